Background: an optimization exercise with open tools, aiming at small area and a short achievable clock period. Do not read the settings as production practice. Where RTL was checked, it was by simulation tests only, not by an equivalence proof against the original. Runs are listed by start time; runs that overlapped did not see each other's results, and the first one shown may already differ from the original design. Not every run is shown, and edits may drop behaviour that the tests do not exercise. Function not checked in runs 25 and 26: the RTL went through the layout flow alone. Power figures rest on the tool's default switching activity, not on a simulated workload.

[flow/config.mk]
export PLATFORM = sky130hd
export DESIGN_NAME = servo_top
export DESIGN_NICKNAME = servo_top
export VERILOG_FILES = /design/flow/design.v
export SDC_FILE = /design/flow/constraint.sdc
export NUM_CORES = 4
export LEC_CHECK = 0
export CAP_MARGIN = 20
export CORE_MARGIN = 2
export CORE_UTILIZATION = 40
export SLEW_MARGIN = 20
[flow/constraint.sdc]
create_clock -name core_clock -period 16.0 [get_ports {clk1}]
set_input_delay 3.2000 -clock core_clock [delete_from_list [all_inputs] [get_ports {clk1}]]
set_output_delay 3.2000 -clock core_clock [all_outputs]
set_load 0.01 [all_outputs]
[flow/design.v]
package servo_pkg;
	localparam int ADC_W = 16;
	localparam int SIGNAL_W = 24;
	localparam int COEF_W = 18;
	localparam int COEF_FRAC = 16;
	localparam int DAC_W = 16;
	localparam int WB_AW = 4;
	localparam int WB_DW = 32;
	localparam logic [WB_DW-1:0] FW_VERSION = 32'h0000_0012;
	typedef enum logic [WB_AW-1:0] {
		REG_VERSION = 4'd0,
		REG_CONTROL = 4'd1,
		REG_A1_0    = 4'd2,
		REG_B0_0    = 4'd3,
		REG_B1_0    = 4'd4,
		REG_A1_1    = 4'd5,
		REG_B0_1    = 4'd6,
		REG_B1_1    = 4'd7
	} reg_addr_e;
endpackage
`timescale 1ns/1ns
module iir_first_order #(
	parameter int ADC_W     = servo_pkg::ADC_W,
	parameter int SIGNAL_W  = servo_pkg::SIGNAL_W,
	parameter int COEF_W    = servo_pkg::COEF_W,
	parameter int COEF_FRAC = servo_pkg::COEF_FRAC
) (
	input  logic                        clk1,
	input  logic                        i_rst_n,
	input  logic                        i_on,
	input  logic signed [COEF_W-1:0]    i_a1,
	input  logic signed [COEF_W-1:0]    i_b0,
	input  logic signed [COEF_W-1:0]    i_b1,
	input  logic signed [ADC_W-1:0]     i_sample,
	input  logic                        i_valid,
	output logic signed [SIGNAL_W-1:0]  o_signal,
	output logic                        o_valid
);
	localparam int SHIFT = SIGNAL_W - ADC_W;
	localparam int PROD_W = COEF_W + SIGNAL_W;
	localparam int ACC_W = PROD_W + 2;
	localparam logic signed [SIGNAL_W-1:0] SIG_MAX = {1'b0, {(SIGNAL_W-1){1'b1}}};
	localparam logic signed [SIGNAL_W-1:0] SIG_MIN = {1'b1, {(SIGNAL_W-1){1'b0}}};
	logic signed [SIGNAL_W-1:0] xs;
	logic signed [SIGNAL_W-1:0] xs_prev;
	logic signed [PROD_W-1:0]   p_a1;
	logic signed [PROD_W-1:0]   p_b0;
	logic signed [PROD_W-1:0]   p_b1;
	logic signed [ACC_W-1:0]    acc;
	logic signed [ACC_W-1:0]    acc_sh;
	logic                       ovf;
	logic signed [SIGNAL_W-1:0] y_sat;
	assign xs = SIGNAL_W'(i_sample) <<< SHIFT;
	assign p_a1 = i_a1 * o_signal;
	assign p_b0 = i_b0 * xs;
	assign p_b1 = i_b1 * xs_prev;
	assign acc = p_a1 + p_b0 + p_b1;
	assign acc_sh = acc >>> COEF_FRAC;
	assign ovf = acc_sh[ACC_W-1:SIGNAL_W-1] != {(ACC_W-SIGNAL_W+1){acc_sh[ACC_W-1]}};
	always_comb begin
		if (!ovf) begin
			y_sat = acc_sh[SIGNAL_W-1:0];
		end else if (acc_sh[ACC_W-1]) begin
			y_sat = SIG_MIN;
		end else begin
			y_sat = SIG_MAX;
		end
	end
	always_ff @(posedge clk1 or negedge i_rst_n) begin
		if (!i_rst_n) begin
			o_signal <= '0;
			xs_prev <= '0;
			o_valid <= 1'b0;
		end else begin
			o_valid <= i_valid;
			if (i_valid) begin
				o_signal <= i_on ? y_sat : xs;
				xs_prev <= xs;
			end
		end
	end
endmodule
`timescale 1ns/1ns
module channel_diff #(
	parameter int SIGNAL_W = servo_pkg::SIGNAL_W,
	parameter int DAC_W    = servo_pkg::DAC_W
) (
	input  logic                        clk1,
	input  logic                        i_rst_n,
	input  logic signed [SIGNAL_W-1:0]  i_sig0,
	input  logic signed [SIGNAL_W-1:0]  i_sig1,
	input  logic                        i_valid0,
	input  logic                        i_valid1,
	output logic signed [SIGNAL_W-1:0]  o_error,
	output logic signed [DAC_W-1:0]     o_dac_word,
	output logic                        o_dac_valid
);
	localparam logic signed [SIGNAL_W-1:0] SIG_MAX = {1'b0, {(SIGNAL_W-1){1'b1}}};
	localparam logic signed [SIGNAL_W-1:0] SIG_MIN = {1'b1, {(SIGNAL_W-1){1'b0}}};
	logic signed [SIGNAL_W:0]   diff;
	logic signed [SIGNAL_W-1:0] diff_sat;
	logic                       valid;
	assign valid = i_valid0 & i_valid1;
	assign diff = i_sig0 - i_sig1;
	always_comb begin
		if (diff[SIGNAL_W] == diff[SIGNAL_W-1]) begin
			diff_sat = diff[SIGNAL_W-1:0];
		end else if (diff[SIGNAL_W]) begin
			diff_sat = SIG_MIN;
		end else begin
			diff_sat = SIG_MAX;
		end
	end
	always_ff @(posedge clk1 or negedge i_rst_n) begin
		if (!i_rst_n) begin
			o_error <= '0;
			o_dac_valid <= 1'b0;
		end else begin
			o_dac_valid <= valid;
			if (valid) begin
				o_error <= diff_sat;
			end
		end
	end
	assign o_dac_word = o_error[SIGNAL_W-1 -: DAC_W];
endmodule
`timescale 1ns/1ns
module servo_regs #(
	parameter int COEF_W = servo_pkg::COEF_W
) (
	input  logic                          clk1,
	input  logic                          i_rst_n,
	input  logic                          i_wb_cyc,
	input  logic                          i_wb_stb,
	input  logic                          i_wb_we,
	input  logic [servo_pkg::WB_AW-1:0]   i_wb_adr,
	input  logic [servo_pkg::WB_DW-1:0]   i_wb_dat,
	output logic [servo_pkg::WB_DW-1:0]   o_wb_dat,
	output logic                          o_wb_ack,
	output logic                          o_filt_on0,
	output logic                          o_filt_on1,
	output logic signed [COEF_W-1:0]      o_a1_0,
	output logic signed [COEF_W-1:0]      o_b0_0,
	output logic signed [COEF_W-1:0]      o_b1_0,
	output logic signed [COEF_W-1:0]      o_a1_1,
	output logic signed [COEF_W-1:0]      o_b0_1,
	output logic signed [COEF_W-1:0]      o_b1_1,
	output logic [1:0]                    o_afe_gain0,
	output logic [1:0]                    o_afe_gain1
);
	localparam int NUM_COEF = 6;
	servo_pkg::reg_addr_e                 addr;
	logic                      wb_req;
	logic                      wb_new;
	logic [2:0]                coef_sel;
	logic [5:0]                ctrl_q;
	logic signed [COEF_W-1:0]  coef_q [NUM_COEF];
	logic [servo_pkg::WB_DW-1:0]          rd_data;
	assign addr = servo_pkg::reg_addr_e'(i_wb_adr);
	assign wb_req = i_wb_cyc & i_wb_stb;
	assign wb_new = wb_req & ~o_wb_ack;
	assign coef_sel = 3'(addr - servo_pkg::REG_A1_0);
	always_ff @(posedge clk1 or negedge i_rst_n) begin
		if (!i_rst_n) begin
			o_wb_ack <= 1'b0;
			ctrl_q <= '0;
			for (int i = 0; i < NUM_COEF; i++) begin
				coef_q[i] <= '0;
			end
		end else begin
			o_wb_ack <= wb_new;
			if (wb_new && i_wb_we) begin
				case (addr)
					servo_pkg::REG_CONTROL: begin
						ctrl_q <= i_wb_dat[5:0];
					end
					servo_pkg::REG_A1_0, servo_pkg::REG_B0_0, servo_pkg::REG_B1_0,
					servo_pkg::REG_A1_1, servo_pkg::REG_B0_1, servo_pkg::REG_B1_1: begin
						coef_q[coef_sel] <= i_wb_dat[COEF_W-1:0];
					end
					default: begin
					end
				endcase
			end
		end
	end
	always_comb begin
		case (addr)
			servo_pkg::REG_VERSION: begin
				rd_data = servo_pkg::FW_VERSION;
			end
			servo_pkg::REG_CONTROL: begin
				rd_data = {{(servo_pkg::WB_DW-6){1'b0}}, ctrl_q};
			end
			servo_pkg::REG_A1_0, servo_pkg::REG_B0_0, servo_pkg::REG_B1_0,
			servo_pkg::REG_A1_1, servo_pkg::REG_B0_1, servo_pkg::REG_B1_1: begin
				rd_data = {{(servo_pkg::WB_DW-COEF_W){coef_q[coef_sel][COEF_W-1]}}, coef_q[coef_sel]};
			end
			default: begin
				rd_data = '0;
			end
		endcase
	end
	always_ff @(posedge clk1) begin
		if (wb_new) begin
			o_wb_dat <= rd_data;
		end
	end
	assign o_filt_on0 = ctrl_q[0];
	assign o_filt_on1 = ctrl_q[1];
	assign o_a1_0 = coef_q[0];
	assign o_b0_0 = coef_q[1];
	assign o_b1_0 = coef_q[2];
	assign o_a1_1 = coef_q[3];
	assign o_b0_1 = coef_q[4];
	assign o_b1_1 = coef_q[5];
	assign o_afe_gain0 = 2'd3 - ctrl_q[3:2];
	assign o_afe_gain1 = 2'd3 - ctrl_q[5:4];
endmodule
`timescale 1ns/1ns
module servo_top #(
	parameter int ADC_W     = servo_pkg::ADC_W,
	parameter int SIGNAL_W  = servo_pkg::SIGNAL_W,
	parameter int COEF_W    = servo_pkg::COEF_W,
	parameter int COEF_FRAC = servo_pkg::COEF_FRAC,
	parameter int DAC_W     = servo_pkg::DAC_W
) (
	input  logic                          clk1,
	input  logic                          i_rst_n,
	input  logic                          i_wb_cyc,
	input  logic                          i_wb_stb,
	input  logic                          i_wb_we,
	input  logic [servo_pkg::WB_AW-1:0]   i_wb_adr,
	input  logic [servo_pkg::WB_DW-1:0]   i_wb_dat,
	output logic [servo_pkg::WB_DW-1:0]   o_wb_dat,
	output logic                          o_wb_ack,
	input  logic signed [ADC_W-1:0]       i_adc0,
	input  logic signed [ADC_W-1:0]       i_adc1,
	input  logic                          i_sample_valid,
	output logic signed [DAC_W-1:0]       o_dac_word,
	output logic                          o_dac_valid,
	output logic signed [SIGNAL_W-1:0]    o_error,
	output logic [1:0]                    o_afe_gain0,
	output logic [1:0]                    o_afe_gain1
);
	logic                       filt_on0;
	logic                       filt_on1;
	logic signed [COEF_W-1:0]   a1_0;
	logic signed [COEF_W-1:0]   b0_0;
	logic signed [COEF_W-1:0]   b1_0;
	logic signed [COEF_W-1:0]   a1_1;
	logic signed [COEF_W-1:0]   b0_1;
	logic signed [COEF_W-1:0]   b1_1;
	servo_regs #(
		.COEF_W(COEF_W)
	) regs_i (
		.clk1(clk1),
		.i_rst_n(i_rst_n),
		.i_wb_cyc(i_wb_cyc),
		.i_wb_stb(i_wb_stb),
		.i_wb_we(i_wb_we),
		.i_wb_adr(i_wb_adr),
		.i_wb_dat(i_wb_dat),
		.o_wb_dat(o_wb_dat),
		.o_wb_ack(o_wb_ack),
		.o_filt_on0(filt_on0),
		.o_filt_on1(filt_on1),
		.o_a1_0(a1_0),
		.o_b0_0(b0_0),
		.o_b1_0(b1_0),
		.o_a1_1(a1_1),
		.o_b0_1(b0_1),
		.o_b1_1(b1_1),
		.o_afe_gain0(o_afe_gain0),
		.o_afe_gain1(o_afe_gain1)
	);
	logic signed [SIGNAL_W-1:0] sig0;
	logic signed [SIGNAL_W-1:0] sig1;
	logic                       sig0_valid;
	logic                       sig1_valid;
	iir_first_order #(
		.ADC_W(ADC_W),
		.SIGNAL_W(SIGNAL_W),
		.COEF_W(COEF_W),
		.COEF_FRAC(COEF_FRAC)
	) iir0_i (
		.clk1(clk1),
		.i_rst_n(i_rst_n),
		.i_on(filt_on0),
		.i_a1(a1_0),
		.i_b0(b0_0),
		.i_b1(b1_0),
		.i_sample(i_adc0),
		.i_valid(i_sample_valid),
		.o_signal(sig0),
		.o_valid(sig0_valid)
	);
	iir_first_order #(
		.ADC_W(ADC_W),
		.SIGNAL_W(SIGNAL_W),
		.COEF_W(COEF_W),
		.COEF_FRAC(COEF_FRAC)
	) iir1_i (
		.clk1(clk1),
		.i_rst_n(i_rst_n),
		.i_on(filt_on1),
		.i_a1(a1_1),
		.i_b0(b0_1),
		.i_b1(b1_1),
		.i_sample(i_adc1),
		.i_valid(i_sample_valid),
		.o_signal(sig1),
		.o_valid(sig1_valid)
	);
	channel_diff #(
		.SIGNAL_W(SIGNAL_W),
		.DAC_W(DAC_W)
	) diff_i (
		.clk1(clk1),
		.i_rst_n(i_rst_n),
		.i_sig0(sig0),
		.i_sig1(sig1),
		.i_valid0(sig0_valid),
		.i_valid1(sig1_valid),
		.o_error(o_error),
		.o_dac_word(o_dac_word),
		.o_dac_valid(o_dac_valid)
	);
endmodule
[flow/run.sh]
#!/bin/bash
# synth_recipe.tcl (not shown) runs the flow's synth.tcl, then flattens the netlist and writes it again
# the make line also repeats each setting of config.mk as NAME=value (left out here)
make -C /OpenROAD-flow-scripts/flow DESIGN_CONFIG=/design/flow/config.mk WORK_HOME=/design/flow/orfs CLKGATE_MAP_FILE= SYNTH_SCRIPT=/design/flow/synth_recipe.tcl finish
==> impl_metrics.yaml, run 1 <==
synthesis:
  seq_area_frac_synth_pct: 6.82
  synth_comb_area_leader: "adder cells"
  yosys-top-cells-area: "fa_1, inv_1, ha_1"
  yosys_most_used_dff: "dfrtp_1"
  syn_inst: 9628
  yosysMostFrequentCell: "inv_1"
  synthMuxAreaShare_pct: 2.17
  yosysTopAreaCell: "fa_1"
  synthArstFlopShare_pct: 92.5
  synthXorXnorAreaFrac_pct: 2.78
  yosysUniqueCellTypes: 94
  avgSynthCellArea_sq_um: 9.25
  synth_compound_area_share_pct: 5.92
  syn_area_sq_um: 89000
  yosys_warnings: 4
  synthTopCellsByCount: "inv_1, fa_1, nand2_1"
  synth_edf_count: 18
  synthAdderAreaFrac_pct: 56.3
  yosys_register_bits: 239
  synth-simple-area-share_pct: 14.5
  yosysTopAreaCellShare_pct: 47.0
final_layout:
  syn_to_final_growth_pct: 10.3
  final_area_sq_um: 98200
  fin_nets: 12685
  post_route_cells_drive_above_1_share_pct: 8.85
clock_network:
  cts_root_buf: "clkbuf_16"
  cts_hold_repair.buffers: 0
  clk-insertion-delay-late_ns: 0.65
  cts_tree: "done"
  cts_buffers: 34
  cts_buffer_depth: 3
  cts_max_level: 2
  numClockSinks: 239
  cts.clk_slew.worst_paths_ns: 0.07
placement:
  dp_worst_setup_slack_ns: -0.747
  io_buffers: 137
  dp_hpwl_um: 213000
  place_area_sq_um: 96300
  gp_congestion: 0.933
status:
  status: "timing/DRC/antenna clean"
worst_hold_path:
  hp-class: "reg2reg"
floorplanning:
  die_h_um: 476
  dieArea_sq_um: 226000
  num_io_pins: 152
  core_sq_um: 222000
  std_cell_rows: 173
  die_w_um: 476
  start_util_pct: 40.2
timing:
  maxSlewHeadroom_pct: 14.6
  fin_ws_ns: 0.478
  setup_tns_ns: 0
  skew_ns: 0.0335
  final.min_clock_period_ns: 15.52
  finalSetupViolCount: 0
  fmaxAchievable_mhz: 64.4
  slew_viol_final: 0
  final.period_utilization_pct: 97.0
  hold_viol: 0
  worst_pin_slew_ns: 1.27
drt:
  routedWlPerCell_um: 19.9
  drtPass1Iterations: 5
  remaining_drc_errors: 0
  vias: 65405
  via_per_inst: 5.09
  dr.first_iter.drc_count: 4097
  routed_wirelength_um: 256000
  antenna_left: 0
job:
  maxCapViolations: 0
critical_path:
  required_ns: 16.51
  end_kind: "register"
  cpMostUsedCell: "fa_1"
  slowest_stage: "fa_1"
  critPathMaxFanout: 9
  start_kind: "input port"
  slowest_delay_ns: 0.55
  crit_type: "in2reg"
  arrival_ns: 16.03
global_route:
  gr-total-overflow: 0
  antenna_found_initial: 10
  grt_util_all_layers_pct: 23.4
  grt_first_pass_wirelength_um: 408000
  grt_pass1_vias: 71272
  grt_start_max_net_pins: 71
==> state kept, by name, summed over array words and instances (netlist names) <==
| signal | flops |
|---|---|
| iir1_i.o_valid | 1 |
| regs_i.o_wb_dat | 18 |
| regs_i.coef_q | 108 |
| iir0_i.o_signal | 24 |
| iir0_i.xs_prev | 16 |
| iir1_i.o_signal | 24 |
| regs_i.o_wb_ack | 1 |
| diff_i.o_error | 24 |
| iir1_i.xs_prev | 16 |
| regs_i.ctrl_q | 6 |
| diff_i.o_dac_valid | 1 |
==> worst paths after layout <==
path / startpoint / to / slack [ns] / depth (start not counted)
setup / recovery: i_adc1[3] / iir1_i.o_signal[11]$_DFFE_PN0P_ / 0.48 / 53
hold / removal: iir1_i.o_valid$_DFF_PN0_ / diff_i.o_dac_valid$_DFF_PN0_ / 0.46 / 0
setup reg to reg: regs_i.coef_q[1][11]$_DFFE_PN0P_ / iir0_i.o_signal[18]$_DFFE_PN0P_ / 2.41 / 51
hold reg to reg: iir1_i.o_valid$_DFF_PN0_ / diff_i.o_dac_valid$_DFF_PN0_ / 0.46 / 0
max in group asynchronous: i_rst_n / iir0_i.xs_prev[21]$_DFFE_PN0P_ / 11.38 / 3
min in group asynchronous: i_rst_n / regs_i.coef_q[4][12]$_DFFE_PN0P_ / 2.47 / 1
==> cell type report <==
type | instances | area [sq um]
clock inverters | 18 | 258
fillers | 21437 | 123000
repair buffers | 665 | 5670
multi-input cells | 6692 | 73100
diodes | 3 | 7.51
inverters | 2226 | 8360
flip-flops and latches | 239 | 6070
well taps | 2975 | 3720
clock buffers | 44 | 958
==> through the flow <==
step	hold WS [ns]	std cells	utilization (%)
floorplan	0.412	9628	-
global placement	0.472	12779	43.5
detailed placement	0.480	12779	43.5
CTS	0.469	12841	44.0
global route	0.479	12859	44.3
finish	0.460	12862	44.3
==> critical path: cells and delay by family <==
family | cells | cell delay (ns)
compound gates | 11 | 2.44
simple gates | 12 | 1.77
buf+inv | 13 | 1.93
xor+xnor | 3 | 0.47
fa+ha+maj | 14 | 6.21
==> what timing repair did <==
action | in CTS | in global routing
pin swaps | 2 | 59
resized for setup | 4 | 88
cloned | 0 | 4
setup buffers | 0 | 14
endpoints found under the setup margin | 19 | 47
==> routing by layer <==
layer,GRT usage [%],wire [um],up-vias
met2,39.9,124000,1688
met4,9.65,12800,4
met5,0,32,-
met3,2.81,13600,339
met1,30.3,105000,34250
li1,-,-,29124
==> cells in the final DEF, fill, tap and decap left out, types with 11 or more instances in the layout <==
cell type	n
fa_1	2088
clkdlybuf4s50_1	123
xnor2_1	207
edfxtp_1	18
and3_1	26
nor2_1	241
a21oi_2	13
ha_1	658
nand2b_1	87
xor2_1	72
inv_1	2223
a211o_1	11
buf_12	20
or2_2	14
o211ai_1	20
o21bai_1	24
a221oi_1	13
a221oi_2	21
a31oi_1	32
nand3_1	62
o21a_1	41
and2_1	729
a211oi_1	20
o31ai_1	33
nor3_1	56
dfrtp_1	219
a31o_2	13
or3_1	12
a21oi_1	192
nand4_1	26
a21o_1	98
nor2b_1	37
buf_4	501
nand2_1	1375
clkbuf_16	38
o21ai_0	122
mux2_2	144
==> logic make-up (layout without fill, tap and decap cells) <==
family	Yosys count	after routing
compound gates	773	773
xor+xnor	283	283
fa+ha+maj	2753	2753
buf+inv	2697	2953
flops	239	239
mux	164	164
other cells	0	3
simple gates	2719	2719
Power of run 1 is not shown: default switching activity piles up to over one toggle a cycle in this logic, so the estimate is an artifact.
==> run 2, diff against run 1 <==
--- a/flow/design.v
+++ b/flow/design.v
@@ -29,2 +29,6 @@
 	input  logic                        i_rst_n,
+	input  logic                        i_load,
+	input  logic                        i_first,
+	input  logic                        i_last,
+	input  logic                        i_update,
 	input  logic                        i_on,
@@ -34,34 +38,121 @@
 	input  logic signed [ADC_W-1:0]     i_sample,
-	input  logic                        i_valid,
-	output logic signed [SIGNAL_W-1:0]  o_signal,
-	output logic                        o_valid
+	output logic signed [SIGNAL_W-1:0]  o_signal
 );
-	localparam int SHIFT = SIGNAL_W - ADC_W;
-	localparam int PROD_W = COEF_W + SIGNAL_W;
-	localparam int ACC_W = PROD_W + 2;
-	localparam logic signed [SIGNAL_W-1:0] SIG_MAX = {1'b0, {(SIGNAL_W-1){1'b1}}};
-	localparam logic signed [SIGNAL_W-1:0] SIG_MIN = {1'b1, {(SIGNAL_W-1){1'b0}}};
-	logic signed [SIGNAL_W-1:0] xs;
-	logic signed [SIGNAL_W-1:0] xs_prev;
-	logic signed [PROD_W-1:0]   p_a1;
-	logic signed [PROD_W-1:0]   p_b0;
-	logic signed [PROD_W-1:0]   p_b1;
-	logic signed [ACC_W-1:0]    acc;
-	logic signed [ACC_W-1:0]    acc_sh;
-	logic                       ovf;
-	logic signed [SIGNAL_W-1:0] y_sat;
-	assign xs = SIGNAL_W'(i_sample) <<< SHIFT;
-	assign p_a1 = i_a1 * o_signal;
-	assign p_b0 = i_b0 * xs;
-	assign p_b1 = i_b1 * xs_prev;
-	assign acc = p_a1 + p_b0 + p_b1;
-	assign acc_sh = acc >>> COEF_FRAC;
-	assign ovf = acc_sh[ACC_W-1:SIGNAL_W-1] != {(ACC_W-SIGNAL_W+1){acc_sh[ACC_W-1]}};
+	localparam int SW = COEF_W + 1;    
+	localparam int AW = 25;            
+	localparam int TW = AW + 4;        
+	logic [SW-1:0]              sa, sb, sc;
+	logic signed [ADC_W-1:0]    x;
+	logic signed [ADC_W-1:0]    xp;
+	logic                       on;
+	logic [AW-1:0]              acc_s, acc_c;
+	logic                       acc_k;
+	logic [3:0]                 low;
+	always_ff @(posedge clk1) begin
+		if (i_load) begin
+			sa <= {i_a1, 1'b0};
+			sb <= {i_b0, 1'b0};
+			sc <= {i_b1, 1'b0};
+			x <= i_sample;
+			on <= i_on;
+		end else begin
+			sa <= {{4{sa[SW-1]}}, sa[SW-1:4]};
+			sb <= {{4{sb[SW-1]}}, sb[SW-1:4]};
+			sc <= {{4{sc[SW-1]}}, sc[SW-1:4]};
+		end
+	end
+	logic [2:0] da0, da1, db0, db1, dc0, dc1;    
+	function automatic logic [2:0] booth(input logic [2:0] b);
+		booth[0] = b[1] ^ b[0];
+		booth[1] = b[2] ? (~b[1] & ~b[0]) : (b[1] & b[0]);
+		booth[2] = b[2];
+	endfunction
+	always_comb begin
+		da0 = on ? booth(sa[2:0]) : 3'b000;
+		da1 = on ? booth(sa[4:2]) : 3'b000;
+		db0 = on ? booth(sb[2:0]) : {2'b00, i_last};
+		db1 = on ? booth(sb[4:2]) : 3'b000;
+		dc0 = on ? booth(sc[2:0]) : 3'b000;
+		dc1 = on ? booth(sc[4:2]) : 3'b000;
+	end
+	function automatic logic [SIGNAL_W:0] pp_y(input logic [2:0] d, input logic [SIGNAL_W-1:0] m);
+		logic [SIGNAL_W:0] me;
+		logic [SIGNAL_W:0] p;
+		me = {m[SIGNAL_W-1], m};
+		p = ({(SIGNAL_W+1){d[0]}} & me) | ({(SIGNAL_W+1){d[1]}} & {me[SIGNAL_W-1:0], 1'b0});
+		p = p ^ {(SIGNAL_W+1){d[2]}};
+		pp_y = {~p[SIGNAL_W], p[SIGNAL_W-1:0]};
+	endfunction
+	function automatic logic [ADC_W:0] pp_x(input logic [2:0] d, input logic [ADC_W-1:0] m);
+		logic [ADC_W:0] me;
+		logic [ADC_W:0] p;
+		me = {m[ADC_W-1], m};
+		p = ({(ADC_W+1){d[0]}} & me) | ({(ADC_W+1){d[1]}} & {me[ADC_W-1:0], 1'b0});
+		p = p ^ {(ADC_W+1){d[2]}};
+		pp_x = {~p[ADC_W], p[ADC_W-1:0]};
+	endfunction
+	logic [SIGNAL_W:0] pa0, pa1;
+	logic [ADC_W:0]    pb0, pb1, pc0, pc1;
+	assign pa0 = pp_y(da0, o_signal);
+	assign pa1 = pp_y(da1, o_signal);
+	assign pb0 = pp_x(db0, x);
+	assign pb1 = pp_x(db1, x);
+	assign pc0 = pp_x(dc0, xp);
+	assign pc1 = pp_x(dc1, xp);
+	logic [AW-1:0] s_in, c_in;
+	logic          k_in;
+	assign s_in = i_first ? (AW'(1) << 24) : acc_s;
+	assign c_in = i_first ? '0 : acc_c;
+	assign k_in = i_first ? 1'b0 : acc_k;
+	logic [TW-1:0] r0, r1, r2, r3, r4, r5, r6, r7, r8, r9;
+	assign r0 = TW'(s_in);
+	assign r1 = TW'(c_in);
+	assign r2 = TW'(pa0);
+	assign r3 = {2'b00, pa1, 1'b0, da0[2]};
+	assign r4 = TW'({pb0, 8'd0});
+	assign r5 = TW'({pc0, 8'd0});
+	assign r6 = {2'b00, pb1, 1'b0, db0[2], 7'd0, k_in};
+	assign r7 = {2'b00, pc1, 1'b0, dc0[2], 5'd0, da1[2], 2'd0};
+	assign r8 = TW'(db1[2]) << 10;
+	assign r9 = TW'(dc1[2]) << 10;
+	logic [TW-1:0] s1a, c1a, s1b, c1b, s1c, c1c;
+	logic [TW-1:0] s2a, c2a, s2b, c2b;
+	logic [TW-1:0] s3a, c3a;
+	logic [TW-1:0] s4a, c4a;
+	logic [TW-1:0] s5a, c5a;
+	function automatic logic [2*TW-1:0] csa(input logic [TW-1:0] a, input logic [TW-1:0] b, input logic [TW-1:0] c);
+		logic [TW-1:0] s;
+		logic [TW-1:0] m;
+		s = a ^ b ^ c;
+		m = (a & b) | (a & c) | (b & c);
+		csa = {m[TW-2:0], 1'b0, s};
+	endfunction
+	assign {c1a, s1a} = csa(r0, r1, r2);
+	assign {c1b, s1b} = csa(r3, r4, r5);
+	assign {c1c, s1c} = csa(r6, r7, r8);
+	assign {c2a, s2a} = csa(s1a, c1a, s1b);
+	assign {c2b, s2b} = csa(c1b, s1c, c1c);
+	assign {c3a, s3a} = csa(s2a, c2a, s2b);
+	assign {c4a, s4a} = csa(s3a, c3a, c2b);
+	assign {c5a, s5a} = csa(s4a, c4a, r9);
+	logic [4:0] low_sum;
+	assign low_sum = {1'b0, s5a[3:0]} + {1'b0, c5a[3:0]};
+	always_ff @(posedge clk1) begin
+		acc_s <= s5a[TW-1:4];
+		acc_c <= c5a[TW-1:4];
+		acc_k <= low_sum[4];
+		low <= low_sum[3:0];
+	end
+	logic [SIGNAL_W-1:0] hi;
+	logic [SIGNAL_W+3:0] y_raw;
+	logic [SIGNAL_W-1:0] y_sat;
+	assign hi = acc_s[SIGNAL_W-1:0] + acc_c[SIGNAL_W-1:0] + SIGNAL_W'(acc_k);
+	assign y_raw = {hi, low};
 	always_comb begin
-		if (!ovf) begin
-			y_sat = acc_sh[SIGNAL_W-1:0];
-		end else if (acc_sh[ACC_W-1]) begin
-			y_sat = SIG_MIN;
+		if (y_raw[SIGNAL_W+3:SIGNAL_W-1] == {5{y_raw[SIGNAL_W+3]}}) begin
+			y_sat = y_raw[SIGNAL_W-1:0];
+		end else if (y_raw[SIGNAL_W+3]) begin
+			y_sat = {1'b1, {(SIGNAL_W-1){1'b0}}};
 		end else begin
-			y_sat = SIG_MAX;
+			y_sat = {1'b0, {(SIGNAL_W-1){1'b1}}};
 		end
@@ -71,10 +162,6 @@
 			o_signal <= '0;
-			xs_prev <= '0;
-			o_valid <= 1'b0;
-		end else begin
-			o_valid <= i_valid;
-			if (i_valid) begin
-				o_signal <= i_on ? y_sat : xs;
-				xs_prev <= xs;
-			end
+			xp <= '0;
+		end else if (i_update) begin
+			o_signal <= y_sat;
+			xp <= x;
 		end
@@ -88,10 +175,6 @@
 	input  logic                        clk1,
-	input  logic                        i_rst_n,
 	input  logic signed [SIGNAL_W-1:0]  i_sig0,
 	input  logic signed [SIGNAL_W-1:0]  i_sig1,
-	input  logic                        i_valid0,
-	input  logic                        i_valid1,
 	output logic signed [SIGNAL_W-1:0]  o_error,
-	output logic signed [DAC_W-1:0]     o_dac_word,
-	output logic                        o_dac_valid
+	output logic signed [DAC_W-1:0]     o_dac_word
 );
@@ -101,4 +184,2 @@
 	logic signed [SIGNAL_W-1:0] diff_sat;
-	logic                       valid;
-	assign valid = i_valid0 & i_valid1;
 	assign diff = i_sig0 - i_sig1;
@@ -113,12 +194,4 @@
 	end
-	always_ff @(posedge clk1 or negedge i_rst_n) begin
-		if (!i_rst_n) begin
-			o_error <= '0;
-			o_dac_valid <= 1'b0;
-		end else begin
-			o_dac_valid <= valid;
-			if (valid) begin
-				o_error <= diff_sat;
-			end
-		end
+	always_ff @(posedge clk1) begin
+		o_error <= diff_sat;
 	end
@@ -150,14 +223,13 @@
 );
-	localparam int NUM_COEF = 6;
-	servo_pkg::reg_addr_e                 addr;
-	logic                      wb_req;
 	logic                      wb_new;
-	logic [2:0]                coef_sel;
-	logic [5:0]                ctrl_q;
-	logic signed [COEF_W-1:0]  coef_q [NUM_COEF];
-	logic [servo_pkg::WB_DW-1:0]          rd_data;
-	assign addr = servo_pkg::reg_addr_e'(i_wb_adr);
-	assign wb_req = i_wb_cyc & i_wb_stb;
-	assign wb_new = wb_req & ~o_wb_ack;
-	assign coef_sel = 3'(addr - servo_pkg::REG_A1_0);
+	logic                      wr;
+	logic [1:0]                on_q;
+	logic [3:0]                gain_q;
+	logic signed [COEF_W-1:0]  a1_0_q, b0_0_q, b1_0_q, a1_1_q, b0_1_q, b1_1_q;
+	logic [COEF_W-1:0]         rd_lo;
+	logic                      rd_hi;
+	logic [COEF_W-1:0]         rd_lo_q;
+	logic                      rd_hi_q;
+	assign wb_new = i_wb_cyc & i_wb_stb & ~o_wb_ack;
+	assign wr = wb_new & i_wb_we;
 	always_ff @(posedge clk1 or negedge i_rst_n) begin
@@ -165,21 +237,25 @@
 			o_wb_ack <= 1'b0;
-			ctrl_q <= '0;
-			for (int i = 0; i < NUM_COEF; i++) begin
-				coef_q[i] <= '0;
-			end
+			on_q <= '0;
+			a1_0_q <= '0;
+			b0_0_q <= '0;
+			b1_0_q <= '0;
+			a1_1_q <= '0;
+			b0_1_q <= '0;
+			b1_1_q <= '0;
 		end else begin
 			o_wb_ack <= wb_new;
-			if (wb_new && i_wb_we) begin
-				case (addr)
-					servo_pkg::REG_CONTROL: begin
-						ctrl_q <= i_wb_dat[5:0];
-					end
-					servo_pkg::REG_A1_0, servo_pkg::REG_B0_0, servo_pkg::REG_B1_0,
-					servo_pkg::REG_A1_1, servo_pkg::REG_B0_1, servo_pkg::REG_B1_1: begin
-						coef_q[coef_sel] <= i_wb_dat[COEF_W-1:0];
-					end
-					default: begin
-					end
-				endcase
-			end
+			if (wr && i_wb_adr == 4'd1) on_q <= i_wb_dat[1:0];
+			if (wr && i_wb_adr == 4'd2) a1_0_q <= i_wb_dat[COEF_W-1:0];
+			if (wr && i_wb_adr == 4'd3) b0_0_q <= i_wb_dat[COEF_W-1:0];
+			if (wr && i_wb_adr == 4'd4) b1_0_q <= i_wb_dat[COEF_W-1:0];
+			if (wr && i_wb_adr == 4'd5) a1_1_q <= i_wb_dat[COEF_W-1:0];
+			if (wr && i_wb_adr == 4'd6) b0_1_q <= i_wb_dat[COEF_W-1:0];
+			if (wr && i_wb_adr == 4'd7) b1_1_q <= i_wb_dat[COEF_W-1:0];
+		end
+	end
+	always_ff @(posedge clk1 or negedge i_rst_n) begin
+		if (!i_rst_n) begin
+			gain_q <= '1;
+		end else begin
+			if (wr && i_wb_adr == 4'd1) gain_q <= ~i_wb_dat[5:2];
 		end
@@ -187,15 +263,14 @@
 	always_comb begin
-		case (addr)
-			servo_pkg::REG_VERSION: begin
-				rd_data = servo_pkg::FW_VERSION;
-			end
-			servo_pkg::REG_CONTROL: begin
-				rd_data = {{(servo_pkg::WB_DW-6){1'b0}}, ctrl_q};
-			end
-			servo_pkg::REG_A1_0, servo_pkg::REG_B0_0, servo_pkg::REG_B1_0,
-			servo_pkg::REG_A1_1, servo_pkg::REG_B0_1, servo_pkg::REG_B1_1: begin
-				rd_data = {{(servo_pkg::WB_DW-COEF_W){coef_q[coef_sel][COEF_W-1]}}, coef_q[coef_sel]};
-			end
+		rd_lo = '0;
+		rd_hi = 1'b0;
+		case (i_wb_adr)
+			4'd0: rd_lo = COEF_W'(servo_pkg::FW_VERSION);
+			4'd1: rd_lo = COEF_W'({~gain_q, on_q});
+			4'd2: begin rd_lo = a1_0_q; rd_hi = a1_0_q[COEF_W-1]; end
+			4'd3: begin rd_lo = b0_0_q; rd_hi = b0_0_q[COEF_W-1]; end
+			4'd4: begin rd_lo = b1_0_q; rd_hi = b1_0_q[COEF_W-1]; end
+			4'd5: begin rd_lo = a1_1_q; rd_hi = a1_1_q[COEF_W-1]; end
+			4'd6: begin rd_lo = b0_1_q; rd_hi = b0_1_q[COEF_W-1]; end
+			4'd7: begin rd_lo = b1_1_q; rd_hi = b1_1_q[COEF_W-1]; end
 			default: begin
-				rd_data = '0;
 			end
@@ -204,16 +279,16 @@
 	always_ff @(posedge clk1) begin
-		if (wb_new) begin
-			o_wb_dat <= rd_data;
-		end
+		rd_lo_q <= rd_lo;
+		rd_hi_q <= rd_hi;
 	end
-	assign o_filt_on0 = ctrl_q[0];
-	assign o_filt_on1 = ctrl_q[1];
-	assign o_a1_0 = coef_q[0];
-	assign o_b0_0 = coef_q[1];
-	assign o_b1_0 = coef_q[2];
-	assign o_a1_1 = coef_q[3];
-	assign o_b0_1 = coef_q[4];
-	assign o_b1_1 = coef_q[5];
-	assign o_afe_gain0 = 2'd3 - ctrl_q[3:2];
-	assign o_afe_gain1 = 2'd3 - ctrl_q[5:4];
+	assign o_wb_dat = {{(servo_pkg::WB_DW-COEF_W){rd_hi_q}}, rd_lo_q};
+	assign o_filt_on0 = on_q[0];
+	assign o_filt_on1 = on_q[1];
+	assign o_a1_0 = a1_0_q;
+	assign o_b0_0 = b0_0_q;
+	assign o_b1_0 = b1_0_q;
+	assign o_a1_1 = a1_1_q;
+	assign o_b0_1 = b0_1_q;
+	assign o_b1_1 = b1_1_q;
+	assign o_afe_gain0 = gain_q[1:0];
+	assign o_afe_gain1 = gain_q[3:2];
 endmodule
@@ -276,6 +351,19 @@
 	);
+	logic [2:0] step;
+	always_ff @(posedge clk1 or negedge i_rst_n) begin
+		if (!i_rst_n) begin
+			step <= '0;
+			o_dac_valid <= 1'b0;
+		end else begin
+			step <= (step == 3'd0) ? {2'b00, i_sample_valid} : step + 3'd1;
+			o_dac_valid <= (step == 3'd7);
+		end
+	end
+	logic load, first, last, update;
+	assign load = (step == 3'd0);
+	assign first = (step == 3'd1);
+	assign last = (step == 3'd5);
+	assign update = (step == 3'd6);
 	logic signed [SIGNAL_W-1:0] sig0;
 	logic signed [SIGNAL_W-1:0] sig1;
-	logic                       sig0_valid;
-	logic                       sig1_valid;
 	iir_first_order #(
@@ -288,2 +376,6 @@
 		.i_rst_n(i_rst_n),
+		.i_load(load),
+		.i_first(first),
+		.i_last(last),
+		.i_update(update),
 		.i_on(filt_on0),
@@ -293,5 +385,3 @@
 		.i_sample(i_adc0),
-		.i_valid(i_sample_valid),
-		.o_signal(sig0),
-		.o_valid(sig0_valid)
+		.o_signal(sig0)
 	);
@@ -305,2 +395,6 @@
 		.i_rst_n(i_rst_n),
+		.i_load(load),
+		.i_first(first),
+		.i_last(last),
+		.i_update(update),
 		.i_on(filt_on1),
@@ -310,5 +404,3 @@
 		.i_sample(i_adc1),
-		.i_valid(i_sample_valid),
-		.o_signal(sig1),
-		.o_valid(sig1_valid)
+		.o_signal(sig1)
 	);
@@ -319,10 +411,6 @@
 		.clk1(clk1),
-		.i_rst_n(i_rst_n),
 		.i_sig0(sig0),
 		.i_sig1(sig1),
-		.i_valid0(sig0_valid),
-		.i_valid1(sig1_valid),
 		.o_error(o_error),
-		.o_dac_word(o_dac_word),
-		.o_dac_valid(o_dac_valid)
+		.o_dac_word(o_dac_word)
 	);
==> impl_metrics.yaml, run 2 <==
critical_path:
  cpMostUsedCell: "buf_4"
  critPathMaxFanout: 17
  end_kind: "register"
  slowest_stage: "clkdlybuf4s50_1"
  arrival_ns: 6.11
  start_kind: "input port"
  path_delay_family: "buffers and inverters"
  reg2reg_slack_ns: 10.92
  required_ns: 16.52
  slowest_delay_ns: 0.69
  path_buf_inv: 3
  crit_chain: "clkdlybuf4s50_1 -> nand2b_1 -> nor3_2 -> buf_4 -> and3_1 -> buf_4 -> mux2_2"
  crit_type: "in2reg"
placement:
  dpl.cell_count: 4289
  place_area_sq_um: 35100
  dp_hpwl_um: 62300
  gp_congestion: 0.850
  io_buffers: 137
timing:
  final.min_clock_period_ns: 5.60
  rsz0062_at_grt: "false"
  hold_viol: 0
  maxSlewHeadroom_pct: 24.0
  fmaxAchievable_mhz: 179
  worst_pin_slew_ns: 1.14
  setup_tns_ns: 0
  skew_ns: 0.0214
  final.period_utilization_pct: 35.0
  fin_hold_ws_ns: 0.416
  finalSetupViolCount: 0
  slew_viol_final: 0
synthesis:
  synth_edf_count: 40
  yosysMostFrequentCell: "inv_1"
  syn_inst: 3225
  synthTopCellsByCount: "inv_1, nand2_1, dfxtp_1"
  yosysTopAreaCell: "dfxtp_1"
  yosys-top-cells-area: "dfxtp_1, dfrtp_1, fa_1"
  yosys_register_bits: 500
  synthArstFlopShare_pct: 39.8
  syn_area_sq_um: 32900
  seq_area_frac_synth_pct: 34.7
  avgSynthCellArea_sq_um: 10.2
  yosys_most_used_dff: "dfxtp_1"
  yosysUniqueCellTypes: 85
  yosys_warnings: 4
  yosysTopAreaCellShare_pct: 15.9
final_layout:
  ff_latch_area_sq_um: 11400
  syn_to_final_growth_pct: 12.5
  final_cell_mix: "inv_1, nand2_1, dfxtp_1, a22oi_1, fa_1"
  n_antenna_cell: 0
  stdcell_count: 4394
  multiInputGateArea_sq_um: 19200
  layout_commonest_cell: "inv_1"
  fill_cells: 7827
  post_route_cells_drive_above_1_share_pct: 9.63
  final_area_sq_um: 37000
  fin_nets: 3821
drt:
  antenna_left: 0
  routedWlPerCell_um: 18.7
  vias: 22501
  dr.first_iter.drc_count: 1399
  via_per_inst: 5.12
  remaining_drc_errors: 0
  drtPass1Iterations: 6
  routed_wirelength_um: 82200
global_route:
  grt_first_pass_wirelength_um: 132000
  grt_start_max_net_pins: 99
  antenna_found_initial: 1
  gr-total-overflow: 0
  grt_util_all_layers_pct: 19.6
  grt_pass1_vias: 23063
clock_network:
  cts_resized: 0
  cts_hold_repair.buffers: 0
  cts.clk_slew.worst_paths_ns: 0.06
  cts_buffers: 56
  cts_buffer_depth: 3
  post-cts-setup-buffers: 0
  cts_max_level: 2
  cts_root_buf: "clkbuf_16"
  numClockSinks: 500
  clk-insertion-delay-late_ns: 0.64
  cts_tree: "done"
worst_hold_path:
  hp-class: "reg2reg"
floorplanning:
  core_sq_um: 81700
  die_h_um: 291
  dieArea_sq_um: 84600
  die_w_um: 291
  std_cell_rows: 105
  num_io_pins: 152
  start_util_pct: 40.3
status:
  status: "timing/DRC/antenna clean"
job:
  maxCapViolations: 0
==> run 2: final timing paths <==
| path | start | endpoint | cells past startpoint |
|---|---|---|---|
| worst min-delay path | iir0_i.sc[11]$_DFF_P_ | iir0_i.sc[7]$_DFF_P_ | 2 |
| worst max register to register | iir1_i.on$_DFFE_PP_ | iir1_i.acc_s[6]$_DFF_P_ | 13 |
| max in group asynchronous | i_rst_n | regs_i.b0_0_q[12]$_DFFE_PN0P_ | 2 |
| min in group asynchronous | i_rst_n | iir0_i.o_signal[18]$_DFFE_PN0N_ | 1 |
| worst min register to register | iir0_i.sc[11]$_DFF_P_ | iir0_i.sc[7]$_DFF_P_ | 2 |
| worst max-delay path | i_wb_adr[2] | regs_i.b1_0_q[4]$_DFFE_PN0P_ | 7 |
==> run 2: cell type report <==
| cell class | instances | area share [%] |
|---|---|---|
| inverter | 426 | 4.33 |
| timing repair buffer | 167 | 4.32 |
| multi-input combinational | 2126 | 51.8 |
| clock inverter | 28 | 0.899 |
| clock buffer | 77 | 4.21 |
| sequential | 500 | 30.8 |
| tap | 1070 | 3.62 |
==> run 2: metrics by stage <==
step / setup slack, ns / util [%]
global placement: 9.77 / 43.0
global route: 10.30 / 45.3
floorplan: 10.48 / -
CTS: 10.44 / 45.3
detailed placement: 9.79 / 43.0
finish: 10.40 / 45.3
==> run 2: cells by family (layout without fill, tap and decap cells) <==
group | Yosys count | count (layout) | synth area share [%]
simple gates | 648 | 648 | 8.82
fa+ha+maj | 476 | 476 | 23.6
buf+inv | 599 | 698 | 7.24
flops | 500 | 500 | 34.7
xor+xnor | 292 | 292 | 7.79
mux | 160 | 160 | 5.41
compound gates | 550 | 550 | 12.5
==> run 2: layer usage <==
layer	up-vias	part of all wire (%)	GRT usage, %
li1	10864	-	-
met1	10981	46	27.0
met2	553	46	32.4
met3	101	5.0	2.71
met4	2	2.4	5.55
met5	-	0.013	0
==> run 2: worst register-to-register path, cell delays in order, from the launching register on <==
cell	delay, ns
edfxtp_1	0.68
inv_1	0.30
nor2_1	0.89
a22oi_1	0.19
xnor2_1	0.22
fa_1	0.53
inv_1	0.06
fa_1	0.53
inv_1	0.05
fa_1	0.45
fa_1	0.49
inv_1	0.06
fa_1	0.49
inv_1	0.04
Power of run 2 is left out for the same reason.
==> run 3, diff against run 2 <==
--- a/flow/design.v
+++ b/flow/design.v
@@ -48,3 +48,2 @@
 	logic [AW-1:0]              acc_s, acc_c;
-	logic                       acc_k;
 	logic [3:0]                 low;
@@ -102,44 +101,29 @@
 	logic [AW-1:0] s_in, c_in;
-	logic          k_in;
+	logic [AW-1:0] s_out, c_out;
+	logic [3:0]    low_out;
 	assign s_in = i_first ? (AW'(1) << 24) : acc_s;
 	assign c_in = i_first ? '0 : acc_c;
-	assign k_in = i_first ? 1'b0 : acc_k;
-	logic [TW-1:0] r0, r1, r2, r3, r4, r5, r6, r7, r8, r9;
-	assign r0 = TW'(s_in);
-	assign r1 = TW'(c_in);
-	assign r2 = TW'(pa0);
-	assign r3 = {2'b00, pa1, 1'b0, da0[2]};
-	assign r4 = TW'({pb0, 8'd0});
-	assign r5 = TW'({pc0, 8'd0});
-	assign r6 = {2'b00, pb1, 1'b0, db0[2], 7'd0, k_in};
-	assign r7 = {2'b00, pc1, 1'b0, dc0[2], 5'd0, da1[2], 2'd0};
-	assign r8 = TW'(db1[2]) << 10;
-	assign r9 = TW'(dc1[2]) << 10;
-	logic [TW-1:0] s1a, c1a, s1b, c1b, s1c, c1c;
-	logic [TW-1:0] s2a, c2a, s2b, c2b;
-	logic [TW-1:0] s3a, c3a;
-	logic [TW-1:0] s4a, c4a;
-	logic [TW-1:0] s5a, c5a;
-	function automatic logic [2*TW-1:0] csa(input logic [TW-1:0] a, input logic [TW-1:0] b, input logic [TW-1:0] c);
-		logic [TW-1:0] s;
-		logic [TW-1:0] m;
-		s = a ^ b ^ c;
-		m = (a & b) | (a & c) | (b & c);
-		csa = {m[TW-2:0], 1'b0, s};
-	endfunction
-	assign {c1a, s1a} = csa(r0, r1, r2);
-	assign {c1b, s1b} = csa(r3, r4, r5);
-	assign {c1c, s1c} = csa(r6, r7, r8);
-	assign {c2a, s2a} = csa(s1a, c1a, s1b);
-	assign {c2b, s2b} = csa(c1b, s1c, c1c);
-	assign {c3a, s3a} = csa(s2a, c2a, s2b);
-	assign {c4a, s4a} = csa(s3a, c3a, c2b);
-	assign {c5a, s5a} = csa(s4a, c4a, r9);
-	logic [4:0] low_sum;
-	assign low_sum = {1'b0, s5a[3:0]} + {1'b0, c5a[3:0]};
+	iir_heap heap_i (
+		.s_in(s_in),
+		.c_in(c_in),
+		.pa0(pa0),
+		.pa1(pa1),
+		.na0(da0[2]),
+		.na1(da1[2]),
+		.pb0(pb0),
+		.pb1(pb1),
+		.pc0(pc0),
+		.pc1(pc1),
+		.nb0(db0[2]),
+		.nb1(db1[2]),
+		.nc0(dc0[2]),
+		.nc1(dc1[2]),
+		.o_low(low_out),
+		.o_s(s_out),
+		.o_c(c_out)
+	);
 	always_ff @(posedge clk1) begin
-		acc_s <= s5a[TW-1:4];
-		acc_c <= c5a[TW-1:4];
-		acc_k <= low_sum[4];
-		low <= low_sum[3:0];
+		acc_s <= s_out;
+		acc_c <= c_out;
+		low <= low_out;
 	end
@@ -148,3 +132,3 @@
 	logic [SIGNAL_W-1:0] y_sat;
-	assign hi = acc_s[SIGNAL_W-1:0] + acc_c[SIGNAL_W-1:0] + SIGNAL_W'(acc_k);
+	assign hi = acc_s[SIGNAL_W-1:0] + acc_c[SIGNAL_W-1:0];
 	assign y_raw = {hi, low};
@@ -169,2 +153,656 @@
 endmodule
+module iir_heap (
+	input  logic [24:0] s_in,
+	input  logic [24:0] c_in,
+	input  logic [24:0] pa0,
+	input  logic [24:0] pa1,
+	input  logic na0,
+	input  logic na1,
+	input  logic [16:0] pb0,
+	input  logic [16:0] pb1,
+	input  logic [16:0] pc0,
+	input  logic [16:0] pc1,
+	input  logic nb0,
+	input  logic nb1,
+	input  logic nc0,
+	input  logic nc1,
+	output logic [3:0] o_low,
+	output logic [24:0] o_s,
+	output logic [24:0] o_c
+);
+	logic h1;
+	logic h2;
+	logic h3;
+	logic h4;
+	logic h5;
+	logic h6;
+	logic h7;
+	logic h8;
+	logic h9;
+	logic h10;
+	logic h11;
+	logic h12;
+	logic h13;
+	logic h14;
+	logic h15;
+	logic h16;
+	logic h17;
+	logic h18;
+	logic h19;
+	logic h20;
+	logic h21;
+	logic h22;
+	logic h23;
+	logic h24;
+	logic h25;
+	logic h26;
+	logic h27;
+	logic h28;
+	logic h29;
+	logic h30;
+	logic h31;
+	logic h32;
+	logic h33;
+	logic h34;
+	logic h35;
+	logic h36;
+	logic h37;
+	logic h38;
+	logic h39;
+	logic h40;
+	logic h41;
+	logic h42;
+	logic h43;
+	logic h44;
+	logic h45;
+	logic h46;
+	logic h47;
+	logic h48;
+	logic h49;
+	logic h50;
+	logic h51;
+	logic h52;
+	logic h53;
+	logic h54;
+	logic h55;
+	logic h56;
+	logic h57;
+	logic h58;
+	logic h59;
+	logic h60;
+	logic h61;
+	logic h62;
+	logic h63;
+	logic h64;
+	logic h65;
+	logic h66;
+	logic h67;
+	logic h68;
+	logic h69;
+	logic h70;
+	logic h71;
+	logic h72;
+	logic h73;
+	logic h74;
+	logic h75;
+	logic h76;
+	logic h77;
+	logic h78;
+	logic h79;
+	logic h80;
+	logic h81;
+	logic h82;
+	logic h83;
+	logic h84;
+	logic h85;
+	logic h86;
+	logic h87;
+	logic h88;
+	logic h89;
+	logic h90;
+	logic h91;
+	logic h92;
+	logic h93;
+	logic h94;
+	logic h95;
+	logic h96;
+	logic h97;
+	logic h98;
+	logic h99;
+	logic h100;
+	logic h101;
+	logic h102;
+	logic h103;
+	logic h104;
+	logic h105;
+	logic h106;
+	logic h107;
+	logic h108;
+	logic h109;
+	logic h110;
+	logic h111;
+	logic h112;
+	logic h113;
+	logic h114;
+	logic h115;
+	logic h116;
+	logic h117;
+	logic h118;
+	logic h119;
+	logic h120;
+	logic h121;
+	logic h122;
+	logic h123;
+	logic h124;
+	logic h125;
+	logic h126;
+	logic h127;
+	logic h128;
+	logic h129;
+	logic h130;
+	logic h131;
+	logic h132;
+	logic h133;
+	logic h134;
+	logic h135;
+	logic h136;
+	logic h137;
+	logic h138;
+	logic h139;
+	logic h140;
+	logic h141;
+	logic h142;
+	logic h143;
+	logic h144;
+	logic h145;
+	logic h146;
+	logic h147;
+	logic h148;
+	logic h149;
+	logic h150;
+	logic h151;
+	logic h152;
+	logic h153;
+	logic h154;
+	logic h155;
+	logic h156;
+	logic h157;
+	logic h158;
+	logic h159;
+	logic h160;
+	logic h161;
+	logic h162;
+	logic h163;
+	logic h164;
+	logic h165;
+	logic h166;
+	logic h167;
+	logic h168;
+	logic h169;
+	logic h170;
+	logic h171;
+	logic h172;
+	logic h173;
+	logic h174;
+	logic h175;
+	logic h176;
+	logic h177;
+	logic h178;
+	logic h179;
+	logic h180;
+	logic h181;
+	logic h182;
+	logic h183;
+	logic h184;
+	logic h185;
+	logic h186;
+	logic h187;
+	logic h188;
+	logic h189;
+	logic h190;
+	logic h191;
+	logic h192;
+	logic h193;
+	logic h194;
+	logic h195;
+	logic h196;
+	logic h197;
+	logic h198;
+	logic h199;
+	logic h200;
+	logic h201;
+	logic h202;
+	logic h203;
+	logic h204;
+	logic h205;
+	logic h206;
+	logic h207;
+	logic h208;
+	logic h209;
+	logic h210;
+	logic h211;
+	logic h212;
+	logic h213;
+	logic h214;
+	logic h215;
+	logic h216;
+	logic h217;
+	logic h218;
+	logic h219;
+	logic h220;
+	logic h221;
+	logic h222;
+	logic h223;
+	logic h224;
+	logic h225;
+	logic h226;
+	logic h227;
+	logic h228;
+	logic h229;
+	logic h230;
+	logic h231;
+	logic h232;
+	logic h233;
+	logic h234;
+	logic h235;
+	logic h236;
+	logic h237;
+	logic h238;
+	logic h239;
+	logic h240;
+	logic h241;
+	logic h242;
+	logic h243;
+	logic h244;
+	logic h245;
+	logic h246;
+	logic h247;
+	logic h248;
+	logic h249;
+	logic h250;
+	logic h251;
+	logic h252;
+	logic h253;
+	logic h254;
+	logic h255;
+	logic h256;
+	logic h257;
+	logic h258;
+	logic h259;
+	logic h260;
+	logic h261;
+	logic h262;
+	logic h263;
+	logic h264;
+	logic h265;
+	logic h266;
+	logic h267;
+	logic h268;
+	logic h269;
+	logic h270;
+	logic h271;
+	logic h272;
+	logic h273;
+	logic h274;
+	logic h275;
+	logic h276;
+	logic h277;
+	logic h278;
+	logic h279;
+	logic h280;
+	logic h281;
+	logic h282;
+	logic h283;
+	logic h284;
+	logic h285;
+	logic h286;
+	logic h287;
+	logic h288;
+	logic h289;
+	logic h290;
+	assign h1 = c_in[0] ^ s_in[0] ^ na0;
+	assign h2 = (c_in[0] & s_in[0]) | (c_in[0] & na0) | (s_in[0] & na0);
+	assign h3 = h1 ^ pa0[0];
+	assign h4 = h1 & pa0[0];
+	assign h5 = c_in[1] ^ s_in[1] ^ h2;
+	assign h6 = (c_in[1] & s_in[1]) | (c_in[1] & h2) | (s_in[1] & h2);
+	assign h7 = pa0[1] ^ h4 ^ h5;
+	assign h8 = (pa0[1] & h4) | (pa0[1] & h5) | (h4 & h5);
+	assign h9 = c_in[2] ^ s_in[2] ^ na1;
+	assign h10 = (c_in[2] & s_in[2]) | (c_in[2] & na1) | (s_in[2] & na1);
+	assign h11 = h9 ^ pa0[2] ^ pa1[0];
+	assign h12 = (h9 & pa0[2]) | (h9 & pa1[0]) | (pa0[2] & pa1[0]);
+	assign h13 = h6 ^ h11 ^ h8;
+	assign h14 = (h6 & h11) | (h6 & h8) | (h11 & h8);
+	assign h15 = c_in[3] ^ s_in[3] ^ h10;
+	assign h16 = (c_in[3] & s_in[3]) | (c_in[3] & h10) | (s_in[3] & h10);
+	assign h17 = pa0[3] ^ pa1[1] ^ h12;
+	assign h18 = (pa0[3] & pa1[1]) | (pa0[3] & h12) | (pa1[1] & h12);
+	assign h19 = h15 ^ h17 ^ h14;
+	assign h20 = (h15 & h17) | (h15 & h14) | (h17 & h14);
+	assign h21 = c_in[4] ^ s_in[4] ^ pa0[4];
+	assign h22 = (c_in[4] & s_in[4]) | (c_in[4] & pa0[4]) | (s_in[4] & pa0[4]);
+	assign h23 = pa1[2] ^ h16 ^ h21;
+	assign h24 = (pa1[2] & h16) | (pa1[2] & h21) | (h16 & h21);
+	assign h25 = h18 ^ h23;
+	assign h26 = h18 & h23;
+	assign h27 = c_in[5] ^ s_in[5] ^ pa0[5];
+	assign h28 = (c_in[5] & s_in[5]) | (c_in[5] & pa0[5]) | (s_in[5] & pa0[5]);
+	assign h29 = pa1[3] ^ h22 ^ h27;
+	assign h30 = (pa1[3] & h22) | (pa1[3] & h27) | (h22 & h27);
+	assign h31 = h24 ^ h29;
+	assign h32 = h24 & h29;
+	assign h33 = c_in[6] ^ s_in[6] ^ pa0[6];
+	assign h34 = (c_in[6] & s_in[6]) | (c_in[6] & pa0[6]) | (s_in[6] & pa0[6]);
+	assign h35 = pa1[4] ^ h28 ^ h33;
+	assign h36 = (pa1[4] & h28) | (pa1[4] & h33) | (h28 & h33);
+	assign h37 = h30 ^ h35;
+	assign h38 = h30 & h35;
+	assign h39 = c_in[7] ^ s_in[7] ^ pa0[7];
+	assign h40 = (c_in[7] & s_in[7]) | (c_in[7] & pa0[7]) | (s_in[7] & pa0[7]);
+	assign h41 = pa1[5] ^ h34 ^ h39;
+	assign h42 = (pa1[5] & h34) | (pa1[5] & h39) | (h34 & h39);
+	assign h43 = h36 ^ h41;
+	assign h44 = h36 & h41;
+	assign h45 = c_in[8] ^ s_in[8] ^ nb0;
+	assign h46 = (c_in[8] & s_in[8]) | (c_in[8] & nb0) | (s_in[8] & nb0);
+	assign h47 = nc0 ^ h45 ^ pa0[8];
+	assign h48 = (nc0 & h45) | (nc0 & pa0[8]) | (h45 & pa0[8]);
+	assign h49 = pa1[6] ^ pb0[0] ^ pc0[0];
+	assign h50 = (pa1[6] & pb0[0]) | (pa1[6] & pc0[0]) | (pb0[0] & pc0[0]);
+	assign h51 = h40 ^ h47 ^ h49;
+	assign h52 = (h40 & h47) | (h40 & h49) | (h47 & h49);
+	assign h53 = h42 ^ h51;
+	assign h54 = h42 & h51;
+	assign h55 = c_in[9] ^ s_in[9] ^ h46;
+	assign h56 = (c_in[9] & s_in[9]) | (c_in[9] & h46) | (s_in[9] & h46);
+	assign h57 = pa0[9] ^ pa1[7] ^ pb0[1];
+	assign h58 = (pa0[9] & pa1[7]) | (pa0[9] & pb0[1]) | (pa1[7] & pb0[1]);
+	assign h59 = pc0[1] ^ h48 ^ h50;
+	assign h60 = (pc0[1] & h48) | (pc0[1] & h50) | (h48 & h50);
+	assign h61 = h55 ^ h57 ^ h52;
+	assign h62 = (h55 & h57) | (h55 & h52) | (h57 & h52);
+	assign h63 = h59 ^ h54;
+	assign h64 = h59 & h54;
+	assign h65 = c_in[10] ^ s_in[10] ^ nb1;
+	assign h66 = (c_in[10] & s_in[10]) | (c_in[10] & nb1) | (s_in[10] & nb1);
+	assign h67 = nc1 ^ h65 ^ pa0[10];
+	assign h68 = (nc1 & h65) | (nc1 & pa0[10]) | (h65 & pa0[10]);
+	assign h69 = pa1[8] ^ pb0[2] ^ pb1[0];
+	assign h70 = (pa1[8] & pb0[2]) | (pa1[8] & pb1[0]) | (pb0[2] & pb1[0]);
+	assign h71 = pc0[2] ^ pc1[0] ^ h56;
+	assign h72 = (pc0[2] & pc1[0]) | (pc0[2] & h56) | (pc1[0] & h56);
+	assign h73 = h58 ^ h67 ^ h69;
+	assign h74 = (h58 & h67) | (h58 & h69) | (h67 & h69);
+	assign h75 = h60 ^ h71 ^ h73;
+	assign h76 = (h60 & h71) | (h60 & h73) | (h71 & h73);
+	assign h77 = h62 ^ h64;
+	assign h78 = h62 & h64;
+	assign h79 = c_in[11] ^ s_in[11] ^ h66;
+	assign h80 = (c_in[11] & s_in[11]) | (c_in[11] & h66) | (s_in[11] & h66);
+	assign h81 = pa0[11] ^ pa1[9] ^ pb0[3];
+	assign h82 = (pa0[11] & pa1[9]) | (pa0[11] & pb0[3]) | (pa1[9] & pb0[3]);
+	assign h83 = pb1[1] ^ pc0[3] ^ pc1[1];
+	assign h84 = (pb1[1] & pc0[3]) | (pb1[1] & pc1[1]) | (pc0[3] & pc1[1]);
+	assign h85 = h68 ^ h70 ^ h79;
+	assign h86 = (h68 & h70) | (h68 & h79) | (h70 & h79);
+	assign h87 = h81 ^ h83 ^ h72;
+	assign h88 = (h81 & h83) | (h81 & h72) | (h83 & h72);
+	assign h89 = h74 ^ h85 ^ h87;
+	assign h90 = (h74 & h85) | (h74 & h87) | (h85 & h87);
+	assign h91 = h76 ^ h78;
+	assign h92 = h76 & h78;
+	assign h93 = c_in[12] ^ s_in[12] ^ pa0[12];
+	assign h94 = (c_in[12] & s_in[12]) | (c_in[12] & pa0[12]) | (s_in[12] & pa0[12]);
+	assign h95 = pa1[10] ^ pb0[4] ^ pb1[2];
+	assign h96 = (pa1[10] & pb0[4]) | (pa1[10] & pb1[2]) | (pb0[4] & pb1[2]);
+	assign h97 = pc0[4] ^ pc1[2] ^ h80;
+	assign h98 = (pc0[4] & pc1[2]) | (pc0[4] & h80) | (pc1[2] & h80);
+	assign h99 = h82 ^ h84 ^ h93;
+	assign h100 = (h82 & h84) | (h82 & h93) | (h84 & h93);
+	assign h101 = h95 ^ h86 ^ h97;
+	assign h102 = (h95 & h86) | (h95 & h97) | (h86 & h97);
+	assign h103 = h99 ^ h88 ^ h101;
+	assign h104 = (h99 & h88) | (h99 & h101) | (h88 & h101);
+	assign h105 = h90 ^ h103;
+	assign h106 = h90 & h103;
+	assign h107 = c_in[13] ^ s_in[13] ^ pa0[13];
+	assign h108 = (c_in[13] & s_in[13]) | (c_in[13] & pa0[13]) | (s_in[13] & pa0[13]);
+	assign h109 = pa1[11] ^ pb0[5] ^ pb1[3];
+	assign h110 = (pa1[11] & pb0[5]) | (pa1[11] & pb1[3]) | (pb0[5] & pb1[3]);
+	assign h111 = pc0[5] ^ pc1[3] ^ h94;
+	assign h112 = (pc0[5] & pc1[3]) | (pc0[5] & h94) | (pc1[3] & h94);
+	assign h113 = h96 ^ h107 ^ h109;
+	assign h114 = (h96 & h107) | (h96 & h109) | (h107 & h109);
+	assign h115 = h98 ^ h100 ^ h111;
+	assign h116 = (h98 & h100) | (h98 & h111) | (h100 & h111);
+	assign h117 = h113 ^ h102 ^ h115;
+	assign h118 = (h113 & h102) | (h113 & h115) | (h102 & h115);
+	assign h119 = h104 ^ h117;
+	assign h120 = h104 & h117;
+	assign h121 = c_in[14] ^ s_in[14] ^ pa0[14];
+	assign h122 = (c_in[14] & s_in[14]) | (c_in[14] & pa0[14]) | (s_in[14] & pa0[14]);
+	assign h123 = pa1[12] ^ pb0[6] ^ pb1[4];
+	assign h124 = (pa1[12] & pb0[6]) | (pa1[12] & pb1[4]) | (pb0[6] & pb1[4]);
+	assign h125 = pc0[6] ^ pc1[4] ^ h108;
+	assign h126 = (pc0[6] & pc1[4]) | (pc0[6] & h108) | (pc1[4] & h108);
+	assign h127 = h110 ^ h121 ^ h123;
+	assign h128 = (h110 & h121) | (h110 & h123) | (h121 & h123);
+	assign h129 = h112 ^ h114 ^ h125;
+	assign h130 = (h112 & h114) | (h112 & h125) | (h114 & h125);
+	assign h131 = h127 ^ h116 ^ h129;
+	assign h132 = (h127 & h116) | (h127 & h129) | (h116 & h129);
+	assign h133 = h118 ^ h131;
+	assign h134 = h118 & h131;
+	assign h135 = c_in[15] ^ s_in[15] ^ pa0[15];
+	assign h136 = (c_in[15] & s_in[15]) | (c_in[15] & pa0[15]) | (s_in[15] & pa0[15]);
+	assign h137 = pa1[13] ^ pb0[7] ^ pb1[5];
+	assign h138 = (pa1[13] & pb0[7]) | (pa1[13] & pb1[5]) | (pb0[7] & pb1[5]);
+	assign h139 = pc0[7] ^ pc1[5] ^ h122;
+	assign h140 = (pc0[7] & pc1[5]) | (pc0[7] & h122) | (pc1[5] & h122);
+	assign h141 = h124 ^ h135 ^ h137;
+	assign h142 = (h124 & h135) | (h124 & h137) | (h135 & h137);
+	assign h143 = h126 ^ h128 ^ h139;
+	assign h144 = (h126 & h128) | (h126 & h139) | (h128 & h139);
+	assign h145 = h141 ^ h130 ^ h143;
+	assign h146 = (h141 & h130) | (h141 & h143) | (h130 & h143);
+	assign h147 = h132 ^ h145;
+	assign h148 = h132 & h145;
+	assign h149 = c_in[16] ^ s_in[16] ^ pa0[16];
+	assign h150 = (c_in[16] & s_in[16]) | (c_in[16] & pa0[16]) | (s_in[16] & pa0[16]);
+	assign h151 = pa1[14] ^ pb0[8] ^ pb1[6];
+	assign h152 = (pa1[14] & pb0[8]) | (pa1[14] & pb1[6]) | (pb0[8] & pb1[6]);
+	assign h153 = pc0[8] ^ pc1[6] ^ h136;
+	assign h154 = (pc0[8] & pc1[6]) | (pc0[8] & h136) | (pc1[6] & h136);
+	assign h155 = h138 ^ h149 ^ h151;
+	assign h156 = (h138 & h149) | (h138 & h151) | (h149 & h151);
+	assign h157 = h140 ^ h142 ^ h153;
+	assign h158 = (h140 & h142) | (h140 & h153) | (h142 & h153);
+	assign h159 = h155 ^ h144 ^ h157;
+	assign h160 = (h155 & h144) | (h155 & h157) | (h144 & h157);
+	assign h161 = h146 ^ h159;
+	assign h162 = h146 & h159;
+	assign h163 = c_in[17] ^ s_in[17] ^ pa0[17];
+	assign h164 = (c_in[17] & s_in[17]) | (c_in[17] & pa0[17]) | (s_in[17] & pa0[17]);
+	assign h165 = pa1[15] ^ pb0[9] ^ pb1[7];
+	assign h166 = (pa1[15] & pb0[9]) | (pa1[15] & pb1[7]) | (pb0[9] & pb1[7]);
+	assign h167 = pc0[9] ^ pc1[7] ^ h150;
+	assign h168 = (pc0[9] & pc1[7]) | (pc0[9] & h150) | (pc1[7] & h150);
+	assign h169 = h152 ^ h163 ^ h165;
+	assign h170 = (h152 & h163) | (h152 & h165) | (h163 & h165);
+	assign h171 = h154 ^ h156 ^ h167;
+	assign h172 = (h154 & h156) | (h154 & h167) | (h156 & h167);
+	assign h173 = h169 ^ h158 ^ h171;
+	assign h174 = (h169 & h158) | (h169 & h171) | (h158 & h171);
+	assign h175 = h160 ^ h173;
+	assign h176 = h160 & h173;
+	assign h177 = c_in[18] ^ s_in[18] ^ pa0[18];
+	assign h178 = (c_in[18] & s_in[18]) | (c_in[18] & pa0[18]) | (s_in[18] & pa0[18]);
+	assign h179 = pa1[16] ^ pb0[10] ^ pb1[8];
+	assign h180 = (pa1[16] & pb0[10]) | (pa1[16] & pb1[8]) | (pb0[10] & pb1[8]);
+	assign h181 = pc0[10] ^ pc1[8] ^ h164;
+	assign h182 = (pc0[10] & pc1[8]) | (pc0[10] & h164) | (pc1[8] & h164);
+	assign h183 = h166 ^ h177 ^ h179;
+	assign h184 = (h166 & h177) | (h166 & h179) | (h177 & h179);
+	assign h185 = h168 ^ h170 ^ h181;
+	assign h186 = (h168 & h170) | (h168 & h181) | (h170 & h181);
+	assign h187 = h183 ^ h172 ^ h185;
+	assign h188 = (h183 & h172) | (h183 & h185) | (h172 & h185);
+	assign h189 = h174 ^ h187;
+	assign h190 = h174 & h187;
+	assign h191 = c_in[19] ^ s_in[19] ^ pa0[19];
+	assign h192 = (c_in[19] & s_in[19]) | (c_in[19] & pa0[19]) | (s_in[19] & pa0[19]);
+	assign h193 = pa1[17] ^ pb0[11] ^ pb1[9];
+	assign h194 = (pa1[17] & pb0[11]) | (pa1[17] & pb1[9]) | (pb0[11] & pb1[9]);
+	assign h195 = pc0[11] ^ pc1[9] ^ h178;
+	assign h196 = (pc0[11] & pc1[9]) | (pc0[11] & h178) | (pc1[9] & h178);
+	assign h197 = h180 ^ h191 ^ h193;
+	assign h198 = (h180 & h191) | (h180 & h193) | (h191 & h193);
+	assign h199 = h182 ^ h184 ^ h195;
+	assign h200 = (h182 & h184) | (h182 & h195) | (h184 & h195);
+	assign h201 = h197 ^ h186 ^ h199;
+	assign h202 = (h197 & h186) | (h197 & h199) | (h186 & h199);
+	assign h203 = h188 ^ h201;
+	assign h204 = h188 & h201;
+	assign h205 = c_in[20] ^ s_in[20] ^ pa0[20];
+	assign h206 = (c_in[20] & s_in[20]) | (c_in[20] & pa0[20]) | (s_in[20] & pa0[20]);
+	assign h207 = pa1[18] ^ pb0[12] ^ pb1[10];
+	assign h208 = (pa1[18] & pb0[12]) | (pa1[18] & pb1[10]) | (pb0[12] & pb1[10]);
+	assign h209 = pc0[12] ^ pc1[10] ^ h192;
+	assign h210 = (pc0[12] & pc1[10]) | (pc0[12] & h192) | (pc1[10] & h192);
+	assign h211 = h194 ^ h205 ^ h207;
+	assign h212 = (h194 & h205) | (h194 & h207) | (h205 & h207);
+	assign h213 = h196 ^ h198 ^ h209;
+	assign h214 = (h196 & h198) | (h196 & h209) | (h198 & h209);
+	assign h215 = h211 ^ h200 ^ h213;
+	assign h216 = (h211 & h200) | (h211 & h213) | (h200 & h213);
+	assign h217 = h202 ^ h215;
+	assign h218 = h202 & h215;
+	assign h219 = c_in[21] ^ s_in[21] ^ pa0[21];
+	assign h220 = (c_in[21] & s_in[21]) | (c_in[21] & pa0[21]) | (s_in[21] & pa0[21]);
+	assign h221 = pa1[19] ^ pb0[13] ^ pb1[11];
+	assign h222 = (pa1[19] & pb0[13]) | (pa1[19] & pb1[11]) | (pb0[13] & pb1[11]);
+	assign h223 = pc0[13] ^ pc1[11] ^ h206;
+	assign h224 = (pc0[13] & pc1[11]) | (pc0[13] & h206) | (pc1[11] & h206);
+	assign h225 = h208 ^ h219 ^ h221;
+	assign h226 = (h208 & h219) | (h208 & h221) | (h219 & h221);
+	assign h227 = h210 ^ h212 ^ h223;
+	assign h228 = (h210 & h212) | (h210 & h223) | (h212 & h223);
+	assign h229 = h225 ^ h214 ^ h227;
+	assign h230 = (h225 & h214) | (h225 & h227) | (h214 & h227);
+	assign h231 = h216 ^ h229;
+	assign h232 = h216 & h229;
+	assign h233 = c_in[22] ^ s_in[22] ^ pa0[22];
+	assign h234 = (c_in[22] & s_in[22]) | (c_in[22] & pa0[22]) | (s_in[22] & pa0[22]);
+	assign h235 = pa1[20] ^ pb0[14] ^ pb1[12];
+	assign h236 = (pa1[20] & pb0[14]) | (pa1[20] & pb1[12]) | (pb0[14] & pb1[12]);
+	assign h237 = pc0[14] ^ pc1[12] ^ h220;
+	assign h238 = (pc0[14] & pc1[12]) | (pc0[14] & h220) | (pc1[12] & h220);
+	assign h239 = h222 ^ h233 ^ h235;
+	assign h240 = (h222 & h233) | (h222 & h235) | (h233 & h235);
+	assign h241 = h224 ^ h226 ^ h237;
+	assign h242 = (h224 & h226) | (h224 & h237) | (h226 & h237);
+	assign h243 = h239 ^ h228 ^ h241;
+	assign h244 = (h239 & h228) | (h239 & h241) | (h228 & h241);
+	assign h245 = h230 ^ h243;
+	assign h246 = h230 & h243;
+	assign h247 = c_in[23] ^ s_in[23] ^ pa0[23];
+	assign h248 = (c_in[23] & s_in[23]) | (c_in[23] & pa0[23]) | (s_in[23] & pa0[23]);
+	assign h249 = pa1[21] ^ pb0[15] ^ pb1[13];
+	assign h250 = (pa1[21] & pb0[15]) | (pa1[21] & pb1[13]) | (pb0[15] & pb1[13]);
+	assign h251 = pc0[15] ^ pc1[13] ^ h234;
+	assign h252 = (pc0[15] & pc1[13]) | (pc0[15] & h234) | (pc1[13] & h234);
+	assign h253 = h236 ^ h247 ^ h249;
+	assign h254 = (h236 & h247) | (h236 & h249) | (h247 & h249);
+	assign h255 = h238 ^ h240 ^ h251;
+	assign h256 = (h238 & h240) | (h238 & h251) | (h240 & h251);
+	assign h257 = h253 ^ h242 ^ h255;
+	assign h258 = (h253 & h242) | (h253 & h255) | (h242 & h255);
+	assign h259 = h244 ^ h257;
+	assign h260 = h244 & h257;
+	assign h261 = c_in[24] ^ s_in[24] ^ pa0[24];
+	assign h262 = (c_in[24] & s_in[24]) | (c_in[24] & pa0[24]) | (s_in[24] & pa0[24]);
+	assign h263 = pa1[22] ^ pb0[16] ^ pb1[14];
+	assign h264 = (pa1[22] & pb0[16]) | (pa1[22] & pb1[14]) | (pb0[16] & pb1[14]);
+	assign h265 = pc0[16] ^ pc1[14] ^ h248;
+	assign h266 = (pc0[16] & pc1[14]) | (pc0[16] & h248) | (pc1[14] & h248);
+	assign h267 = h250 ^ h261 ^ h263;
+	assign h268 = (h250 & h261) | (h250 & h263) | (h261 & h263);
+	assign h269 = h252 ^ h254 ^ h265;
+	assign h270 = (h252 & h254) | (h252 & h265) | (h254 & h265);
+	assign h271 = h267 ^ h256 ^ h269;
+	assign h272 = (h267 & h256) | (h267 & h269) | (h256 & h269);
+	assign h273 = h258 ^ h271;
+	assign h274 = h258 & h271;
+	assign h275 = pa1[23] ^ pb1[15] ^ pc1[15];
+	assign h276 = (pa1[23] & pb1[15]) | (pa1[23] & pc1[15]) | (pb1[15] & pc1[15]);
+	assign h277 = h262 ^ h264 ^ h275;
+	assign h278 = (h262 & h264) | (h262 & h275) | (h264 & h275);
+	assign h279 = h266 ^ h268 ^ h277;
+	assign h280 = (h266 & h268) | (h266 & h277) | (h268 & h277);
+	assign h281 = h270 ^ h279 ^ h272;
+	assign h282 = (h270 & h279) | (h270 & h272) | (h279 & h272);
+	assign h283 = pa1[24] ^ pb1[16] ^ pc1[16];
+	assign h284 = (pa1[24] & pb1[16]) | (pa1[24] & pc1[16]) | (pb1[16] & pc1[16]);
+	assign h285 = h276 ^ h283 ^ h278;
+	assign h286 = (h276 & h283) | (h276 & h278) | (h283 & h278);
+	assign h287 = h280 ^ h285;
+	assign h288 = h280 & h285;
+	assign h289 = h284 ^ h286;
+	assign h290 = h284 & h286;
+	assign o_low[0] = h3;
+	assign o_low[1] = h7;
+	assign o_low[2] = h13;
+	assign o_low[3] = h19;
+	assign o_s[0] = h25;
+	assign o_c[0] = h20;
+	assign o_s[1] = h26;
+	assign o_c[1] = h31;
+	assign o_s[2] = h32;
+	assign o_c[2] = h37;
+	assign o_s[3] = h38;
+	assign o_c[3] = h43;
+	assign o_s[4] = h44;
+	assign o_c[4] = h53;
+	assign o_s[5] = h61;
+	assign o_c[5] = h63;
+	assign o_s[6] = h75;
+	assign o_c[6] = h77;
+	assign o_s[7] = h89;
+	assign o_c[7] = h91;
+	assign o_s[8] = h92;
+	assign o_c[8] = h105;
+	assign o_s[9] = h106;
+	assign o_c[9] = h119;
+	assign o_s[10] = h120;
+	assign o_c[10] = h133;
+	assign o_s[11] = h134;
+	assign o_c[11] = h147;
+	assign o_s[12] = h148;
+	assign o_c[12] = h161;
+	assign o_s[13] = h162;
+	assign o_c[13] = h175;
+	assign o_s[14] = h176;
+	assign o_c[14] = h189;
+	assign o_s[15] = h190;
+	assign o_c[15] = h203;
+	assign o_s[16] = h204;
+	assign o_c[16] = h217;
+	assign o_s[17] = h218;
+	assign o_c[17] = h231;
+	assign o_s[18] = h232;
+	assign o_c[18] = h245;
+	assign o_s[19] = h246;
+	assign o_c[19] = h259;
+	assign o_s[20] = h260;
+	assign o_c[20] = h273;
+	assign o_s[21] = h274;
+	assign o_c[21] = h281;
+	assign o_s[22] = h287;
+	assign o_c[22] = h282;
+	assign o_s[23] = h288;
+	assign o_c[23] = h289;
+	assign o_s[24] = h290;
+	assign o_c[24] = 1'b0;
+endmodule
 `timescale 1ns/1ns
==> impl_metrics.yaml, run 3 <==
status:
  status: "timing/DRC/antenna clean"
critical_path:
  crit_chain: "clkdlybuf4s50_1 -> nand2b_1 -> nor3_2 -> buf_4 -> mux2_2"
  required_ns: 16.50
  r2r_cells: 10
  end_kind: "register"
  critPathMaxFanout: 10
  r2r-start: "iir0_i.on$_DFFE_PP_"
  crit_type: "in2reg"
  startpoint: "i_wb_adr[2]"
  reg2reg_to: "iir0_i.acc_c[18]$_DFF_P_"
  crit_end: "regs_i.b1_1_q[3]$_DFFE_PN0P_"
  arrival_ns: 5.72
  reg2reg_slack_ns: 10.98
  slowest_delay_ns: 0.87
  start_kind: "input port"
  slowest_stage: "nor3_2"
synthesis:
  yosysTopAreaCellShare_pct: 16.5
  yosys_most_used_dff: "dfxtp_1"
  synthArstFlopShare_pct: 40.1
  syn_inst: 3075
  synthTopCellsByCount: "nand2_1, inv_1, a22oi_1"
  synth_edf_count: 40
  yosysTopAreaCell: "dfxtp_1"
  syn_area_sq_um: 31200
  seq_area_frac_synth_pct: 36.3
  yosys_warnings: 4
  yosys_register_bits: 496
  yosys-top-cells-area: "dfxtp_1, dfrtp_1, fa_1"
  yosysUniqueCellTypes: 72
  yosysMostFrequentCell: "nand2_1"
  avgSynthCellArea_sq_um: 10.2
clock_network:
  cts_buffers: 55
  clk-insertion-delay-late_ns: 0.62
  cts_resized: 0
  post-cts-setup-buffers: 0
  cts_hold_repair.buffers: 0
  cts_root_buf: "clkbuf_16"
  cts_buffer_depth: 3
  cts.clk_slew.worst_paths_ns: 0.06
  cts_max_level: 2
  cts_tree: "done"
  numClockSinks: 496
final_layout:
  fill_cells: 7434
  fin_nets: 3590
  post_route_cells_drive_above_1_share_pct: 8.74
  final_cell_mix: "nand2_1, inv_1, a22oi_1, dfxtp_1, fa_1"
  layout_commonest_cell: "nand2_1"
  n_antenna_cell: 0
  largestRegisters: "iir0_i.acc_s x25, iir1_i.acc_s x25"
  syn_to_final_growth_pct: 13.4
drt:
  remaining_drc_errors: 0
  routedWlPerCell_um: 19.8
  drtPass1Iterations: 6
  vias: 22069
  routed_wirelength_um: 83500
  antenna_left: 0
  dr.first_iter.drc_count: 1805
  via_per_inst: 5.24
timing:
  fmaxAchievable_mhz: 191
  maxSlewHeadroom_pct: 23.7
  final.period_utilization_pct: 32.6
  rsz0062_at_grt: "false"
  final.min_clock_period_ns: 5.22
  skew_ns: 0.0159
  hold_viol: 0
  finalSetupViolCount: 0
  slew_viol_final: 0
  setup_tns_ns: 0
  worst_pin_slew_ns: 1.14
floorplanning:
  core_sq_um: 77300
  die_w_um: 283
  std_cell_rows: 102
  num_io_pins: 152
  dieArea_sq_um: 80300
  die_h_um: 283
  start_util_pct: 40.4
worst_hold_path:
  hold_depth: 2
  hold_path_startpoint: "iir0_i.sc[9]$_DFF_P_"
  hp-class: "reg2reg"
global_route:
  grt_pass1_vias: 22142
  grt_first_pass_wirelength_um: 132000
  antenna_found_initial: 2
  gr-total-overflow: 0
  grt_start_max_net_pins: 93
  grt_util_all_layers_pct: 20.9
job:
  maxCapViolations: 0
placement:
  io_buffers: 137
  gp_congestion: 0.858
  dp_hpwl_um: 61100
==> run 3: changes by cell type in the layout (fill, tap and decap cells not counted), moves of 18 or more <==
cell / previous run / this run
a21oi_1: 71 / 53
inv_1: 417 / 305
and2_1: 76 / 47
mux2_2: 144 / 110
xnor2_1: 208 / 228
nand2_1: 399 / 528
ha_1: 227 / 149
==> run 3: cells by family (layout without fill, tap and decap cells) <==
family | after synthesis | after routing | share of synthesized area (%)
AND/OR/NAND/NOR | 734 | 734 | 9.97
AO/OA/AOI/OAI | 520 | 520 | 12.2
multiplexers | 122 | 122 | 4.35
adder cells (fa/ha/maj) | 415 | 415 | 22.3
buffers and inverters | 490 | 584 | 6.52
flip-flops | 496 | 496 | 36.3
XOR/XNOR | 298 | 298 | 8.36
==> run 3: through the flow <==
step,worst slack [ns],area [sq um],hold slack (ns),utilization (%),cells
after floorplan,10.56,31200,0.399,-,3075
after detailed placement,10.18,33400,0.407,43.2,4106
final,10.78,35400,0.416,45.8,4209
after global routing,10.68,35400,0.435,45.8,4209
after CTS,10.86,35400,0.416,45.7,4208
after global placement,10.16,33400,0.403,43.2,4106
==> run 3: layout make-up <==
class                      instances  area [sq um]  area share (%)
clock inverter                    22           343           0.968
timing repair buffer             176          1690            4.77
clock buffer                      80          1650            4.67
sequential                       496         11300            32.0
tap                             1040          1300            3.67
multi-input combinational       2089         17900            50.7
inverter                         306          1150            3.25
==> run 3: worst min-delay path by stage <==
stage	to	slack (ns)
CTS	iir0_i.sc[5]$_DFF_P_	0.42
floorplan	iir1_i.sa[2]$_DFF_P_	0.40
finish	iir0_i.sc[5]$_DFF_P_	0.42
global placement	iir1_i.sc[7]$_DFF_P_	0.40
global route	iir0_i.sc[5]$_DFF_P_	0.44
detailed placement	iir0_i.sb[9]$_DFF_P_	0.41
==> run 3: routing by layer <==
metal	part of all wire, %	GRT usage (%)	vias to the layer above
met2	44	32.2	783
met1	46	30.1	10824
met5	0.019	0	-
met4	2.7	6.15	2
met3	6.9	3.43	116
li1	-	-	10344
==> run 3: critical path: cells and delay by family <==
kind                   cells  cell delay [ns]
and+or+nand+nor            2             1.13
buffers and inverters      2             1.02
muxes                      1             0.36
Power of run 3 is left out for the same reason.
==> run 4, diff against run 3 <==
==> flow/flow/run.sh (new file) <==
#!/bin/bash
# The standard layout, with port buffers that are plain buffers and timing
# repair that aims for more setup slack than the clock needs.
set -uo pipefail
cd "$(dirname "$0")/.."
bash standard.sh \
  SETUP_SLACK_MARGIN=11.5 \
  "BUFFER_PORTS_ARGS=-buffer_cell sky130_fd_sc_hd__buf_2" \
  finish > make.log 2>&1
status=$?
cp -r orfs/logs logs_orfs 2>/dev/null
exit $status
==> flow/standard.sh (new file) <==
#!/bin/bash
# synth_recipe.tcl (not shown) runs the flow's synth.tcl, then flattens the netlist and writes it again
# the make line also repeats each setting of config.mk as NAME=value (left out here)
make -C /OpenROAD-flow-scripts/flow DESIGN_CONFIG=/design/flow/config.mk WORK_HOME=/design/flow/orfs CLKGATE_MAP_FILE= SYNTH_SCRIPT=/design/flow/synth_recipe.tcl "${@:-finish}"
removed: flow/run.sh
==> impl_metrics.yaml, run 4 <==
timing:
  fin_ws_ns: 11.46
  final.period_utilization_pct: 28.4
  finalSetupViolCount: 0
  fmaxAchievable_mhz: 220
  final.min_clock_period_ns: 4.54
  hold_viol: 0
  maxSlewHeadroom_pct: 27.3
  slew_viol_final: 0
  worst_pin_slew_ns: 1.09
  rsz0062_at_grt: "true"
  skew_ns: 0.0240
  setup_tns_ns: 0
synthesis:
  avgSynthCellArea_sq_um: 10.2
  syn_inst: 3075
  yosysTopAreaCell: "dfxtp_1"
  yosysUniqueCellTypes: 72
  yosys-top-cells-area: "dfxtp_1, dfrtp_1, fa_1"
  synthArstFlopShare_pct: 40.1
  yosys_most_used_dff: "dfxtp_1"
  yosysMostFrequentCell: "nand2_1"
  yosysTopAreaCellShare_pct: 16.5
  syn_area_sq_um: 31200
  seq_area_frac_synth_pct: 36.3
  yosys_warnings: 4
  yosys_register_bits: 496
  synthTopCellsByCount: "nand2_1, inv_1, a22oi_1"
  synth_edf_count: 40
critical_path:
  path_buf_inv: 1
  end_kind: "primary output"
  reg2reg_to: "iir0_i.acc_c[21]$_DFF_P_"
  slowest_delay_ns: 0.60
  start_kind: "register"
  path_delay_family: "flip-flops"
  slowest_stage: "dfstp_2"
  crit_chain: "buf_6"
  required_ns: 12.80
  arrival_ns: 1.34
  reg2reg_slack_ns: 11.71
  crit_type: "reg2out"
  r2r_cells: 11
  cp_num_cells: 1
  r2r-start: "iir0_i.on$_DFFE_PP_"
  critPathMaxFanout: 2
worst_hold_path:
  hold_depth: 2
  hp-class: "reg2reg"
  hold_path_startpoint: "iir0_i.sa[10]$_DFF_P_"
  min_to: "iir0_i.sa[6]$_DFF_P_"
final_layout:
  fin_util_pct: 45.6
  final_cell_mix: "nand2_1, inv_1, a22oi_1, dfxtp_1, fa_1"
  largestRegisters: "iir0_i.acc_s x25, iir1_i.acc_s x25"
  fin_nets: 3602
  n_antenna_cell: 0
  syn_to_final_growth_pct: 12.8
  post_route_cells_drive_above_1_share_pct: 14.0
  stdcell_count: 4224
  layout_commonest_cell: "nand2_1"
floorplanning:
  core_sq_um: 77300
  die_h_um: 283
  std_cell_rows: 102
  dieArea_sq_um: 80300
  die_w_um: 283
  num_io_pins: 152
  start_util_pct: 40.4
placement:
  dpl.cell_count: 4106
  io_buffers: 137
  gp_congestion: 0.874
  dp_worst_setup_slack_ns: 10.68
  dp_hpwl_um: 61000
clock_network:
  cts_tree: "done"
  cts_buffer_depth: 3
  numClockSinks: 496
  clk-insertion-delay-late_ns: 0.63
  cts.clk_slew.worst_paths_ns: 0.06
  cts_buffers: 56
  cts_root_buf: "clkbuf_16"
  cts_max_level: 2
  cts_hold_repair.buffers: 0
drt:
  drtPass1Iterations: 8
  antenna_left: 0
  via_per_inst: 5.22
  dr.first_iter.drc_count: 1743
  routedWlPerCell_um: 19.9
  vias: 22065
  routed_wirelength_um: 84000
  remaining_drc_errors: 0
job:
  maxCapViolations: 0
global_route:
  gr-total-overflow: 0
  antenna_found_initial: 6
  grt_first_pass_wirelength_um: 132000
  grt_util_all_layers_pct: 20.9
  grt_start_max_net_pins: 83
  grt_pass1_vias: 22088
status:
  status: "timing/DRC/antenna clean"
run 4: worst max path at each step:
| stage | startpoint | endpoint |
|---|---|---|
| global placement | i_wb_adr[0] | regs_i.a1_0_q[1]$_DFFE_PN0P_ |
| global route | regs_i.gain_q[1]$_DFFE_PN1P_ | o_afe_gain0[1] |
| detailed placement | i_wb_adr[0] | regs_i.a1_0_q[3]$_DFFE_PN0P_ |
| finish | regs_i.gain_q[1]$_DFFE_PN1P_ | o_afe_gain0[1] |
| floorplan | i_wb_adr[2] | regs_i.b1_0_q[10]$_DFFE_PN0P_ |
| CTS | iir1_i.on$_DFFE_PP_ | iir1_i.acc_c[13]$_DFF_P_ |
run 4: cell families (layout without fill, tap and decap cells):
| family | after synthesis | in the layout | share of synthesized area [%] |
|---|---|---|---|
| flops | 496 | 496 | 36.3 |
| fa+ha+maj | 415 | 415 | 22.3 |
| mux | 122 | 122 | 4.35 |
| xor+xnor | 298 | 298 | 8.36 |
| buf+inv | 490 | 599 | 6.52 |
| simple gates | 734 | 734 | 9.97 |
| compound gates | 520 | 520 | 12.2 |
run 4: layout make-up:
| type | instances | area [sq um] |
|---|---|---|
| fill | 7333 | 42100 |
| tap | 1040 | 1300 |
| clock inverter | 26 | 330 |
| timing repair buffer | 187 | 1150 |
| multi-input combinational | 2089 | 18300 |
| sequential | 496 | 11300 |
| clock buffer | 80 | 1660 |
| inverter | 306 | 1150 |
run 4: routing by layer:
layer,vias up,track usage [%],routed length (um)
li1,10371,-,-
met1,10771,29.7,38100
met2,786,32.0,36900
met3,129,4.28,6600
met4,8,6.52,2380
met5,-,0,51
run 4: timing repair:
item | in CTS | in global routing
setup endpoints to repair | 123 | 72
cloned | 0 | 1
pin swaps | 3 | 2
setup buffers | 6 | 5
resized for setup | 19 | 9
endpoints found under the hold margin | 0 | 0
run 4: worst register-to-register path, delay by kind of cell (launching register included):
family,cells,cell delay (ns)
adder cells (fa/ha/maj),5,2.37
AND/OR/NAND/NOR,1,0.61
AO/OA/AOI/OAI,1,0.20
buffers and inverters,3,0.19
XOR/XNOR,1,0.18
flip-flops,1,0.62
run 4: through the flow:
stage | area, sq um | hold WS [ns]
finish | 35200 | 0.413
global route | 35200 | 0.436
CTS | 35100 | 0.418
detailed placement | 33000 | 0.404
global placement | 33000 | 0.406
floorplan | 31700 | 0.399
Power of run 4 is left out for the same reason.
==> run 5, diff against run 4 <==
--- a/flow/design.v
+++ b/flow/design.v
@@ -31,3 +31,2 @@
 	input  logic                        i_first,
-	input  logic                        i_last,
 	input  logic                        i_update,
@@ -46,3 +45,2 @@
 	logic signed [ADC_W-1:0]    xp;
-	logic                       on;
 	logic [AW-1:0]              acc_s, acc_c;
@@ -51,7 +49,6 @@
 		if (i_load) begin
-			sa <= {i_a1, 1'b0};
-			sb <= {i_b0, 1'b0};
-			sc <= {i_b1, 1'b0};
+			sa <= {i_a1 & {COEF_W{i_on}}, 1'b0};
+			sb <= i_on ? {i_b0, 1'b0} : SW'(1 << (COEF_FRAC + 1));
+			sc <= {i_b1 & {COEF_W{i_on}}, 1'b0};
 			x <= i_sample;
-			on <= i_on;
 		end else begin
@@ -68,10 +65,8 @@
 	endfunction
-	always_comb begin
-		da0 = on ? booth(sa[2:0]) : 3'b000;
-		da1 = on ? booth(sa[4:2]) : 3'b000;
-		db0 = on ? booth(sb[2:0]) : {2'b00, i_last};
-		db1 = on ? booth(sb[4:2]) : 3'b000;
-		dc0 = on ? booth(sc[2:0]) : 3'b000;
-		dc1 = on ? booth(sc[4:2]) : 3'b000;
-	end
+	assign da0 = booth(sa[2:0]);
+	assign da1 = booth(sa[4:2]);
+	assign db0 = booth(sb[2:0]);
+	assign db1 = booth(sb[4:2]);
+	assign dc0 = booth(sc[2:0]);
+	assign dc1 = booth(sc[4:2]);
 	function automatic logic [SIGNAL_W:0] pp_y(input logic [2:0] d, input logic [SIGNAL_W-1:0] m);
@@ -895,5 +890,5 @@
 		if (!i_rst_n) begin
-			gain_q <= '1;
+			gain_q <= '0;
 		end else begin
-			if (wr && i_wb_adr == 4'd1) gain_q <= ~i_wb_dat[5:2];
+			if (wr && i_wb_adr == 4'd1) gain_q <= i_wb_dat[5:2];
 		end
@@ -905,3 +900,3 @@
 			4'd0: rd_lo = COEF_W'(servo_pkg::FW_VERSION);
-			4'd1: rd_lo = COEF_W'({~gain_q, on_q});
+			4'd1: rd_lo = COEF_W'({gain_q, on_q});
 			4'd2: begin rd_lo = a1_0_q; rd_hi = a1_0_q[COEF_W-1]; end
@@ -929,4 +924,4 @@
 	assign o_b1_1 = b1_1_q;
-	assign o_afe_gain0 = gain_q[1:0];
-	assign o_afe_gain1 = gain_q[3:2];
+	assign o_afe_gain0 = ~gain_q[1:0];
+	assign o_afe_gain1 = ~gain_q[3:2];
 endmodule
@@ -999,6 +994,5 @@
 	end
-	logic load, first, last, update;
+	logic load, first, update;
 	assign load = (step == 3'd0);
 	assign first = (step == 3'd1);
-	assign last = (step == 3'd5);
 	assign update = (step == 3'd6);
@@ -1016,3 +1010,2 @@
 		.i_first(first),
-		.i_last(last),
 		.i_update(update),
@@ -1035,3 +1028,2 @@
 		.i_first(first),
-		.i_last(last),
 		.i_update(update),
==> flow/flow/run.sh (replaced) <==
#!/bin/bash
# The standard layout, with port buffers that are plain buffers and timing
# repair that aims for more setup slack than the clock needs. Make's output
# goes to make.log; ORFS keeps each tool's log under orfs/logs.
set -uo pipefail
cd "$(dirname "$0")/.."
bash standard.sh \
  SETUP_SLACK_MARGIN=11.8 CORE_UTILIZATION=65 PLACE_DENSITY=0.75 \
  "BUFFER_PORTS_ARGS=-buffer_cell sky130_fd_sc_hd__buf_2" \
  finish > make.log 2>&1
status=$?
cp -r orfs/logs logs_orfs 2>/dev/null
exit $status
==> impl_metrics.yaml, run 5 <==
synthesis:
  yosys_register_bits: 494
  syn_inst: 3066
  seq_area_frac_synth_pct: 36.0
  synthTopCellsByCount: "nand2_1, inv_1, a22oi_1"
  syn_area_sq_um: 31300
  avgSynthCellArea_sq_um: 10.2
  synthArstFlopShare_pct: 40.3
  yosysTopAreaCellShare_pct: 16.4
  yosys_most_used_dff: "dfxtp_1"
  synth_edf_count: 38
  yosysTopAreaCell: "dfxtp_1"
  yosysMostFrequentCell: "nand2_1"
  yosysUniqueCellTypes: 72
  yosys-top-cells-area: "dfxtp_1, dfrtp_1, fa_1"
  yosys_warnings: 4
critical_path:
  crit_end: "o_afe_gain0[0]"
  cp_num_cells: 2
  path_buf_inv: 2
  crit_type: "reg2out"
  required_ns: 12.80
  arrival_ns: 1.26
  slowest_delay_ns: 0.43
  path_delay_family: "flip-flops"
  end_kind: "primary output"
  r2r_cells: 12
  reg2reg_slack_ns: 11.96
  start_kind: "register"
  slowest_stage: "dfrtp_2"
  r2r-start: "iir0_i.sb[2]$_DFF_P_"
  reg2reg_to: "iir0_i.acc_c[19]$_DFF_P_"
  startpoint: "regs_i.gain_q[0]$_DFFE_PN0P_"
  crit_chain: "inv_2 -> buf_6"
  critPathMaxFanout: 2
drt:
  drtPass1Iterations: 7
  routedWlPerCell_um: 21.9
  dr.first_iter.drc_count: 2245
  via_per_inst: 6.17
  remaining_drc_errors: 0
  vias: 23345
  antenna_left: 0
  routed_wirelength_um: 82800
floorplanning:
  die_w_um: 224
  die_h_um: 224
  core_sq_um: 47600
  num_io_pins: 152
  dieArea_sq_um: 50000
  std_cell_rows: 80
  start_util_pct: 65.8
global_route:
  grt_pass1_vias: 23564
  gr-total-overflow: 0
  grt_start_max_net_pins: 82
  grt_util_all_layers_pct: 33.5
  grt_first_pass_wirelength_um: 131000
  antenna_found_initial: 4
final_layout:
  syn_to_final_growth_pct: 13.3
  layout_commonest_cell: "nand2_1"
  post_route_cells_drive_above_1_share_pct: 16.5
  n_antenna_cell: 0
  final_cell_mix: "nand2_1, inv_1, a22oi_1, xnor2_1, fa_1"
  fin_nets: 3590
  largestRegisters: "iir0_i.acc_s x25, iir1_i.acc_s x25"
placement:
  gp_congestion: 0.941
  io_buffers: 137
  dp_hpwl_um: 57900
timing:
  maxSlewHeadroom_pct: 26.0
  skew_ns: 0.0642
  final.period_utilization_pct: 27.9
  worst_pin_slew_ns: 1.11
  hold_viol: 0
  finalSetupViolCount: 0
  rsz0062_at_grt: "true"
  slew_viol_final: 0
  final.min_clock_period_ns: 4.46
  setup_tns_ns: 0
  fmaxAchievable_mhz: 224
worst_hold_path:
  hp-class: "reg2reg"
clock_network:
  cts_buffers: 52
  cts_max_level: 2
  cts_tree: "done"
  clk-insertion-delay-late_ns: 0.65
  cts_buffer_depth: 3
  numClockSinks: 494
  cts_hold_repair.buffers: 0
  cts_root_buf: "clkbuf_16"
  cts.clk_slew.worst_paths_ns: 0.07
status:
  status: "timing/DRC/antenna clean"
job:
  maxCapViolations: 0
==> run 5: cell count changes in the layout (fill, tap and decap cells not counted), sizes merged, moves of 23 or more <==
cell   previous run  this run
a221o            46        23
nand3            34       108
nor2             43        71
xor2             70        35
nand2           530       339
xnor2           228       254
and2             48        74
==> run 5: final cells by class <==
cell class                 count  area (sq um)
sequential                   494         11300
timing repair buffer         193          1600
inverter                     319          1230
multi-input combinational   2064         18700
tap                          615           769
clock buffer                  79          1630
fill                        3224         12200
clock inverter                19           240
==> run 5: cell families after synthesis <==
| group | share of synthesized area (%) |
|---|---|
| muxes | 4.49 |
| AOI/OAI and AO/OA | 13.3 |
| DFF | 36.0 |
| xor gates and xnor gates | 8.10 |
| and+or+nand+nor | 9.90 |
| buffers and inverters | 6.59 |
| adders and majority gates | 21.7 |
==> run 5: worst min path at each step <==
| stage | from | cells after the start | slack (ns) | to |
|---|---|---|---|---|
| global placement | iir1_i.sa[7]$_DFF_P_ | 2 | 0.39 | iir1_i.sa[3]$_DFF_P_ |
| finish | iir1_i.sa[7]$_DFF_P_ | 2 | 0.40 | iir1_i.sa[3]$_DFF_P_ |
| detailed placement | iir0_i.sb[9]$_DFF_P_ | 2 | 0.40 | iir0_i.sb[5]$_DFF_P_ |
| global route | iir1_i.sa[7]$_DFF_P_ | 2 | 0.42 | iir1_i.sa[3]$_DFF_P_ |
| floorplan | iir0_i.sa[14]$_DFF_P_ | 2 | 0.39 | iir0_i.sa[10]$_DFF_P_ |
| CTS | iir1_i.sa[7]$_DFF_P_ | 2 | 0.40 | iir1_i.sa[3]$_DFF_P_ |
==> run 5: layer usage <==
metal	vias to the layer above	global-route usage (%)	routed length [um]
met1	11612	46.0	34000
met2	1084	54.2	38900
met4	4	12.8	3300
met3	208	5.01	6680
li1	10437	-	-
met5	-	0	27
==> run 5: timing repair <==
| action | 4_1_cts | 5_1_grt |
|---|---|---|
| gates resized for setup | 124 | 51 |
| endpoints found under the setup margin | 276 | 243 |
| cloned | 1 | 3 |
| pin swaps | 8 | 6 |
| setup buffers | 17 | 17 |
==> run 5: metrics by stage <==
stage	hold WS, ns	setup WS [ns]	instance area, sq um	instances	utilization, %
2_1_floorplan	0.392	11.26	31900	3066	-
3_3_place_gp	0.394	10.10	32500	3647	68.3
3_5_place_dp	0.401	10.06	32500	3647	68.3
4_1_cts	0.404	11.56	35100	3763	73.6
5_1_grt	0.418	11.54	35500	3783	74.5
6_report	0.396	11.54	35500	3783	74.5
==> run 5: worst reg2reg max path, delay by kind of cell (launching register included) <==
family | cells | cell delay [ns]
muxes | 1 | 0.36
adders and majority gates | 6 | 2.44
AOI/OAI and AO/OA | 1 | 0.21
buffers and inverters | 3 | 0.33
DFF | 1 | 0.37
xor gates and xnor gates | 1 | 0.23
Power of run 5 is left out for the same reason.
==> run 6, diff against run 5 <==
--- a/flow/flow/run.sh
+++ b/flow/flow/run.sh
@@ -7,3 +7,3 @@
 bash standard.sh \
-  SETUP_SLACK_MARGIN=11.8 CORE_UTILIZATION=65 PLACE_DENSITY=0.75 \
+  SETUP_SLACK_MARGIN=11.8 \
   "BUFFER_PORTS_ARGS=-buffer_cell sky130_fd_sc_hd__buf_2" \
==> impl_metrics.yaml, run 6 <==
final_layout:
  ff_latch_area_sq_um: 11300
  syn_to_final_growth_pct: 14.7
  final_cell_mix: "nand2_1, inv_1, a22oi_1, xnor2_1, fa_1"
  n_antenna_cell: 0
  fill_cells: 7288
  layout_commonest_cell: "nand2_1"
  multiInputGateArea_sq_um: 18700
  post_route_cells_drive_above_1_share_pct: 16.5
  fin_nets: 3590
  largestRegisters: "iir0_i.acc_s x25, iir1_i.acc_s x25"
synthesis:
  seq_area_frac_synth_pct: 36.0
  yosys-top-cells-area: "dfxtp_1, dfrtp_1, fa_1"
  yosysTopAreaCellShare_pct: 16.4
  synth_edf_count: 38
  avgSynthCellArea_sq_um: 10.2
  synthTopCellsByCount: "nand2_1, inv_1, a22oi_1"
  synthArstFlopShare_pct: 40.3
  yosys_most_used_dff: "dfxtp_1"
  yosysMostFrequentCell: "nand2_1"
  syn_inst: 3066
  yosysUniqueCellTypes: 72
  yosysTopAreaCell: "dfxtp_1"
  yosys_register_bits: 494
  yosys_warnings: 4
  syn_area_sq_um: 31300
clock_network:
  cts_root_buf: "clkbuf_16"
  numClockSinks: 494
  cts_hold_repair.buffers: 0
  cts_tree: "done"
  clk-insertion-delay-late_ns: 0.65
  cts_max_level: 2
  cts_buffers: 55
  cts.clk_slew.worst_paths_ns: 0.06
  cts_buffer_depth: 3
global_route:
  antenna_found_initial: 5
  grt_util_all_layers_pct: 19.8
  gr-total-overflow: 0
  grt_pass1_vias: 22382
  grt_start_max_net_pins: 94
  grt_first_pass_wirelength_um: 127000
critical_path:
  required_ns: 12.80
  r2r_cells: 12
  critPathMaxFanout: 2
  reg2reg_to: "iir0_i.acc_c[21]$_DFF_P_"
  reg2reg_slack_ns: 11.94
  end_kind: "primary output"
  arrival_ns: 1.24
  start_kind: "register"
  crit_type: "reg2out"
  r2r-start: "iir0_i.sa[0]$_SDFF_PN0_"
timing:
  skew_ns: 0.0330
  rsz0062_at_grt: "true"
  worst_pin_slew_ns: 1.12
  maxSlewHeadroom_pct: 25.6
  final.period_utilization_pct: 27.7
  fmaxAchievable_mhz: 225
  setup_tns_ns: 0
  hold_viol: 0
  slew_viol_final: 0
  finalSetupViolCount: 0
  final.min_clock_period_ns: 4.44
worst_hold_path:
  min_to: "iir0_i.sb[13]$_DFF_P_"
  hp-class: "reg2reg"
  hold_path_startpoint: "iir0_i.sb[17]$_DFF_P_"
  hold_depth: 2
floorplanning:
  num_io_pins: 152
  std_cell_rows: 102
  start_util_pct: 40.4
  die_w_um: 284
  core_sq_um: 77500
  die_h_um: 284
  dieArea_sq_um: 80600
drt:
  antenna_left: 0
  dr.first_iter.drc_count: 1631
  routed_wirelength_um: 81000
  routedWlPerCell_um: 19.2
  vias: 22462
  via_per_inst: 5.33
  remaining_drc_errors: 0
  drtPass1Iterations: 7
placement:
  gp_congestion: 0.869
  io_buffers: 137
  dp_hpwl_um: 58300
status:
  status: "timing/DRC/antenna clean"
job:
  maxCapViolations: 0
## run 6: cell counts after synthesis
No cell type changed its count.
## run 6: stage by stage
stage	area [sq um]	setup slack (ns)	utilization, %	instances	hold WS, ns
finish	35900	11.56	46.4	4211	0.412
CTS	35600	11.50	45.9	4193	0.414
global placement	33100	10.38	42.7	4075	0.397
global route	35900	11.51	46.4	4211	0.427
floorplan	31900	11.26	-	3066	0.392
detailed placement	33100	10.36	42.7	4075	0.398
## run 6: final cells by class
class	count	area share (%)
inverters	319	3.42
multi-input cells	2063	52.0
clock inverters	29	0.937
clock buffers	75	4.23
flip-flops and latches	494	31.6
well taps	1040	3.62
repair buffers	191	4.22
## run 6: cell families (layout without fill, tap and decap cells)
| family | Yosys count | in the layout | synth area share, % |
|---|---|---|---|
| compound gates | 565 | 565 | 13.3 |
| simple gates | 683 | 683 | 9.90 |
| xor+xnor | 289 | 289 | 8.10 |
| fa+ha+maj | 399 | 399 | 21.7 |
| buf+inv | 511 | 614 | 6.59 |
| flops | 494 | 494 | 36.0 |
| mux | 125 | 127 | 4.49 |
## run 6: how the worst max path moves through the flow
| stage | to | startpoint | slack [ns] | cells past startpoint |
|---|---|---|---|---|
| 4_1_cts | o_afe_gain0[1] | regs_i.gain_q[1]$_DFFE_PN0P_ | 11.50 | 2 |
| 3_3_place_gp | regs_i.b0_0_q[14]$_DFFE_PN0P_ | i_wb_adr[0] | 10.38 | 6 |
| 2_1_floorplan | regs_i.b1_0_q[10]$_DFFE_PN0P_ | i_wb_adr[2] | 11.26 | 8 |
| 3_5_place_dp | regs_i.b0_0_q[9]$_DFFE_PN0P_ | i_wb_adr[0] | 10.36 | 6 |
| 6_report | o_afe_gain0[1] | regs_i.gain_q[1]$_DFFE_PN0P_ | 11.56 | 2 |
| 5_1_grt | o_afe_gain0[1] | regs_i.gain_q[1]$_DFFE_PN0P_ | 11.51 | 2 |
## run 6: metal layers
layer	share of wire (%)	vias to the layer above	wire [um]	GRT usage [%]
met5	0.054	-	44	0
met4	2.4	6	1970	5.54
met1	44	11240	35500	26.4
li1	-	10457	-	-
met2	48	647	39200	33.8
met3	5.2	112	4250	2.59
## run 6: worst max-delay path, stage by stage (launching register included)
cell	delay [ns]
dfrtp_2	0.44
inv_2	0.06
buf_6	0.09
## run 6: timing repair
action | 4_1_cts | 5_1_grt
endpoints found under the setup margin | 313 | 221
gates resized for setup | 120 | 52
gates cloned | 0 | 2
setup buffers | 14 | 16
pin swaps | 6 | 6
Power of run 6 is left out for the same reason.
==> run 7, diff against run 6 <==
--- a/flow/flow/run.sh
+++ b/flow/flow/run.sh
@@ -7,4 +7,4 @@
 bash standard.sh \
-  SETUP_SLACK_MARGIN=11.8 \
   "BUFFER_PORTS_ARGS=-buffer_cell sky130_fd_sc_hd__buf_2" \
+  SETUP_SLACK_MARGIN=11.8 CTS_CLUSTER_SIZE=30 "CTS_BUF_LIST=sky130_fd_sc_hd__clkbuf_8" \
   finish > make.log 2>&1
==> impl_metrics.yaml, run 7 <==
status:
  status: "timing/DRC/antenna clean"
worst_hold_path:
  hp-class: "reg2reg"
  min_to: "iir0_i.sa[8]$_DFF_P_"
  hold_depth: 2
  hold_path_startpoint: "iir0_i.sa[12]$_DFF_P_"
drt:
  via_per_inst: 5.29
  routed_wirelength_um: 81400
  antenna_left: 0
  routedWlPerCell_um: 19.0
  drtPass1Iterations: 6
  remaining_drc_errors: 0
  vias: 22639
  dr.first_iter.drc_count: 1583
final_layout:
  post_route_cells_drive_above_1_share_pct: 17.3
  syn_to_final_growth_pct: 15.1
  fin_util_pct: 46.6
  fill_cells: 7310
  fin_nets: 3624
  final_cell_mix: "nand2_1, inv_1, a22oi_1, xnor2_1, fa_1"
  largestRegisters: "iir0_i.acc_s x25, iir1_i.acc_s x25"
critical_path:
  path_buf_inv: 2
  r2r_cells: 13
  critPathMaxFanout: 2
  end_kind: "primary output"
  slowest_stage: "dfrtp_1"
  r2r-start: "iir0_i.sa[2]$_DFF_P_"
  reg2reg_to: "iir0_i.acc_c[14]$_DFF_P_"
  start_kind: "register"
  crit_chain: "inv_2 -> buf_6"
  slowest_delay_ns: 0.39
  path_delay_family: "flip-flops"
  arrival_ns: 1.31
  required_ns: 12.80
  reg2reg_slack_ns: 11.95
  crit_type: "reg2out"
global_route:
  grt_pass1_vias: 22587
  grt_start_max_net_pins: 94
  gr-total-overflow: 0
  antenna_found_initial: 6
  grt_util_all_layers_pct: 20.0
  grt_first_pass_wirelength_um: 127000
synthesis:
  synthArstFlopShare_pct: 40.3
  yosysMostFrequentCell: "nand2_1"
  synth-simple-area-share_pct: 9.90
  synth_edf_count: 38
  synth_compound_area_share_pct: 13.3
  synthTopCellsByCount: "nand2_1, inv_1, a22oi_1"
  yosysTopAreaCell: "dfxtp_1"
  yosys-top-cells-area: "dfxtp_1, dfrtp_1, fa_1"
  yosysTopAreaCellShare_pct: 16.4
  avgSynthCellArea_sq_um: 10.2
  synthXorXnorAreaFrac_pct: 8.10
  yosys_warnings: 4
  syn_inst: 3066
  yosys_most_used_dff: "dfxtp_1"
  synthAdderAreaFrac_pct: 21.7
  yosys_register_bits: 494
  yosysUniqueCellTypes: 72
  syn_area_sq_um: 31300
  seq_area_frac_synth_pct: 36.0
  synthMuxAreaShare_pct: 4.49
  synth_comb_area_leader: "adder cells"
clock_network:
  cts_root_buf: "clkbuf_8"
  cts_tree: "done"
  numClockSinks: 494
  cts.clk_slew.worst_paths_ns: 0.07
  cts_max_level: 3
  cts_buffers: 88
  cts_buffer_depth: 3
  clk-insertion-delay-late_ns: 0.73
floorplanning:
  num_io_pins: 152
  die_h_um: 284
  start_util_pct: 40.4
  core_sq_um: 77500
  std_cell_rows: 102
  die_w_um: 284
  dieArea_sq_um: 80600
timing:
  setup_tns_ns: 0
  fmaxAchievable_mhz: 222
  fin_hold_ws_ns: 0.405
  skew_ns: 0.0528
  slew_viol_final: 0
  hold_viol: 0
  worst_pin_slew_ns: 1.11
  maxSlewHeadroom_pct: 25.8
  final.min_clock_period_ns: 4.51
  rsz0062_at_grt: "true"
  final.period_utilization_pct: 28.2
  finalSetupViolCount: 0
placement:
  gp_congestion: 0.869
  io_buffers: 137
  dp_hpwl_um: 58300
job:
  maxCapViolations: 0
[run 7: changes by cell type in the layout (fill, tap and decap cells not counted), moves of 4 or more]
cell        delta
bufinv_16      +5
clkbuf_1      -13
clkinv_2       -4
clkbuf_16     -55
inv_1         +30
clkbuf_8      +99
clkinvlp_4     -4
[run 7: cells by family (layout without fill, tap and decap cells)]
kind of cell             after synthesis  after routing
AO/OA/AOI/OAI                        565            565
XOR/XNOR                             289            289
adder cells (fa/ha/maj)              399            399
buffers and inverters                511            676
flip-flops                           494            494
multiplexers                         125            127
other                                  0              3
AND/OR/NAND/NOR                      683            683
[run 7: final cells by class]
type                            count  area (sq um)  share of cell area [%]
Antenna cell                        3          7.51                  0.0208
Tap cell                         1040          1300                    3.61
Timing Repair Buffer              192          1520                    4.22
Multi-Input combinational cell   2063         18700                    51.7
Clock buffer                      106          1460                    4.05
Clock inverter                     59           559                    1.55
Inverter                          319          1230                    3.40
Sequential cell                   494         11300                    31.4
[run 7: layer usage]
| metal | vias up | global-route usage (%) | share of wire, % |
|---|---|---|---|
| met3 | 126 | 3.14 | 5.1 |
| met1 | 11309 | 26.2 | 44 |
| met2 | 656 | 34.0 | 49 |
| met5 | - | 0 | 0.054 |
| met4 | 6 | 5.81 | 2.3 |
| li1 | 10542 | - | - |
[run 7: through the flow]
| stage | cell area, sq um | setup slack (ns) | instances |
|---|---|---|---|
| CTS | 35700 | 11.40 | 4249 |
| global placement | 33100 | 10.38 | 4075 |
| detailed placement | 33100 | 10.36 | 4075 |
| global route | 36100 | 11.43 | 4275 |
| floorplan | 31900 | 11.26 | 3066 |
| finish | 36100 | 11.49 | 4276 |
[run 7: what timing repair did]
item	in CTS	in global routing
hold buffers	0	0
pin swaps	6	9
gates cloned	0	2
endpoints found under the setup margin	295	194
gates resized for setup	120	44
setup buffers	9	22
[run 7: worst max-delay path by stage]
stage / startpoint / end / slack (ns) / depth (start not counted)
floorplan: i_wb_adr[2] / regs_i.b1_0_q[10]$_DFFE_PN0P_ / 11.26 / 8
global placement: i_wb_adr[0] / regs_i.b0_0_q[14]$_DFFE_PN0P_ / 10.38 / 6
detailed placement: i_wb_adr[0] / regs_i.b0_0_q[9]$_DFFE_PN0P_ / 10.36 / 6
CTS: regs_i.gain_q[1]$_DFFE_PN0P_ / o_afe_gain0[1] / 11.40 / 2
global route: regs_i.gain_q[3]$_DFFE_PN0P_ / o_afe_gain1[1] / 11.43 / 2
finish: regs_i.gain_q[3]$_DFFE_PN0P_ / o_afe_gain1[1] / 11.49 / 2
[run 7: tightest hold or removal path, cell delays in order (launching register included)]
cell and delay [ns]:
dfxtp_1 0.31, nand2_1 0.05, nand2_1 0.04
Power of run 7 is left out for the same reason.
==> run 8, diff against run 7 <==
--- a/flow/flow/run.sh
+++ b/flow/flow/run.sh
@@ -8,3 +8,3 @@
   "BUFFER_PORTS_ARGS=-buffer_cell sky130_fd_sc_hd__buf_2" \
-  SETUP_SLACK_MARGIN=11.8 CTS_CLUSTER_SIZE=30 "CTS_BUF_LIST=sky130_fd_sc_hd__clkbuf_8" \
+  SETUP_SLACK_MARGIN=11.8 CTS_CLUSTER_SIZE=26 CTS_CLUSTER_DIAMETER=100 \
   finish > make.log 2>&1
==> impl_metrics.yaml, run 8 <==
global_route:
  grt_first_pass_wirelength_um: 125000
  antenna_found_initial: 5
  grt_start_max_net_pins: 94
  grt_util_all_layers_pct: 19.5
  gr-total-overflow: 0
  grt_pass1_vias: 21969
clock_network:
  cts_root_buf: "clkbuf_16"
  cts.clk_slew.worst_paths_ns: 0.11
  cts_max_level: 1
  cts_hold_repair.buffers: 0
  clk-insertion-delay-late_ns: 0.64
  cts_tree: "done"
  cts_buffer_depth: 3
  numClockSinks: 494
  cts_buffers: 29
final_layout:
  syn_to_final_growth_pct: 11.9
  layout_commonest_cell: "nand2_1"
  largestRegisters: "iir0_i.acc_s x25, iir1_i.acc_s x25"
  final_cell_mix: "nand2_1, inv_1, a22oi_1, xnor2_1, fa_1"
  fin_nets: 3564
  post_route_cells_drive_above_1_share_pct: 15.2
synthesis:
  yosysMostFrequentCell: "nand2_1"
  yosys_register_bits: 494
  yosys-top-cells-area: "dfxtp_1, dfrtp_1, fa_1"
  yosys_most_used_dff: "dfxtp_1"
  synthArstFlopShare_pct: 40.3
  yosysTopAreaCellShare_pct: 16.4
  yosysTopAreaCell: "dfxtp_1"
  avgSynthCellArea_sq_um: 10.2
  yosys_warnings: 4
  synthTopCellsByCount: "nand2_1, inv_1, a22oi_1"
  yosysUniqueCellTypes: 72
  synth_edf_count: 38
  seq_area_frac_synth_pct: 36.0
  syn_inst: 3066
  syn_area_sq_um: 31300
status:
  status: "timing/DRC/antenna clean"
critical_path:
  crit_type: "reg2out"
  end_kind: "primary output"
  critPathMaxFanout: 2
  required_ns: 12.80
  start_kind: "register"
  arrival_ns: 1.25
timing:
  hold_viol: 0
  maxSlewHeadroom_pct: 26.6
  rsz0062_at_grt: "true"
  final.period_utilization_pct: 27.8
  worst_pin_slew_ns: 1.10
  final.min_clock_period_ns: 4.45
  setup_tns_ns: 0
  slew_viol_final: 0
  finalSetupViolCount: 0
  skew_ns: 0.0270
  fmaxAchievable_mhz: 225
floorplanning:
  die_w_um: 284
  dieArea_sq_um: 80600
  die_h_um: 284
  num_io_pins: 152
  start_util_pct: 40.4
  std_cell_rows: 102
  core_sq_um: 77500
placement:
  dp_hpwl_um: 58300
  gp_congestion: 0.869
  io_buffers: 137
drt:
  dr.first_iter.drc_count: 1667
  vias: 22192
  routed_wirelength_um: 79900
  drtPass1Iterations: 5
  remaining_drc_errors: 0
  antenna_left: 0
  via_per_inst: 5.33
  routedWlPerCell_um: 19.2
job:
  maxCapViolations: 0
worst_hold_path:
  hp-class: "reg2reg"
## run 8: final cells by class
type | count | area (sq um)
well taps | 1040 | 1300
fillers | 7383 | 42400
clock buffers | 37 | 777
multi-input cells | 2063 | 18700
diodes | 1 | 2.50
inverters | 319 | 1230
flip-flops and latches | 494 | 11300
repair buffers | 191 | 1530
clock inverters | 17 | 224
## run 8: what timing repair did
action                                  4_1_cts  5_1_grt
endpoints found under the setup margin      312      211
endpoints found under the hold margin         0        0
setup buffers                                16       14
gates resized for setup                     121       45
gates cloned                                  0        2
pin swaps                                     6        6
## run 8: metal layers
| metal | share of wire, % | up-vias | global-route usage (%) |
|---|---|---|---|
| li1 | - | 10369 | - |
| met1 | 45 | 11160 | 26.4 |
| met2 | 49 | 564 | 33.7 |
| met3 | 4.2 | 93 | 1.88 |
| met4 | 2.4 | 6 | 4.59 |
| met5 | 0.051 | - | 0 |
## run 8: path summary, 6_finish.rpt
kind / from / to / slack [ns] / cells past startpoint
worst max-delay path: regs_i.gain_q[1]$_DFFE_PN0P_ / o_afe_gain0[1] / 11.55 / 2
worst min-delay path: iir0_i.sb[17]$_DFF_P_ / iir0_i.sb[13]$_DFF_P_ / 0.42 / 2
worst max register to register: iir0_i.sa[2]$_DFF_P_ / iir0_i.acc_c[14]$_DFF_P_ / 11.96 / 13
worst min register to register: iir0_i.sb[17]$_DFF_P_ / iir0_i.sb[13]$_DFF_P_ / 0.42 / 2
max in group asynchronous: i_rst_n / step[2]$_DFF_PN0_ / 12.10 / 3
min in group asynchronous: i_rst_n / iir0_i.xp[14]$_DFFE_PN0N_ / 2.53 / 1
## run 8: logic make-up (layout without fill, tap and decap cells)
logic type | Yosys count | after routing | synth area share, %
AO/OA/AOI/OAI | 565 | 565 | 13.3
other | 0 | 1 | 0
XOR/XNOR | 289 | 289 | 8.10
buffers and inverters | 511 | 564 | 6.59
multiplexers | 125 | 127 | 4.49
adder cells (fa/ha/maj) | 399 | 399 | 21.7
AND/OR/NAND/NOR | 683 | 683 | 9.90
flip-flops | 494 | 494 | 36.0
## run 8: per-stage QoR
stage | setup WS, ns | cells | cell area [sq um] | hold slack (ns) | utilization [%]
4_1_cts | 11.48 | 4145 | 34700 | 0.419 | 44.8
3_3_place_gp | 10.38 | 4075 | 33100 | 0.397 | 42.7
6_report | 11.55 | 4162 | 35100 | 0.416 | 45.3
5_1_grt | 11.49 | 4161 | 35100 | 0.433 | 45.3
2_1_floorplan | 11.26 | 3066 | 31900 | 0.392 | -
3_5_place_dp | 10.36 | 4075 | 33100 | 0.398 | 42.7
## run 8: worst max-delay path, cell delays in order (launching register included)
cell and delay [ns]:
dfrtp_2 0.46, inv_2 0.06, buf_6 0.09
Power of run 8 is left out for the same reason.
==> run 9, diff against run 8 <==
--- a/flow/flow/run.sh
+++ b/flow/flow/run.sh
@@ -8,3 +8,3 @@
   "BUFFER_PORTS_ARGS=-buffer_cell sky130_fd_sc_hd__buf_2" \
-  SETUP_SLACK_MARGIN=11.8 CTS_CLUSTER_SIZE=26 CTS_CLUSTER_DIAMETER=100 \
+  SETUP_SLACK_MARGIN=11.8 CTS_CLUSTER_SIZE=20 CTS_CLUSTER_DIAMETER=150 \
   finish > make.log 2>&1
==> impl_metrics.yaml, run 9 <==
critical_path:
  critPathMaxFanout: 2
  r2r-start: "iir0_i.sa[2]$_DFF_P_"
  slowest_delay_ns: 0.46
  startpoint: "regs_i.gain_q[1]$_DFFE_PN0P_"
  crit_chain: "inv_2 -> buf_6"
  slowest_stage: "dfrtp_2"
  end_kind: "primary output"
  arrival_ns: 1.25
  required_ns: 12.80
  crit_type: "reg2out"
  start_kind: "register"
synthesis:
  yosysMostFrequentCell: "nand2_1"
  yosys_warnings: 4
  avgSynthCellArea_sq_um: 10.2
  synthMuxAreaShare_pct: 4.49
  yosys_most_used_dff: "dfxtp_1"
  synth_comb_area_leader: "adder cells"
  yosys_register_bits: 494
  synth_compound_area_share_pct: 13.3
  synth_edf_count: 38
  syn_area_sq_um: 31300
  synthTopCellsByCount: "nand2_1, inv_1, a22oi_1"
  syn_inst: 3066
  yosysTopAreaCellShare_pct: 16.4
  yosys-top-cells-area: "dfxtp_1, dfrtp_1, fa_1"
  synthArstFlopShare_pct: 40.3
  seq_area_frac_synth_pct: 36.0
  yosysUniqueCellTypes: 72
  synthAdderAreaFrac_pct: 21.7
  synth-simple-area-share_pct: 9.90
  yosysTopAreaCell: "dfxtp_1"
  synthXorXnorAreaFrac_pct: 8.10
clock_network:
  clk-insertion-delay-late_ns: 0.65
  cts_max_level: 1
  cts_buffer_depth: 3
  cts.clk_slew.worst_paths_ns: 0.08
  cts_tree: "done"
  cts_buffers: 28
  cts_hold_repair.buffers: 0
  numClockSinks: 494
  cts_root_buf: "clkbuf_16"
worst_hold_path:
  hold_path_startpoint: "iir1_i.sa[8]$_DFF_P_"
  hp-class: "reg2reg"
global_route:
  grt_pass1_vias: 21938
  grt_first_pass_wirelength_um: 126000
  grt_start_max_net_pins: 94
  gr-total-overflow: 0
  antenna_found_initial: 6
  grt_util_all_layers_pct: 19.5
timing:
  final.period_utilization_pct: 27.8
  finalSetupViolCount: 0
  worst_pin_slew_ns: 1.10
  rsz0062_at_grt: "true"
  fin_hold_ws_ns: 0.418
  final.min_clock_period_ns: 4.45
  hold_viol: 0
  setup_tns_ns: 0
  skew_ns: 0.0616
  fmaxAchievable_mhz: 225
  slew_viol_final: 0
  maxSlewHeadroom_pct: 26.7
floorplanning:
  start_util_pct: 40.4
  die_h_um: 284
  core_sq_um: 77500
  std_cell_rows: 102
  die_w_um: 284
  num_io_pins: 152
  dieArea_sq_um: 80600
status:
  status: "timing/DRC/antenna clean"
placement:
  io_buffers: 137
  gp_congestion: 0.869
  dp_hpwl_um: 58300
job:
  maxCapViolations: 0
drt:
  via_per_inst: 5.35
  dr.first_iter.drc_count: 1683
  routedWlPerCell_um: 19.3
  vias: 22251
  drtPass1Iterations: 6
  antenna_left: 0
  routed_wirelength_um: 80200
  remaining_drc_errors: 0
final_layout:
  fill_cells: 7379
  syn_to_final_growth_pct: 11.2
  final_cell_mix: "nand2_1, inv_1, a22oi_1, xnor2_1, fa_1"
  largestRegisters: "iir0_i.acc_s x25, iir1_i.acc_s x25"
  ff_latch_area_sq_um: 11300
  fin_nets: 3562
  multiInputGateArea_sq_um: 18600
  post_route_cells_drive_above_1_share_pct: 14.5
  layout_commonest_cell: "nand2_1"
-- run 9: worst max-delay path: cells and delay by family (launching register included) --
kind                   cells  cell delay, ns
flip-flops                 1            0.46
buffers and inverters      2            0.15
-- run 9: routing by layer --
layer	track usage, %	wire (um)
met5	0	44
met4	3.74	1560
met3	2.03	3920
met2	33.9	39200
met1	26.5	35400
-- run 9: repair_timing --
item | 4_1_cts | 5_1_grt
cloned | 1 | 2
setup buffers | 14 | 14
gates resized for setup | 121 | 43
endpoints found under the setup margin | 314 | 208
pin swaps | 6 | 2
-- run 9: area by class of cell --
| cell class | count | share of cell area, % |
|---|---|---|
| Timing Repair Buffer | 189 | 4.28 |
| Antenna cell | 1 | 0.00718 |
| Multi-Input combinational cell | 2064 | 53.5 |
| Clock inverter | 2 | 0.111 |
| Tap cell | 1040 | 3.74 |
| Sequential cell | 494 | 32.6 |
| Inverter | 319 | 3.53 |
| Clock buffer | 49 | 2.24 |
-- run 9: path summary, 6_finish.rpt --
kind / slack (ns) / end / cells after the start
worst max-delay path: 11.55 / o_afe_gain0[1] / 2
worst min-delay path: 0.42 / iir1_i.sa[4]$_DFF_P_ / 2
worst max register to register: 11.96 / iir0_i.acc_c[14]$_DFF_P_ / 13
worst min register to register: 0.42 / iir1_i.sa[4]$_DFF_P_ / 2
max in group asynchronous: 12.06 / iir1_i.o_signal[1]$_DFFE_PN0N_ / 3
min in group asynchronous: 2.50 / iir0_i.xp[11]$_DFFE_PN0N_ / 1
-- run 9: kinds of logic after synthesis --
kind of cell | after synthesis
simple gates | 683
compound gates | 565
buf+inv | 511
flops | 494
fa+ha+maj | 399
xor+xnor | 289
mux | 125
-- run 9: stage by stage --
| stage | cells | util [%] | area [sq um] | worst slack, ns |
|---|---|---|---|---|
| 6_report | 4158 | 45.0 | 34800 | 11.55 |
| 5_1_grt | 4157 | 45.0 | 34800 | 11.49 |
| 4_1_cts | 4141 | 44.6 | 34500 | 11.48 |
| 3_5_place_dp | 4075 | 42.7 | 33100 | 10.36 |
| 3_3_place_gp | 4075 | 42.7 | 33100 | 10.38 |
| 2_1_floorplan | 3066 | - | 31900 | 11.26 |
Power of run 9 is left out for the same reason.
==> run 10, diff against run 9 <==
--- a/flow/flow/run.sh
+++ b/flow/flow/run.sh
@@ -8,3 +8,3 @@
   "BUFFER_PORTS_ARGS=-buffer_cell sky130_fd_sc_hd__buf_2" \
-  SETUP_SLACK_MARGIN=11.8 CTS_CLUSTER_SIZE=20 CTS_CLUSTER_DIAMETER=150 \
+  SETUP_SLACK_MARGIN=11.5 CTS_CLUSTER_SIZE=20 CTS_CLUSTER_DIAMETER=150 \
   finish > make.log 2>&1
==> impl_metrics.yaml, run 10 <==
clock_network:
  numClockSinks: 494
  cts.clk_slew.worst_paths_ns: 0.09
  cts_root_buf: "clkbuf_16"
  cts_max_level: 1
  clk-insertion-delay-late_ns: 0.65
  cts_buffer_depth: 3
  cts_hold_repair.buffers: 0
  cts_buffers: 28
  cts_tree: "done"
job:
  maxCapViolations: 0
global_route:
  grt_first_pass_wirelength_um: 125000
  grt_pass1_vias: 21763
  grt_start_max_net_pins: 84
  gr-total-overflow: 0
  antenna_found_initial: 7
  grt_util_all_layers_pct: 19.5
timing:
  slew_viol_final: 0
  maxSlewHeadroom_pct: 23.2
  hold_viol: 0
  fmaxAchievable_mhz: 223
  finalSetupViolCount: 0
  worst_pin_slew_ns: 1.15
  skew_ns: 0.0668
  final.min_clock_period_ns: 4.48
  rsz0062_at_grt: "false"
  final.period_utilization_pct: 28.0
  setup_tns_ns: 0
critical_path:
  slowest_stage: "nor2_2"
  end_kind: "register"
  required_ns: 16.58
  critPathMaxFanout: 16
  crit_chain: "buf_2 -> nand2b_4 -> nor2_2 -> a222oi_1 -> nand3_1"
  path_buf_inv: 1
  slowest_delay_ns: 0.91
  path_delay_family: "simple AND/OR/NAND/NOR gates"
  reg2reg_slack_ns: 11.68
  arrival_ns: 5.07
  start_kind: "input port"
  crit_type: "in2reg"
synthesis:
  yosys-top-cells-area: "dfxtp_1, dfrtp_1, fa_1"
  avgSynthCellArea_sq_um: 10.2
  yosysTopAreaCellShare_pct: 16.4
  yosys_warnings: 4
  yosysMostFrequentCell: "nand2_1"
  yosysUniqueCellTypes: 72
  yosysTopAreaCell: "dfxtp_1"
  synth_edf_count: 38
  synthTopCellsByCount: "nand2_1, inv_1, a22oi_1"
  yosys_register_bits: 494
  synthArstFlopShare_pct: 40.3
  syn_area_sq_um: 31300
  yosys_most_used_dff: "dfxtp_1"
  seq_area_frac_synth_pct: 36.0
  syn_inst: 3066
worst_hold_path:
  hp-class: "reg2reg"
final_layout:
  fin_nets: 3545
  layout_commonest_cell: "nand2_1"
  post_route_cells_drive_above_1_share_pct: 12.8
  final_cell_mix: "nand2_1, inv_1, dfxtp_1, a22oi_1, xnor2_1"
  largestRegisters: "iir0_i.acc_s x25, iir1_i.acc_s x25"
  syn_to_final_growth_pct: 8.89
floorplanning:
  core_sq_um: 77500
  num_io_pins: 152
  die_h_um: 284
  std_cell_rows: 102
  dieArea_sq_um: 80600
  die_w_um: 284
  start_util_pct: 40.4
drt:
  routedWlPerCell_um: 19.1
  dr.first_iter.drc_count: 1838
  antenna_left: 0
  via_per_inst: 5.30
  drtPass1Iterations: 6
  vias: 21941
  routed_wirelength_um: 79200
  remaining_drc_errors: 0
placement:
  gp_congestion: 0.859
  io_buffers: 137
  dp_hpwl_um: 58900
status:
  status: "timing/DRC/antenna clean"
## run 10: per-stage QoR
stage	util (%)	hold WS (ns)	area [sq um]	worst slack, ns	cells
finish	44.0	0.415	34100	11.52	4141
CTS	43.8	0.414	33900	11.31	4135
global route	44.0	0.430	34100	11.49	4140
detailed placement	42.6	0.398	33000	10.38	4080
floorplan	-	0.392	31800	11.26	3066
global placement	42.6	0.396	33000	10.39	4079
## run 10: area by class of cell
class / instances / area, sq um
fill: 7521 / 43400
clock buffer: 50 / 815
multi-input combinational: 2062 / 18500
tap: 1040 / 1300
sequential: 494 / 11300
antenna: 1 / 2.50
clock inverter: 1 / 30.0
timing repair buffer: 174 / 1020
inverter: 319 / 1200
## run 10: tightest hold or removal path, delay by kind of cell (launching register included)
kind          cells  cell delay (ns)
simple gates      2             0.08
flops             1             0.31
## run 10: worst paths after layout
kind	from	endpoint	cells after the start
min in group asynchronous	i_rst_n	regs_i.b0_0_q[11]$_DFFE_PN0P_	1
hold reg to reg	iir1_i.sb[13]$_DFF_P_	iir1_i.sb[9]$_DFF_P_	2
setup reg to reg	iir0_i.sa[2]$_DFF_P_	iir0_i.acc_c[13]$_DFF_P_	14
max in group asynchronous	i_rst_n	iir0_i.o_signal[2]$_DFFE_PN0N_	2
hold / removal	iir1_i.sb[13]$_DFF_P_	iir1_i.sb[9]$_DFF_P_	2
setup / recovery	i_wb_adr[2]	regs_i.rd_lo_q[2]$_DFF_P_	5
## run 10: layer usage
metal,up-vias,track usage (%),share of wire [%]
met2,558,33.4,49
li1,10326,-,-
met5,-,0,0.080
met4,10,4.62,2.4
met3,103,2.09,4.3
met1,10944,26.4,44
## run 10: cells by family (layout without fill, tap and decap cells)
| kind of cell | count (synthesis) | after routing | share of synthesized area, % |
|---|---|---|---|
| AOI/OAI and AO/OA | 565 | 565 | 13.3 |
| and+or+nand+nor | 683 | 683 | 9.90 |
| adders and majority gates | 399 | 399 | 21.7 |
| buffers and inverters | 511 | 544 | 6.59 |
| other | 0 | 1 | 0 |
| xor gates and xnor gates | 289 | 289 | 8.10 |
| muxes | 125 | 126 | 4.49 |
| DFF | 494 | 494 | 36.0 |
## run 10: repair_timing
action,CTS,global route
resized for setup,18,25
gates cloned,0,1
setup buffers,4,4
pin swaps,2,5
hold endpoints to repair,0,0
setup endpoints to repair,124,71
Power of run 10 is left out for the same reason.
==> run 11, diff against run 10 <==
--- a/flow/flow/run.sh
+++ b/flow/flow/run.sh
@@ -8,3 +8,3 @@
   "BUFFER_PORTS_ARGS=-buffer_cell sky130_fd_sc_hd__buf_2" \
-  SETUP_SLACK_MARGIN=11.5 CTS_CLUSTER_SIZE=20 CTS_CLUSTER_DIAMETER=150 \
+  SETUP_SLACK_MARGIN=11.62 CTS_CLUSTER_SIZE=20 CTS_CLUSTER_DIAMETER=150 \
   finish > make.log 2>&1
==> impl_metrics.yaml, run 11 <==
status:
  status: "timing/DRC/antenna clean"
timing:
  final.min_clock_period_ns: 4.45
  finalSetupViolCount: 0
  hold_viol: 0
  slew_viol_final: 0
  final.period_utilization_pct: 27.8
  setup_tns_ns: 0
  maxSlewHeadroom_pct: 28.5
  worst_pin_slew_ns: 1.07
  fmaxAchievable_mhz: 225
  skew_ns: 0.0507
  rsz0062_at_grt: "true"
  fin_ws_ns: 11.55
global_route:
  use_met3_pct: 2.07
  grt.busiest_layer: "met2"
  antenna_found_initial: 7
  gr-total-overflow: 0
  grt_use_met2_pct: 32.9
  grt_first_pass_wirelength_um: 125000
  grt_util_all_layers_pct: 19.5
  met1_usage_pct: 26.6
  grt_pass1_vias: 21772
  grt_start_max_net_pins: 99
drt:
  dr.first_iter.drc_count: 1699
  drtPass1Iterations: 7
  via_per_inst: 5.29
  routedWlPerCell_um: 19.0
  remaining_drc_errors: 0
  routed_wirelength_um: 78900
  vias: 21954
  antenna_left: 0
final_layout:
  final_area_sq_um: 34400
  syn_to_final_growth_pct: 9.65
  post_route_cells_drive_above_1_share_pct: 13.4
  largestRegisters: "iir0_i.acc_s x25, iir1_i.acc_s x25"
  n_antenna_cell: 0
  layout_commonest_cell: "nand2_1"
  final_cell_mix: "nand2_1, inv_1, a22oi_1, xnor2_1, dfxtp_1"
  fin_nets: 3558
  fin_util_pct: 44.3
  fill_cells: 7398
critical_path:
  arrival_ns: 1.25
  crit_type: "reg2out"
  path_buf_inv: 2
  start_kind: "register"
  path_delay_family: "flip-flops"
  critPathMaxFanout: 2
  end_kind: "primary output"
  slowest_delay_ns: 0.45
  required_ns: 12.80
  crit_chain: "inv_2 -> buf_6"
  slowest_stage: "dfrtp_2"
  reg2reg_slack_ns: 11.76
clock_network:
  clk-insertion-delay-late_ns: 0.64
  cts.clk_slew.worst_paths_ns: 0.09
  numClockSinks: 494
  cts_root_buf: "clkbuf_16"
  cts_buffers: 28
  cts_tree: "done"
  cts_max_level: 1
  cts_buffer_depth: 3
placement:
  gp_congestion: 0.839
  place_area_sq_um: 33100
  io_buffers: 137
  dp_hpwl_um: 58500
  dp_worst_setup_slack_ns: 10.00
synthesis:
  yosys_warnings: 4
  yosysTopAreaCell: "dfxtp_1"
  yosys_register_bits: 494
  yosysMostFrequentCell: "nand2_1"
  syn_inst: 3066
  syn_area_sq_um: 31300
  seq_area_frac_synth_pct: 36.0
  synth_edf_count: 38
  yosys-top-cells-area: "dfxtp_1, dfrtp_1, fa_1"
  avgSynthCellArea_sq_um: 10.2
  synthTopCellsByCount: "nand2_1, inv_1, a22oi_1"
  yosysUniqueCellTypes: 72
  yosysTopAreaCellShare_pct: 16.4
  synthArstFlopShare_pct: 40.3
  yosys_most_used_dff: "dfxtp_1"
floorplanning:
  core_sq_um: 77500
  die_h_um: 284
  dieArea_sq_um: 80600
  num_io_pins: 152
  start_util_pct: 40.4
  std_cell_rows: 102
  die_w_um: 284
worst_hold_path:
  hp-class: "reg2reg"
job:
  maxCapViolations: 0
run 11: cells by family after synthesis:
family                     Yosys count  share of synthesized area (%)
and+or+nand+nor                    683                           9.90
AOI/OAI and AO/OA                  565                           13.3
buffers and inverters              511                           6.59
DFF                                494                           36.0
adders and majority gates          399                           21.7
xor gates and xnor gates           289                           8.10
muxes                              125                           4.49
run 11: path summary, 6_finish.rpt:
path,startpoint,to,cells past startpoint
worst max-delay path,regs_i.gain_q[1]$_DFFE_PN0P_,o_afe_gain0[1],2
worst min-delay path,iir0_i.sc[10]$_DFF_P_,iir0_i.sc[6]$_DFF_P_,2
worst max register to register,iir0_i.sa[2]$_DFF_P_,iir0_i.acc_c[17]$_DFF_P_,14
worst min register to register,iir0_i.sc[10]$_DFF_P_,iir0_i.sc[6]$_DFF_P_,2
max in group asynchronous,i_rst_n,iir0_i.o_signal[1]$_DFFE_PN0N_,3
min in group asynchronous,i_rst_n,iir0_i.xp[12]$_DFFE_PN0N_,1
run 11: area by class of cell:
class | instances | area (sq um) | share of cell area (%)
Sequential cell | 494 | 11300 | 32.9
Multi-Input combinational cell | 2062 | 18500 | 54.0
Clock inverter | 2 | 36.3 | 0.106
Clock buffer | 49 | 779 | 2.27
Inverter | 319 | 1210 | 3.53
Timing Repair Buffer | 187 | 1190 | 3.47
Tap cell | 1040 | 1300 | 3.79
run 11: timing repair:
item                       in CTS  in global routing
setup buffers                   8                 18
hold buffers                    0                  0
pin swaps                       3                  5
setup endpoints to repair     227                191
resized for setup              47                 24
gates cloned                    0                  1
run 11: routing by layer:
metal	wire, um	part of all wire (%)
met3	3320	4.2
met2	38000	48
met5	64	0.081
met4	2260	2.9
met1	35200	45
run 11: worst min-delay path: stages (launching register included):
cell	delay, ns
dfxtp_1	0.31
nand2_1	0.05
nand2_1	0.04
run 11: stage by stage:
step / hold slack, ns / cells
floorplan: 0.392 / 3066
global placement: 0.398 / 4075
detailed placement: 0.400 / 4075
CTS: 0.417 / 4134
global route: 0.437 / 4153
finish: 0.418 / 4153
Power of run 11 is left out for the same reason.
==> run 12, diff against run 11 <==
--- a/flow/flow/run.sh
+++ b/flow/flow/run.sh
@@ -8,3 +8,3 @@
   "BUFFER_PORTS_ARGS=-buffer_cell sky130_fd_sc_hd__buf_2" \
-  SETUP_SLACK_MARGIN=11.62 CTS_CLUSTER_SIZE=20 CTS_CLUSTER_DIAMETER=150 \
+  SETUP_SLACK_MARGIN=11.62 CTS_CLUSTER_SIZE=20 CTS_CLUSTER_DIAMETER=150 "BUFFER_PORTS_ARGS=-buffer_cell sky130_fd_sc_hd__buf_1" \
   finish > make.log 2>&1
==> impl_metrics.yaml, run 12 <==
synthesis:
  yosys_register_bits: 494
  yosysUniqueCellTypes: 72
  avgSynthCellArea_sq_um: 10.2
  syn_inst: 3066
  syn_area_sq_um: 31300
  yosys_warnings: 4
  yosys-top-cells-area: "dfxtp_1, dfrtp_1, fa_1"
  yosysTopAreaCellShare_pct: 16.4
  yosysTopAreaCell: "dfxtp_1"
  synthArstFlopShare_pct: 40.3
  synthTopCellsByCount: "nand2_1, inv_1, a22oi_1"
  yosysMostFrequentCell: "nand2_1"
  seq_area_frac_synth_pct: 36.0
  yosys_most_used_dff: "dfxtp_1"
  synth_edf_count: 38
status:
  status: "timing/DRC/antenna clean"
placement:
  dp_hpwl_um: 58400
  io_buffers: 137
  gp_congestion: 0.871
job:
  maxCapViolations: 0
drt:
  met1_length_um: 34700
  dr.first_iter.drc_count: 1547
  remaining_drc_errors: 0
  route.met3.wl_um: 3800
  top_layer: "met5"
  antenna_left: 0
  routed_wirelength_um: 78700
  drtPass1Iterations: 5
  routed-wl-met2_um: 38400
  vias: 22010
  via_per_inst: 5.30
  routedWlPerCell_um: 18.9
critical_path:
  crit_chain: "clkbuf_2"
  startpoint: "o_dac_valid$_DFF_PN0_"
  arrival_ns: 1.27
  slowest_delay_ns: 0.48
  critPathMaxFanout: 1
  required_ns: 12.80
  reg2reg_to: "iir0_i.acc_c[21]$_DFF_P_"
  start_kind: "register"
  path_delay_family: "flip-flops"
  cp_num_cells: 1
  path_buf_inv: 1
  end_kind: "primary output"
  reg2reg_slack_ns: 11.79
  crit_end: "o_dac_valid"
  slowest_stage: "dfrtp_2"
  crit_type: "reg2out"
  r2r-start: "iir0_i.sa[1]$_DFF_P_"
  r2r_cells: 12
floorplanning:
  num_io_pins: 152
  std_cell_rows: 102
  die_h_um: 284
  die_w_um: 284
  start_util_pct: 40.4
  core_sq_um: 77500
  dieArea_sq_um: 80600
timing:
  final.period_utilization_pct: 27.9
  rsz0062_at_grt: "true"
  slew_viol_final: 0
  finalSetupViolCount: 0
  setup_tns_ns: 0
  worst_pin_slew_ns: 1.10
  skew_ns: 0.0505
  maxSlewHeadroom_pct: 26.6
  final.min_clock_period_ns: 4.47
  hold_viol: 0
  fmaxAchievable_mhz: 224
global_route:
  grt_first_pass_wirelength_um: 126000
  antenna_found_initial: 4
  grt_util_all_layers_pct: 19.5
  grt_pass1_vias: 21929
  grt_start_max_net_pins: 77
  gr-total-overflow: 0
final_layout:
  fin_nets: 3558
  syn_to_final_growth_pct: 9.67
  layout_commonest_cell: "nand2_1"
  final_cell_mix: "nand2_1, inv_1, a22oi_1, xnor2_1, dfxtp_1"
  largestRegisters: "iir0_i.acc_s x25, iir1_i.acc_s x25"
  n_antenna_cell: 0
  post_route_cells_drive_above_1_share_pct: 10.2
clock_network:
  cts.clk_slew.worst_paths_ns: 0.09
  cts_buffer_depth: 3
  numClockSinks: 494
  clk-insertion-delay-late_ns: 0.65
  cts_max_level: 1
  cts_buffers: 28
  cts_root_buf: "clkbuf_16"
  cts_tree: "done"
worst_hold_path:
  hold_depth: 2
  hp-class: "reg2reg"
==> run 12: routing by layer <==
layer | vias to the layer above | track usage [%]
li1 | 10348 | -
met5 | - | 0
met1 | 11012 | 26.3
met2 | 554 | 33.6
met4 | 6 | 3.99
met3 | 90 | 2.64
==> run 12: logic make-up after synthesis <==
logic type / after synthesis / share of synthesized area, %
buf+inv: 511 / 6.59
flops: 494 / 36.0
mux: 125 / 4.49
compound gates: 565 / 13.3
xor+xnor: 289 / 8.10
simple gates: 683 / 9.90
fa+ha+maj: 399 / 21.7
==> run 12: layout make-up <==
type / count / area [sq um]
Clock buffer: 49 / 790
Clock inverter: 2 / 60.1
Sequential cell: 494 / 11300
Tap cell: 1040 / 1300
Timing Repair Buffer: 187 / 1140
Fill cell: 7466 / 43100
Multi-Input combinational cell: 2062 / 18600
Inverter: 319 / 1220
==> run 12: repair_timing <==
action                                  4_1_cts  5_1_grt
endpoints found under the setup margin      273      190
setup buffers                                11       14
pin swaps                                     5        5
resized for setup                            89       32
hold endpoints to repair                      0        0
cloned                                        0        1
hold buffers                                  0        0
==> run 12: worst min-delay path by stage <==
| stage | endpoint | start | slack, ns |
|---|---|---|---|
| floorplan | iir0_i.sa[10]$_DFF_P_ | iir0_i.sa[14]$_DFF_P_ | 0.39 |
| global placement | iir1_i.sc[13]$_DFF_P_ | iir1_i.sc[17]$_DFF_P_ | 0.40 |
| detailed placement | iir1_i.sb[7]$_DFF_P_ | iir1_i.sb[11]$_DFF_P_ | 0.40 |
| CTS | iir1_i.sb[7]$_DFF_P_ | iir1_i.sb[11]$_DFF_P_ | 0.42 |
| global route | iir0_i.sb[6]$_DFF_P_ | iir0_i.sb[10]$_DFF_P_ | 0.43 |
| finish | iir0_i.sa[13]$_DFF_P_ | iir0_i.sa[17]$_DFF_P_ | 0.42 |
==> run 12: worst min-delay path, stage by stage (launching register included) <==
cell and delay, ns:
dfxtp_1 0.31, nand2_1 0.04, nand2_1 0.04
==> run 12: through the flow <==
| step | cell area [sq um] | hold slack [ns] | util [%] | setup WS (ns) | cells |
|---|---|---|---|---|---|
| 2_1_floorplan | 31900 | 0.392 | - | 11.26 | 3066 |
| 3_3_place_gp | 32900 | 0.397 | 42.5 | 9.79 | 4076 |
| 3_5_place_dp | 32900 | 0.398 | 42.5 | 9.79 | 4076 |
| 4_1_cts | 34100 | 0.420 | 44.0 | 11.50 | 4138 |
| 5_1_grt | 34400 | 0.432 | 44.4 | 11.49 | 4153 |
| 6_report | 34400 | 0.417 | 44.4 | 11.53 | 4153 |
Power of run 12 is left out for the same reason.
==> run 13, diff against run 12 <==
--- a/flow/flow/run.sh
+++ b/flow/flow/run.sh
@@ -8,3 +8,3 @@
   "BUFFER_PORTS_ARGS=-buffer_cell sky130_fd_sc_hd__buf_2" \
-  SETUP_SLACK_MARGIN=11.62 CTS_CLUSTER_SIZE=20 CTS_CLUSTER_DIAMETER=150 "BUFFER_PORTS_ARGS=-buffer_cell sky130_fd_sc_hd__buf_1" \
+  SETUP_SLACK_MARGIN=11.62 CTS_CLUSTER_SIZE=20 CTS_CLUSTER_DIAMETER=150 PLACE_DENSITY=0.8 \
   finish > make.log 2>&1
==> impl_metrics.yaml, run 13 <==
clock_network:
  cts_root_buf: "clkbuf_16"
  numClockSinks: 494
  cts_tree: "done"
  cts_buffers: 28
  cts_buffer_depth: 3
  cts_max_level: 1
  cts.clk_slew.worst_paths_ns: 0.09
  clk-insertion-delay-late_ns: 0.63
  cts_hold_repair.buffers: 0
synthesis:
  yosys_most_used_dff: "dfxtp_1"
  yosys_warnings: 4
  yosysTopAreaCell: "dfxtp_1"
  synthArstFlopShare_pct: 40.3
  synthTopCellsByCount: "nand2_1, inv_1, a22oi_1"
  synth_edf_count: 38
  syn_inst: 3066
  seq_area_frac_synth_pct: 36.0
  yosys_register_bits: 494
  yosys-top-cells-area: "dfxtp_1, dfrtp_1, fa_1"
  yosysTopAreaCellShare_pct: 16.4
  yosysUniqueCellTypes: 72
  syn_area_sq_um: 31300
  avgSynthCellArea_sq_um: 10.2
  yosysMostFrequentCell: "nand2_1"
critical_path:
  required_ns: 12.80
  path_delay_family: "flip-flops"
  r2r_cells: 13
  critPathMaxFanout: 2
  reg2reg_to: "iir0_i.acc_c[10]$_DFF_P_"
  path_buf_inv: 2
  start_kind: "register"
  arrival_ns: 1.27
  cp_num_cells: 2
  crit_chain: "inv_2 -> buf_6"
  startpoint: "regs_i.gain_q[0]$_DFFE_PN0P_"
  slowest_stage: "dfrtp_1"
  reg2reg_slack_ns: 11.81
  slowest_delay_ns: 0.41
  r2r-start: "iir0_i.sb[2]$_DFF_P_"
  end_kind: "primary output"
  crit_end: "o_afe_gain0[0]"
  crit_type: "reg2out"
global_route:
  grt_use_met2_pct: 32.6
  grt.busiest_layer: "met2"
  grt_start_max_net_pins: 93
  grt_pass1_vias: 22746
  antenna_found_initial: 6
  gr-total-overflow: 0
  grt_first_pass_wirelength_um: 125000
  use_met3_pct: 2.98
  grt_util_all_layers_pct: 19.2
  met1_usage_pct: 25.6
timing:
  worst_pin_slew_ns: 1.04
  slew_viol_final: 0
  hold_viol: 0
  skew_ns: 0.0516
  maxSlewHeadroom_pct: 30.5
  finalSetupViolCount: 0
  rsz0062_at_grt: "true"
  final.min_clock_period_ns: 4.47
  fmaxAchievable_mhz: 224
  setup_tns_ns: 0
  final.period_utilization_pct: 28.0
floorplanning:
  die_w_um: 284
  dieArea_sq_um: 80600
  die_h_um: 284
  start_util_pct: 40.4
  num_io_pins: 152
  std_cell_rows: 102
  core_sq_um: 77500
final_layout:
  layout_commonest_cell: "nand2_1"
  fin_nets: 3545
  post_route_cells_drive_above_1_share_pct: 12.8
  final_area_sq_um: 34200
  final_cell_mix: "nand2_1, inv_1, a22oi_1, xnor2_1, dfxtp_1"
  syn_to_final_growth_pct: 9.14
  largestRegisters: "iir0_i.acc_s x25, iir1_i.acc_s x25"
drt:
  via_per_inst: 5.48
  routedWlPerCell_um: 18.8
  drtPass1Iterations: 5
  routed_wirelength_um: 78000
  antenna_left: 0
  dr.first_iter.drc_count: 2396
  remaining_drc_errors: 0
  vias: 22701
placement:
  place_area_sq_um: 33000
  io_buffers: 137
  gp_congestion: 0.915
  dp_hpwl_um: 57500
status:
  status: "timing/DRC/antenna clean"
worst_hold_path:
  hp-class: "reg2reg"
job:
  maxCapViolations: 0
run 13: cell counts after synthesis:
No cell type changed its count.
run 13: what timing repair did:
action                                  CTS  global route
pin swaps                                 5             2
endpoints found under the setup margin  192            85
setup buffers                             8             6
gates cloned                              1             1
gates resized for setup                  36            16
run 13: kinds of logic (layout without fill, tap and decap cells):
group           count (synthesis)  after routing  share of synthesized area, %
simple gates                  683            685                          9.90
mux                           125            125                          4.49
fa+ha+maj                     399            399                          21.7
flops                         494            494                          36.0
compound gates                565            565                          13.3
xor+xnor                      289            289                          8.10
buf+inv                       511            544                          6.59
other cells                     0              1                             0
run 13: worst min-delay path by stage:
stage	start	end	slack, ns	depth (start not counted)
floorplan	iir0_i.sa[14]$_DFF_P_	iir0_i.sa[10]$_DFF_P_	0.39	2
global placement	iir1_i.sa[17]$_DFF_P_	iir1_i.sa[13]$_DFF_P_	0.40	2
detailed placement	iir0_i.sc[17]$_DFF_P_	iir0_i.sc[13]$_DFF_P_	0.40	2
CTS	iir0_i.sc[17]$_DFF_P_	iir0_i.sc[13]$_DFF_P_	0.42	2
global route	iir1_i.sa[12]$_DFF_P_	iir1_i.sa[8]$_DFF_P_	0.43	2
finish	iir0_i.sc[17]$_DFF_P_	iir0_i.sc[13]$_DFF_P_	0.42	2
run 13: routing by layer:
layer | vias to the layer above | part of all wire (%)
met5 | - | 0.070
met4 | 8 | 2.3
met3 | 134 | 7.6
met2 | 908 | 48
met1 | 11333 | 42
li1 | 10318 | -
run 13: per-stage QoR:
stage / hold slack, ns / cells / utilization [%] / setup slack (ns)
after global routing: 0.435 / 4141 / 44.1 / 11.49
after floorplan: 0.392 / 3066 / - / 11.26
after CTS: 0.421 / 4133 / 43.9 / 11.52
after detailed placement: 0.400 / 4072 / 42.7 / 9.97
after global placement: 0.397 / 4072 / 42.7 / 10.02
final: 0.419 / 4142 / 44.1 / 11.53
run 13: cell type report:
| type | instances | area (sq um) |
|---|---|---|
| inverter | 319 | 1210 |
| multi-input combinational | 2063 | 18500 |
| fill | 7139 | 43300 |
| clock buffer | 50 | 783 |
| clock inverter | 2 | 38.8 |
| sequential | 494 | 11300 |
| timing repair buffer | 173 | 1030 |
| tap | 1040 | 1300 |
| antenna | 1 | 2.50 |
run 13: worst reg2reg max path, stage by stage (launching register included):
cell     delay [ns]
dfxtp_1        0.33
buf_6          0.22
inv_2          0.19
ha_4           0.20
mux2_4         0.35
a22oi_1        0.20
xnor2_1        0.23
fa_1           0.49
fa_1           0.42
inv_1          0.08
fa_1           0.45
fa_1           0.56
inv_1          0.05
ha_1           0.29
Power of run 13 is left out for the same reason.
==> run 14, diff against run 13 <==
--- a/flow/flow/run.sh
+++ b/flow/flow/run.sh
@@ -8,3 +8,3 @@
   "BUFFER_PORTS_ARGS=-buffer_cell sky130_fd_sc_hd__buf_2" \
-  SETUP_SLACK_MARGIN=11.62 CTS_CLUSTER_SIZE=20 CTS_CLUSTER_DIAMETER=150 PLACE_DENSITY=0.8 \
+  SETUP_SLACK_MARGIN=11.62 CTS_CLUSTER_SIZE=20 CTS_CLUSTER_DIAMETER=150 GPL_TIMING_DRIVEN=0 \
   finish > make.log 2>&1
==> impl_metrics.yaml, run 14 <==
final_layout:
  stdcell_count: 4312
  final_area_sq_um: 35600
  largestRegisters: "iir0_i.acc_s x25, iir1_i.acc_s x25"
  post_route_cells_drive_above_1_share_pct: 16.2
  fill_cells: 7428
  fin_nets: 3717
  syn_to_final_growth_pct: 13.6
  final_cell_mix: "nand2_1, inv_1, fa_1, a22oi_1, xnor2_1"
  n_antenna_cell: 0
  layout_commonest_cell: "nand2_1"
synthesis:
  syn_inst: 3066
  yosysUniqueCellTypes: 72
  synthXorXnorAreaFrac_pct: 8.10
  yosysTopAreaCell: "dfxtp_1"
  avgSynthCellArea_sq_um: 10.2
  synthAdderAreaFrac_pct: 21.7
  synthTopCellsByCount: "nand2_1, inv_1, a22oi_1"
  synthMuxAreaShare_pct: 4.49
  yosys_warnings: 4
  synth-simple-area-share_pct: 9.90
  synthArstFlopShare_pct: 40.3
  synth_comb_area_leader: "adder cells"
  syn_area_sq_um: 31300
  synth_edf_count: 38
  yosysTopAreaCellShare_pct: 16.4
  seq_area_frac_synth_pct: 36.0
  yosys-top-cells-area: "dfxtp_1, dfrtp_1, fa_1"
  yosys_register_bits: 494
  synth_compound_area_share_pct: 13.3
  yosys_most_used_dff: "dfxtp_1"
  yosysMostFrequentCell: "nand2_1"
critical_path:
  critPathMaxFanout: 14
  slowest_delay_ns: 0.43
  path_buf_inv: 2
  r2r_cells: 15
  crit_type: "reg2out"
  r2r-start: "iir1_i.sc[2]$_DFF_P_"
  reg2reg_slack_ns: 11.74
  crit_chain: "buf_4 -> buf_2"
  start_kind: "register"
  end_kind: "primary output"
  required_ns: 12.80
  arrival_ns: 1.32
  slowest_stage: "dfxtp_4"
  reg2reg_to: "iir1_i.acc_c[9]$_DFF_P_"
  startpoint: "regs_i.rd_hi_q$_DFF_P_"
  path_delay_family: "flip-flops"
floorplanning:
  die_h_um: 284
  num_io_pins: 152
  start_util_pct: 40.4
  std_cell_rows: 102
  die_w_um: 284
  dieArea_sq_um: 80600
  core_sq_um: 77500
timing:
  final.min_clock_period_ns: 4.52
  worst_pin_slew_ns: 1.03
  setup_tns_ns: 0
  finalSetupViolCount: 0
  rsz0062_at_grt: "true"
  maxSlewHeadroom_pct: 31.5
  hold_viol: 0
  fin_hold_ws_ns: 0.405
  fmaxAchievable_mhz: 221
  skew_ns: 0.0537
  slew_viol_final: 0
  final.period_utilization_pct: 28.3
worst_hold_path:
  hp-class: "reg2reg"
  min_to: "iir0_i.sb[2]$_DFF_P_"
  hold_path_startpoint: "iir0_i.sb[6]$_DFF_P_"
  hold_depth: 2
placement:
  dpl.cell_count: 4244
  io_buffers: 135
  gp_congestion: 0.926
  dp_hpwl_um: 69800
  place_area_sq_um: 34000
drt:
  routedWlPerCell_um: 20.7
  antenna_left: 0
  vias: 23008
  via_per_inst: 5.34
  drtPass1Iterations: 8
  dr.first_iter.drc_count: 1940
  remaining_drc_errors: 0
  routed_wirelength_um: 89300
global_route:
  grt_start_max_net_pins: 88
  gr-total-overflow: 0
  grt_first_pass_wirelength_um: 138000
  antenna_found_initial: 2
  grt_util_all_layers_pct: 22.0
  grt_pass1_vias: 22975
clock_network:
  cts_buffer_depth: 3
  cts_hold_repair.buffers: 0
  numClockSinks: 494
  clk-insertion-delay-late_ns: 0.65
  cts_max_level: 1
  cts_tree: "done"
  cts.clk_slew.worst_paths_ns: 0.10
  cts_root_buf: "clkbuf_16"
  cts_buffers: 28
job:
  maxCapViolations: 0
status:
  status: "timing/DRC/antenna clean"
-- run 14: cell counts after synthesis --
No cell type changed its count.
-- run 14: final cells by class --
class / instances / area (sq um) / area share (%)
repair buffers: 155 / 1010 / 2.83
clock buffers: 49 / 779 / 2.19
plain buffers: 192 / 1290 / 3.63
well taps: 1040 / 1300 / 3.66
flip-flops and latches: 494 / 11300 / 31.8
multi-input cells: 2061 / 18700 / 52.4
inverters: 319 / 1210 / 3.39
clock inverters: 2 / 38.8 / 0.109
-- run 14: worst max-delay path by stage --
stage | endpoint | slack (ns) | cells past startpoint
detailed placement | regs_i.rd_lo_q[0]$_DFF_P_ | 10.24 | 7
finish | o_wb_dat[20] | 11.48 | 2
global placement | iir0_i.o_signal[1]$_DFFE_PN0N_ | 8.02 | 1
CTS | o_wb_dat[20] | 11.43 | 2
global route | o_wb_dat[24] | 11.43 | 2
floorplan | regs_i.b1_0_q[10]$_DFFE_PN0P_ | 11.26 | 8
-- run 14: layer usage --
metal / track usage, % / vias to the layer above / wire length [um]
met1: 29.8 / 11500 / 38900
li1: - / 10690 / -
met4: 7.16 / 0 / 3280
met2: 37.2 / 694 / 43100
met5: 0 / - / 0
met3: 2.01 / 124 / 4020
-- run 14: stage by stage --
step,utilization (%),setup WS [ns]
2_1_floorplan,-,11.26
3_3_place_gp,43.7,8.02
3_5_place_dp,43.8,10.24
4_1_cts,45.7,11.43
5_1_grt,46.0,11.43
6_report,46.0,11.48
-- run 14: kinds of logic after synthesis --
group / count (synthesis)
buf+inv: 511
flops: 494
fa+ha+maj: 399
compound gates: 565
mux: 125
xor+xnor: 289
simple gates: 683
-- run 14: worst reg2reg max path, stage by stage (launching register included) --
cell      delay, ns
dfxtp_4        0.41
clkbuf_4       0.23
inv_2          0.11
buf_4          0.22
ha_1           0.30
clkbuf_2       0.17
buf_2          0.22
a22oi_1        0.24
xnor2_1        0.12
fa_1           0.42
fa_1           0.39
inv_1          0.08
fa_1           0.43
fa_1           0.49
inv_1          0.04
ha_1           0.26
-- run 14: what timing repair did --
action,CTS,global route
pin swaps,11,25
endpoints found under the hold margin,0,0
endpoints found under the setup margin,197,111
setup buffers,13,4
gates resized for setup,159,85
Power of run 14 is left out for the same reason.
==> run 15, diff against run 14 <==
--- a/flow/design.v
+++ b/flow/design.v
@@ -47,13 +47,12 @@
 	logic [3:0]                 low;
+	logic ld_on, ld, sh;
+	assign ld_on = i_load & i_on;
+	assign ld = i_load;
+	assign sh = ~i_load;
 	always_ff @(posedge clk1) begin
-		if (i_load) begin
-			sa <= {i_a1 & {COEF_W{i_on}}, 1'b0};
-			sb <= i_on ? {i_b0, 1'b0} : SW'(1 << (COEF_FRAC + 1));
-			sc <= {i_b1 & {COEF_W{i_on}}, 1'b0};
-			x <= i_sample;
-		end else begin
-			sa <= {{4{sa[SW-1]}}, sa[SW-1:4]};
-			sb <= {{4{sb[SW-1]}}, sb[SW-1:4]};
-			sc <= {{4{sc[SW-1]}}, sc[SW-1:4]};
-		end
+		sa <= ({SW{ld_on}} & {i_a1, 1'b0}) | ({SW{sh}} & {{4{sa[SW-1]}}, sa[SW-1:4]});
+		sb <= ({SW{ld_on}} & {i_b0, 1'b0}) | ({SW{ld & ~i_on}} & SW'(1 << (COEF_FRAC + 1)))
+			| ({SW{sh}} & {{4{sb[SW-1]}}, sb[SW-1:4]});
+		sc <= ({SW{ld_on}} & {i_b1, 1'b0}) | ({SW{sh}} & {{4{sc[SW-1]}}, sc[SW-1:4]});
+		x <= ({ADC_W{ld}} & i_sample) | ({ADC_W{sh}} & x);
 	end
@@ -138,10 +137,8 @@
 	end
-	always_ff @(posedge clk1 or negedge i_rst_n) begin
-		if (!i_rst_n) begin
-			o_signal <= '0;
-			xp <= '0;
-		end else if (i_update) begin
-			o_signal <= y_sat;
-			xp <= x;
-		end
+	logic up, keep;
+	assign up = i_rst_n & i_update;
+	assign keep = i_rst_n & ~i_update;
+	always_ff @(posedge clk1) begin
+		o_signal <= ({SIGNAL_W{up}} & y_sat) | ({SIGNAL_W{keep}} & o_signal);
+		xp <= ({ADC_W{up}} & x) | ({ADC_W{keep}} & xp);
 	end
@@ -870,27 +867,24 @@
 			o_wb_ack <= 1'b0;
-			on_q <= '0;
-			a1_0_q <= '0;
-			b0_0_q <= '0;
-			b1_0_q <= '0;
-			a1_1_q <= '0;
-			b0_1_q <= '0;
-			b1_1_q <= '0;
+			gain_q <= '0;
 		end else begin
 			o_wb_ack <= wb_new;
-			if (wr && i_wb_adr == 4'd1) on_q <= i_wb_dat[1:0];
-			if (wr && i_wb_adr == 4'd2) a1_0_q <= i_wb_dat[COEF_W-1:0];
-			if (wr && i_wb_adr == 4'd3) b0_0_q <= i_wb_dat[COEF_W-1:0];
-			if (wr && i_wb_adr == 4'd4) b1_0_q <= i_wb_dat[COEF_W-1:0];
-			if (wr && i_wb_adr == 4'd5) a1_1_q <= i_wb_dat[COEF_W-1:0];
-			if (wr && i_wb_adr == 4'd6) b0_1_q <= i_wb_dat[COEF_W-1:0];
-			if (wr && i_wb_adr == 4'd7) b1_1_q <= i_wb_dat[COEF_W-1:0];
+			if (wr && i_wb_adr == 4'd1) gain_q <= i_wb_dat[5:2];
 		end
 	end
-	always_ff @(posedge clk1 or negedge i_rst_n) begin
-		if (!i_rst_n) begin
-			gain_q <= '0;
-		end else begin
-			if (wr && i_wb_adr == 4'd1) gain_q <= i_wb_dat[5:2];
+	logic [6:0] ld, hold;
+	always_comb begin
+		for (int i = 0; i < 7; i++) begin
+			ld[i] = i_rst_n & wr & (i_wb_adr == 4'(i + 1));
+			hold[i] = i_rst_n & ~(wr & (i_wb_adr == 4'(i + 1)));
 		end
 	end
+	always_ff @(posedge clk1) begin
+		on_q <= ({2{ld[0]}} & i_wb_dat[1:0]) | ({2{hold[0]}} & on_q);
+		a1_0_q <= ({COEF_W{ld[1]}} & i_wb_dat[COEF_W-1:0]) | ({COEF_W{hold[1]}} & a1_0_q);
+		b0_0_q <= ({COEF_W{ld[2]}} & i_wb_dat[COEF_W-1:0]) | ({COEF_W{hold[2]}} & b0_0_q);
+		b1_0_q <= ({COEF_W{ld[3]}} & i_wb_dat[COEF_W-1:0]) | ({COEF_W{hold[3]}} & b1_0_q);
+		a1_1_q <= ({COEF_W{ld[4]}} & i_wb_dat[COEF_W-1:0]) | ({COEF_W{hold[4]}} & a1_1_q);
+		b0_1_q <= ({COEF_W{ld[5]}} & i_wb_dat[COEF_W-1:0]) | ({COEF_W{hold[5]}} & b0_1_q);
+		b1_1_q <= ({COEF_W{ld[6]}} & i_wb_dat[COEF_W-1:0]) | ({COEF_W{hold[6]}} & b1_1_q);
+	end
 	always_comb begin
--- a/flow/flow/run.sh
+++ b/flow/flow/run.sh
@@ -8,3 +8,3 @@
   "BUFFER_PORTS_ARGS=-buffer_cell sky130_fd_sc_hd__buf_2" \
-  SETUP_SLACK_MARGIN=11.62 CTS_CLUSTER_SIZE=20 CTS_CLUSTER_DIAMETER=150 GPL_TIMING_DRIVEN=0 \
+  SETUP_SLACK_MARGIN=11.62 CTS_CLUSTER_SIZE=20 CTS_CLUSTER_DIAMETER=150 \
   finish > make.log 2>&1
==> impl_metrics.yaml, run 15 <==
status:
  status: "timing/DRC/antenna clean"
floorplanning:
  die_w_um: 280
  die_h_um: 280
  dieArea_sq_um: 78200
  std_cell_rows: 101
  num_io_pins: 152
  core_sq_um: 75600
  start_util_pct: 40.2
drt:
  remaining_drc_errors: 0
  vias: 22289
  drtPass1Iterations: 7
  routed_wirelength_um: 77900
  routedWlPerCell_um: 18.9
  via_per_inst: 5.41
  antenna_left: 0
  dr.first_iter.drc_count: 1741
timing:
  final.min_clock_period_ns: 4.48
  worst_pin_slew_ns: 1.02
  slew_viol_final: 0
  fmaxAchievable_mhz: 223
  hold_viol: 0
  setup_tns_ns: 0
  skew_ns: 0.0541
  final.period_utilization_pct: 28.0
  maxSlewHeadroom_pct: 31.8
  rsz0062_at_grt: "true"
  finalSetupViolCount: 0
placement:
  gp_congestion: 0.874
  io_buffers: 137
  dp_hpwl_um: 57600
  place_area_sq_um: 31700
clock_network:
  cts_hold_repair.buffers: 0
  cts_buffer_depth: 3
  cts_tree: "done"
  cts_max_level: 1
  cts.clk_slew.worst_paths_ns: 0.08
  cts_root_buf: "clkbuf_16"
  cts_buffers: 28
  clk-insertion-delay-late_ns: 0.64
  numClockSinks: 494
critical_path:
  arrival_ns: 4.93
  required_ns: 16.44
  start_kind: "input port"
  crit_type: "in2reg"
  critPathMaxFanout: 19
  end_kind: "register"
synthesis:
  yosysTopAreaCellShare_pct: 29.9
  yosys_most_used_dff: "dfxtp_1"
  yosys_register_bits: 494
  syn_inst: 3104
  synthTopCellsByCount: "dfxtp_1, nand2_1, inv_1"
  yosysMostFrequentCell: "dfxtp_1"
  yosys_warnings: 4
  synth_edf_count: 32
  synthArstFlopShare_pct: 1.82
  yosysUniqueCellTypes: 78
  seq_area_frac_synth_pct: 33.8
  syn_area_sq_um: 30400
  avgSynthCellArea_sq_um: 9.79
  yosysTopAreaCell: "dfxtp_1"
  yosys-top-cells-area: "dfxtp_1, fa_1, xnor2_1"
final_layout:
  layout_commonest_cell: "dfxtp_1"
  largestRegisters: "iir0_i.acc_s x25, iir1_i.acc_s x25"
  post_route_cells_drive_above_1_share_pct: 11.2
  final_area_sq_um: 33100
  syn_to_final_growth_pct: 9.02
  final_cell_mix: "dfxtp_1, nand2_1, inv_1, a22oi_1, xnor2_1"
  fin_nets: 3595
  fill_cells: 7346
global_route:
  grt_util_all_layers_pct: 19.8
  grt_pass1_vias: 21857
  grt_first_pass_wirelength_um: 123000
  antenna_found_initial: 12
  gr-total-overflow: 0
  grt_start_max_net_pins: 77
job:
  maxCapViolations: 0
power:
  peakVddDrop_uv: 165
  fin_total_pwr_mw: 4.82
  cellPowerDensity_nw_per_um2: 145
  p_leak_nw: 13.8
worst_hold_path:
  hp-class: "reg2reg"
[run 15: cell types whose count changed after synthesis, moves of 10 or more]
cell and delta:
dfxtp_1 +196, dfrtp_1 -190, a22o_1 +122, mux2_2 -105
a21oi_1 +60, a221o_1 -23, a22oi_2 +21, a22oi_1 +19
a221oi_1 -18, nor2_1 -16, xnor2_1 +14, o21ai_0 -12
a21o_1 -10, nand2_1 +10
[run 15: area by class of cell]
class,instances,area [sq um],area share [%]
multi-input combinational,2100,18300,55.4
timing repair buffer,196,1320,3.97
clock inverter,2,36.3,0.110
tap,978,1220,3.69
clock buffer,37,734,2.22
antenna,4,10.0,0.0302
inverter,309,1180,3.56
sequential,494,10300,31.0
[run 15: metal layers]
layer	track usage (%)	wire (um)	up-vias
li1	-	-	10559
met1	26.4	33800	10963
met2	34.1	38000	635
met3	2.31	4080	124
met4	5.03	1970	8
met5	0	51	-
[run 15: kinds of logic (layout without fill, tap and decap cells)]
kind of cell	after synthesis	count (layout)	share of synthesized area [%]
multiplexers	22	23	0.803
AND/OR/NAND/NOR	656	657	9.76
adder cells (fa/ha/maj)	400	400	22.4
flip-flops	494	494	33.8
buffers and inverters	512	544	6.87
AO/OA/AOI/OAI	720	720	17.7
XOR/XNOR	300	300	8.67
other	0	4	0
[run 15: where the power goes]
part	leakage, nW	switching (mW)	total [mW]	internal (mW)
Clock	0.372	0.431	0.754	0.323
Combinational	9.37	1.49	2.41	0.919
Sequential	4.10	0.176	1.65	1.48
[run 15: timing repair]
action / CTS / global route
gates resized for setup: 60 / 29
setup buffers: 16 / 19
setup endpoints to repair: 283 / 123
gates cloned: 2 / 1
pin swaps: 9 / 5
[run 15: per-stage QoR]
step / utilization (%) / instances / setup slack (ns) / hold WS [ns]
2_1_floorplan: - / 3104 / 11.51 / 0.392
3_3_place_gp: 42.0 / 4039 / 9.91 / 0.397
3_5_place_dp: 42.0 / 4039 / 9.85 / 0.398
4_1_cts: 43.4 / 4096 / 11.53 / 0.415
5_1_grt: 43.8 / 4116 / 11.50 / 0.438
6_report: 43.8 / 4120 / 11.52 / 0.415
[run 15: path summary, 6_finish.rpt]
path	startpoint	endpoint	slack, ns	depth (start not counted)
setup / recovery	i_wb_adr[0]	regs_i.rd_lo_q[0]$_DFF_P_	11.52	6
hold / removal	iir0_i.sa[8]$_DFF_P_	iir0_i.sa[4]$_DFF_P_	0.41	2
setup reg to reg	iir0_i.sa[2]$_DFF_P_	iir0_i.acc_c[14]$_DFF_P_	11.78	14
hold reg to reg	iir0_i.sa[8]$_DFF_P_	iir0_i.sa[4]$_DFF_P_	0.41	2
max in group asynchronous	i_rst_n	regs_i.gain_q[1]$_DFFE_PN0P_	13.37	1
min in group asynchronous	i_rst_n	regs_i.gain_q[2]$_DFFE_PN0P_	2.41	1
[run 15: worst max-delay path, stage by stage]
cell and delay (ns):
buf_6 0.15, nand2b_4 0.19, nor3_4 0.05, buf_4 0.22, a222oi_1 0.82, o21ai_1 0.29
==> run 16, diff against run 15 <==
--- a/flow/flow/run.sh
+++ b/flow/flow/run.sh
@@ -8,3 +8,3 @@
   "BUFFER_PORTS_ARGS=-buffer_cell sky130_fd_sc_hd__buf_2" \
-  SETUP_SLACK_MARGIN=11.62 CTS_CLUSTER_SIZE=20 CTS_CLUSTER_DIAMETER=150 \
+  SETUP_SLACK_MARGIN=11.8 CTS_CLUSTER_SIZE=20 CTS_CLUSTER_DIAMETER=150 \
   finish > make.log 2>&1
==> impl_metrics.yaml, run 16 <==
status:
  status: "timing/DRC/antenna clean"
global_route:
  grt_util_all_layers_pct: 19.7
  gr-total-overflow: 0
  grt_pass1_vias: 21450
  grt_start_max_net_pins: 75
  antenna_found_initial: 10
  grt_first_pass_wirelength_um: 123000
timing:
  finalSetupViolCount: 0
  slew_viol_final: 0
  worst_pin_slew_ns: 1.00
  skew_ns: 0.0625
  hold_viol: 0
  final.period_utilization_pct: 28.1
  maxSlewHeadroom_pct: 32.7
  fmaxAchievable_mhz: 223
  setup_tns_ns: 0
  final.min_clock_period_ns: 4.49
  fin_hold_ws_ns: 0.416
  rsz0062_at_grt: "true"
floorplanning:
  die_w_um: 280
  die_h_um: 280
  dieArea_sq_um: 78200
  std_cell_rows: 101
  num_io_pins: 152
  core_sq_um: 75600
  start_util_pct: 40.2
synthesis:
  yosys_warnings: 4
  synth_edf_count: 32
  yosysTopAreaCellShare_pct: 29.9
  yosysMostFrequentCell: "dfxtp_1"
  yosys-top-cells-area: "dfxtp_1, fa_1, xnor2_1"
  avgSynthCellArea_sq_um: 9.79
  synthArstFlopShare_pct: 1.82
  seq_area_frac_synth_pct: 33.8
  syn_area_sq_um: 30400
  yosys_most_used_dff: "dfxtp_1"
  syn_inst: 3104
  yosysTopAreaCell: "dfxtp_1"
  synthTopCellsByCount: "dfxtp_1, nand2_1, inv_1"
  yosysUniqueCellTypes: 78
  yosys_register_bits: 494
critical_path:
  required_ns: 12.80
  end_kind: "primary output"
  start_kind: "register"
  crit_type: "reg2out"
  critPathMaxFanout: 2
  arrival_ns: 1.29
drt:
  drtPass1Iterations: 6
  antenna_left: 0
  dr.first_iter.drc_count: 1907
  remaining_drc_errors: 0
  routedWlPerCell_um: 19.2
  via_per_inst: 5.42
  vias: 22277
  routed_wirelength_um: 78800
clock_network:
  cts_buffers: 28
  cts_hold_repair.buffers: 0
  cts_max_level: 1
  cts_root_buf: "clkbuf_16"
  cts_buffer_depth: 3
  cts.clk_slew.worst_paths_ns: 0.09
  clk-insertion-delay-late_ns: 0.65
  numClockSinks: 494
  cts_tree: "done"
placement:
  dp_hpwl_um: 57000
  gp_congestion: 0.873
  io_buffers: 137
power:
  peakVddDrop_uv: 145
  p_leak_nw: 13.9
  cellPowerDensity_nw_per_um2: 146
final_layout:
  layout_commonest_cell: "dfxtp_1"
  syn_to_final_growth_pct: 10.6
  fin_nets: 3583
  fin_util_pct: 44.5
  largestRegisters: "iir0_i.acc_s x25, iir1_i.acc_s x25"
  post_route_cells_drive_above_1_share_pct: 12.4
  final_cell_mix: "dfxtp_1, nand2_1, inv_1, a22oi_1, xnor2_1"
job:
  maxCapViolations: 0
worst_hold_path:
  hp-class: "reg2reg"
## run 16: cell counts after synthesis
Identical to the previous run, type by type.
## run 16: final timing paths
| check | start | end | cells after the start | slack [ns] |
|---|---|---|---|---|
| worst max-delay path | regs_i.gain_q[0]$_DFFE_PN0P_ | o_afe_gain0[0] | 2 | 11.51 |
| worst min register to register | iir1_i.sa[8]$_DFF_P_ | iir1_i.sa[4]$_DFF_P_ | 2 | 0.42 |
| worst min-delay path | iir1_i.sa[8]$_DFF_P_ | iir1_i.sa[4]$_DFF_P_ | 2 | 0.42 |
| worst max register to register | iir1_i.sa[2]$_DFF_P_ | iir1_i.acc_c[14]$_DFF_P_ | 12 | 11.88 |
| max in group asynchronous | i_rst_n | step[2]$_DFF_PN0_ | 1 | 13.34 |
| min in group asynchronous | i_rst_n | o_dac_valid$_DFF_PN0_ | 1 | 2.41 |
## run 16: report_power, final
group	leakage, nW	internal (mW)	switching [mW]
Clock	0.379	0.329	0.433
Sequential	4.10	1.48	0.194
Combinational	9.45	0.974	1.50
## run 16: area by class of cell
type / count / area [sq um]
fillers: 7251 / 42000
multi-input cells: 2104 / 18600
flip-flops and latches: 494 / 10300
repair buffers: 180 / 1520
well taps: 978 / 1220
inverters: 309 / 1190
clock buffers: 39 / 752
clock inverters: 2 / 35.0
diodes: 2 / 5.00
## run 16: metrics by stage
step / total power, mW / setup WS [ns] / instances / cell area [sq um]
after floorplan: 3.34 / 11.51 / 3104 / 30700
after global placement: 4.00 / 10.22 / 4037 / 31700
after detailed placement: 4.02 / 10.18 / 4037 / 31700
after CTS: 4.90 / 11.49 / 4099 / 33200
after global routing: 5.27 / 11.48 / 4106 / 33600
final: 4.91 / 11.51 / 4108 / 33600
## run 16: worst max-delay path, cell delays in order, from the launching register on
cell and delay [ns]:
dfrtp_1 0.41, inv_2 0.13, buf_6 0.12
## run 16: kinds of logic (layout without fill, tap and decap cells)
kind of cell	Yosys count	after routing	share of synthesized area, %
AO/OA/AOI/OAI	720	721	17.7
AND/OR/NAND/NOR	656	659	9.76
buffers and inverters	512	530	6.87
flip-flops	494	494	33.8
adder cells (fa/ha/maj)	400	400	22.4
XOR/XNOR	300	300	8.67
multiplexers	22	24	0.803
other	0	2	0
## run 16: routing by layer
layer  vias to the layer above  GRT usage (%)  share of wire [%]
li1                      10540              -                  -
met1                     11002           26.3                 44
met2                       617           34.2                 49
met3                       102           2.59                5.4
met4                        16           4.32                2.2
met5                         -              0               0.15
## run 16: repair_timing
| action | 4_1_cts | 5_1_grt |
|---|---|---|
| gates cloned | 5 | 3 |
| pin swaps | 6 | 14 |
| resized for setup | 134 | 69 |
| setup buffers | 16 | 4 |
| endpoints found under the setup margin | 342 | 196 |
| hold endpoints to repair | 0 | 0 |
==> run 17, diff against run 16 <==
--- a/flow/flow/run.sh
+++ b/flow/flow/run.sh
@@ -8,3 +8,3 @@
   "BUFFER_PORTS_ARGS=-buffer_cell sky130_fd_sc_hd__buf_2" \
-  SETUP_SLACK_MARGIN=11.8 CTS_CLUSTER_SIZE=20 CTS_CLUSTER_DIAMETER=150 \
+  SETUP_SLACK_MARGIN=11.62 CTS_CLUSTER_SIZE=20 CTS_CLUSTER_DIAMETER=150 PLACE_DENSITY=0.8 \
   finish > make.log 2>&1
==> impl_metrics.yaml, run 17 <==
synthesis:
  syn_area_sq_um: 30400
  yosys-top-cells-area: "dfxtp_1, fa_1, xnor2_1"
  yosys_warnings: 4
  synthXorXnorAreaFrac_pct: 8.67
  yosysTopAreaCellShare_pct: 29.9
  synth-simple-area-share_pct: 9.76
  yosys_register_bits: 494
  yosysUniqueCellTypes: 78
  synth_compound_area_share_pct: 17.7
  synthMuxAreaShare_pct: 0.803
  synthTopCellsByCount: "dfxtp_1, nand2_1, inv_1"
  synthArstFlopShare_pct: 1.82
  yosys_most_used_dff: "dfxtp_1"
  yosysTopAreaCell: "dfxtp_1"
  synthAdderAreaFrac_pct: 22.4
  synth_comb_area_leader: "adder cells"
  avgSynthCellArea_sq_um: 9.79
  seq_area_frac_synth_pct: 33.8
  syn_inst: 3104
  synth_edf_count: 32
  yosysMostFrequentCell: "dfxtp_1"
floorplanning:
  start_util_pct: 40.2
  num_io_pins: 152
  std_cell_rows: 101
  die_h_um: 280
  die_w_um: 280
  dieArea_sq_um: 78200
  core_sq_um: 75600
clock_network:
  cts_root_buf: "clkbuf_16"
  numClockSinks: 494
  cts_buffers: 28
  cts_hold_repair.buffers: 0
  cts.clk_slew.worst_paths_ns: 0.09
  cts_buffer_depth: 3
  cts_max_level: 1
  clk-insertion-delay-late_ns: 0.64
  cts_tree: "done"
placement:
  dp_worst_setup_slack_ns: 9.84
  gp_congestion: 0.897
  io_buffers: 137
  dp_hpwl_um: 55800
critical_path:
  crit_type: "reg2out"
  crit_chain: "inv_2 -> buf_6"
  reg2reg_to: "iir0_i.acc_c[14]$_DFF_P_"
  slowest_stage: "dfrtp_1"
  r2r_cells: 13
  slowest_delay_ns: 0.41
  end_kind: "primary output"
  path_buf_inv: 2
  critPathMaxFanout: 2
  arrival_ns: 1.27
  path_delay_family: "flip-flops"
  required_ns: 12.80
  r2r-start: "iir0_i.sa[2]$_DFF_P_"
  reg2reg_slack_ns: 11.76
  start_kind: "register"
final_layout:
  ff_latch_area_sq_um: 10300
  layout_commonest_cell: "dfxtp_1"
  post_route_cells_drive_above_1_share_pct: 10.6
  fin_nets: 3579
  fill_cells: 7005
  largestRegisters: "iir0_i.acc_s x25, iir1_i.acc_s x25"
  final_cell_mix: "dfxtp_1, nand2_1, inv_1, a22oi_1, xnor2_1"
  syn_to_final_growth_pct: 8.31
  multiInputGateArea_sq_um: 18300
global_route:
  grt_first_pass_wirelength_um: 121000
  gr-total-overflow: 0
  antenna_found_initial: 10
  grt_start_max_net_pins: 66
  grt_pass1_vias: 22585
  grt_util_all_layers_pct: 19.0
power:
  power_frac_seq_pct: 34.9
  p_sw_mw: 2.04
  cellPowerDensity_nw_per_um2: 145
  swShare_pct: 42.9
  peakVddDrop_uv: 149
  p_clk_share_pct: 15.7
  p_comb_share_pct: 49.4
  p_leak_nw: 13.7
  p_int_mw: 2.72
  fin_total_pwr_mw: 4.76
job:
  maxCapViolations: 0
drt:
  drtPass1Iterations: 8
  remaining_drc_errors: 0
  via_per_inst: 5.55
  routed_wirelength_um: 74600
  antenna_left: 0
  vias: 22788
  dr.first_iter.drc_count: 2204
  routedWlPerCell_um: 18.2
timing:
  rsz0062_at_grt: "true"
  fin_hold_ws_ns: 0.417
  finalSetupViolCount: 0
  slew_viol_final: 0
  final.min_clock_period_ns: 4.47
  final.period_utilization_pct: 27.9
  maxSlewHeadroom_pct: 26.2
  setup_tns_ns: 0
  skew_ns: 0.0526
  hold_viol: 0
  fin_ws_ns: 11.53
  fmaxAchievable_mhz: 224
  worst_pin_slew_ns: 1.10
worst_hold_path:
  hold_depth: 2
  hold_path_startpoint: "iir0_i.sb[8]$_DFF_P_"
  hp-class: "reg2reg"
  min_to: "iir0_i.sb[4]$_DFF_P_"
status:
  status: "timing/DRC/antenna clean"
## run 17: cell counts after synthesis
No cell type changed its count.
## run 17: cell families after synthesis
family,after synthesis
buffers and inverters,512
xor gates and xnor gates,300
and+or+nand+nor,656
AOI/OAI and AO/OA,720
DFF,494
muxes,22
adders and majority gates,400
## run 17: layout make-up
class,count,area share (%)
antenna,4,0.0304
clock buffer,39,2.25
clock inverter,2,0.118
inverter,309,3.57
multi-input combinational,2100,55.6
sequential,494,31.3
tap,978,3.72
timing repair buffer,180,3.45
## run 17: layer usage
metal	share of wire [%]	GRT usage, %	vias to the layer above
li1	-	-	10536
met1	41	24.8	11184
met2	48	32.2	911
met3	8.0	3.15	145
met4	2.8	5.46	12
met5	0.12	0	-
## run 17: per-stage QoR
stage	utilization [%]	instance area, sq um	instances
after global routing	43.5	32900	4103
after global placement	41.9	31700	4038
after CTS	43.4	32800	4096
after detailed placement	42.0	31700	4039
final	43.5	32900	4106
after floorplan	-	30700	3104
## run 17: worst max-delay path by stage
stage	start	endpoint	depth (start not counted)
after floorplan	i_wb_adr[2]	regs_i.a1_1_q[10]$_DFF_P_	8
after global placement	iir1_i.sa[2]$_DFF_P_	iir1_i.acc_c[15]$_DFF_P_	11
after detailed placement	iir1_i.sa[2]$_DFF_P_	iir1_i.acc_c[13]$_DFF_P_	11
after CTS	o_dac_valid$_DFF_PN0_	o_dac_valid	1
after global routing	o_dac_valid$_DFF_PN0_	o_dac_valid	1
final	regs_i.gain_q[0]$_DFFE_PN0P_	o_afe_gain0[0]	2
## run 17: tightest hold or removal path, stage by stage, from the launching register on
cell and delay [ns]:
dfxtp_1 0.31, nand2_1 0.04, nand2_1 0.04
## run 17: what timing repair did
action                     4_1_cts  5_1_grt
gates cloned                     1        1
gates resized for setup         51       16
setup buffers                   15        5
setup endpoints to repair      241      103
pin swaps                        2        0
## run 17: power by group through the flow
stage	clock network [mW]	logic [mW]	registers [mW]
finish	0.748	2.35	1.66
global route	0.802	2.62	1.68
CTS	0.762	2.31	1.65
detailed placement	0	2.27	1.68
global placement	0	2.20	1.67
floorplan	0	1.71	1.63
==> run 18, diff against run 17 <==
--- a/flow/flow/run.sh
+++ b/flow/flow/run.sh
@@ -8,3 +8,3 @@
   "BUFFER_PORTS_ARGS=-buffer_cell sky130_fd_sc_hd__buf_2" \
-  SETUP_SLACK_MARGIN=11.62 CTS_CLUSTER_SIZE=20 CTS_CLUSTER_DIAMETER=150 PLACE_DENSITY=0.8 \
+  SETUP_SLACK_MARGIN=11.62 CTS_CLUSTER_SIZE=20 CTS_CLUSTER_DIAMETER=150 PLACE_DENSITY=0.9 \
   finish > make.log 2>&1
==> impl_metrics.yaml, run 18 <==
critical_path:
  required_ns: 12.80
  arrival_ns: 1.28
  crit_end: "o_afe_gain0[1]"
  reg2reg_to: "iir0_i.acc_c[15]$_DFF_P_"
  end_kind: "primary output"
  crit_type: "reg2out"
  r2r_cells: 14
  reg2reg_slack_ns: 11.71
  critPathMaxFanout: 2
  startpoint: "regs_i.gain_q[1]$_DFFE_PN0P_"
  r2r-start: "iir0_i.sa[2]$_DFF_P_"
  start_kind: "register"
drt:
  dr.first_iter.drc_count: 2722
  routedWlPerCell_um: 19.4
  vias: 23722
  via_per_inst: 5.76
  routed_wirelength_um: 79900
  remaining_drc_errors: 0
  drtPass1Iterations: 8
  antenna_left: 0
placement:
  io_buffers: 137
  place_area_sq_um: 31700
  dp_hpwl_um: 57100
  gp_congestion: 0.928
timing:
  final.period_utilization_pct: 28.0
  final.min_clock_period_ns: 4.48
  rsz0062_at_grt: "true"
  worst_pin_slew_ns: 1.16
  setup_tns_ns: 0
  slew_viol_final: 0
  fmaxAchievable_mhz: 223
  hold_viol: 0
  skew_ns: 0.0521
  finalSetupViolCount: 0
  maxSlewHeadroom_pct: 21.9
  fin_hold_ws_ns: 0.407
floorplanning:
  die_h_um: 280
  start_util_pct: 40.2
  die_w_um: 280
  num_io_pins: 152
  dieArea_sq_um: 78200
  std_cell_rows: 101
  core_sq_um: 75600
clock_network:
  clk-insertion-delay-late_ns: 0.64
  numClockSinks: 494
  cts_buffer_depth: 3
  cts.clk_slew.worst_paths_ns: 0.09
  cts_tree: "done"
  cts_max_level: 1
  cts_buffers: 28
  cts_root_buf: "clkbuf_16"
global_route:
  grt_util_all_layers_pct: 19.8
  antenna_found_initial: 14
  gr-total-overflow: 0
  grt_pass1_vias: 23448
  grt_start_max_net_pins: 92
  grt_first_pass_wirelength_um: 126000
final_layout:
  fin_nets: 3592
  syn_to_final_growth_pct: 8.72
  final_cell_mix: "dfxtp_1, nand2_1, inv_1, a22oi_1, xnor2_1"
  largestRegisters: "iir0_i.acc_s x25, iir1_i.acc_s x25"
  layout_commonest_cell: "dfxtp_1"
  post_route_cells_drive_above_1_share_pct: 11.1
  final_area_sq_um: 33000
synthesis:
  yosysTopAreaCellShare_pct: 29.9
  avgSynthCellArea_sq_um: 9.79
  syn_inst: 3104
  yosys_register_bits: 494
  yosysUniqueCellTypes: 78
  yosys_warnings: 4
  synth_edf_count: 32
  seq_area_frac_synth_pct: 33.8
  yosysTopAreaCell: "dfxtp_1"
  syn_area_sq_um: 30400
  yosys-top-cells-area: "dfxtp_1, fa_1, xnor2_1"
  synthTopCellsByCount: "dfxtp_1, nand2_1, inv_1"
  yosysMostFrequentCell: "dfxtp_1"
  synthArstFlopShare_pct: 1.82
  yosys_most_used_dff: "dfxtp_1"
power:
  fin_total_pwr_mw: 4.85
  cellPowerDensity_nw_per_um2: 147
  p_leak_nw: 13.8
  peakVddDrop_uv: 167
job:
  maxCapViolations: 0
worst_hold_path:
  hp-class: "reg2reg"
status:
  status: "timing/DRC/antenna clean"
-- run 18: cell counts after synthesis --
Identical to the previous run, type by type.
-- run 18: layout make-up --
cell class,instances,area (sq um)
clock inverters,2,38.8
diodes,5,12.5
flip-flops and latches,494,10300
well taps,978,1220
fillers,6699,42500
clock buffers,38,738
inverters,309,1180
repair buffers,191,1190
multi-input cells,2102,18400
-- run 18: cell families after synthesis --
family,after synthesis,synth area share (%)
xor gates and xnor gates,300,8.67
DFF,494,33.8
and+or+nand+nor,656,9.76
AOI/OAI and AO/OA,720,17.7
buffers and inverters,512,6.87
adders and majority gates,400,22.4
muxes,22,0.803
-- run 18: what timing repair did --
| action | in CTS | in global routing |
|---|---|---|
| gates cloned | 2 | 2 |
| hold buffers | 0 | 0 |
| pin swaps | 4 | 2 |
| setup buffers | 17 | 16 |
| endpoints found under the setup margin | 245 | 101 |
| resized for setup | 57 | 19 |
-- run 18: worst min-delay path by stage --
| stage | start | endpoint | slack [ns] | depth (start not counted) |
|---|---|---|---|---|
| floorplan | iir0_i.sa[14]$_DFF_P_ | iir0_i.sa[10]$_DFF_P_ | 0.39 | 2 |
| global placement | iir0_i.sb[8]$_DFF_P_ | iir0_i.sb[4]$_DFF_P_ | 0.40 | 2 |
| detailed placement | iir0_i.sa[13]$_DFF_P_ | iir0_i.sa[9]$_DFF_P_ | 0.40 | 2 |
| CTS | iir1_i.sc[6]$_DFF_P_ | iir1_i.sc[2]$_DFF_P_ | 0.41 | 2 |
| global route | iir0_i.sa[8]$_DFF_P_ | iir0_i.sa[4]$_DFF_P_ | 0.43 | 2 |
| finish | iir1_i.sc[6]$_DFF_P_ | iir1_i.sc[2]$_DFF_P_ | 0.41 | 2 |
-- run 18: layer usage --
layer	track usage, %	routed length [um]
met1	24.9	29800
met2	33.7	38500
met3	3.64	8100
met4	7.50	3300
met5	0	125
-- run 18: stage by stage --
stage / instances / utilization [%] / setup slack, ns
final: 4119 / 43.7 / 11.52
after detailed placement: 4037 / 41.9 / 9.82
after global placement: 4036 / 41.9 / 10.03
after floorplan: 3104 / - / 11.51
after CTS: 4096 / 43.4 / 11.53
after global routing: 4115 / 43.7 / 11.49
-- run 18: critical path, cell delays in order (launching register included) --
cell and delay, ns:
dfrtp_1 0.44, inv_1 0.08, buf_2 0.12
-- run 18: power breakdown --
part	switching (mW)	internal (mW)	leakage [nW]
Clock	0.427	0.324	0.372
Combinational	1.51	0.923	9.32
Sequential	0.185	1.48	4.10
Total	2.12	2.73	13.8
==> run 19, diff against run 18 <==
--- a/flow/flow/run.sh
+++ b/flow/flow/run.sh
@@ -8,3 +8,3 @@
   "BUFFER_PORTS_ARGS=-buffer_cell sky130_fd_sc_hd__buf_2" \
-  SETUP_SLACK_MARGIN=11.62 CTS_CLUSTER_SIZE=20 CTS_CLUSTER_DIAMETER=150 PLACE_DENSITY=0.9 \
+  SETUP_SLACK_MARGIN=11.62 CTS_CLUSTER_SIZE=24 CTS_CLUSTER_DIAMETER=150 PLACE_DENSITY=0.8 REMOVE_ABC_BUFFERS=1 \
   finish > make.log 2>&1
==> impl_metrics.yaml, run 19 <==
power:
  p_leak_nw: 13.6
  cellPowerDensity_nw_per_um2: 146
  peakVddDrop_uv: 171
global_route:
  use_met3_pct: 2.46
  grt_pass1_vias: 22156
  grt_first_pass_wirelength_um: 120000
  met1_usage_pct: 25.0
  gr-total-overflow: 0
  antenna_found_initial: 8
  grt_util_all_layers_pct: 18.7
  grt.busiest_layer: "met2"
  grt_use_met2_pct: 32.1
  grt_start_max_net_pins: 109
final_layout:
  final_area_sq_um: 32700
  post_route_cells_drive_above_1_share_pct: 10.1
  fin_nets: 3573
  syn_to_final_growth_pct: 7.60
  final_cell_mix: "dfxtp_1, nand2_1, inv_1, a22oi_1, xnor2_1"
  largestRegisters: "iir0_i.acc_s x25, iir1_i.acc_s x25"
  fin_util_pct: 43.3
  layout_commonest_cell: "dfxtp_1"
timing:
  fin_hold_ws_ns: 0.422
  finalSetupViolCount: 0
  final.period_utilization_pct: 27.9
  hold_viol: 0
  rsz0062_at_grt: "true"
  maxSlewHeadroom_pct: 43.7
  setup_tns_ns: 0
  slew_viol_final: 0
  skew_ns: 0.0214
  worst_pin_slew_ns: 0.845
  final.min_clock_period_ns: 4.46
  fmaxAchievable_mhz: 224
floorplanning:
  num_io_pins: 152
  dieArea_sq_um: 78200
  die_w_um: 280
  start_util_pct: 40.2
  std_cell_rows: 101
  core_sq_um: 75600
  die_h_um: 280
critical_path:
  reg2reg_slack_ns: 11.74
  start_kind: "register"
  end_kind: "primary output"
  crit_type: "reg2out"
  required_ns: 12.80
  path_buf_inv: 2
  slowest_delay_ns: 0.41
  r2r-start: "iir0_i.sb[2]$_DFF_P_"
  crit_chain: "inv_2 -> buf_6"
  arrival_ns: 1.26
  slowest_stage: "dfrtp_1"
  startpoint: "regs_i.gain_q[0]$_DFFE_PN0P_"
  critPathMaxFanout: 2
  path_delay_family: "flip-flops"
clock_network:
  clk-insertion-delay-late_ns: 0.61
  cts_root_buf: "clkbuf_16"
  cts_buffers: 24
  cts_max_level: 1
  cts.clk_slew.worst_paths_ns: 0.10
  cts_tree: "done"
  numClockSinks: 494
  cts_buffer_depth: 3
synthesis:
  yosys_register_bits: 494
  yosys_warnings: 4
  seq_area_frac_synth_pct: 33.8
  yosys-top-cells-area: "dfxtp_1, fa_1, xnor2_1"
  synth_compound_area_share_pct: 17.7
  yosys_most_used_dff: "dfxtp_1"
  synth_comb_area_leader: "adder cells"
  synthMuxAreaShare_pct: 0.803
  synthArstFlopShare_pct: 1.82
  yosysTopAreaCell: "dfxtp_1"
  yosysMostFrequentCell: "dfxtp_1"
  yosysUniqueCellTypes: 78
  synth_edf_count: 32
  synth-simple-area-share_pct: 9.76
  avgSynthCellArea_sq_um: 9.79
  synthXorXnorAreaFrac_pct: 8.67
  syn_area_sq_um: 30400
  synthTopCellsByCount: "dfxtp_1, nand2_1, inv_1"
  yosysTopAreaCellShare_pct: 29.9
  syn_inst: 3104
  synthAdderAreaFrac_pct: 22.4
status:
  status: "timing/DRC/antenna clean"
drt:
  via_per_inst: 5.60
  dr.first_iter.drc_count: 2545
  remaining_drc_errors: 0
  routed_wirelength_um: 74800
  drtPass1Iterations: 9
  routedWlPerCell_um: 18.3
  antenna_left: 0
  vias: 22944
job:
  maxCapViolations: 0
placement:
  dp_hpwl_um: 55600
  gp_congestion: 0.903
  place_area_sq_um: 31700
  io_buffers: 137
worst_hold_path:
  hp-class: "reg2reg"
  hold_path_startpoint: "iir1_i.sa[8]$_DFF_P_"
==> run 19: cell count changes in the layout (fill, tap and decap cells not counted), moves of 3 or more <==
cell	before	now
clkbuf_16	28	24
dfxtp_1	443	446
nor2_1	52	55
buf_4	50	35
buf_6	11	5
buf_2	127	131
diode_2	5	1
==> run 19: power breakdown <==
| group | leakage (nW) | switching, mW | total, mW | internal (mW) |
|---|---|---|---|---|
| clock network | 0.327 | 0.413 | 0.698 | 0.285 |
| logic | 9.19 | 1.52 | 2.43 | 0.914 |
| registers | 4.10 | 0.176 | 1.65 | 1.48 |
| total | 13.6 | 2.11 | 4.78 | 2.68 |
==> run 19: worst register-to-register path, cell delays in order (launching register included) <==
cell	delay, ns
dfxtp_4	0.54
inv_2	0.20
ha_2	0.22
mux2_2	0.41
a22oi_1	0.27
xnor2_1	0.13
fa_1	0.52
fa_1	0.44
inv_1	0.08
fa_1	0.44
fa_1	0.56
inv_1	0.04
ha_1	0.29
==> run 19: metrics by stage <==
step,setup WS [ns],power [mW],cells
global placement,9.98,3.93,4043
detailed placement,9.90,4.02,4044
finish,11.54,4.78,4098
floorplan,7.66,3.24,2901
CTS,11.44,4.73,4088
global route,11.49,5.09,4097
==> run 19: final timing paths <==
check	endpoint	depth (start not counted)
max in group asynchronous	o_dac_valid$_DFF_PN0_	1
max	o_afe_gain0[0]	2
max reg2reg	iir0_i.acc_c[11]$_DFF_P_	12
min reg2reg	iir1_i.sa[4]$_DFF_P_	2
min in group asynchronous	regs_i.gain_q[2]$_DFFE_PN0P_	1
min	iir1_i.sa[4]$_DFF_P_	2
==> run 19: layout make-up <==
cell class | instances | area (sq um)
Clock inverter | 2 | 41.3
Tap cell | 978 | 1220
Timing Repair Buffer | 178 | 1090
Antenna cell | 1 | 2.50
Inverter | 309 | 1180
Multi-Input combinational cell | 2100 | 18200
Fill cell | 7026 | 42900
Sequential cell | 494 | 10300
Clock buffer | 36 | 646
==> run 19: routing by layer <==
layer,vias to the layer above,wire [um]
met5,-,84
met4,12,1880
met3,133,5820
met2,988,36400
met1,11288,30600
li1,10523,-
==> run 19: cells by family (layout without fill, tap and decap cells) <==
logic type,count (synthesis),in the layout
mux,22,22
xor+xnor,300,300
other cells,0,1
simple gates,656,658
fa+ha+maj,400,400
flops,494,494
buf+inv,512,525
compound gates,720,720
==> run 19: repair_timing <==
action,4_1_cts,5_1_grt
cloned,1,1
pin swaps,1,2
setup buffers,5,8
setup endpoints to repair,228,186
hold buffers,0,0
resized for setup,38,25
==> run 20, diff against run 19 <==
--- a/flow/design.v
+++ b/flow/design.v
@@ -37,3 +37,6 @@
 	input  logic signed [ADC_W-1:0]     i_sample,
-	output logic signed [SIGNAL_W-1:0]  o_signal
+	output logic signed [SIGNAL_W-1:0]  o_signal,
+	input  logic                        i_park,
+	input  logic [SIGNAL_W-1:0]         i_park_val,
+	output logic [SIGNAL_W-1:0]         o_park
 );
@@ -47,13 +50,18 @@
 	logic [3:0]                 low;
-	logic ld_on, ld, sh;
+	logic ld_on, ld, sh, pk;
+	logic [SW-1:0] pk_a, pk_b;
 	assign ld_on = i_load & i_on;
 	assign ld = i_load;
-	assign sh = ~i_load;
+	assign sh = ~i_load & ~i_park;
+	assign pk = i_park;
+	assign pk_a = {i_park_val[2*(SW-7)-1:SW-7], 7'd0};
+	assign pk_b = {i_park_val[SW-8:0], 7'd0};
 	always_ff @(posedge clk1) begin
-		sa <= ({SW{ld_on}} & {i_a1, 1'b0}) | ({SW{sh}} & {{4{sa[SW-1]}}, sa[SW-1:4]});
+		sa <= ({SW{ld_on}} & {i_a1, 1'b0}) | ({SW{pk}} & pk_a) | ({SW{sh}} & {{4{sa[SW-1]}}, sa[SW-1:4]});
 		sb <= ({SW{ld_on}} & {i_b0, 1'b0}) | ({SW{ld & ~i_on}} & SW'(1 << (COEF_FRAC + 1)))
-			| ({SW{sh}} & {{4{sb[SW-1]}}, sb[SW-1:4]});
+			| ({SW{pk}} & pk_b) | ({SW{sh}} & {{4{sb[SW-1]}}, sb[SW-1:4]});
 		sc <= ({SW{ld_on}} & {i_b1, 1'b0}) | ({SW{sh}} & {{4{sc[SW-1]}}, sc[SW-1:4]});
-		x <= ({ADC_W{ld}} & i_sample) | ({ADC_W{sh}} & x);
+		x <= ({ADC_W{ld}} & i_sample) | ({ADC_W{~ld}} & x);
 	end
+	assign o_park = {sa[SW-1:7], sb[SW-1:7]};
 	logic [2:0] da0, da1, db0, db1, dc0, dc1;    
@@ -804,7 +812,5 @@
 ) (
-	input  logic                        clk1,
 	input  logic signed [SIGNAL_W-1:0]  i_sig0,
 	input  logic signed [SIGNAL_W-1:0]  i_sig1,
-	output logic signed [SIGNAL_W-1:0]  o_error,
-	output logic signed [DAC_W-1:0]     o_dac_word
+	output logic signed [SIGNAL_W-1:0]  o_error_d
 );
@@ -824,6 +830,3 @@
 	end
-	always_ff @(posedge clk1) begin
-		o_error <= diff_sat;
-	end
-	assign o_dac_word = o_error[SIGNAL_W-1 -: DAC_W];
+	assign o_error_d = diff_sat;
 endmodule
@@ -988,3 +991,3 @@
 	end
-	logic load, first, update;
+	logic load, first, update, park;
 	assign load = (step == 3'd0);
@@ -992,4 +995,6 @@
 	assign update = (step == 3'd6);
+	assign park = (step == 3'd7);
 	logic signed [SIGNAL_W-1:0] sig0;
 	logic signed [SIGNAL_W-1:0] sig1;
+	logic signed [SIGNAL_W-1:0] err_d;
 	iir_first_order #(
@@ -1010,3 +1015,6 @@
 		.i_sample(i_adc0),
-		.o_signal(sig0)
+		.o_signal(sig0),
+		.i_park(park),
+		.i_park_val(err_d),
+		.o_park(o_error)
 	);
@@ -1028,3 +1036,6 @@
 		.i_sample(i_adc1),
-		.o_signal(sig1)
+		.o_signal(sig1),
+		.i_park(1'b0),
+		.i_park_val('0),
+		.o_park()
 	);
@@ -1034,8 +1045,7 @@
 	) diff_i (
-		.clk1(clk1),
 		.i_sig0(sig0),
 		.i_sig1(sig1),
-		.o_error(o_error),
-		.o_dac_word(o_dac_word)
+		.o_error_d(err_d)
 	);
+	assign o_dac_word = o_error[SIGNAL_W-1 -: DAC_W];
 endmodule
--- a/flow/flow/run.sh
+++ b/flow/flow/run.sh
@@ -8,3 +8,3 @@
   "BUFFER_PORTS_ARGS=-buffer_cell sky130_fd_sc_hd__buf_2" \
-  SETUP_SLACK_MARGIN=11.62 CTS_CLUSTER_SIZE=24 CTS_CLUSTER_DIAMETER=150 PLACE_DENSITY=0.8 REMOVE_ABC_BUFFERS=1 \
+  SETUP_SLACK_MARGIN=11.62 CTS_CLUSTER_SIZE=20 CTS_CLUSTER_DIAMETER=150 PLACE_DENSITY=0.8 \
   finish > make.log 2>&1
==> impl_metrics.yaml, run 20 <==
status:
  status: "timing/DRC/antenna clean"
power:
  p_clk_share_pct: 10.7
  power_frac_seq_pct: 26.4
  peakVddDrop_uv: 154
  p_comb_share_pct: 62.9
  p_int_mw: 3.50
  p_sw_mw: 3.15
  swShare_pct: 47.3
  p_leak_nw: 13.4
  cellPowerDensity_nw_per_um2: 207
final_layout:
  final_cell_mix: "dfxtp_1, inv_1, a22oi_1, xnor2_1, fa_1"
  fin_util_pct: 43.3
  n_antenna_cell: 0
  layout_commonest_cell: "dfxtp_1"
  post_route_cells_drive_above_1_share_pct: 11.4
  fill_cells: 6866
  fin_nets: 3440
  syn_to_final_growth_pct: 7.49
  largestRegisters: "iir0_i.acc_s x25, iir1_i.acc_s x25"
global_route:
  antenna_found_initial: 2
  grt_first_pass_wirelength_um: 125000
  gr-total-overflow: 0
  grt_start_max_net_pins: 81
  grt_pass1_vias: 22382
  grt_util_all_layers_pct: 20.1
worst_hold_path:
  hold_path_startpoint: "iir1_i.sa[8]$_DFF_P_"
  hp-class: "reg2reg"
  hold_depth: 2
  min_to: "iir1_i.sa[4]$_DFF_P_"
critical_path:
  r2r-start: "iir0_i.sc[2]$_DFF_P_"
  crit_chain: "inv_1 -> buf_2"
  required_ns: 12.80
  reg2reg_to: "iir0_i.acc_c[9]$_DFF_P_"
  reg2reg_slack_ns: 11.74
  critPathMaxFanout: 2
  arrival_ns: 1.18
  path_buf_inv: 2
  r2r_cells: 13
  crit_type: "reg2out"
  cp_num_cells: 2
  end_kind: "primary output"
  slowest_delay_ns: 0.41
  path_delay_family: "flip-flops"
  slowest_stage: "dfrtp_1"
  start_kind: "register"
synthesis:
  yosys_most_used_dff: "dfxtp_1"
  synthMuxAreaShare_pct: 0.883
  synth_comb_area_leader: "adder cells"
  syn_area_sq_um: 29900
  yosysMostFrequentCell: "dfxtp_1"
  yosys_warnings: 4
  synth_compound_area_share_pct: 19.4
  yosys_register_bits: 470
  synthTopCellsByCount: "dfxtp_1, inv_1, a22oi_1"
  yosys-top-cells-area: "dfxtp_1, fa_1, xnor2_1"
  synthXorXnorAreaFrac_pct: 8.70
  synthAdderAreaFrac_pct: 22.6
  yosysTopAreaCellShare_pct: 28.7
  seq_area_frac_synth_pct: 32.7
  synth-simple-area-share_pct: 8.14
  synth_edf_count: 32
  syn_inst: 2987
  synthArstFlopShare_pct: 1.91
  yosysUniqueCellTypes: 85
  yosysTopAreaCell: "dfxtp_1"
  avgSynthCellArea_sq_um: 10.0
timing:
  worst_pin_slew_ns: 0.886
  final.period_utilization_pct: 27.4
  fmaxAchievable_mhz: 228
  slew_viol_final: 0
  maxSlewHeadroom_pct: 40.9
  finalSetupViolCount: 0
  rsz0062_at_grt: "true"
  skew_ns: 0.0242
  final.min_clock_period_ns: 4.38
  hold_viol: 0
  setup_tns_ns: 0
clock_network:
  clk-insertion-delay-late_ns: 0.60
  cts.clk_slew.worst_paths_ns: 0.09
  cts_root_buf: "clkbuf_16"
  cts_buffers: 27
  cts_max_level: 1
  cts_buffer_depth: 3
  numClockSinks: 470
  cts_hold_repair.buffers: 0
  cts_tree: "done"
drt:
  vias: 22827
  drtPass1Iterations: 8
  remaining_drc_errors: 0
  routed_wirelength_um: 79800
  dr.first_iter.drc_count: 2361
  via_per_inst: 5.78
  antenna_left: 0
  routedWlPerCell_um: 20.2
floorplanning:
  num_io_pins: 152
  std_cell_rows: 100
  die_h_um: 277
  dieArea_sq_um: 77000
  die_w_um: 277
  start_util_pct: 40.3
  core_sq_um: 74200
placement:
  gp_congestion: 0.911
  dp_hpwl_um: 58600
  io_buffers: 137
job:
  maxCapViolations: 0
-- run 20: cell types whose count changed after synthesis, moves of 16 or more --
cell     delta
nand2_1   -121
a221o_1    +43
nand3_1    -38
a21oi_1    -37
buf_4      +27
a22o_1     +25
dfxtp_1    -24
a22oi_2    -21
nor2_1     -16
o21ai_0    +16
-- run 20: area by class of cell --
cell class | count | area, sq um | share of cell area [%]
clock buffers | 35 | 706 | 2.19
inverters | 311 | 1170 | 3.65
well taps | 969 | 1210 | 3.77
multi-input cells | 1984 | 18100 | 56.4
flip-flops and latches | 470 | 9830 | 30.6
clock inverters | 2 | 20.0 | 0.0623
repair buffers | 180 | 1060 | 3.30
-- run 20: power groups by stage --
stage	sequential (mW)	combinational [mW]	clock (mW)
after global routing	1.77	4.75	0.758
final	1.76	4.18	0.709
after CTS	1.75	4.13	0.717
after floorplan	1.64	3.12	0
after global placement	1.76	3.94	0
after detailed placement	1.76	4.08	0
-- run 20: tightest hold or removal path: stages, from the launching register on --
cell,delay (ns)
dfxtp_1,0.30
nand2_1,0.05
nand2_1,0.04
-- run 20: cells by family (layout without fill, tap and decap cells) --
kind of cell	after synthesis	count (layout)
compound gates	763	764
buf+inv	536	528
simple gates	503	505
flops	470	470
fa+ha+maj	394	394
xor+xnor	297	297
mux	24	24
-- run 20: timing repair --
| item | CTS | global route |
|---|---|---|
| gates cloned | 0 | 3 |
| pin swaps | 3 | 2 |
| gates resized for setup | 61 | 17 |
| setup endpoints to repair | 302 | 157 |
| setup buffers | 10 | 11 |
-- run 20: metrics by stage --
step                hold slack (ns)  total power, mW  instances  instance area (sq um)  worst slack [ns]
CTS                           0.411             6.60       3937                  32000             11.55
global route                  0.418             7.28       3951                  32200             11.56
detailed placement            0.399             5.84       3890                  31000             10.13
global placement              0.397             5.70       3890                  31000             10.22
floorplan                     0.392             4.76       2987                  30300             11.46
finish                        0.414             6.65       3951                  32200             11.62
-- run 20: worst max-delay path by stage --
| stage | start | slack (ns) | end |
|---|---|---|---|
| detailed placement | i_rst_n | 10.13 | iir0_i.o_signal[5]$_DFF_P_ |
| global route | regs_i.gain_q[0]$_DFFE_PN0P_ | 11.56 | o_afe_gain0[0] |
| floorplan | i_wb_adr[3] | 11.46 | regs_i.b1_0_q[10]$_DFF_P_ |
| global placement | i_rst_n | 10.22 | iir0_i.o_signal[3]$_DFF_P_ |
| finish | regs_i.gain_q[0]$_DFFE_PN0P_ | 11.62 | o_afe_gain0[0] |
| CTS | step[0]$_DFF_PN0_ | 11.55 | iir1_i.acc_c[8]$_DFF_P_ |
-- run 20: metal layers --
metal | track usage [%] | vias up | share of wire, % | wire length (um)
li1 | - | 10225 | - | -
met1 | 25.8 | 11274 | 40 | 31500
met2 | 34.3 | 1134 | 48 | 38500
met3 | 2.41 | 194 | 7.9 | 6330
met4 | 8.10 | 0 | 4.3 | 3450
met5 | 0 | - | 0 | 0
==> run 21, diff against run 20 <==
--- a/flow/flow/run.sh
+++ b/flow/flow/run.sh
@@ -8,3 +8,3 @@
   "BUFFER_PORTS_ARGS=-buffer_cell sky130_fd_sc_hd__buf_2" \
-  SETUP_SLACK_MARGIN=11.62 CTS_CLUSTER_SIZE=20 CTS_CLUSTER_DIAMETER=150 PLACE_DENSITY=0.8 \
+  SETUP_SLACK_MARGIN=11.62 CTS_CLUSTER_SIZE=24 CTS_CLUSTER_DIAMETER=150 PLACE_DENSITY=0.8 REMOVE_ABC_BUFFERS=1 \
   finish > make.log 2>&1
==> impl_metrics.yaml, run 21 <==
timing:
  final.period_utilization_pct: 27.3
  finalSetupViolCount: 0
  hold_viol: 0
  setup_tns_ns: 0
  rsz0062_at_grt: "true"
  fmaxAchievable_mhz: 229
  skew_ns: 0.0311
  slew_viol_final: 0
  worst_pin_slew_ns: 1.04
  final.min_clock_period_ns: 4.36
  maxSlewHeadroom_pct: 30.4
synthesis:
  avgSynthCellArea_sq_um: 10.0
  syn_inst: 2987
  yosysMostFrequentCell: "dfxtp_1"
  synthArstFlopShare_pct: 1.91
  syn_area_sq_um: 29900
  yosysTopAreaCell: "dfxtp_1"
  yosys_warnings: 4
  yosysUniqueCellTypes: 85
  yosysTopAreaCellShare_pct: 28.7
  seq_area_frac_synth_pct: 32.7
  yosys-top-cells-area: "dfxtp_1, fa_1, xnor2_1"
  yosys_most_used_dff: "dfxtp_1"
  synth_edf_count: 32
  synthTopCellsByCount: "dfxtp_1, inv_1, a22oi_1"
  yosys_register_bits: 470
clock_network:
  cts_buffers: 23
  cts_hold_repair.buffers: 0
  clk-insertion-delay-late_ns: 0.58
  cts_tree: "done"
  numClockSinks: 470
  cts.clk_slew.worst_paths_ns: 0.11
  cts_buffer_depth: 3
  cts_root_buf: "clkbuf_16"
  cts_max_level: 1
critical_path:
  end_kind: "primary output"
  crit_chain: "buf_2"
  start_kind: "register"
  critPathMaxFanout: 4
  crit_type: "reg2out"
  path_delay_family: "flip-flops"
  arrival_ns: 1.16
  slowest_stage: "dfxtp_2"
  required_ns: 12.80
  path_buf_inv: 1
  slowest_delay_ns: 0.42
status:
  status: "timing/DRC/antenna clean"
final_layout:
  multiInputGateArea_sq_um: 18000
  n_antenna_cell: 0
  final_area_sq_um: 31900
  post_route_cells_drive_above_1_share_pct: 10.9
  syn_to_final_growth_pct: 6.63
  fin_nets: 3434
  final_cell_mix: "dfxtp_1, inv_1, a22oi_1, xnor2_1, fa_1"
  fill_cells: 6865
  ff_latch_area_sq_um: 9840
  layout_commonest_cell: "dfxtp_1"
  largestRegisters: "iir0_i.acc_s x25, iir1_i.acc_s x25"
floorplanning:
  std_cell_rows: 100
  core_sq_um: 74200
  die_h_um: 277
  die_w_um: 277
  start_util_pct: 40.3
  num_io_pins: 152
  dieArea_sq_um: 77000
global_route:
  grt_util_all_layers_pct: 19.9
  antenna_found_initial: 0
  grt_start_max_net_pins: 65
  grt_pass1_vias: 22165
  gr-total-overflow: 0
  grt_first_pass_wirelength_um: 123000
drt:
  drtPass1Iterations: 8
  routed-wl-met2_um: 36400
  dr.first_iter.drc_count: 2437
  vias: 22671
  met1_length_um: 32200
  antenna_left: 0
  routed_wirelength_um: 78200
  remaining_drc_errors: 0
  route.met3.wl_um: 6090
  top_layer: "met4"
  routedWlPerCell_um: 19.8
  via_per_inst: 5.75
placement:
  place_area_sq_um: 31000
  dp_hpwl_um: 57800
  io_buffers: 137
  gp_congestion: 0.904
power:
  cellPowerDensity_nw_per_um2: 206
  fin_total_pwr_mw: 6.56
  p_leak_nw: 13.3
  peakVddDrop_uv: 134
worst_hold_path:
  hp-class: "reg2reg"
job:
  maxCapViolations: 0
run 21: tightest hold or removal path: cells and delay by family, from the launching register on:
kind	cells	cell delay, ns
flip-flops	1	0.32
AND/OR/NAND/NOR	2	0.09
run 21: final timing paths:
| path | endpoint | slack [ns] | cells past startpoint | start |
|---|---|---|---|---|
| worst max-delay path | o_error[23] | 11.64 | 1 | iir0_i.sa[18]$_DFF_P_ |
| worst min-delay path | iir1_i.sa[12]$_DFF_P_ | 0.41 | 2 | iir1_i.sa[16]$_DFF_P_ |
| worst max register to register | iir0_i.acc_c[9]$_DFF_P_ | 11.74 | 13 | iir0_i.sc[2]$_DFF_P_ |
| worst min register to register | iir1_i.sa[12]$_DFF_P_ | 0.41 | 2 | iir1_i.sa[16]$_DFF_P_ |
| max in group asynchronous | o_dac_valid$_DFF_PN0_ | 13.17 | 1 | i_rst_n |
| min in group asynchronous | step[1]$_DFF_PN0_ | 2.54 | 1 | i_rst_n |
run 21: cell families (layout without fill, tap and decap cells):
family                     Yosys count  after routing  share of synthesized area [%]
adders and majority gates          394            394                           22.6
AOI/OAI and AO/OA                  763            764                           19.4
DFF                                470            470                           32.7
xor gates and xnor gates           297            297                           8.70
muxes                               24             24                          0.883
buffers and inverters              536            522                           7.62
and+or+nand+nor                    503            505                           8.14
run 21: where the power goes:
part | internal [mW] | switching [mW] | leakage (nW)
logic | 1.69 | 2.46 | 9.06
registers | 1.49 | 0.268 | 3.92
clock network | 0.268 | 0.388 | 0.300
run 21: stage by stage:
| stage | setup slack, ns | hold slack (ns) | instances | utilization, % |
|---|---|---|---|---|
| after detailed placement | 10.57 | 0.399 | 3898 | 41.8 |
| final | 11.64 | 0.412 | 3945 | 43.0 |
| after CTS | 11.62 | 0.412 | 3937 | 42.8 |
| after global routing | 11.57 | 0.423 | 3945 | 43.0 |
| after floorplan | 7.83 | 0.392 | 2762 | - |
| after global placement | 10.61 | 0.396 | 3898 | 41.8 |
run 21: metal layers:
metal | up-vias | track usage, %
li1 | 10227 | -
met1 | 11152 | 26.7
met2 | 1105 | 32.4
met3 | 187 | 2.13
met4 | 0 | 8.95
met5 | - | 0
run 21: area by class of cell:
| cell class | instances | area share, % |
|---|---|---|
| Sequential cell | 470 | 30.8 |
| Clock inverter | 1 | 0.0353 |
| Tap cell | 969 | 3.80 |
| Multi-Input combinational cell | 1984 | 56.5 |
| Clock buffer | 32 | 1.91 |
| Inverter | 311 | 3.66 |
| Timing Repair Buffer | 178 | 3.23 |
run 21: what timing repair did:
action                     in CTS  in global routing
setup buffers                   4                  7
setup endpoints to repair     251                118
gates resized for setup        54                 23
pin swaps                       0                  1
cloned                          2                  1
==> run 22, diff against run 21 <==
--- a/flow/flow/run.sh
+++ b/flow/flow/run.sh
@@ -8,3 +8,3 @@
   "BUFFER_PORTS_ARGS=-buffer_cell sky130_fd_sc_hd__buf_2" \
-  SETUP_SLACK_MARGIN=11.62 CTS_CLUSTER_SIZE=24 CTS_CLUSTER_DIAMETER=150 PLACE_DENSITY=0.8 REMOVE_ABC_BUFFERS=1 \
+  SETUP_SLACK_MARGIN=11.72 CTS_CLUSTER_SIZE=24 CTS_CLUSTER_DIAMETER=150 PLACE_DENSITY=0.8 REMOVE_ABC_BUFFERS=1 \
   finish > make.log 2>&1
==> impl_metrics.yaml, run 22 <==
status:
  status: "timing/DRC/antenna clean"
final_layout:
  final_cell_mix: "dfxtp_1, inv_1, a22oi_1, xnor2_1, fa_1"
  fin_nets: 3446
  fill_cells: 6795
  final_area_sq_um: 32300
  post_route_cells_drive_above_1_share_pct: 11.3
  layout_commonest_cell: "dfxtp_1"
  fin_util_pct: 43.6
  largestRegisters: "iir0_i.acc_s x25, iir1_i.acc_s x25"
  syn_to_final_growth_pct: 8.04
synthesis:
  synthTopCellsByCount: "dfxtp_1, inv_1, a22oi_1"
  yosys_warnings: 4
  yosys_most_used_dff: "dfxtp_1"
  yosysMostFrequentCell: "dfxtp_1"
  syn_inst: 2987
  yosysTopAreaCell: "dfxtp_1"
  yosys-top-cells-area: "dfxtp_1, fa_1, xnor2_1"
  avgSynthCellArea_sq_um: 10.0
  yosys_register_bits: 470
  synthArstFlopShare_pct: 1.91
  yosysTopAreaCellShare_pct: 28.7
  yosysUniqueCellTypes: 85
  seq_area_frac_synth_pct: 32.7
  synth_edf_count: 32
  syn_area_sq_um: 29900
clock_network:
  cts_root_buf: "clkbuf_16"
  cts.clk_slew.worst_paths_ns: 0.11
  numClockSinks: 470
  cts_buffer_depth: 3
  cts_hold_repair.buffers: 0
  cts_max_level: 1
  clk-insertion-delay-late_ns: 0.59
  cts_buffers: 23
  cts_tree: "done"
critical_path:
  reg2reg_slack_ns: 11.88
  r2r-start: "iir0_i.sc[2]$_DFF_P_"
  reg2reg_to: "iir0_i.acc_c[9]$_DFF_P_"
  arrival_ns: 1.18
  end_kind: "primary output"
  crit_end: "o_afe_gain0[0]"
  critPathMaxFanout: 2
  r2r_cells: 13
  required_ns: 12.80
  startpoint: "regs_i.gain_q[0]$_DFFE_PN0P_"
  start_kind: "register"
  crit_type: "reg2out"
worst_hold_path:
  hp-class: "reg2reg"
  hold_path_startpoint: "iir1_i.sa[16]$_DFF_P_"
timing:
  finalSetupViolCount: 0
  final.period_utilization_pct: 27.4
  skew_ns: 0.0334
  hold_viol: 0
  maxSlewHeadroom_pct: 31.2
  final.min_clock_period_ns: 4.38
  rsz0062_at_grt: "true"
  slew_viol_final: 0
  fin_hold_ws_ns: 0.407
  fin_ws_ns: 11.62
  setup_tns_ns: 0
  worst_pin_slew_ns: 1.03
  fmaxAchievable_mhz: 228
placement:
  place_area_sq_um: 31000
  dp_hpwl_um: 57800
  dp_worst_setup_slack_ns: 10.57
  gp_congestion: 0.904
  io_buffers: 137
floorplanning:
  dieArea_sq_um: 77000
  start_util_pct: 40.3
  die_w_um: 277
  die_h_um: 277
  num_io_pins: 152
  std_cell_rows: 100
  core_sq_um: 74200
global_route:
  grt_first_pass_wirelength_um: 125000
  gr-total-overflow: 0
  grt_pass1_vias: 22388
  grt_start_max_net_pins: 65
  grt_util_all_layers_pct: 20.1
  antenna_found_initial: 0
drt:
  via_per_inst: 5.75
  routed_wirelength_um: 78700
  remaining_drc_errors: 0
  routedWlPerCell_um: 19.9
  antenna_left: 0
  drtPass1Iterations: 6
  vias: 22741
  dr.first_iter.drc_count: 2627
power:
  cellPowerDensity_nw_per_um2: 205
  p_leak_nw: 13.4
  peakVddDrop_uv: 144
job:
  maxCapViolations: 0
==> run 22: changes by cell type in the layout (fill, tap and decap cells not counted), sizes merged <==
| cell | before | now |
|---|---|---|
| buf | 177 | 188 |
| clkbuf | 33 | 34 |
| diode | 0 | 1 |
==> run 22: worst min-delay path by stage <==
| stage | endpoint | slack [ns] | cells past startpoint |
|---|---|---|---|
| final | iir1_i.sa[12]$_DFF_P_ | 0.41 | 2 |
| after global routing | iir1_i.sa[12]$_DFF_P_ | 0.42 | 2 |
| after CTS | iir1_i.sa[7]$_DFF_P_ | 0.41 | 2 |
| after detailed placement | iir1_i.sb[6]$_DFF_P_ | 0.40 | 2 |
| after global placement | iir1_i.sb[4]$_DFF_P_ | 0.40 | 2 |
| after floorplan | iir1_i.sa[10]$_DFF_P_ | 0.39 | 2 |
==> run 22: what timing repair did <==
item / in CTS / in global routing
setup endpoints to repair: 267 / 212
setup buffers: 10 / 13
pin swaps: 0 / 2
gates resized for setup: 131 / 18
cloned: 2 / 1
==> run 22: where the power goes <==
part	leakage [nW]	total [mW]	switching, mW	internal [mW]
Combinational	9.18	4.21	2.48	1.74
Clock	0.300	0.658	0.389	0.268
Sequential	3.92	1.76	0.270	1.49
==> run 22: critical path: stages, from the launching register on <==
cell and delay (ns):
dfrtp_1 0.43, inv_2 0.07, buf_6 0.09
==> run 22: final cells by class <==
cell class | count | area (sq um) | area share [%]
clock inverter | 1 | 11.3 | 0.0348
timing repair buffer | 190 | 1380 | 4.27
antenna | 1 | 2.50 | 0.00774
clock buffer | 32 | 609 | 1.89
tap | 969 | 1210 | 3.75
sequential | 470 | 9890 | 30.6
multi-input combinational | 1984 | 18000 | 55.8
inverter | 311 | 1170 | 3.63
==> run 22: cell families after synthesis <==
kind of cell | Yosys count | share of synthesized area, %
AOI/OAI and AO/OA | 763 | 19.4
buffers and inverters | 536 | 7.62
and+or+nand+nor | 503 | 8.14
DFF | 470 | 32.7
adders and majority gates | 394 | 22.6
xor gates and xnor gates | 297 | 8.70
muxes | 24 | 0.883
==> run 22: through the flow <==
step	power [mW]	instances
6_report	6.63	3958
5_1_grt	7.28	3957
4_1_cts	6.61	3943
3_5_place_dp	5.85	3898
3_3_place_gp	5.69	3898
2_1_floorplan	4.66	2762
==> run 22: routing by layer <==
metal	part of all wire (%)	global-route usage [%]	routed length, um	up-vias
li1	-	-	-	10238
met1	41	27.0	32100	11142
met2	47	33.2	37000	1159
met3	7.9	2.00	6250	202
met4	4.2	8.25	3290	0
met5	0	0	0	-
==> run 23, diff against run 22 <==
--- a/flow/flow/run.sh
+++ b/flow/flow/run.sh
@@ -8,3 +8,3 @@
   "BUFFER_PORTS_ARGS=-buffer_cell sky130_fd_sc_hd__buf_2" \
-  SETUP_SLACK_MARGIN=11.72 CTS_CLUSTER_SIZE=24 CTS_CLUSTER_DIAMETER=150 PLACE_DENSITY=0.8 REMOVE_ABC_BUFFERS=1 \
+  SETUP_SLACK_MARGIN=11.5 CTS_CLUSTER_SIZE=24 CTS_CLUSTER_DIAMETER=150 PLACE_DENSITY=0.8 REMOVE_ABC_BUFFERS=1 \
   finish > make.log 2>&1
==> impl_metrics.yaml, run 23 <==
clock_network:
  clk-insertion-delay-late_ns: 0.59
  cts_root_buf: "clkbuf_16"
  cts_buffer_depth: 3
  cts_buffers: 23
  cts_tree: "done"
  cts.clk_slew.worst_paths_ns: 0.11
  numClockSinks: 470
  cts_max_level: 1
critical_path:
  end_kind: "primary output"
  start_kind: "register"
  path_buf_inv: 1
  slowest_delay_ns: 0.50
  slowest_stage: "dfxtp_1"
  crit_chain: "buf_2"
  crit_type: "reg2out"
  path_delay_family: "flip-flops"
  arrival_ns: 1.28
  critPathMaxFanout: 4
  reg2reg_slack_ns: 11.67
  required_ns: 12.80
drt:
  met1_length_um: 31800
  routedWlPerCell_um: 19.7
  top_layer: "met4"
  antenna_left: 0
  routed-wl-met2_um: 36100
  routed_wirelength_um: 77700
  vias: 22594
  remaining_drc_errors: 0
  drtPass1Iterations: 6
  via_per_inst: 5.74
  dr.first_iter.drc_count: 2482
  route.met3.wl_um: 6200
floorplanning:
  dieArea_sq_um: 77000
  start_util_pct: 40.3
  die_w_um: 277
  die_h_um: 277
  num_io_pins: 152
  std_cell_rows: 100
  core_sq_um: 74200
final_layout:
  final_cell_mix: "dfxtp_1, inv_1, a22oi_1, xnor2_1, fa_1"
  ff_latch_area_sq_um: 9800
  largestRegisters: "iir0_i.acc_s x25, iir1_i.acc_s x25"
  n_antenna_cell: 0
  multiInputGateArea_sq_um: 18000
  fin_nets: 3423
  fin_util_pct: 42.7
  fill_cells: 6898
  syn_to_final_growth_pct: 6.02
  post_route_cells_drive_above_1_share_pct: 9.61
  stdcell_count: 3934
  layout_commonest_cell: "dfxtp_1"
job:
  maxCapViolations: 0
power:
  peakVddDrop_uv: 135
  swShare_pct: 47.6
  p_leak_nw: 13.2
  p_int_mw: 3.43
  p_comb_share_pct: 63.2
  p_sw_mw: 3.11
  p_clk_share_pct: 10.0
  power_frac_seq_pct: 26.8
  cellPowerDensity_nw_per_um2: 206
synthesis:
  yosys_warnings: 4
  yosysMostFrequentCell: "dfxtp_1"
  syn_inst: 2987
  yosysTopAreaCellShare_pct: 28.7
  yosys-top-cells-area: "dfxtp_1, fa_1, xnor2_1"
  yosysTopAreaCell: "dfxtp_1"
  seq_area_frac_synth_pct: 32.7
  synthArstFlopShare_pct: 1.91
  yosys_most_used_dff: "dfxtp_1"
  synthTopCellsByCount: "dfxtp_1, inv_1, a22oi_1"
  yosysUniqueCellTypes: 85
  syn_area_sq_um: 29900
  avgSynthCellArea_sq_um: 10.0
  yosys_register_bits: 470
  synth_edf_count: 32
timing:
  setup_tns_ns: 0
  hold_viol: 0
  fin_hold_ws_ns: 0.409
  fmaxAchievable_mhz: 223
  rsz0062_at_grt: "false"
  final.period_utilization_pct: 28.0
  skew_ns: 0.0312
  slew_viol_final: 0
  worst_pin_slew_ns: 1.02
  finalSetupViolCount: 0
  final.min_clock_period_ns: 4.48
  maxSlewHeadroom_pct: 32.2
global_route:
  grt_start_max_net_pins: 65
  gr-total-overflow: 0
  grt_pass1_vias: 22153
  antenna_found_initial: 0
  grt_first_pass_wirelength_um: 123000
  grt_util_all_layers_pct: 19.8
placement:
  io_buffers: 137
  gp_congestion: 0.904
  dpl.cell_count: 3898
  dp_hpwl_um: 57800
worst_hold_path:
  hp-class: "reg2reg"
status:
  status: "timing/DRC/antenna clean"
## run 23: kinds of logic (layout without fill, tap and decap cells)
| family | count (synthesis) | count (layout) | synth area share (%) |
|---|---|---|---|
| muxes | 24 | 24 | 0.883 |
| AOI/OAI and AO/OA | 763 | 764 | 19.4 |
| xor gates and xnor gates | 297 | 297 | 8.70 |
| DFF | 470 | 470 | 32.7 |
| buffers and inverters | 536 | 512 | 7.62 |
| adders and majority gates | 394 | 394 | 22.6 |
| and+or+nand+nor | 503 | 504 | 8.14 |
## run 23: layer usage
metal | global-route usage [%] | vias to the layer above
met5 | 0 | -
met4 | 8.68 | 0
met3 | 2.06 | 188
met2 | 32.5 | 1156
met1 | 26.6 | 11048
li1 | - | 10202
## run 23: worst paths after layout
path | start | depth (start not counted) | end
setup / recovery | iir0_i.sa[18]$_DFF_P_ | 1 | o_error[23]
hold / removal | iir1_i.sa[16]$_DFF_P_ | 2 | iir1_i.sa[12]$_DFF_P_
setup reg to reg | iir1_i.sa[2]$_DFF_P_ | 12 | iir1_i.acc_c[15]$_DFF_P_
hold reg to reg | iir1_i.sa[16]$_DFF_P_ | 2 | iir1_i.sa[12]$_DFF_P_
max in group asynchronous | i_rst_n | 1 | o_dac_valid$_DFF_PN0_
min in group asynchronous | i_rst_n | 1 | step[1]$_DFF_PN0_
## run 23: through the flow
| stage | cell area (sq um) | power (mW) | setup slack [ns] |
|---|---|---|---|
| 6_report | 31700 | 6.54 | 11.52 |
| 3_3_place_gp | 31000 | 5.69 | 10.61 |
| 3_5_place_dp | 31000 | 5.85 | 10.57 |
| 4_1_cts | 31700 | 6.54 | 11.50 |
| 5_1_grt | 31700 | 7.19 | 11.51 |
| 2_1_floorplan | 28800 | 4.66 | 7.83 |
## run 23: cell type report
cell class | count | area share, %
timing repair buffer | 168 | 2.92
clock inverter | 1 | 0.0355
sequential | 470 | 30.9
tap | 969 | 3.82
clock buffer | 32 | 1.92
multi-input combinational | 1983 | 56.7
inverter | 311 | 3.68
## run 23: power by group through the flow
stage / Combinational [mW] / Clock (mW) / Sequential [mW]
detailed placement: 4.08 / 0 / 1.76
CTS: 4.13 / 0.663 / 1.74
global placement: 3.93 / 0 / 1.76
floorplan: 2.99 / 0 / 1.67
finish: 4.13 / 0.654 / 1.75
global route: 4.71 / 0.702 / 1.77
## run 23: what timing repair did
action                                  4_1_cts  5_1_grt
gates resized for setup                      23       11
hold buffers                                  0        0
cloned                                        1        1
endpoints found under the setup margin      205      104
setup buffers                                 1        0
==> run 24, diff against run 23 <==
--- a/flow/flow/run.sh
+++ b/flow/flow/run.sh
@@ -8,3 +8,3 @@
   "BUFFER_PORTS_ARGS=-buffer_cell sky130_fd_sc_hd__buf_2" \
-  SETUP_SLACK_MARGIN=11.5 CTS_CLUSTER_SIZE=24 CTS_CLUSTER_DIAMETER=150 PLACE_DENSITY=0.8 REMOVE_ABC_BUFFERS=1 \
+  SETUP_SLACK_MARGIN=11.62 CTS_CLUSTER_SIZE=24 CTS_CLUSTER_DIAMETER=150 PLACE_DENSITY=0.8 REMOVE_ABC_BUFFERS=1 "BUFFER_PORTS_ARGS=-buffer_cell sky130_fd_sc_hd__buf_1" \
   finish > make.log 2>&1
==> impl_metrics.yaml, run 24 <==
status:
  status: "timing/DRC/antenna clean"
clock_network:
  cts_buffers: 23
  cts_max_level: 1
  cts_tree: "done"
  numClockSinks: 470
  clk-insertion-delay-late_ns: 0.59
  cts.clk_slew.worst_paths_ns: 0.09
  cts_root_buf: "clkbuf_16"
  cts_hold_repair.buffers: 0
  cts_buffer_depth: 3
final_layout:
  post_route_cells_drive_above_1_share_pct: 7.14
  fin_util_pct: 42.9
  fin_nets: 3440
  stdcell_count: 3951
  n_antenna_cell: 0
  largestRegisters: "iir0_i.acc_s x25, iir1_i.acc_s x25"
  multiInputGateArea_sq_um: 18000
  ff_latch_area_sq_um: 9840
  layout_commonest_cell: "dfxtp_1"
  final_cell_mix: "dfxtp_1, inv_1, a22oi_1, xnor2_1, fa_1"
  fill_cells: 6883
  syn_to_final_growth_pct: 6.33
critical_path:
  path_delay_family: "flip-flops"
  start_kind: "register"
  slowest_delay_ns: 0.43
  crit_chain: "clkbuf_2"
  path_buf_inv: 1
  slowest_stage: "dfxtp_1"
  required_ns: 12.80
  crit_type: "reg2out"
  arrival_ns: 1.19
  end_kind: "primary output"
  critPathMaxFanout: 2
drt:
  vias: 22844
  routedWlPerCell_um: 20.0
  remaining_drc_errors: 0
  dr.first_iter.drc_count: 2399
  drtPass1Iterations: 6
  via_per_inst: 5.78
  routed_wirelength_um: 78800
  antenna_left: 0
synthesis:
  seq_area_frac_synth_pct: 32.7
  yosys_most_used_dff: "dfxtp_1"
  yosys_warnings: 4
  synth-simple-area-share_pct: 8.14
  yosys_register_bits: 470
  synthArstFlopShare_pct: 1.91
  synthXorXnorAreaFrac_pct: 8.70
  synth_comb_area_leader: "adder cells"
  synth_compound_area_share_pct: 19.4
  yosysTopAreaCell: "dfxtp_1"
  synth_edf_count: 32
  synthTopCellsByCount: "dfxtp_1, inv_1, a22oi_1"
  yosys-top-cells-area: "dfxtp_1, fa_1, xnor2_1"
  synthMuxAreaShare_pct: 0.883
  avgSynthCellArea_sq_um: 10.0
  yosysTopAreaCellShare_pct: 28.7
  syn_area_sq_um: 29900
  synthAdderAreaFrac_pct: 22.6
  yosysMostFrequentCell: "dfxtp_1"
  yosysUniqueCellTypes: 85
  syn_inst: 2987
global_route:
  grt_util_all_layers_pct: 19.9
  grt_first_pass_wirelength_um: 124000
  grt_pass1_vias: 22297
  antenna_found_initial: 0
  grt_start_max_net_pins: 70
  gr-total-overflow: 0
power:
  p_clk_share_pct: 10.0
  fin_total_pwr_mw: 6.61
  peakVddDrop_uv: 133
  swShare_pct: 47.8
  p_sw_mw: 3.16
  p_leak_nw: 12.9
  cellPowerDensity_nw_per_um2: 208
  p_comb_share_pct: 63.5
  p_int_mw: 3.45
  power_frac_seq_pct: 26.6
floorplanning:
  start_util_pct: 40.3
  std_cell_rows: 100
  die_w_um: 277
  die_h_um: 277
  core_sq_um: 74200
  num_io_pins: 152
  dieArea_sq_um: 77000
timing:
  final.min_clock_period_ns: 4.39
  maxSlewHeadroom_pct: 31.9
  hold_viol: 0
  final.period_utilization_pct: 27.4
  rsz0062_at_grt: "true"
  worst_pin_slew_ns: 1.02
  fmaxAchievable_mhz: 228
  finalSetupViolCount: 0
  slew_viol_final: 0
  setup_tns_ns: 0
  skew_ns: 0.0226
placement:
  gp_congestion: 0.912
  dp_hpwl_um: 58100
  dpl.cell_count: 3899
  io_buffers: 137
worst_hold_path:
  hp-class: "reg2reg"
job:
  maxCapViolations: 0
[run 24: path summary, 6_finish.rpt]
| check | start | end | slack (ns) | cells after the start |
|---|---|---|---|---|
| worst min register to register | iir1_i.sb[12]$_DFF_P_ | iir1_i.sb[8]$_DFF_P_ | 0.41 | 2 |
| max in group asynchronous | i_rst_n | regs_i.gain_q[1]$_DFFE_PN0P_ | 13.13 | 2 |
| worst max register to register | step[1]$_DFF_PN0_ | iir0_i.acc_c[8]$_DFF_P_ | 11.76 | 15 |
| worst max-delay path | iir0_i.sb[13]$_DFF_P_ | o_error[6] | 11.61 | 1 |
| min in group asynchronous | i_rst_n | step[0]$_DFF_PN0_ | 2.60 | 2 |
| worst min-delay path | iir1_i.sb[12]$_DFF_P_ | iir1_i.sb[8]$_DFF_P_ | 0.41 | 2 |
[run 24: area by class of cell]
class,count,area share [%]
Multi-Input combinational cell,1983,56.7
Sequential cell,470,30.9
Tap cell,969,3.81
Inverter,311,3.68
Timing Repair Buffer,185,2.95
Clock buffer,32,1.92
Clock inverter,1,0.0354
[run 24: logic make-up after synthesis]
logic type	after synthesis
fa+ha+maj	394
simple gates	503
flops	470
compound gates	763
xor+xnor	297
buf+inv	536
mux	24
[run 24: repair_timing]
item,4_1_cts,5_1_grt
gates cloned,1,1
pin swaps,2,0
resized for setup,72,33
setup buffers,6,11
setup endpoints to repair,305,199
[run 24: layer usage]
layer / global-route usage [%] / routed length, um / vias to the layer above
li1: - / - / 10231
met1: 25.8 / 31700 / 11219
met2: 32.9 / 36800 / 1183
met3: 2.72 / 6420 / 211
met4: 9.52 / 3960 / 0
met5: 0 / 0 / -
[run 24: power by group through the flow]
stage	Sequential, mW	Clock (mW)	Combinational (mW)
after floorplan	1.67	0	2.99
after global placement	1.76	0	3.92
after detailed placement	1.76	0	4.11
after CTS	1.75	0.666	4.16
after global routing	1.77	0.703	4.74
final	1.75	0.658	4.19
[run 24: stage by stage]
stage	cell area [sq um]	hold WS [ns]	worst slack [ns]
after floorplan	28800	0.392	7.83
final	31800	0.414	11.61
after global placement	30800	0.397	10.32
after detailed placement	30800	0.398	10.25
after global routing	31800	0.427	11.58
after CTS	31700	0.415	11.62
==> run 25, diff against run 24 <==
--- a/flow/design.v
+++ b/flow/design.v
@@ -486,4 +486,4 @@
 	assign h24 = (pa1[2] & h16) | (pa1[2] & h21) | (h16 & h21);
-	assign h25 = h18 ^ h23;
-	assign h26 = h18 & h23;
+	assign h25 = h18 ^ h23 ^ h20;
+	assign h26 = (h18 & h23) | (h18 & h20) | (h23 & h20);
 	assign h27 = c_in[5] ^ s_in[5] ^ pa0[5];
@@ -757,5 +757,5 @@
 	assign o_s[0] = h25;
-	assign o_c[0] = h20;
-	assign o_s[1] = h26;
-	assign o_c[1] = h31;
+	assign o_c[0] = 1'b0;
+	assign o_s[1] = h31;
+	assign o_c[1] = h26;
 	assign o_s[2] = h32;
==> impl_metrics.yaml, run 25 <==
drt:
  via_per_inst: 5.78
  dr.first_iter.drc_count: 2411
  routedWlPerCell_um: 20.1
  drtPass1Iterations: 8
  route.met3.wl_um: 7430
  antenna_left: 0
  met1_length_um: 31800
  remaining_drc_errors: 0
  top_layer: "met4"
  routed-wl-met2_um: 37400
  vias: 23007
  routed_wirelength_um: 80200
global_route:
  grt_pass1_vias: 22581
  grt_util_all_layers_pct: 20.3
  grt_start_max_net_pins: 82
  antenna_found_initial: 0
  grt_first_pass_wirelength_um: 126000
  gr-total-overflow: 0
synthesis:
  yosys_register_bits: 468
  yosysUniqueCellTypes: 84
  yosys-top-cells-area: "dfxtp_1, fa_1, a22oi_1"
  syn_area_sq_um: 29900
  synthTopCellsByCount: "dfxtp_1, inv_1, a22oi_1"
  synthArstFlopShare_pct: 1.92
  yosysTopAreaCellShare_pct: 28.6
  yosysMostFrequentCell: "dfxtp_1"
  synth_edf_count: 32
  yosys_most_used_dff: "dfxtp_1"
  yosysTopAreaCell: "dfxtp_1"
  avgSynthCellArea_sq_um: 9.91
  yosys_warnings: 4
  syn_inst: 3014
  seq_area_frac_synth_pct: 32.6
timing:
  finalSetupViolCount: 0
  slew_viol_final: 0
  fin_ws_ns: 11.62
  final.min_clock_period_ns: 4.38
  skew_ns: 0.0309
  fmaxAchievable_mhz: 228
  final.period_utilization_pct: 27.4
  maxSlewHeadroom_pct: 23.4
  setup_tns_ns: 0
  hold_viol: 0
  worst_pin_slew_ns: 1.12
  rsz0062_at_grt: "true"
worst_hold_path:
  hold_depth: 2
  hp-class: "reg2reg"
placement:
  gp_congestion: 0.974
  dp_hpwl_um: 58300
  io_buffers: 137
  place_area_sq_um: 30800
  dp_worst_setup_slack_ns: 10.13
power:
  p_leak_nw: 12.8
  cellPowerDensity_nw_per_um2: 174
  peakVddDrop_uv: 324
clock_network:
  numClockSinks: 468
  cts_hold_repair.buffers: 0
  cts.clk_slew.worst_paths_ns: 0.10
  cts_buffer_depth: 3
  clk-insertion-delay-late_ns: 0.59
  cts_max_level: 1
  cts_buffers: 23
  cts_tree: "done"
  cts_root_buf: "clkbuf_16"
floorplanning:
  std_cell_rows: 100
  start_util_pct: 40.3
  dieArea_sq_um: 76900
  die_w_um: 277
  core_sq_um: 74200
  die_h_um: 277
  num_io_pins: 152
critical_path:
  crit_chain: "buf_1"
  slowest_stage: "dfxtp_2"
  slowest_delay_ns: 0.42
  end_kind: "primary output"
  arrival_ns: 1.18
  r2r_cells: 13
  path_delay_family: "flip-flops"
  required_ns: 12.80
  cp_num_cells: 1
  critPathMaxFanout: 2
  path_buf_inv: 1
  crit_type: "reg2out"
  start_kind: "register"
final_layout:
  n_antenna_cell: 0
  layout_commonest_cell: "dfxtp_1"
  largestRegisters: "iir0_i.acc_s x25, iir1_i.acc_s x25"
  fin_nets: 3468
  syn_to_final_growth_pct: 7.25
  post_route_cells_drive_above_1_share_pct: 7.53
  final_area_sq_um: 32000
  final_cell_mix: "dfxtp_1, inv_1, a22oi_1, fa_1, xnor2_1"
  fill_cells: 6869
  fin_util_pct: 43.2
job:
  maxCapViolations: 0
status:
  status: "timing/DRC/antenna clean"
-- run 25: changes by cell type after synthesis, sizes merged, moves of 11 or more --
cell	delta
nor2	+42
clkbuf	+11
a21oi	-16
a221o	-18
xnor2	-22
buf	-11
xor2	+12
-- run 25: worst register-to-register path, delay by kind of cell, from the launching register on --
family          cells  cell delay (ns)
compound gates      1             0.24
xor+xnor            1             0.21
fa+ha+maj           6             2.42
buf+inv             4             0.55
flops               1             0.35
mux                 1             0.38
-- run 25: what timing repair did --
action | CTS | global route
setup buffers | 9 | 10
gates resized for setup | 84 | 48
gates cloned | 0 | 1
setup endpoints to repair | 282 | 177
pin swaps | 4 | 2
-- run 25: logic make-up after synthesis --
kind of cell / share of synthesized area [%]
simple gates: 8.73
fa+ha+maj: 22.4
mux: 0.846
xor+xnor: 8.41
compound gates: 19.4
buf+inv: 7.61
flops: 32.6
-- run 25: cell type report --
| type | instances | area, sq um | share of cell area (%) |
|---|---|---|---|
| Sequential cell | 468 | 9790 | 30.6 |
| Clock buffer | 34 | 617 | 1.93 |
| Tap cell | 969 | 1210 | 3.78 |
| Clock inverter | 1 | 16.3 | 0.0508 |
| Timing Repair Buffer | 189 | 1080 | 3.36 |
| Inverter | 316 | 1190 | 3.72 |
| Multi-Input combinational cell | 2006 | 18100 | 56.6 |
-- run 25: path summary, 6_finish.rpt --
check / start / to / slack [ns]
max reg2reg: iir0_i.sa[2]$_DFF_P_ / iir0_i.acc_c[14]$_DFF_P_ / 11.76
min reg2reg: iir1_i.sa[8]$_DFF_P_ / iir1_i.sa[4]$_DFF_P_ / 0.41
min: iir1_i.sa[8]$_DFF_P_ / iir1_i.sa[4]$_DFF_P_ / 0.41
min in group asynchronous: i_rst_n / step[1]$_DFF_PN0_ / 2.61
max: iir0_i.sb[10]$_DFF_P_ / o_error[3] / 11.62
max in group asynchronous: i_rst_n / regs_i.gain_q[3]$_DFFE_PN0P_ / 13.09
-- run 25: power by group --
group          switching, mW  internal, mW  total, mW
clock                  0.393         0.270      0.663
sequential             0.205          1.41       1.62
combinational           2.04          1.27       3.31
total                   2.64          2.95       5.59
-- run 25: routing by layer --
metal / GRT usage [%] / up-vias
li1: - / 10273
met1: 26.7 / 11285
met2: 33.1 / 1255
met3: 3.15 / 194
met4: 8.68 / 0
met5: 0 / -
-- run 25: through the flow --
step / hold slack (ns) / power [mW] / cells
3_5_place_dp: 0.399 / 4.86 / 3927
5_1_grt: 0.435 / 6.09 / 3983
2_1_floorplan: 0.392 / 3.89 / 2789
6_report: 0.413 / 5.59 / 3983
4_1_cts: 0.415 / 5.55 / 3971
3_3_place_gp: 0.395 / 4.76 / 3926
==> run 26, diff against run 25 <==
--- a/flow/flow/run.sh
+++ b/flow/flow/run.sh
@@ -8,3 +8,3 @@
   "BUFFER_PORTS_ARGS=-buffer_cell sky130_fd_sc_hd__buf_2" \
-  SETUP_SLACK_MARGIN=11.62 CTS_CLUSTER_SIZE=24 CTS_CLUSTER_DIAMETER=150 PLACE_DENSITY=0.8 REMOVE_ABC_BUFFERS=1 "BUFFER_PORTS_ARGS=-buffer_cell sky130_fd_sc_hd__buf_1" \
+  SETUP_SLACK_MARGIN=11.66 CTS_CLUSTER_SIZE=24 CTS_CLUSTER_DIAMETER=150 PLACE_DENSITY=0.8 REMOVE_ABC_BUFFERS=1 "BUFFER_PORTS_ARGS=-buffer_cell sky130_fd_sc_hd__buf_1" \
   finish > make.log 2>&1
==> impl_metrics.yaml, run 26 <==
status:
  status: "timing/DRC/antenna clean"
timing:
  fin_hold_ws_ns: 0.414
  fmaxAchievable_mhz: 229
  worst_pin_slew_ns: 1.18
  finalSetupViolCount: 0
  setup_tns_ns: 0
  final.min_clock_period_ns: 4.37
  hold_viol: 0
  slew_viol_final: 0
  maxSlewHeadroom_pct: 19.4
  rsz0062_at_grt: "true"
  skew_ns: 0.0300
  final.period_utilization_pct: 27.3
final_layout:
  post_route_cells_drive_above_1_share_pct: 8.54
  largestRegisters: "iir0_i.acc_s x25, iir1_i.acc_s x25"
  syn_to_final_growth_pct: 7.89
  n_antenna_cell: 0
  final_cell_mix: "dfxtp_1, inv_1, a22oi_1, fa_1, xnor2_1"
  layout_commonest_cell: "dfxtp_1"
  fin_nets: 3474
global_route:
  use_met3_pct: 3.15
  gr-total-overflow: 0
  met1_usage_pct: 27.0
  grt.busiest_layer: "met2"
  grt_pass1_vias: 22687
  grt_start_max_net_pins: 82
  grt_util_all_layers_pct: 20.4
  grt_use_met2_pct: 33.3
  grt_first_pass_wirelength_um: 127000
  antenna_found_initial: 0
clock_network:
  cts_buffers: 23
  cts.clk_slew.worst_paths_ns: 0.11
  cts_tree: "done"
  numClockSinks: 468
  cts_buffer_depth: 3
  cts_root_buf: "clkbuf_16"
  clk-insertion-delay-late_ns: 0.59
  cts_max_level: 1
placement:
  io_buffers: 137
  gp_congestion: 0.974
  dp_hpwl_um: 58300
drt:
  remaining_drc_errors: 0
  via_per_inst: 5.78
  routedWlPerCell_um: 20.4
  antenna_left: 0
  drtPass1Iterations: 8
  routed_wirelength_um: 81400
  vias: 23069
  dr.first_iter.drc_count: 2327
critical_path:
  start_kind: "register"
  path_delay_family: "flip-flops"
  crit_type: "reg2out"
  required_ns: 12.80
  arrival_ns: 1.17
  slowest_delay_ns: 0.43
  critPathMaxFanout: 14
  reg2reg_slack_ns: 11.81
  cp_num_cells: 1
  crit_chain: "buf_1"
  r2r_cells: 15
  end_kind: "primary output"
  path_buf_inv: 1
  slowest_stage: "dfxtp_4"
floorplanning:
  dieArea_sq_um: 76900
  num_io_pins: 152
  start_util_pct: 40.3
  std_cell_rows: 100
  die_w_um: 277
  die_h_um: 277
  core_sq_um: 74200
power:
  p_clk_share_pct: 11.8
  cellPowerDensity_nw_per_um2: 175
  p_leak_nw: 13.0
  peakVddDrop_uv: 328
  p_int_mw: 2.97
  p_comb_share_pct: 59.4
  power_frac_seq_pct: 28.8
  p_sw_mw: 2.67
  swShare_pct: 47.4
synthesis:
  yosysTopAreaCellShare_pct: 28.6
  synthTopCellsByCount: "dfxtp_1, inv_1, a22oi_1"
  yosys_register_bits: 468
  yosys_most_used_dff: "dfxtp_1"
  yosysUniqueCellTypes: 84
  synthArstFlopShare_pct: 1.92
  yosys-top-cells-area: "dfxtp_1, fa_1, a22oi_1"
  syn_area_sq_um: 29900
  yosysMostFrequentCell: "dfxtp_1"
  synth_edf_count: 32
  syn_inst: 3014
  yosysTopAreaCell: "dfxtp_1"
  seq_area_frac_synth_pct: 32.6
  yosys_warnings: 4
  avgSynthCellArea_sq_um: 9.91
worst_hold_path:
  hp-class: "reg2reg"
  hold_depth: 2
job:
  maxCapViolations: 0
run 26: cell counts after synthesis:
Identical to the previous run, type by type.
run 26: routing by layer:
metal | routed length, um | vias to the layer above
li1 | - | 10306
met1 | 32200 | 11343
met2 | 38100 | 1232
met3 | 7590 | 188
met4 | 3490 | 0
met5 | 0 | -
run 26: worst paths after layout:
kind	end	start
max	o_wb_dat[18]	regs_i.rd_hi_q$_DFF_P_
min	iir1_i.sa[4]$_DFF_P_	iir1_i.sa[8]$_DFF_P_
max reg2reg	iir0_i.acc_c[8]$_DFF_P_	step[1]$_DFF_PN0_
min reg2reg	iir1_i.sa[4]$_DFF_P_	iir1_i.sa[8]$_DFF_P_
max in group asynchronous	regs_i.gain_q[3]$_DFFE_PN0P_	i_rst_n
min in group asynchronous	step[1]$_DFF_PN0_	i_rst_n
run 26: area by class of cell:
cell class / count / area [sq um]
inverter: 316 / 1200
multi-input combinational: 2009 / 18200
clock buffer: 34 / 617
fill: 6832 / 42000
sequential: 468 / 9830
clock inverter: 1 / 16.3
tap: 969 / 1210
timing repair buffer: 192 / 1180
run 26: stage by stage:
step	instances	setup slack (ns)	power, mW	instance area (sq um)	utilization (%)
floorplan	2789	7.66	3.89	28800	-
global placement	3926	10.19	4.76	30800	41.5
detailed placement	3927	10.13	4.86	30800	41.6
CTS	3975	11.61	5.57	32000	43.1
global route	3989	11.59	6.13	32200	43.4
finish	3989	11.63	5.64	32200	43.4
run 26: cells by family (layout without fill, tap and decap cells):
family | after synthesis | after routing | synth area share, %
multiplexers | 23 | 25 | 0.846
buffers and inverters | 541 | 543 | 7.61
adder cells (fa/ha/maj) | 390 | 390 | 22.4
flip-flops | 468 | 468 | 32.6
AO/OA/AOI/OAI | 750 | 752 | 19.4
AND/OR/NAND/NOR | 555 | 555 | 8.73
XOR/XNOR | 287 | 287 | 8.41
run 26: what timing repair did:
item | CTS | global route
setup buffers | 12 | 9
setup endpoints to repair | 294 | 228
hold buffers | 0 | 0
pin swaps | 5 | 2
gates resized for setup | 130 | 54
gates cloned | 1 | 4
run 26: power groups by stage:
| stage | Clock (mW) | Combinational [mW] | Sequential (mW) |
|---|---|---|---|
| 2_1_floorplan | 0 | 2.32 | 1.57 |
| 3_3_place_gp | 0 | 3.13 | 1.63 |
| 6_report | 0.665 | 3.35 | 1.62 |
| 4_1_cts | 0.670 | 3.29 | 1.62 |
| 3_5_place_dp | 0 | 3.23 | 1.63 |
| 5_1_grt | 0.711 | 3.78 | 1.64 |
==> run 27, diff against run 26 <==
--- a/flow/design.v
+++ b/flow/design.v
@@ -486,4 +486,4 @@
 	assign h24 = (pa1[2] & h16) | (pa1[2] & h21) | (h16 & h21);
-	assign h25 = h18 ^ h23 ^ h20;
-	assign h26 = (h18 & h23) | (h18 & h20) | (h23 & h20);
+	assign h25 = h18 ^ h23;
+	assign h26 = h18 & h23;
 	assign h27 = c_in[5] ^ s_in[5] ^ pa0[5];
@@ -757,5 +757,5 @@
 	assign o_s[0] = h25;
-	assign o_c[0] = 1'b0;
-	assign o_s[1] = h31;
-	assign o_c[1] = h26;
+	assign o_c[0] = h20;
+	assign o_s[1] = h26;
+	assign o_c[1] = h31;
 	assign o_s[2] = h32;
==> flow/flow/run.sh (replaced) <==
#!/bin/bash
# The standard layout (standard.sh: ORFS with the standard synthesis),
# with these changes to how the layout is made:
#  - the port buffers are plain buf_1 cells (upsized by repair where needed),
#  - buffers that synthesis added are removed before placement,
#  - placement packs cells more densely,
#  - clock tree leaf clusters of up to 24 sinks,
#  - timing repair aims for more setup slack than the 16 ns clock needs.
# The SDC (clock period and I/O delays) is the standard flow's, unchanged.
# Make's output goes to make.log; ORFS writes each tool's full log under
# orfs/logs, copied to logs_orfs at the end.
set -uo pipefail
cd "$(dirname "$0")/.."
bash standard.sh \
  "BUFFER_PORTS_ARGS=-buffer_cell sky130_fd_sc_hd__buf_1" \
  REMOVE_ABC_BUFFERS=1 \
  PLACE_DENSITY=0.8 \
  CTS_CLUSTER_SIZE=24 \
  CTS_CLUSTER_DIAMETER=150 \
  SETUP_SLACK_MARGIN=11.62 \
  finish > make.log 2>&1
status=$?
cp -r orfs/logs logs_orfs 2>/dev/null
exit $status
==> impl_metrics.yaml, run 27 <==
status:
  status: "timing/DRC/antenna clean"
clock_network:
  clk-insertion-delay-late_ns: 0.59
  cts_buffer_depth: 3
  cts_tree: "done"
  cts_max_level: 1
  cts_buffers: 23
  numClockSinks: 470
  cts_root_buf: "clkbuf_16"
  cts.clk_slew.worst_paths_ns: 0.09
  cts_hold_repair.buffers: 0
critical_path:
  slowest_delay_ns: 0.43
  arrival_ns: 1.19
  path_delay_family: "flip-flops"
  crit_chain: "clkbuf_2"
  critPathMaxFanout: 2
  path_buf_inv: 1
  required_ns: 12.80
  end_kind: "primary output"
  crit_type: "reg2out"
  slowest_stage: "dfxtp_1"
  start_kind: "register"
floorplanning:
  num_io_pins: 152
  die_w_um: 277
  start_util_pct: 40.3
  die_h_um: 277
  core_sq_um: 74200
  std_cell_rows: 100
  dieArea_sq_um: 77000
final_layout:
  fill_cells: 6883
  post_route_cells_drive_above_1_share_pct: 7.14
  fin_util_pct: 42.9
  largestRegisters: "iir0_i.acc_s x25, iir1_i.acc_s x25"
  n_antenna_cell: 0
  syn_to_final_growth_pct: 6.33
  fin_nets: 3440
  layout_commonest_cell: "dfxtp_1"
  final_cell_mix: "dfxtp_1, inv_1, a22oi_1, xnor2_1, fa_1"
synthesis:
  synthArstFlopShare_pct: 1.91
  yosysTopAreaCellShare_pct: 28.7
  yosys_register_bits: 470
  yosysTopAreaCell: "dfxtp_1"
  yosys_warnings: 4
  synthTopCellsByCount: "dfxtp_1, inv_1, a22oi_1"
  syn_area_sq_um: 29900
  yosysUniqueCellTypes: 85
  syn_inst: 2987
  avgSynthCellArea_sq_um: 10.0
  synth_edf_count: 32
  yosys-top-cells-area: "dfxtp_1, fa_1, xnor2_1"
  yosysMostFrequentCell: "dfxtp_1"
  yosys_most_used_dff: "dfxtp_1"
  seq_area_frac_synth_pct: 32.7
drt:
  dr.first_iter.drc_count: 2399
  routed_wirelength_um: 78800
  routedWlPerCell_um: 20.0
  vias: 22844
  drtPass1Iterations: 6
  remaining_drc_errors: 0
  antenna_left: 0
  via_per_inst: 5.78
timing:
  final.min_clock_period_ns: 4.39
  fmaxAchievable_mhz: 228
  hold_viol: 0
  slew_viol_final: 0
  rsz0062_at_grt: "true"
  worst_pin_slew_ns: 1.02
  setup_tns_ns: 0
  maxSlewHeadroom_pct: 31.9
  final.period_utilization_pct: 27.4
  finalSetupViolCount: 0
  skew_ns: 0.0226
global_route:
  grt_pass1_vias: 22297
  antenna_found_initial: 0
  gr-total-overflow: 0
  grt_first_pass_wirelength_um: 124000
  grt_util_all_layers_pct: 19.9
  grt_start_max_net_pins: 70
power:
  cellPowerDensity_nw_per_um2: 208
  p_leak_nw: 12.9
  peakVddDrop_uv: 133
  fin_total_pwr_mw: 6.61
job:
  maxCapViolations: 0
placement:
  io_buffers: 137
  gp_congestion: 0.912
  dp_hpwl_um: 58100
worst_hold_path:
  hp-class: "reg2reg"
==> run 27: changes by cell type after synthesis, moves of 14 or more <==
cell,previous run,this run
xnor2_1,237,259
o21ai_1,29,7
a21oi_1,58,72
nor2_1,81,39
a221o_1,25,43
==> run 27: path summary, 6_finish.rpt <==
kind                                  startpoint                      endpoint  slack (ns)  cells past startpoint
setup reg to reg               step[1]$_DFF_PN0_       iir0_i.acc_c[8]$_DFF_P_       11.76                     15
max in group asynchronous                i_rst_n  regs_i.gain_q[1]$_DFFE_PN0P_       13.13                      2
hold / removal             iir1_i.sb[12]$_DFF_P_          iir1_i.sb[8]$_DFF_P_        0.41                      2
hold reg to reg            iir1_i.sb[12]$_DFF_P_          iir1_i.sb[8]$_DFF_P_        0.41                      2
min in group asynchronous                i_rst_n             step[0]$_DFF_PN0_        2.60                      2
setup / recovery           iir0_i.sb[13]$_DFF_P_                    o_error[6]       11.61                      1
==> run 27: per-stage QoR <==
step / cell area (sq um) / hold WS (ns) / cells / setup slack [ns]
finish: 31800 / 0.414 / 3951 / 11.61
global route: 31800 / 0.427 / 3951 / 11.58
global placement: 30800 / 0.397 / 3899 / 10.32
CTS: 31700 / 0.415 / 3939 / 11.62
floorplan: 28800 / 0.392 / 2762 / 7.83
detailed placement: 30800 / 0.398 / 3899 / 10.25
==> run 27: final cells by class <==
| class | count | area [sq um] | share of cell area [%] |
|---|---|---|---|
| repair buffers | 185 | 940 | 2.95 |
| clock buffers | 32 | 609 | 1.92 |
| well taps | 969 | 1210 | 3.81 |
| clock inverters | 1 | 11.3 | 0.0354 |
| inverters | 311 | 1170 | 3.68 |
| flip-flops and latches | 470 | 9840 | 30.9 |
| multi-input cells | 1983 | 18000 | 56.7 |
==> run 27: cells by family (layout without fill, tap and decap cells) <==
logic type      after synthesis  in the layout  share of synthesized area, %
flops                       470            470                          32.7
fa+ha+maj                   394            394                          22.6
mux                          24             24                         0.883
simple gates                503            504                          8.14
buf+inv                     536            529                          7.62
xor+xnor                    297            297                          8.70
compound gates              763            764                          19.4
==> run 27: layer usage <==
| layer | vias to the layer above | track usage (%) | routed length, um |
|---|---|---|---|
| li1 | 10231 | - | - |
| met1 | 11219 | 25.8 | 31700 |
| met2 | 1183 | 32.9 | 36800 |
| met3 | 211 | 2.72 | 6420 |
| met4 | 0 | 9.52 | 3960 |
| met5 | - | 0 | 0 |
==> run 27: timing repair <==
| item | in CTS | in global routing |
|---|---|---|
| endpoints found under the setup margin | 305 | 199 |
| gates cloned | 1 | 1 |
| pin swaps | 2 | 0 |
| resized for setup | 72 | 33 |
| setup buffers | 6 | 11 |
==> run 27: where the power goes <==
group	switching (mW)	internal, mW
clock	0.389	0.268
combinational	2.50	1.69
sequential	0.269	1.49
==> run 28, diff against run 27 <==
--- a/flow/flow/run.sh
+++ b/flow/flow/run.sh
@@ -17,4 +17,3 @@
   PLACE_DENSITY=0.8 \
-  CTS_CLUSTER_SIZE=24 \
-  CTS_CLUSTER_DIAMETER=150 \
+  "CTS_ARGS=-sink_clustering_enable -repair_clock_nets -sink_clustering_size 16 -sink_clustering_max_diameter 150 -sink_clustering_buffer sky130_fd_sc_hd__clkbuf_8" \
   SETUP_SLACK_MARGIN=11.62 \
==> impl_metrics.yaml, run 28 <==
status:
  status: "timing/DRC/antenna clean"
job:
  maxCapViolations: 0
timing:
  worst_pin_slew_ns: 1.07
  final.min_clock_period_ns: 4.40
  setup_tns_ns: 0
  skew_ns: 0.0633
  finalSetupViolCount: 0
  hold_viol: 0
  slew_viol_final: 0
  maxSlewHeadroom_pct: 28.5
  rsz0062_at_grt: "true"
  fin_hold_ws_ns: 0.388
  fmaxAchievable_mhz: 227
  fin_ws_ns: 11.60
  final.period_utilization_pct: 27.5
critical_path:
  crit_chain: "buf_2 -> nand2b_4 -> nor3_4 -> buf_4 -> a221oi_1 -> o21ai_0"
  required_ns: 16.37
  arrival_ns: 4.77
  end_kind: "register"
  slowest_delay_ns: 0.46
  slowest_stage: "a221oi_1"
  critPathMaxFanout: 13
  crit_type: "in2reg"
  start_kind: "input port"
placement:
  dpl.cell_count: 3899
  place_area_sq_um: 30800
  io_buffers: 137
  gp_congestion: 0.912
  dp_worst_setup_slack_ns: 10.25
  dp_hpwl_um: 58100
power:
  p_leak_nw: 12.9
  p_comb_share_pct: 63.5
  fin_total_pwr_mw: 6.60
  cellPowerDensity_nw_per_um2: 208
  peakVddDrop_uv: 155
  swShare_pct: 48.1
  p_clk_share_pct: 9.9
  p_int_mw: 3.42
  p_sw_mw: 3.18
  power_frac_seq_pct: 26.5
synthesis:
  yosys-top-cells-area: "dfxtp_1, fa_1, xnor2_1"
  yosysUniqueCellTypes: 85
  synthTopCellsByCount: "dfxtp_1, inv_1, a22oi_1"
  syn_area_sq_um: 29900
  yosys_register_bits: 470
  yosysTopAreaCell: "dfxtp_1"
  yosys_most_used_dff: "dfxtp_1"
  synthArstFlopShare_pct: 1.91
  syn_inst: 2987
  seq_area_frac_synth_pct: 32.7
  yosysTopAreaCellShare_pct: 28.7
  yosys_warnings: 4
  yosysMostFrequentCell: "dfxtp_1"
  avgSynthCellArea_sq_um: 10.0
  synth_edf_count: 32
floorplanning:
  die_w_um: 277
  num_io_pins: 152
  core_sq_um: 74200
  dieArea_sq_um: 77000
  start_util_pct: 40.3
  die_h_um: 277
  std_cell_rows: 100
final_layout:
  fill_cells: 6873
  fin_util_pct: 42.8
  final_area_sq_um: 31800
  final_cell_mix: "dfxtp_1, inv_1, a22oi_1, xnor2_1, fa_1"
  syn_to_final_growth_pct: 6.26
  layout_commonest_cell: "dfxtp_1"
  post_route_cells_drive_above_1_share_pct: 6.88
  stdcell_count: 3966
  largestRegisters: "iir0_i.acc_s x25, iir1_i.acc_s x25"
  fin_nets: 3449
clock_network:
  cts_buffer_depth: 3
  cts_root_buf: "clkbuf_16"
  cts_tree: "done"
  cts_max_level: 2
  numClockSinks: 470
  cts_buffers: 35
  cts.clk_slew.worst_paths_ns: 0.10
  clk-insertion-delay-late_ns: 0.58
drt:
  remaining_drc_errors: 0
  routedWlPerCell_um: 19.9
  antenna_left: 0
  vias: 22851
  routed_wirelength_um: 79000
  dr.first_iter.drc_count: 2482
  via_per_inst: 5.76
  drtPass1Iterations: 6
global_route:
  grt_util_all_layers_pct: 20.0
  antenna_found_initial: 0
  grt_pass1_vias: 22182
  gr-total-overflow: 0
  grt_start_max_net_pins: 70
  grt_first_pass_wirelength_um: 123000
worst_hold_path:
  hp-class: "reg2reg"
-- run 28: repair_timing --
action                                 in CTS  in global routing
gates resized for setup                    54                 30
endpoints found under the hold margin       0                  0
gates cloned                                0                  2
setup endpoints to repair                 281                141
pin swaps                                   3                  0
setup buffers                               6                  8
hold buffers                                0                  0
-- run 28: area by class of cell --
type / count / area, sq um / area share (%)
diodes: 2 / 5.00 / 0.0157
clock buffers: 48 / 607 / 1.91
clock inverters: 1 / 11.3 / 0.0354
inverters: 311 / 1170 / 3.67
multi-input cells: 1983 / 18000 / 56.8
flip-flops and latches: 470 / 9820 / 30.9
well taps: 969 / 1210 / 3.81
repair buffers: 182 / 917 / 2.89
-- run 28: per-layer routing --
metal	global-route usage, %	vias up	share of wire [%]
met5	0	-	0
met4	8.97	0	4.6
met3	2.64	201	8.4
met2	33.4	1202	47
met1	25.9	11201	40
li1	-	10247	-
-- run 28: worst max-delay path, delay by kind of cell --
family	cells	cell delay [ns]
buffers and inverters	2	0.54
AND/OR/NAND/NOR	2	0.32
AO/OA/AOI/OAI	2	0.72
-- run 28: kinds of logic (layout without fill, tap and decap cells) --
logic type / count (synthesis) / in the layout / share of synthesized area, %
compound gates: 763 / 764 / 19.4
buf+inv: 536 / 542 / 7.62
simple gates: 503 / 504 / 8.14
flops: 470 / 470 / 32.7
fa+ha+maj: 394 / 394 / 22.6
xor+xnor: 297 / 297 / 8.70
mux: 24 / 24 / 0.883
other cells: 0 / 2 / 0
-- run 28: path summary, 6_finish.rpt --
check                                      start                      endpoint  slack (ns)  depth (start not counted)
min reg2reg                iir1_i.sa[12]$_DFF_P_          iir1_i.sa[8]$_DFF_P_        0.39                          2
min in group asynchronous                i_rst_n             step[0]$_DFF_PN0_        2.61                          2
max in group asynchronous                i_rst_n  regs_i.gain_q[1]$_DFFE_PN0P_       13.11                          2
min                        iir1_i.sa[12]$_DFF_P_          iir1_i.sa[8]$_DFF_P_        0.39                          2
max                                  i_wb_adr[0]     regs_i.rd_lo_q[2]$_DFF_P_       11.60                          6
max reg2reg                    step[0]$_DFF_PN0_       iir0_i.acc_c[8]$_DFF_P_       11.74                         14
-- run 28: power by group through the flow --
| stage | registers (mW) | logic, mW | clock network, mW |
|---|---|---|---|
| global placement | 1.76 | 3.92 | 0 |
| floorplan | 1.67 | 2.99 | 0 |
| CTS | 1.74 | 4.15 | 0.663 |
| finish | 1.75 | 4.19 | 0.655 |
| detailed placement | 1.76 | 4.11 | 0 |
| global route | 1.77 | 4.73 | 0.702 |

[afterwards: timing with drivers on the ports]
How much do the figures lean on ideal ports? The routed layouts below were timed once more, with nothing changed but the port constraints. Step 1: set_driving_cell puts a clkbuf_16 on clk1 and a buf_2 on each other input, an assumption about the parent block. Step 2 times the ports against the registers' clock, not the clock port: input delays grow and output delays shrink by t, the midpoint of the rising clock arrivals with the driver on. a / b / c = ideal ports / drivers / drivers and shift; a / b = the first two.
run | t, ns | slack for setup (ns) | worst setup path at the end
run 1 | 0.706 | 0.478 / 0.524 / -0.182 | input to register
run 2 | 0.696 | 10.404 / 10.436 / 9.740 | input to register
run 3 | 0.682 | 10.778 / 10.804 / 10.122 | input to register
run 4 | 0.687 | 11.462 / 11.393 / 10.868 | input to register
run 5 | 0.678 | 11.543 / 11.480 / 11.121 | input to register
run 6 | 0.697 | 11.563 / 11.498 / 11.136 | input to register
run 7 | 0.764 | 11.487 / 11.423 / 11.054 | input to register
run 8 | 0.690 | 11.548 / 11.486 / 11.137 | input to register
run 9 | 0.683 | 11.548 / 11.487 / 11.154 | input to register
run 10 | 0.681 | 11.516 / 11.489 / 10.854 | input to register
run 11 | 0.676 | 11.554 / 11.490 / 10.993 | input to register
run 12 | 0.689 | 11.531 / 11.463 / 10.909 | input to register
run 13 | 0.666 | 11.527 / 11.465 / 11.048 | input to register
run 14 | 0.689 | 11.480 / 11.415 / 10.950 | input to register
run 15 | 0.676 | 11.516 / 11.473 / 10.810 | input to register
run 16 | 0.681 | 11.507 / 11.443 / 11.087 | input to register
run 17 | 0.673 | 11.531 / 11.473 / 10.926 | input to register
run 18 | 0.677 | 11.524 / 11.464 / 10.934 | input to register
run 19 | 0.661 | 11.538 / 11.476 / 10.937 | input to register
run 20 | 0.647 | 11.618 / 11.557 / 11.085 | input to register
run 21 | 0.625 | 11.637 / 11.579 / 11.084 | input to register
run 22 | 0.631 | 11.618 / 11.559 / 11.139 | input to register
run 23 | 0.628 | 11.523 / 11.464 / 10.941 | input to register
run 24 | 0.635 | 11.614 / 11.554 / 11.078 | input to register
run 25 | 0.631 | 11.620 / 11.565 / 11.033 | input to register
run 26 | 0.632 | 11.628 / 11.573 / 11.059 | input to register
run 27 | 0.635 | 11.614 / 11.554 / 11.078 | input to register
run 28 | 0.611 | 11.600 / 11.578 / 11.024 | input to register
With both steps, setup timing fails in run 1, where it was met with ideal ports. For run 15, which loses most, drivers alone change the setup slack by -0.043 ns; drivers and shift together by -0.706 ns.
